What follows belongs to an exercise in optimizing a design on an open flow for small area and few clock cycles per item; a production flow would make more cautious choices. RTL that was checked went through simulation tests only; none was proved equivalent to the original. Order is by start time. A run may have started before the one above it ended, and the first run may already hold edits. The series may have gaps, and a smaller design here may also do less where the tests do not look. Only the layout flow was run in runs 12 to 15; the RTL was not checked for function there. No activity file was given, so power comes from the tool's default toggle rates.

## design/flow/config.mk

```make
export PLATFORM = sky130hd
export DESIGN_NAME = posture_deviation_dwell_detector_unit
export DESIGN_NICKNAME = posture_deviation_dwell_detector_unit
export VERILOG_FILES = /design/flow/design.v
export SDC_FILE = /design/flow/constraint.sdc
export NUM_CORES = 4
export LEC_CHECK = 0
export CAP_MARGIN = 20
export CORE_MARGIN = 2
export CORE_UTILIZATION = 40
export SLEW_MARGIN = 20
```

## design/flow/design.v

```verilog
package pdd_pkg;
    localparam int CFG_W      = 6;
    localparam int PITCH_W    = 11;
    localparam int DEV_W      = 12;
    localparam int MAG_W      = 11;
    localparam int DWELL_W    = 16;
    localparam int CNT_W      = 6;
    localparam int WORD_W     = 32;
    localparam int DUR_W      = 23;
    localparam int ADDR_W     = 5;
    localparam int IDX_W      = 3;
    localparam int DIV_SPLIT  = 12;
    localparam int DIV_LO     = DUR_W - DIV_SPLIT;
    localparam logic [CFG_W-1:0]   CFG_MIN       = 6'd1;
    localparam logic [CFG_W-1:0]   CFG_MAX       = 6'd60;
    localparam logic [CFG_W-1:0]   THRESHOLD_RST = 6'd15;
    localparam logic [CFG_W-1:0]   SUSTAIN_RST   = 6'd5;
    localparam logic [CFG_W-1:0]   RECOVER_RST   = 6'd5;
    localparam logic [CNT_W-1:0]   CNT_MAX       = 6'd63;
    typedef enum logic [1:0] {
        POSTURE_UNKNOWN = 2'd0,
        POSTURE_UPRIGHT = 2'd1,
        POSTURE_SLOUCH  = 2'd2
    } posture_t;
    typedef enum logic [1:0] {
        OP_TICK        = 2'd0,
        OP_CALIBRATE   = 2'd1,
        OP_STATS_CLEAR = 2'd2,
        OP_UNUSED      = 2'd3
    } opcode_t;
    typedef enum logic [IDX_W-1:0] {
        REG_THRESHOLD    = 3'd0,
        REG_SUSTAIN      = 3'd1,
        REG_RECOVER      = 3'd2,
        REG_PRESET_BASE  = 3'd3,
        REG_PRESET_VALID = 3'd4
    } reg_idx_t;
    typedef struct packed {
        logic [CFG_W-1:0] threshold_deg;
        logic [CFG_W-1:0] slouch_delay;
        logic [CFG_W-1:0] recover_sec;
    } cfg_t;
    typedef struct packed {
        logic                      baseline_we;
        logic signed [PITCH_W-1:0] baseline;
        logic                      valid_we;
        logic                      valid;
    } preset_load_t;
    function automatic logic [CFG_W-1:0] clamp_cfg(input logic [CFG_W-1:0] v);
        logic [CFG_W-1:0] r;
        begin
            r = v;
            if (v < CFG_MIN)
            begin
                r = CFG_MIN;
            end
            else if (v > CFG_MAX)
            begin
                r = CFG_MAX;
            end
            clamp_cfg = r;
        end
    endfunction
    function automatic logic [7:0] div125_step(input logic [6:0] r, input logic b);
        logic [7:0] t;
        logic [7:0] d;
        begin
            t = {r, b};
            d = t - 8'd125;
            if (t >= 8'd125)
            begin
                div125_step = {1'b1, d[6:0]};
            end
            else
            begin
                div125_step = {1'b0, t[6:0]};
            end
        end
    endfunction
endpackage
module pdd_regs
(
    input  logic                              clk,
    input  logic                              rst_n,
    input  logic                              psel,
    input  logic                              penable,
    input  logic                              pwrite,
    input  logic [pdd_pkg::ADDR_W-1:0]        paddr,
    input  logic [pdd_pkg::WORD_W-1:0]        pwdata,
    output logic [pdd_pkg::WORD_W-1:0]        prdata,
    output logic                              pready,
    output pdd_pkg::cfg_t                     cfg,
    output pdd_pkg::preset_load_t             preset_load
);
    logic [pdd_pkg::CFG_W-1:0]          threshold_reg;
    logic [pdd_pkg::CFG_W-1:0]          sustain_reg;
    logic [pdd_pkg::CFG_W-1:0]          recover_reg;
    logic signed [pdd_pkg::PITCH_W-1:0] preset_base_reg;
    logic                               preset_valid_reg;
    logic                               wr_en;
    pdd_pkg::reg_idx_t                  idx;
    logic [pdd_pkg::CFG_W-1:0]          wr_clamped;
    assign pready     = 1'b1;
    assign wr_en      = psel && penable && pwrite;
    assign idx        = pdd_pkg::reg_idx_t'(paddr[pdd_pkg::ADDR_W-1:2]);
    assign wr_clamped = pdd_pkg::clamp_cfg(pwdata[pdd_pkg::CFG_W-1:0]);
    always_ff @(posedge clk or negedge rst_n)
    begin
        if (!rst_n)
        begin
            threshold_reg    <= pdd_pkg::THRESHOLD_RST;
            sustain_reg      <= pdd_pkg::SUSTAIN_RST;
            recover_reg      <= pdd_pkg::RECOVER_RST;
            preset_base_reg  <= '0;
            preset_valid_reg <= 1'b0;
        end
        else if (wr_en)
        begin
            case (idx)
                pdd_pkg::REG_THRESHOLD:    threshold_reg    <= wr_clamped;
                pdd_pkg::REG_SUSTAIN:      sustain_reg      <= wr_clamped;
                pdd_pkg::REG_RECOVER:      recover_reg      <= wr_clamped;
                pdd_pkg::REG_PRESET_BASE:  preset_base_reg  <= pwdata[pdd_pkg::PITCH_W-1:0];
                pdd_pkg::REG_PRESET_VALID: preset_valid_reg <= pwdata[0];
                default:                   ;
            endcase
        end
    end
    always_comb
    begin
        preset_load.baseline_we = wr_en && (idx == pdd_pkg::REG_PRESET_BASE);
        preset_load.baseline    = pwdata[pdd_pkg::PITCH_W-1:0];
        preset_load.valid_we    = wr_en && (idx == pdd_pkg::REG_PRESET_VALID);
        preset_load.valid       = pwdata[0];
    end
    assign cfg.threshold_deg = threshold_reg;
    assign cfg.slouch_delay  = sustain_reg;
    assign cfg.recover_sec   = recover_reg;
    always_comb
    begin
        case (idx)
            pdd_pkg::REG_THRESHOLD:    prdata = {26'd0, threshold_reg};
            pdd_pkg::REG_SUSTAIN:      prdata = {26'd0, sustain_reg};
            pdd_pkg::REG_RECOVER:      prdata = {26'd0, recover_reg};
            pdd_pkg::REG_PRESET_BASE:  prdata = {{21{preset_base_reg[10]}}, preset_base_reg};
            pdd_pkg::REG_PRESET_VALID: prdata = {31'd0, preset_valid_reg};
            default:                   prdata = '0;
        endcase
    end
endmodule
module pdd_tracker
(
    input  logic                               clk,
    input  logic                               rst_n,
    input  pdd_pkg::cfg_t                      cfg,
    input  pdd_pkg::preset_load_t              preset_load,
    input  logic                               in_valid,
    output logic                               in_ready,
    input  logic [1:0]                         opcode,
    input  logic signed [pdd_pkg::PITCH_W-1:0] pitch_x10,
    input  logic [pdd_pkg::WORD_W-1:0]         now_ms,
    output logic                               out_valid,
    input  logic                               out_ready,
    output logic [1:0]                         posture,
    output logic signed [pdd_pkg::DEV_W-1:0]   deviation_x10,
    output logic [pdd_pkg::WORD_W-1:0]         session_count,
    output logic [pdd_pkg::WORD_W-1:0]         slouch_time_sec,
    output logic [pdd_pkg::DUR_W-1:0]          longest_session_sec,
    output logic [pdd_pkg::WORD_W-1:0]         since_upright_sec,
    output logic                               event_valid,
    output logic [pdd_pkg::WORD_W-1:0]         event_start_ms,
    output logic [pdd_pkg::DUR_W-1:0]          event_duration_sec,
    output logic [pdd_pkg::MAG_W-1:0]          event_peak_dev_x10
);
    localparam int SPLIT = pdd_pkg::DIV_SPLIT;
    localparam int LO    = pdd_pkg::DIV_LO;
    logic                               out_valid_reg;
    logic [1:0]                         posture_reg;
    logic signed [pdd_pkg::PITCH_W-1:0] baseline_reg;
    logic                               calibrated_reg;
    logic [pdd_pkg::CNT_W-1:0]          dwell_reg;
    logic                               dwell_above_reg;
    logic [pdd_pkg::WORD_W-1:0]         start_reg;
    logic [pdd_pkg::MAG_W-1:0]          peak_reg;
    logic [pdd_pkg::WORD_W-1:0]         sessions_reg;
    logic [pdd_pkg::WORD_W-1:0]         slouch_reg;
    logic [pdd_pkg::DUR_W-1:0]          longest_reg;
    logic [pdd_pkg::WORD_W-1:0]         seconds_reg;
    logic [pdd_pkg::WORD_W-1:0]         since_reg;
    logic                               mark_zero_reg;
    logic                               mark_above_reg;
    logic                               ev_reg;
    logic signed [pdd_pkg::DEV_W-1:0]   dev_reg;
    logic [SPLIT-1:0]                   dq_hi_reg;
    logic [6:0]                         dq_rem_reg;
    logic [LO-1:0]                      dq_lo_reg;
    logic                               accept;
    logic                               is_tick, is_cal, is_clear;
    logic signed [pdd_pkg::DEV_W-1:0]   dev;
    logic [pdd_pkg::DEV_W-1:0]          dev_abs;
    logic [pdd_pkg::MAG_W-1:0]          mag;
    logic [9:0]                         thr_x10;
    logic                               over;
    logic                               in_slouch;
    logic [pdd_pkg::CNT_W-1:0]          dwell_inc;
    logic [pdd_pkg::CNT_W-1:0]          above_inc;
    logic [pdd_pkg::CNT_W-1:0]          below_inc;
    logic                               enter, leave, mark;
    logic [15:0]                        sustain_ms;
    logic [pdd_pkg::WORD_W-1:0]         diff;
    logic [SPLIT-1:0]                   q_hi;
    logic [6:0]                         rem_hi;
    logic [LO-1:0]                      q_lo;
    logic [pdd_pkg::DUR_W-1:0]          dur;
    logic [pdd_pkg::DUR_W-1:0]          longest_cur;
    logic [pdd_pkg::WORD_W:0]           seconds_inc;
    logic [pdd_pkg::WORD_W:0]           since_inc;
    assign in_ready = !out_valid_reg || out_ready;
    assign accept   = in_valid && in_ready;
    assign is_tick  = (opcode == pdd_pkg::OP_TICK);
    assign is_cal   = (opcode == pdd_pkg::OP_CALIBRATE);
    assign is_clear = (opcode == pdd_pkg::OP_STATS_CLEAR);
    assign dev       = {pitch_x10[10], pitch_x10} - {baseline_reg[10], baseline_reg};
    assign dev_abs   = dev[pdd_pkg::DEV_W-1] ? -dev : dev;
    assign mag       = dev_abs[pdd_pkg::MAG_W-1:0];
    assign thr_x10   = {cfg.threshold_deg, 3'd0} + {2'd0, cfg.threshold_deg, 1'b0};
    assign over      = mag > {1'b0, thr_x10};
    assign in_slouch = (posture_reg == pdd_pkg::POSTURE_SLOUCH);
    assign dwell_inc = (dwell_reg == pdd_pkg::CNT_MAX) ? dwell_reg : dwell_reg + 6'd1;
    assign above_inc = dwell_above_reg ? dwell_inc : 6'd1;
    assign below_inc = dwell_above_reg ? 6'd1 : dwell_inc;
    assign enter = is_tick && calibrated_reg && over && !in_slouch
                   && (above_inc >= cfg.slouch_delay);
    assign leave = is_tick && calibrated_reg && !over && in_slouch
                   && (below_inc >= cfg.recover_sec);
    assign mark  = is_tick && calibrated_reg && !over
                   && (!in_slouch || (below_inc >= cfg.recover_sec));
    assign sustain_ms  = {cfg.slouch_delay, 10'd0} - {5'd0, cfg.slouch_delay, 5'd0}
                         + {7'd0, cfg.slouch_delay, 3'd0};
    assign diff        = now_ms - start_reg;
    assign seconds_inc = {1'b0, seconds_reg} + 33'd1;
    assign since_inc   = {1'b0, since_reg} + 33'd1;
    always_comb
    begin
        logic [7:0] s;
        rem_hi = {1'b0, diff[31:26]};
        for (int i = SPLIT - 1; i >= 0; i--)
        begin
            s       = pdd_pkg::div125_step(rem_hi, diff[3 + LO + i]);
            q_hi[i] = s[7];
            rem_hi  = s[6:0];
        end
    end
    always_comb
    begin
        logic [7:0] s;
        logic [6:0] r;
        r = dq_rem_reg;
        for (int i = LO - 1; i >= 0; i--)
        begin
            s       = pdd_pkg::div125_step(r, dq_lo_reg[i]);
            q_lo[i] = s[7];
            r       = s[6:0];
        end
    end
    assign dur         = {dq_hi_reg, q_lo};
    assign longest_cur = (ev_reg && (dur > longest_reg)) ? dur : longest_reg;
    always_ff @(posedge clk or negedge rst_n)
    begin
        if (!rst_n)
        begin
            out_valid_reg <= 1'b0;
        end
        else if (in_ready)
        begin
            out_valid_reg <= in_valid;
        end
    end
    always_ff @(posedge clk or negedge rst_n)
    begin
        if (!rst_n)
        begin
            posture_reg     <= pdd_pkg::POSTURE_UNKNOWN;
            baseline_reg    <= '0;
            calibrated_reg  <= 1'b0;
            dwell_reg       <= '0;
            dwell_above_reg <= 1'b0;
            start_reg       <= '0;
            peak_reg        <= '0;
            sessions_reg    <= '0;
            slouch_reg      <= '0;
            longest_reg     <= '0;
            seconds_reg     <= '0;
            since_reg       <= '0;
            mark_zero_reg   <= 1'b1;
            mark_above_reg  <= 1'b0;
            ev_reg          <= 1'b0;
        end
        else if (accept)
        begin
            ev_reg      <= leave;
            longest_reg <= is_clear ? '0 : longest_cur;
            if (is_tick)
            begin
                seconds_reg <= seconds_inc[pdd_pkg::WORD_W-1:0];
                if (mark)
                begin
                    since_reg      <= '0;
                    mark_zero_reg  <= seconds_inc[pdd_pkg::WORD_W];
                    mark_above_reg <= 1'b0;
                end
                else
                begin
                    since_reg <= since_inc[pdd_pkg::WORD_W-1:0];
                    if (seconds_inc[pdd_pkg::WORD_W])
                    begin
                        mark_above_reg <= 1'b1;
                    end
                    else if (since_inc[pdd_pkg::WORD_W])
                    begin
                        mark_above_reg <= 1'b0;
                    end
                end
                if (!calibrated_reg)
                begin
                    posture_reg <= pdd_pkg::POSTURE_UNKNOWN;
                end
                else if (over)
                begin
                    dwell_reg       <= above_inc;
                    dwell_above_reg <= 1'b1;
                    if (in_slouch)
                    begin
                        if (mag > peak_reg)
                        begin
                            peak_reg <= mag;
                        end
                        slouch_reg <= slouch_reg + 32'd1;
                    end
                    else if (enter)
                    begin
                        posture_reg  <= pdd_pkg::POSTURE_SLOUCH;
                        start_reg    <= now_ms - {16'd0, sustain_ms};
                        peak_reg     <= mag;
                        sessions_reg <= sessions_reg + 32'd1;
                        slouch_reg   <= slouch_reg + {26'd0, cfg.slouch_delay};
                    end
                end
                else
                begin
                    dwell_reg       <= below_inc;
                    dwell_above_reg <= 1'b0;
                    if (in_slouch && !leave)
                    begin
                        slouch_reg <= slouch_reg + 32'd1;
                    end
                    else
                    begin
                        posture_reg <= pdd_pkg::POSTURE_UPRIGHT;
                    end
                end
            end
            else if (is_cal)
            begin
                baseline_reg   <= pitch_x10;
                calibrated_reg <= 1'b1;
                posture_reg    <= pdd_pkg::POSTURE_UPRIGHT;
                dwell_reg      <= '0;
            end
            else if (is_clear)
            begin
                sessions_reg <= '0;
                slouch_reg   <= '0;
                dwell_reg    <= '0;
                start_reg    <= '0;
                peak_reg     <= '0;
            end
        end
        else
        begin
            if (preset_load.baseline_we)
            begin
                baseline_reg <= preset_load.baseline;
            end
            if (preset_load.valid_we)
            begin
                calibrated_reg <= preset_load.valid;
            end
        end
    end
    always_ff @(posedge clk)
    begin
        if (accept)
        begin
            dev_reg <= is_cal ? '0 : dev;
            if (leave)
            begin
                dq_hi_reg  <= q_hi;
                dq_rem_reg <= rem_hi;
                dq_lo_reg  <= diff[3 +: LO];
            end
            else
            begin
                dq_hi_reg  <= '0;
                dq_rem_reg <= '0;
                dq_lo_reg  <= '0;
            end
        end
    end
    assign out_valid           = out_valid_reg;
    assign posture             = posture_reg;
    assign deviation_x10       = dev_reg;
    assign session_count       = sessions_reg;
    assign slouch_time_sec     = slouch_reg;
    assign longest_session_sec = longest_cur;
    assign since_upright_sec   = (mark_zero_reg || mark_above_reg) ? '0 : since_reg;
    assign event_valid         = ev_reg;
    assign event_start_ms      = ev_reg ? start_reg : '0;
    assign event_duration_sec  = dur;
    assign event_peak_dev_x10  = ev_reg ? peak_reg : '0;
endmodule
module posture_deviation_dwell_detector_unit
(
    input  logic                               clk,
    input  logic                               rst_n,
    input  logic                               psel,
    input  logic                               penable,
    input  logic                               pwrite,
    input  logic [pdd_pkg::ADDR_W-1:0]         paddr,
    input  logic [pdd_pkg::WORD_W-1:0]         pwdata,
    output logic [pdd_pkg::WORD_W-1:0]         prdata,
    output logic                               pready,
    input  logic                               in_valid,
    output logic                               in_ready,
    input  logic [1:0]                         opcode,
    input  logic signed [pdd_pkg::PITCH_W-1:0] pitch_x10,
    input  logic [pdd_pkg::WORD_W-1:0]         now_ms,
    output logic                               out_valid,
    input  logic                               out_ready,
    output logic [1:0]                         posture,
    output logic signed [pdd_pkg::DEV_W-1:0]   deviation_x10,
    output logic [pdd_pkg::WORD_W-1:0]         session_count,
    output logic [pdd_pkg::WORD_W-1:0]         slouch_time_sec,
    output logic [pdd_pkg::DUR_W-1:0]          longest_session_sec,
    output logic [pdd_pkg::WORD_W-1:0]         since_upright_sec,
    output logic                               event_valid,
    output logic [pdd_pkg::WORD_W-1:0]         event_start_ms,
    output logic [pdd_pkg::DUR_W-1:0]          event_duration_sec,
    output logic [pdd_pkg::MAG_W-1:0]          event_peak_dev_x10
);
    pdd_pkg::cfg_t         cfg;
    pdd_pkg::preset_load_t preset_load;
    pdd_regs u_regs
    (
        .clk         (clk),
        .rst_n       (rst_n),
        .psel        (psel),
        .penable     (penable),
        .pwrite      (pwrite),
        .paddr       (paddr),
        .pwdata      (pwdata),
        .prdata      (prdata),
        .pready      (pready),
        .cfg         (cfg),
        .preset_load (preset_load)
    );
    pdd_tracker u_tracker
    (
        .clk                 (clk),
        .rst_n               (rst_n),
        .cfg                 (cfg),
        .preset_load         (preset_load),
        .in_valid            (in_valid),
        .in_ready            (in_ready),
        .opcode              (opcode),
        .pitch_x10           (pitch_x10),
        .now_ms              (now_ms),
        .out_valid           (out_valid),
        .out_ready           (out_ready),
        .posture             (posture),
        .deviation_x10       (deviation_x10),
        .session_count       (session_count),
        .slouch_time_sec     (slouch_time_sec),
        .longest_session_sec (longest_session_sec),
        .since_upright_sec   (since_upright_sec),
        .event_valid         (event_valid),
        .event_start_ms      (event_start_ms),
        .event_duration_sec  (event_duration_sec),
        .event_peak_dev_x10  (event_peak_dev_x10)
    );
endmodule
```

## design/flow/constraint.sdc

```tcl
create_clock -name core_clock -period 14.0 [get_ports {clk}]
set_input_delay 2.8000 -clock core_clock [delete_from_list [all_inputs] [get_ports {clk}]]
set_output_delay 2.8000 -clock core_clock [all_outputs]
set_load 0.01 [all_outputs]
```

## design/flow/run.sh

```bash
#!/bin/bash
# synth_recipe.tcl (not shown) runs the flow's synth.tcl, then flattens the netlist and writes it again
# the make line also repeats each setting of config.mk as NAME=value (left out here)
make -C /OpenROAD-flow-scripts/flow DESIGN_CONFIG=/design/flow/config.mk WORK_HOME=/design/flow/orfs CLKGATE_MAP_FILE= SYNTH_SCRIPT=/design/flow/synth_recipe.tcl finish
```

==> summary.md, run 1 <==
| Metric | Value |
|---|---|
| Die width | roughly 260 µm |
| Layout Cells excl Fill | roughly 5000 |
| CP Data Required Time | approximately 11 ns |
| Post-placement cell count | ~4700 |
| Proportion of layout cells with a drive suffix above 1 | between 30% and 40% |
| Fraction of the mapped netlist area in compound gates | a little over a fifth |
| CTS buffer count | 37 |
| Buffers on Ports | ~300 |
| Via density | roughly 5.5 |
| Post-synthesis simple-gate area fraction | 23.8% |
| Core Area | roughly 63000 µm² |
| Setup crit start kind | flip-flop |
| Synthesized area | between 20000 and 30000 µm² |
| Final nets | around 4300 |
| Seq/Total Area, Yosys | slightly below 30% |
| Fmax | 0.0619 GHz |
| First-pass GRT wire length | approximately 150000 µm |
| Critical path's largest stage delay | just over 0.5 ns |
| Mean Syn Cell Area | between 8 and 9 µm² |
| Final Cycle Share | 115% |
| Final RePlAce weighted congestion | about 0.96 |
| H-tree levels | 2 |
| Max Cap Viol | 0 |
| Final slew viol count | 0 |
| CTS tree | done |
| Initial antenna violation count | 9 |
| DR vias | about 27000 |
| Hold-fix buffers, CTS | 0 |
| DRC errors left | 0 |
| Hold Vio Cnt, Final | 0 |
| Main combinational cell family by area after synthesis | simple AND/OR/NAND/NOR gates |
| Initial cell density of the core | 40.4% |
| Clk sinks | ~290 |
| CTS Buffer Depth | 3 |
| Total global-route track usage | between 20% and 30% |
| Chip height | roughly 260 µm |
| Adder-cell share of the synthesized area | roughly 8.3% |
| Most frequent cells in the layout | 756 x buf_4, 262 x nor2_1, 254 x nand2_1 |
| CP max-delay cell | o41a_1 |
| Fillers | roughly 5400 |
| Detail Placement HPWL | around 68000 µm |
| Post-synth EDFFs | 42 |
| Clock Latency Late Sink | ~0.57 ns |
| Blocking Checks | setup timing |
| Crit path capture type | primary output |
| CTS root buffer | clkbuf_16 |
| Most frequent CP cell | buf_4 |
| Outcome | finished with violations |
| Number of global-route vias before repair | 27600 |
| Setup TNS | -64.22 ns |
| Setup Viol. Count Final | 32 |
| Clock skew | around 0.019 ns |
| Netlist cell types | around 110 |
| Worst-Margin Slew | about 1.2 ns |
| Syn. warnings | 2 |
| Mux contribution to synthesized area | 5.07% |
| Max transition margin | a little under a fifth |
| Fin crit period | around 16 ns |
| Num ports | between 300 and 400 |
| Most common flop cell mapped by yosys | dfrtp_1 |
| Commonest non-fill, non-tap cell in the layout | buf_4 |
| Mapped Cells | between 3000 and 4000 |
| Routed Antenna Nets | 0 |
| Mapped Nets | ~3300 |
| 1st-iter DRT viols | between 1500 and 2000 |
| Critical Path AT | ~13 ns |
| Async SR Flop Fraction | a little under nine tenths |
| Post-route setup slack | -2.15 ns |
| WL per Instance | between 15 and 20 µm |
| Final WL | 91400 µm |
| Pin count of the biggest net entering global routing | about 150 |
| Die ar. | 65600 µm² |
| Unrepaired setup endpoints after global routing | yes |
| CP Class | flip-flop to primary output |
| Hold Crit Class | flip-flop to flip-flop |
| Xor and xnor fraction of the mapped netlist area | under 10% |
| Gr ovfl total | 0 |
| Area Growth Syn to Fin | 50.3% |
| Hold slack final | around 0.47 ns |
| Clock slew at reported path FFs | about 0.06 ns |
| Drt pass-1 iters | 7 |
| # rows | slightly above 90 |
| Maximum fanout along the worst path | 5 |
| #FFs+latches synth | slightly below 300 |
-- area by class of cell --
class                           instances  area [µm²]  area share [%]
Sequential cell                       291        7500            19.6
Multi-Input combinational cell       2468       18700            49.0
Clock inverter                         20         226           0.592
Antenna cell                            3        7.51          0.0196
Tap cell                              846        1060            2.77
Inverter                              191         738            1.93
Clock buffer                           48         998            2.61
Timing Repair Buffer                 1084        8950            23.4
-- path summary, 6_finish.rpt --
check                                         start                        end  slack, ns  cells past startpoint
setup / recovery            u_tracker.dq_lo_reg[10]    longest_session_sec[13]      -2.15                     75
hold / removal             u_tracker.seconds_reg[6]   u_tracker.seconds_reg[6]       0.47                      1
setup reg to reg            u_tracker.start_reg[20]    u_tracker.dq_rem_reg[0]      -0.05                     82
hold reg to reg            u_tracker.seconds_reg[6]   u_tracker.seconds_reg[6]       0.47                      1
max in group asynchronous                     rst_n           u_tracker.ev_reg      10.44                      2
min in group asynchronous                     rst_n  u_regs.preset_base_reg[8]       2.24                      1
-- stage by stage --
stage	cell area (µm²)	util, %	worst slack, ns
2_1_floorplan	26200	-	-3.09
3_3_place_gp	34500	54.8	-2.73
3_5_place_dp	34500	54.8	-3.08
4_1_cts	37500	59.6	-2.14
5_1_grt	38200	60.7	-2.86
6_report	38200	60.7	-2.15
-- cell usage after synthesis, drive strengths merged, types with 9 or more instances --
master / count / area share, %
o31ai: 33 / 1.1
or4: 13 / 0.43
nor3: 72 / 1.4
mux2: 45 / 2.0
a21boi: 10 / 0.30
nand4: 58 / 1.4
a21o: 45 / 1.3
clkbuf: 79 / 1.2
mux2i: 64 / 2.5
nor4b: 12 / 0.50
nand3: 100 / 2.0
a211oi: 28 / 0.89
a21oi: 148 / 2.9
o21a: 32 / 0.94
nor2: 284 / 4.2
or2: 23 / 0.57
o211ai: 22 / 0.71
xnor2: 120 / 4.2
a31oi: 34 / 0.98
inv: 190 / 2.8
o22ai: 30 / 0.74
a22o: 11 / 0.38
nand2: 272 / 4.0
and2: 108 / 2.7
o21ai: 223 / 4.4
edfxtp: 42 / 5.0
ha: 164 / 8.1
buf: 38 / 0.97
o21bai: 11 / 0.32
a2111oi: 9 / 0.41
dfstp: 9 / 0.93
or3: 27 / 0.66
nor4: 37 / 1.1
nor2b: 46 / 1.1
nand2b: 52 / 1.3
o31a: 10 / 0.34
a211o: 14 / 0.48
xor2: 97 / 3.3
and4: 22 / 0.76
and3: 39 / 0.96
a41oi: 10 / 0.42
dfrtp: 240 / 24
-- timing repair --
| item | CTS | global route |
|---|---|---|
| pin swaps | 138 | 105 |
| setup buffers | 117 | 34 |
| setup endpoints to repair | 35 | 39 |
| cloned | 1 | 0 |
| resized for setup | 341 | 109 |
-- worst max-delay path, delay by kind of cell, from the launching register on --
kind | cells | cell delay [ns]
AOI/OAI and AO/OA | 20 | 4.24
adders and majority gates | 10 | 2.27
buffers and inverters | 19 | 2.19
and+or+nand+nor | 17 | 1.80
xor gates and xnor gates | 8 | 1.54
DFF | 1 | 0.47
muxes | 1 | 0.25
-- cells by family after synthesis --
group	count (synthesis)
AND/OR/NAND/NOR	1188
AO/OA/AOI/OAI	780
buffers and inverters	308
flip-flops	291
XOR/XNOR	217
adder cells (fa/ha/maj)	167
multiplexers	115
other	1
-- routing by layer --
metal | share of wire [%] | global-route usage, %
met3 | 5.0 | 4.11
met4 | 3.1 | 8.59
met1 | 45 | 35.8
met2 | 47 | 45.5
met5 | 0.080 | 0
Testbench counts, summed over its fixed seeds: cycles 24,016, items 24,000.
Power of run 1 is not shown: default switching activity piles up to over one toggle a cycle in this logic, so the estimate is an artifact.
==> run 2: changes to the inputs <==
--- a/design/flow/design.v
+++ b/design/flow/design.v
@@ -9,7 +9,7 @@
     localparam int DUR_W      = 23;
     localparam int ADDR_W     = 5;
     localparam int IDX_W      = 3;
-    localparam int DIV_SPLIT  = 12;
+    localparam int DIV_SPLIT  = 14;
     localparam int DIV_LO     = DUR_W - DIV_SPLIT;
     localparam logic [CFG_W-1:0]   CFG_MIN       = 6'd1;
     localparam logic [CFG_W-1:0]   CFG_MAX       = 6'd60;
@@ -77,6 +77,32 @@
             end
         end
     endfunction
+    function automatic logic [8:0] div125_step2(input logic [6:0] r, input logic [1:0] b);
+        logic [8:0] t;
+        logic [8:0] d1, d2, d3;
+        begin
+            t  = {r, b};
+            d1 = t - 9'd125;
+            d2 = t - 9'd250;
+            d3 = t - 9'd375;
+            if (t >= 9'd375)
+            begin
+                div125_step2 = {2'd3, d3[6:0]};
+            end
+            else if (t >= 9'd250)
+            begin
+                div125_step2 = {2'd2, d2[6:0]};
+            end
+            else if (t >= 9'd125)
+            begin
+                div125_step2 = {2'd1, d1[6:0]};
+            end
+            else
+            begin
+                div125_step2 = {2'd0, t[6:0]};
+            end
+        end
+    endfunction
 endpackage
 module pdd_regs
 (
@@ -194,6 +220,8 @@
     logic [SPLIT-1:0]                   dq_hi_reg;
     logic [6:0]                         dq_rem_reg;
     logic [LO-1:0]                      dq_lo_reg;
+    logic                               dq_gt_reg;
+    logic                               dq_eq_reg;
     logic                               accept;
     logic                               is_tick, is_cal, is_clear;
     logic signed [pdd_pkg::DEV_W-1:0]   dev;
@@ -211,6 +239,7 @@
     logic [SPLIT-1:0]                   q_hi;
     logic [6:0]                         rem_hi;
     logic [LO-1:0]                      q_lo;
+    logic                               lo_gt, hi_gt, hi_eq;
     logic [pdd_pkg::DUR_W-1:0]          dur;
     logic [pdd_pkg::DUR_W-1:0]          longest_cur;
     logic [pdd_pkg::WORD_W:0]           seconds_inc;
@@ -242,29 +271,37 @@
     assign since_inc   = {1'b0, since_reg} + 33'd1;
     always_comb
     begin
-        logic [7:0] s;
+        logic [8:0] s;
         rem_hi = {1'b0, diff[31:26]};
-        for (int i = SPLIT - 1; i >= 0; i--)
+        for (int i = SPLIT - 2; i >= 0; i -= 2)
         begin
-            s       = pdd_pkg::div125_step(rem_hi, diff[3 + LO + i]);
-            q_hi[i] = s[7];
-            rem_hi  = s[6:0];
+            s              = pdd_pkg::div125_step2(rem_hi, diff[3 + LO + i +: 2]);
+            q_hi[i +: 2]   = s[8:7];
+            rem_hi         = s[6:0];
         end
     end
     always_comb
     begin
         logic [7:0] s;
         logic [6:0] r;
-        r = dq_rem_reg;
+        logic       gt, eq;
+        r  = dq_rem_reg;
+        gt = 1'b0;
+        eq = 1'b1;
         for (int i = LO - 1; i >= 0; i--)
         begin
             s       = pdd_pkg::div125_step(r, dq_lo_reg[i]);
             q_lo[i] = s[7];
             r       = s[6:0];
+            gt      = gt || (eq && s[7] && !longest_reg[i]);
+            eq      = eq && (s[7] == longest_reg[i]);
         end
+        lo_gt = gt;
     end
     assign dur         = {dq_hi_reg, q_lo};
-    assign longest_cur = (ev_reg && (dur > longest_reg)) ? dur : longest_reg;
+    assign hi_gt       = q_hi > longest_reg[pdd_pkg::DUR_W-1:LO];
+    assign hi_eq       = q_hi == longest_reg[pdd_pkg::DUR_W-1:LO];
+    assign longest_cur = (ev_reg && (dq_gt_reg || (dq_eq_reg && lo_gt))) ? dur : longest_reg;
     always_ff @(posedge clk or negedge rst_n)
     begin
         if (!rst_n)
@@ -398,12 +435,16 @@
                 dq_hi_reg  <= q_hi;
                 dq_rem_reg <= rem_hi;
                 dq_lo_reg  <= diff[3 +: LO];
+                dq_gt_reg  <= hi_gt;
+                dq_eq_reg  <= hi_eq;
             end
             else
             begin
                 dq_hi_reg  <= '0;
                 dq_rem_reg <= '0;
                 dq_lo_reg  <= '0;
+                dq_gt_reg  <= 1'b0;
+                dq_eq_reg  <= 1'b0;
             end
         end
     end
==> run 2 against run 1 <==
Against the previous run:
- now clean on timing, DRC and antenna
- synthesized cell count down 0.85%
- sequential share of layout area up 1.7 points
- die area about the same
- routed wire length down 7.8%
- cell area down 7.3%
- register-to-register slack better by 2.4 ns
- count of clock-buffer cells in the layout down 1
- synthesized area about the same
- non-clock buffer count down 278
- highest routed layer unchanged
==> summary.md, run 2 <==
| Metric | Value |
|---|---|
| Outcome | finished clean (was finished with violations) |
| 1st-iter DRT viols | 1479 (was 1692) |
| Initial antenna violation count | 9 (unchanged) |
| CTS tree | done (unchanged) |
| Num ports | 324 (unchanged) |
| Die width | 256 µm (about the same) |
| Clock Latency Late Sink | 0.58 ns (was 0.57 ns) |
| Post-route setup slack | 0.455 ns (was -2.15 ns) |
| Mapped Nets | 3312 (was 3323) |
| Setup TNS | 0 ns (was -64.22 ns) |
| Synth top cells by count | 265 x nor2_1, 261 x nand2_1, 240 x dfrtp_1, 203 x o21ai_0, 181 x inv_1 (was 284 x nor2_1, 272 x nand2_1, 240 x dfrtp_1, 211 x o21ai_0, 185 x inv_1) |
| Mean Syn Cell Area | 8.36 µm² (was 8.29 µm²) |
| Leading area contributor after synthesis | dfrtp_1 (unchanged) |
| Die ar. | 65600 µm² (about the same) |
| Netlist cell types | 126 (was 113) |
| CTS Buffer Depth | 3 (unchanged) |
| N_diodes | 0 (was 3) |
| Async SR Flop Fraction | 85.0% (was 85.6%) |
| Synth area leaders | dfrtp_1 24%, ha_1 8.8%, edfxtp_1 5.2% (was dfrtp_1 24%, ha_1 8.1%, edfxtp_1 5.0%) |
| Fin crit period | 13.54 ns (was 16.15 ns) |
| CTS buffer count | 38 (was 37) |
| Routed Antenna Nets | 0 (unchanged) |
| Synthesized area | 25400 µm² (about the same) |
| Share of the synthesized area in the top cell type | 23.6% (about the same) |
| Area Growth Syn to Fin | 39.5% (was 50.3%) |
| DRC errors left | 0 (unchanged) |
| Post-placement cell count | 4496 (was 4728) |
| Most frequent CP cell | ha_1 (was buf_4) |
| Hold Crit Class | flip-flop to flip-flop (unchanged) |
| First-pass GRT wire length | 132000 µm (was 146000 µm) |
| Crit path capture type | flip-flop (was primary output) |
| Total global-route track usage | 24.6% (was 27.1%) |
| Worst-Margin Slew | 1.16 ns (was 1.22 ns) |
| Setup Viol. Count Final | 0 (was 32) |
| Initial cell density of the core | 40.4% (about the same) |
| DR vias | 25500 (was 27400) |
| Maximum fanout along the worst path | 14 (was 5) |
| Gr ovfl total | 0 (unchanged) |
| Most frequent cells in the layout | 493 x buf_4, 268 x clkdlybuf4s50_1, 253 x nor2_1 (was 756 x buf_4, 262 x nor2_1, 254 x nand2_1) |
| R2R depth | 54 (was 82) |
| Layout Cells excl Fill | 4626 (was 4951) |
| Cell with the most instances after synthesis | nor2_1 (unchanged) |
| Clock slew at reported path FFs | 0.06 ns (about the same) |
| Clock skew | 0.0208 ns (was 0.0193 ns) |
| Drt pass-1 iters | 6 (was 7) |
| Number of global-route vias before repair | 25000 (was 27600) |
| CP Data Required Time | 14.31 ns (was 11.20 ns) |
| Post-synth EDFFs | 44 (was 42) |
| Layout Utilization | 56.3% (was 60.7%) |
| Buffers on Ports | 299 (unchanged) |
| # rows | 92 (unchanged) |
| Hold Vio Cnt, Final | 0 (unchanged) |
| Max Cap Viol | 0 (unchanged) |
| Hold path depth | 1 (unchanged) |
| Final Cycle Share | 96.7% (was 115%) |
| Final WL | 84300 µm (was 91400 µm) |
| H-tree levels | 2 (unchanged) |
| Commonest non-fill, non-tap cell in the layout | buf_4 (unchanged) |
| Proportion of layout cells with a drive suffix above 1 | 24.5% (was 31.5%) |
| #FFs+latches synth | 293 (was 291) |
| Syn. warnings | 2 (unchanged) |
| Critical Path AT | 13.85 ns (was 13.35 ns) |
| Setup crit start kind | input port (was flip-flop) |
| Max transition margin | 22.0% (was 18.4%) |
| Seq/Total Area, Yosys | 29.8% (was 29.5%) |
| Mapped Cells | 3041 (was 3067) |
| Pin count of the biggest net entering global routing | 71 (was 147) |
| CP max-delay cell | or4_4 (was o41a_1) |
| CP Class | input port to flip-flop (was flip-flop to primary output) |
| Final RePlAce weighted congestion | 0.907 (was 0.956) |
| Chip height | 256 µm (about the same) |
| Detail Placement HPWL | 64700 µm (was 68000 µm) |
| Via density | 5.52 (about the same) |
| WL per Instance | 18.2 µm (was 18.5 µm) |
| Hold-fix buffers, CTS | 0 (unchanged) |
| Core Area | 63000 µm² (unchanged) |
| Dpl ws | -1.14 ns (was -3.08 ns) |
| CTS root buffer | clkbuf_16 (unchanged) |
| Final nets | 4022 (was 4329) |
| Fmax | 0.0738 GHz (was 0.0619 GHz) |
| Clk sinks | 293 (was 291) |
| Most common flop cell mapped by yosys | dfrtp_1 (unchanged) |
| Critical path's largest stage delay | 0.58 ns (was 0.51 ns) |
| Final slew viol count | 0 (unchanged) |
-- run 2: final cells by class --
class,instances,area (µm²)
sequential,293,7560
inverter,187,711
clock buffer,47,1010
fill,5668,27500
multi-input combinational,2425,18000
clock inverter,22,228
tap,846,1060
timing repair buffer,806,6860
-- run 2: timing repair --
action | CTS | global route
setup buffers | 15 | 46
pin swaps | 29 | 101
setup endpoints to repair | 30 | 32
resized for setup | 85 | 211
-- run 2: cells by family after synthesis --
group,after synthesis,synth area share [%]
XOR/XNOR,226,7.95
AO/OA/AOI/OAI,783,21.4
multiplexers,82,3.74
other,1,0.0148
adder cells (fa/ha/maj),185,9.17
flip-flops,293,29.8
AND/OR/NAND/NOR,1148,22.7
buffers and inverters,323,5.29
-- run 2: metal layers --
metal,global-route usage [%],up-vias,part of all wire [%]
met5,0,-,0.14
met2,42.8,612,49
met4,7.28,18,2.5
met3,4.06,142,4.7
li1,-,12300,-
met1,31.2,12400,44
-- run 2: through the flow --
stage,hold WS (ns),cell area (µm²)
after floorplan,0.434,25600
after CTS,0.470,34200
after global routing,0.478,35400
after detailed placement,0.455,32400
final,0.470,35400
after global placement,0.449,32400
-- run 2: path summary, 6_finish.rpt --
| check | from | endpoint | slack (ns) |
|---|---|---|---|
| hold / removal | u_tracker.seconds_reg[9] | u_tracker.seconds_reg[9] | 0.47 |
| min in group asynchronous | rst_n | u_tracker.since_reg[19] | 2.23 |
| setup / recovery | now_ms[8] | u_tracker.dq_gt_reg | 0.46 |
| hold reg to reg | u_tracker.seconds_reg[9] | u_tracker.seconds_reg[9] | 0.47 |
| max in group asynchronous | rst_n | u_tracker.sessions_reg[10] | 10.39 |
| setup reg to reg | u_tracker.start_reg[14] | u_tracker.dq_gt_reg | 2.36 |
-- run 2: critical path, delay by kind of cell --
family	cells	cell delay, ns
AO/OA/AOI/OAI	23	4.95
XOR/XNOR	2	0.38
adder cells (fa/ha/maj)	5	1.21
buffers and inverters	4	0.58
multiplexers	1	0.13
AND/OR/NAND/NOR	16	3.74
Testbench counts for the RTL of run 2, summed over its fixed seeds: cycles 24,016, items 24,000.
Power of run 2 is left out for the same reason.
==> run 3: changes to the inputs <==
--- a/design/flow/design.v
+++ b/design/flow/design.v
@@ -9,7 +9,7 @@
     localparam int DUR_W      = 23;
     localparam int ADDR_W     = 5;
     localparam int IDX_W      = 3;
-    localparam int DIV_SPLIT  = 14;
+    localparam int DIV_SPLIT  = 16;
     localparam int DIV_LO     = DUR_W - DIV_SPLIT;
     localparam logic [CFG_W-1:0]   CFG_MIN       = 6'd1;
     localparam logic [CFG_W-1:0]   CFG_MAX       = 6'd60;
==> run 3 against run 2 <==
Against the previous run:
- now fails the layout checks on setup timing
- first-iteration DRC count is 5.3% higher
- register-to-register slack worse by 2.2 ns
- via count is 2.7% higher
- routed wire length is 6.7% higher
- synthesized cell count is 1.2% higher
- sequential cell count stayed put
- non-clock buffer count is 104 higher
- critical path type unchanged
==> summary.md, run 3 <==
| Metric | Value |
|---|---|
| Maximum fanout along the worst path | 6 (was 14) |
| Proportion of layout cells with a drive suffix above 1 | 26.1% (was 24.5%) |
| Blocking Checks | setup timing |
| CP Class | input port to flip-flop (unchanged) |
| Post-placement cell count | 4627 (was 4496) |
| Layout Utilization | 56.7% (was 56.3%) |
| R2R setup slack | 0.17 ns (was 2.36 ns) |
| Post-synth EDFFs | 44 (unchanged) |
| Layout Cells excl Fill | 4782 (was 4626) |
| Die width | 258 µm (was 256 µm) |
| Clock skew | 0.0331 ns (was 0.0208 ns) |
| Final instance area | 36400 µm² (was 35400 µm²) |
| Worst-Margin Slew | 0.979 ns (was 1.16 ns) |
| Fin crit period | 15.69 ns (was 13.54 ns) |
| Fmax | 0.0637 GHz (was 0.0738 GHz) |
| Final WL | 90000 µm (was 84300 µm) |
| Clk sinks | 293 (unchanged) |
| Leading area contributor after synthesis | dfrtp_1 (unchanged) |
| Critical path origin | now_ms[2] (was now_ms[8]) |
| Synthesized area | 25900 µm² (was 25400 µm²) |
| Drt pass-1 iters | 5 (was 6) |
| Num ports | 324 (unchanged) |
| 1st-iter DRT viols | 1557 (was 1479) |
| Number of global-route vias before repair | 26200 (was 25000) |
| Max Cap Viol | 0 (unchanged) |
| Critical Path AT | 15.98 ns (was 13.85 ns) |
| Area of placed instances | 33400 µm² (was 32400 µm²) |
| R2R depth | 76 (was 54) |
| Setup Viol. Count Final | 11 (was 0) |
| Mapped Nets | 3354 (was 3312) |
| Routed Antenna Nets | 0 (unchanged) |
| Worst R2R Start | u_tracker.start_reg[17] (was u_tracker.start_reg[14]) |
| Post-route setup slack | -1.69 ns (was 0.455 ns) |
| DRC errors left | 0 (unchanged) |
| WL per Instance | 18.8 µm (was 18.2 µm) |
| Syn. warnings | 2 (unchanged) |
| DR vias | 26200 (was 25500) |
| Area Growth Syn to Fin | 40.8% (was 39.5%) |
| CTS tree | done (unchanged) |
| Core Area | 64200 µm² (was 63000 µm²) |
| Seq/Total Area, Yosys | 29.2% (was 29.8%) |
| Hold Crit Class | flip-flop to flip-flop (unchanged) |
| Fillers | 5860 (was 5668) |
| Hold slack final | 0.463 ns (was 0.470 ns) |
| Mapped Cells | 3078 (was 3041) |
| H-tree levels | 2 (unchanged) |
| CTS buffer count | 37 (was 38) |
| CP Data Required Time | 14.29 ns (was 14.31 ns) |
| Detail Placement HPWL | 69200 µm (was 64700 µm) |
| Die ar. | 66700 µm² (was 65600 µm²) |
| Final nets | 4170 (was 4022) |
| Final slew viol count | 0 (unchanged) |
| Chip height | 258 µm (was 256 µm) |
| Most frequent CP cell | buf_4 (was ha_1) |
| Unrepaired setup endpoints after global routing | yes |
| Clock slew at reported path FFs | 0.06 ns (about the same) |
| Initial antenna violation count | 9 (unchanged) |
| CP max-delay cell | a2111oi_4 (was or4_4) |
| Buffers on Ports | 299 (unchanged) |
| Critical path's largest stage delay | 0.48 ns (was 0.58 ns) |
| Hold Vio Cnt, Final | 0 (unchanged) |
| Gr ovfl total | 0 (unchanged) |
| Commonest non-fill, non-tap cell in the layout | buf_4 (unchanged) |
| CTS Buffer Depth | 3 (unchanged) |
| #FFs+latches synth | 293 (unchanged) |
| Netlist cell types | 146 (was 126) |
| Via density | 5.48 (was 5.52) |
| Setup crit end | u_tracker.dq_gt_reg (unchanged) |
| Async SR Flop Fraction | 85.0% (unchanged) |
| Most frequent cells in the layout | 595 x buf_4, 274 x nor2_1, 271 x clkdlybuf4s50_1 (was 493 x buf_4, 268 x clkdlybuf4s50_1, 253 x nor2_1) |
| Synth top cells by count | 284 x nor2_1, 265 x nand2_1, 240 x dfrtp_1, 220 x o21ai_0, 189 x inv_1 (was 265 x nor2_1, 261 x nand2_1, 240 x dfrtp_1, 203 x o21ai_0, 181 x inv_1) |
| CTS root buffer | clkbuf_16 (unchanged) |
| Synth area leaders | dfrtp_1 23%, ha_1 8.9%, edfxtp_1 5.1% (was dfrtp_1 24%, ha_1 8.8%, edfxtp_1 5.2%) |
| Final RePlAce weighted congestion | 0.948 (was 0.907) |
| Mean Syn Cell Area | 8.41 µm² (was 8.36 µm²) |
| Initial cell density of the core | 40.3% (was 40.4%) |
| Share of the synthesized area in the top cell type | 23.2% (was 23.6%) |
| Crit path capture type | flip-flop (unchanged) |
| Outcome | finished with violations (was finished clean) |
| Cell with the most instances after synthesis | nor2_1 (unchanged) |
| Worst R2R End | u_tracker.dq_gt_reg (unchanged) |
| # rows | 93 (was 92) |
| Total global-route track usage | 26.1% (was 24.6%) |
| Most common flop cell mapped by yosys | dfrtp_1 (unchanged) |
| Max transition margin | 34.7% (was 22.0%) |
| First-pass GRT wire length | 142000 µm (was 132000 µm) |
| Setup crit start kind | input port (unchanged) |
| Final Cycle Share | 112% (was 96.7%) |
| Clock Latency Late Sink | 0.57 ns (was 0.58 ns) |
| Pin count of the biggest net entering global routing | 73 (was 71) |
==> run 3: cell count changes after synthesis, moves of 13 or more <==
cell | before | now
a21oi_1 | 152 | 128
a22o_1 | 28 | 2
mux2_2 | 42 | 29
nand4_1 | 51 | 64
clkbuf_1 | 78 | 64
mux2i_1 | 32 | 62
buf_2 | 25 | 12
nor3_1 | 83 | 65
o22ai_1 | 11 | 27
o21ai_0 | 203 | 220
nor2_1 | 265 | 284
==> run 3: worst min path at each step <==
stage | slack [ns] | cells past startpoint | from | endpoint
2_1_floorplan | 0.43 | 1 | u_tracker.seconds_reg[28] | u_tracker.seconds_reg[28]
3_3_place_gp | 0.45 | 1 | u_tracker.seconds_reg[28] | u_tracker.seconds_reg[28]
3_5_place_dp | 0.45 | 1 | u_tracker.seconds_reg[28] | u_tracker.seconds_reg[28]
4_1_cts | 0.47 | 1 | u_tracker.seconds_reg[28] | u_tracker.seconds_reg[28]
5_1_grt | 0.49 | 1 | u_tracker.seconds_reg[30] | u_tracker.seconds_reg[30]
6_report | 0.46 | 1 | u_tracker.seconds_reg[28] | u_tracker.seconds_reg[28]
==> run 3: cells by family (layout without fill, tap and decap cells) <==
logic type / after synthesis / after routing / share of synthesized area (%)
AO/OA/AOI/OAI: 770 / 770 / 20.5
buffers and inverters: 332 / 1177 / 5.89
multiplexers: 100 / 100 / 4.34
adder cells (fa/ha/maj): 193 / 193 / 9.36
AND/OR/NAND/NOR: 1168 / 1168 / 22.9
XOR/XNOR: 221 / 221 / 7.76
other: 1 / 5 / 0.0145
flip-flops: 293 / 293 / 29.2
==> run 3: critical path: cells and delay by family <==
family                   cells  cell delay [ns]
adder cells (fa/ha/maj)      6             1.13
XOR/XNOR                     2             0.48
AND/OR/NAND/NOR             21             3.09
AO/OA/AOI/OAI               32             6.36
multiplexers                 2             0.48
buffers and inverters       13             1.63
==> run 3: layer usage <==
layer / vias to the layer above / global-route usage [%] / part of all wire, %
met1: 12700 / 35.1 / 45
met3: 129 / 4.85 / 6.2
met2: 668 / 43.2 / 46
li1: 12700 / - / -
met4: 10 / 6.45 / 2.2
met5: - / 0 / 0.077
==> run 3: area by class of cell <==
type / instances / area (µm²) / share of cell area, %
Inverter: 199 / 761 / 2.09
Multi-Input combinational cell: 2453 / 18200 / 50.0
Timing Repair Buffer: 910 / 7570 / 20.8
Tap cell: 855 / 1070 / 2.94
Antenna cell: 4 / 10.0 / 0.0275
Clock inverter: 18 / 235 / 0.646
Sequential cell: 293 / 7560 / 20.8
Clock buffer: 50 / 1000 / 2.76
==> run 3: repair_timing <==
item                                    in CTS  in global routing
setup buffers                               56                 32
gates resized for setup                    248                 71
pin swaps                                  129                 66
hold buffers                                 0                  0
endpoints found under the setup margin      13                 34
==> run 3: through the flow <==
| step | TNS (ns) | setup WS (ns) |
|---|---|---|
| after floorplan | -17.10 | -2.41 |
| after global placement | -21.54 | -2.76 |
| after detailed placement | -26.91 | -3.17 |
| after CTS | -7.16 | -1.31 |
| after global routing | -17.00 | -2.22 |
| final | -11.63 | -1.69 |
Testbench counts for the RTL of run 3, summed over its fixed seeds: cycles 24,016, items 24,000.
Power of run 3 is left out for the same reason.
==> run 4: changes to the inputs <==
--- a/design/flow/design.v
+++ b/design/flow/design.v
@@ -9,7 +9,7 @@
     localparam int DUR_W      = 23;
     localparam int ADDR_W     = 5;
     localparam int IDX_W      = 3;
-    localparam int DIV_SPLIT  = 16;
+    localparam int DIV_SPLIT  = 14;
     localparam int DIV_LO     = DUR_W - DIV_SPLIT;
     localparam logic [CFG_W-1:0]   CFG_MIN       = 6'd1;
     localparam logic [CFG_W-1:0]   CFG_MAX       = 6'd60;
--- a/design/flow/config.mk
+++ b/design/flow/config.mk
@@ -8,4 +8,5 @@
 export CAP_MARGIN = 20
 export CORE_MARGIN = 2
 export CORE_UTILIZATION = 40
+export GPL_TIMING_DRIVEN = 0
 export SLEW_MARGIN = 20
==> run 4 against run 3 <==
Against the previous run:
- the layout still fails its checks (setup timing)
- die area down 1.8%
- critical endpoint unchanged
- maximum frequency increased by 12%
- sequential cell count did not move
- setup slack better by 1.7 ns
==> summary.md, run 4 <==
| Metric | Value |
|---|---|
| Worst-Margin Slew | 1.12 ns (was 0.979 ns) |
| Fmax | 0.0714 GHz (was 0.0637 GHz) |
| Number of global-route vias before repair | 24500 (was 26200) |
| Gr ovfl total | 0 (unchanged) |
| Routed Antenna Nets | 0 (unchanged) |
| Fin crit period | 14.00 ns (was 15.69 ns) |
| Via density | 5.65 (was 5.48) |
| First-pass GRT wire length | 135000 µm (was 142000 µm) |
| Area Growth Syn to Fin | 37.1% (was 40.8%) |
| Clock slew at reported path FFs | 0.05 ns (was 0.06 ns) |
| Synth area leaders | dfrtp_1 24%, ha_1 8.8%, edfxtp_1 5.2% (was dfrtp_1 23%, ha_1 8.9%, edfxtp_1 5.1%) |
| Initial cell density of the core | 40.4% (was 40.3%) |
| Blocking Checks | setup timing (unchanged) |
| 1st-iter DRT viols | 1718 (was 1557) |
| Final slew viol count | 0 (unchanged) |
| Share of the synthesized area in the top cell type | 23.6% (was 23.2%) |
| #FFs+latches synth | 293 (unchanged) |
| Cell with the most instances after synthesis | nor2_1 (unchanged) |
| Die ar. | 65600 µm² (was 66700 µm²) |
| Detail Placement HPWL | 64300 µm (was 69200 µm) |
| CP Class | input port to flip-flop (unchanged) |
| Chip height | 256 µm (was 258 µm) |
| Num ports | 324 (unchanged) |
| CTS tree | done (unchanged) |
| Total global-route track usage | 25.3% (was 26.1%) |
| Critical path's largest stage delay | 0.52 ns (was 0.48 ns) |
| CTS buffer count | 39 (was 37) |
| Hold Vio Cnt, Final | 0 (unchanged) |
| Max transition margin | 25.1% (was 34.7%) |
| Synthesized area | 25400 µm² (was 25900 µm²) |
| # rows | 92 (was 93) |
| Setup crit start kind | input port (unchanged) |
| Setup TNS | -0.000830 ns (was -11.63 ns) |
| Initial antenna violation count | 10 (was 9) |
| Proportion of layout cells with a drive suffix above 1 | 21.3% (was 26.1%) |
| CTS Buffer Depth | 3 (unchanged) |
| Leading area contributor after synthesis | dfrtp_1 (unchanged) |
| Syn. warnings | 2 (unchanged) |
| Clock Latency Late Sink | 0.57 ns (about the same) |
| Most common flop cell mapped by yosys | dfrtp_1 (unchanged) |
| Final WL | 87500 µm (was 90000 µm) |
| GR peak layer | met2 (unchanged) |
| Post-route setup slack | -0.000830 ns (was -1.69 ns) |
| DRC errors left | 0 (unchanged) |
| Die width | 256 µm (was 258 µm) |
| Outcome | finished with violations (unchanged) |
| Crit path capture type | flip-flop (unchanged) |
| DR vias | 25200 (was 26200) |
| Most frequent CP cell | ha_4 (was buf_4) |
| CP max-delay cell | or4_4 (was a2111oi_4) |
| Clock skew | 0.0190 ns (was 0.0331 ns) |
| Async SR Flop Fraction | 85.0% (unchanged) |
| Netlist cell types | 126 (was 146) |
| Pin count of the biggest net entering global routing | 94 (was 73) |
| Global routing usage on met2 | 43.6% (was 43.2%) |
| Mapped Cells | 3041 (was 3078) |
| GR Util met3 | 4.51% (was 4.85%) |
| Maximum fanout along the worst path | 10 (was 6) |
| Final RePlAce weighted congestion | 0.918 (was 0.948) |
| Fillers | 5728 (was 5860) |
| Buffers on Ports | 298 (was 299) |
| Max Cap Viol | 0 (unchanged) |
| Unrepaired setup endpoints after global routing | yes (unchanged) |
| Post-synth EDFFs | 44 (unchanged) |
| WL per Instance | 19.6 µm (was 18.8 µm) |
| Hold slack final | 0.470 ns (was 0.463 ns) |
| Core Area | 63000 µm² (was 64200 µm²) |
| CTS root buffer | clkbuf_16 (unchanged) |
| Critical Path AT | 14.29 ns (was 15.98 ns) |
| Final nets | 3854 (was 4170) |
| Setup Viol. Count Final | 1 (was 11) |
| Hold Crit Class | flip-flop to flip-flop (unchanged) |
| Synth top cells by count | 265 x nor2_1, 261 x nand2_1, 240 x dfrtp_1, 203 x o21ai_0, 181 x inv_1 (was 284 x nor2_1, 265 x nand2_1, 240 x dfrtp_1, 220 x o21ai_0, 189 x inv_1) |
| Clk sinks | 293 (unchanged) |
| H-tree levels | 2 (unchanged) |
| Final Cycle Share | 100% (was 112%) |
| CP Data Required Time | 14.29 ns (about the same) |
| Mapped Nets | 3312 (was 3354) |
| Drt pass-1 iters | 5 (unchanged) |
| Commonest non-fill, non-tap cell in the layout | clkdlybuf4s50_1 (was buf_4) |
| Seq/Total Area, Yosys | 29.8% (was 29.2%) |
| Mean Syn Cell Area | 8.36 µm² (was 8.41 µm²) |
| Most frequent cells in the layout | 261 x clkdlybuf4s50_1, 255 x nor2_1, 246 x nand2_1 (was 595 x buf_4, 274 x nor2_1, 271 x clkdlybuf4s50_1) |
| Met1 GRT Util | 32.1% (was 35.1%) |
run 4: changes by cell type in the layout (fill, tap and decap cells not counted), sizes merged, moves of 14 or more:
cell	previous run	this run
nand4	66	52
buf	629	279
mux2i	63	32
a21oi	132	158
o21ai	246	223
nor3	67	87
a22o	2	28
clkbuf	53	140
o22ai	28	12
nor2	288	266
run 4: cell type report:
type                            instances  area [µm²]  area share, %
Multi-Input combinational cell       2426       18800           53.8
Sequential cell                       293        7560           21.7
Timing Repair Buffer                  514        4700           13.5
Clock buffer                           54        1110           3.20
Tap cell                              846        1060           3.04
Buffer                                122         734           2.11
Inverter                              187         714           2.05
Clock inverter                         15         203          0.582
Antenna cell                            1        2.50        0.00718
run 4: routing by layer:
layer,wire (µm),part of all wire [%],up-vias
met5,116,0.13,-
met4,2720,3.1,18
met3,4850,5.5,175
met2,42500,49,708
met1,37200,43,12300
li1,-,-,12000
run 4: path summary, 6_finish.rpt:
kind / startpoint / end / slack, ns / cells past startpoint
worst max-delay path: now_ms[6] / u_tracker.dq_gt_reg / -0.0008 / 56
worst min-delay path: u_tracker.seconds_reg[9] / u_tracker.seconds_reg[9] / 0.47 / 1
worst max register to register: u_tracker.start_reg[11] / u_tracker.dq_gt_reg / 1.88 / 58
worst min register to register: u_tracker.seconds_reg[9] / u_tracker.seconds_reg[9] / 0.47 / 1
max in group asynchronous: rst_n / u_regs.sustain_reg[2] / 10.63 / 3
min in group asynchronous: rst_n / u_tracker.seconds_reg[25] / 2.13 / 1
run 4: critical path, delay by kind of cell:
| kind | cells | cell delay [ns] |
|---|---|---|
| buffers and inverters | 4 | 0.52 |
| adders and majority gates | 6 | 1.15 |
| xor gates and xnor gates | 2 | 0.42 |
| AOI/OAI and AO/OA | 29 | 6.56 |
| and+or+nand+nor | 15 | 2.82 |
run 4: timing repair:
action	in CTS	in global routing
hold buffers	0	0
gates resized for setup	296	267
cloned	0	2
pin swaps	127	140
setup buffers	134	79
endpoints found under the setup margin	36	34
run 4: metrics by stage:
step	std cells	cell area [µm²]	setup slack, ns	util (%)
after floorplan	3041	25600	0.00205	-
after CTS	4384	33300	-0.0286	52.9
after detailed placement	4189	29700	-3.13	47.2
final	4458	34800	-0.000830	55.3
after global placement	4185	29600	-3.11	47.1
after global routing	4458	34800	-0.412	55.3
run 4: kinds of logic after synthesis:
family,after synthesis,synth area share [%]
compound gates,783,21.4
xor+xnor,226,7.95
fa+ha+maj,185,9.17
buf+inv,323,5.29
flops,293,29.8
mux,82,3.74
other cells,1,0.0148
simple gates,1148,22.7
Testbench counts for the RTL of run 4, summed over its fixed seeds: cycles 24,016, items 24,000.
Power of run 4 is left out for the same reason.
==> run 5: changes to the inputs <==
--- a/design/flow/config.mk
+++ b/design/flow/config.mk
@@ -7,6 +7,6 @@
 export LEC_CHECK = 0
 export CAP_MARGIN = 20
 export CORE_MARGIN = 2
-export CORE_UTILIZATION = 40
+export CORE_UTILIZATION = 60
 export GPL_TIMING_DRIVEN = 0
 export SLEW_MARGIN = 20
==> run 5 against run 4 <==
Against the previous run:
- still fails the layout checks on setup timing
- count of clock-buffer cells in the layout decreased by 3
- synthesized area unchanged
- global-route usage increased by 12 points
- sequential share of layout area increased by 0.86 points
- critical path depth decreased by 6
- cell area decreased by 3.8%
- setup slack got worse by 0.24 ns
- first-iteration DRC count increased by 58%
- critical path type unchanged
==> summary.md, run 5 <==
| Metric | Value |
|---|---|
| Unrepaired setup endpoints after global routing | yes (unchanged) |
| Hold Crit Class | flip-flop to flip-flop (unchanged) |
| Mapped Nets | 3312 (unchanged) |
| DRC errors left | 0 (unchanged) |
| Chip height | 210 µm (was 256 µm) |
| Clk sinks | 293 (unchanged) |
| Via density | 6.38 (was 5.65) |
| Buffers on Ports | 298 (unchanged) |
| Buf+Inv Stages, Crit Path | 4 (unchanged) |
| R2R setup slack | 1.71 ns (was 1.88 ns) |
| Crit. path cell count | 50 (was 56) |
| Most frequent cells in the layout | 268 x clkdlybuf4s50_1, 255 x nor2_1, 249 x nand2_1 (was 261 x clkdlybuf4s50_1, 255 x nor2_1, 246 x nand2_1) |
| CP Class | input port to flip-flop (unchanged) |
| 1st-iter DRT viols | 2711 (was 1718) |
| Detail Placement HPWL | 59300 µm (was 64300 µm) |
| Pin count of the biggest net entering global routing | 98 (was 94) |
| Die width | 210 µm (was 256 µm) |
| Share of the synthesized area in the top cell type | 23.6% (unchanged) |
| Fin crit period | 14.24 ns (was 14.00 ns) |
| Synth top cells by count | 265 x nor2_1, 261 x nand2_1, 240 x dfrtp_1, 203 x o21ai_0, 181 x inv_1 (unchanged) |
| CTS Buffer Depth | 3 (unchanged) |
| Post-synth EDFFs | 44 (unchanged) |
| Final WL | 85300 µm (was 87500 µm) |
| Clock Latency Late Sink | 0.57 ns (about the same) |
| Outcome | finished with violations (unchanged) |
| Seq/Total Area, Yosys | 29.8% (unchanged) |
| Critical path origin | now_ms[5] (was now_ms[6]) |
| R2R depth | 50 (was 58) |
| Cell with the most instances after synthesis | nor2_1 (unchanged) |
| Met1 GRT Util | 47.1% (was 32.1%) |
| Proportion of layout cells with a drive suffix above 1 | 18.8% (was 21.3%) |
| Synthesized area | 25400 µm² (unchanged) |
| Setup crit end | u_tracker.dq_gt_reg (unchanged) |
| GR peak layer | met2 (unchanged) |
| Gr ovfl total | 0 (unchanged) |
| Setup Viol. Count Final | 1 (unchanged) |
| Final RePlAce weighted congestion | 0.962 (was 0.918) |
| Clock slew at reported path FFs | 0.07 ns (was 0.05 ns) |
| Critical path's largest stage delay | 0.56 ns (was 0.52 ns) |
| Syn. warnings | 2 (unchanged) |
| H-tree levels | 2 (unchanged) |
| Initial antenna violation count | 11 (was 10) |
| Initial cell density of the core | 60.7% (was 40.4%) |
| Leading area contributor after synthesis | dfrtp_1 (unchanged) |
| CTS tree | done (unchanged) |
| Hold-fix buffers, CTS | 0 (unchanged) |
| Final nets | 3792 (was 3854) |
| Number of global-route vias before repair | 25100 (was 24500) |
| Worst-Margin Slew | 1.19 ns (was 1.12 ns) |
| CTS root buffer | clkbuf_16 (unchanged) |
| # rows | 75 (was 92) |
| Area Growth Syn to Fin | 31.9% (was 37.1%) |
| Mean Syn Cell Area | 8.36 µm² (unchanged) |
| First-pass GRT wire length | 132000 µm (was 135000 µm) |
| Critical Path AT | 14.54 ns (was 14.29 ns) |
| Maximum fanout along the worst path | 5 (was 10) |
| Final slew viol count | 0 (unchanged) |
| Worst R2R End | u_tracker.dq_gt_reg (unchanged) |
| Core Area | 41900 µm² (was 63000 µm²) |
| Netlist cell types | 126 (unchanged) |
| Blocking Checks | setup timing (unchanged) |
| Most frequent CP cell | a32o_2 (was ha_4) |
| Total global-route track usage | 37.2% (was 25.3%) |
| Global routing usage on met2 | 62.1% (was 43.6%) |
| CTS buffer count | 34 (was 39) |
| Drt pass-1 iters | 7 (was 5) |
| Most common flop cell mapped by yosys | dfrtp_1 (unchanged) |
| Hold slack final | 0.467 ns (was 0.470 ns) |
| CP max-delay cell | or4_4 (unchanged) |
| Critical path's top delay family | compound AO/OA/AOI/OAI gates (unchanged) |
| GR Util met3 | 7.71% (was 4.51%) |
| Routed Antenna Nets | 0 (unchanged) |
| Commonest non-fill, non-tap cell in the layout | clkdlybuf4s50_1 (unchanged) |
| Mapped Cells | 3041 (unchanged) |
| Worst R2R Start | u_tracker.start_reg[15] (was u_tracker.start_reg[11]) |
| Async SR Flop Fraction | 85.0% (unchanged) |
| Num ports | 324 (unchanged) |
| Fmax | 0.0702 GHz (was 0.0714 GHz) |
| WL per Instance | 20.9 µm (was 19.6 µm) |
| DR vias | 26100 (was 25200) |
| Final Cycle Share | 102% (was 100%) |
| Hold Vio Cnt, Final | 0 (unchanged) |
| Setup crit start kind | input port (unchanged) |
| #FFs+latches synth | 293 (unchanged) |
| Die ar. | 44000 µm² (was 65600 µm²) |
| Clock skew | 0.0255 ns (was 0.0190 ns) |
| CP Data Required Time | 14.30 ns (was 14.29 ns) |
| Synth area leaders | dfrtp_1 24%, ha_1 8.8%, edfxtp_1 5.2% (unchanged) |
| Crit path capture type | flip-flop (unchanged) |
| Max transition margin | 20.3% (was 25.1%) |
| Post-route setup slack | -0.241 ns (was -0.000830 ns) |
| Max Cap Viol | 0 (unchanged) |
-- run 5: cell types whose count changed in the layout (fill, tap and decap cells not counted), moves of 7 or more --
cell / change
buf_4: -54
clkdlybuf4s50_1: +7
dlygate4sd2_1: +7
ha_1: +9
ha_4: -9
nor3_2: +9
-- run 5: how the worst min path moves through the flow --
| stage | from | endpoint | slack [ns] | depth (start not counted) |
|---|---|---|---|---|
| finish | u_tracker.seconds_reg[5] | u_tracker.seconds_reg[5] | 0.47 | 1 |
| global route | u_tracker.seconds_reg[5] | u_tracker.seconds_reg[5] | 0.49 | 1 |
| CTS | u_tracker.seconds_reg[5] | u_tracker.seconds_reg[5] | 0.47 | 1 |
| detailed placement | u_tracker.seconds_reg[5] | u_tracker.seconds_reg[5] | 0.45 | 1 |
| global placement | u_tracker.seconds_reg[5] | u_tracker.seconds_reg[5] | 0.45 | 1 |
| floorplan | u_tracker.seconds_reg[5] | u_tracker.seconds_reg[5] | 0.43 | 1 |
-- run 5: cell type report --
type,count,area [µm²]
fillers,2754,8330
plain buffers,125,729
clock inverters,9,118
repair buffers,455,4180
flip-flops and latches,293,7560
diodes,7,17.5
inverters,187,712
clock buffers,51,1050
multi-input cells,2425,18500
well taps,539,674
-- run 5: timing repair --
item | 4_1_cts | 5_1_grt
endpoints found under the hold margin | 0 | 0
setup buffers | 103 | 51
setup endpoints to repair | 36 | 33
pin swaps | 115 | 87
resized for setup | 272 | 175
-- run 5: through the flow --
step / instance area [µm²] / worst slack (ns) / std cells / utilization, % / TNS [ns]
final: 33500 / -0.241 / 4091 / 80.1 / -0.241
after global routing: 33500 / -0.713 / 4090 / 80.1 / -3.04
after CTS: 32400 / -0.0256 / 4036 / 77.5 / -0.0256
after detailed placement: 29300 / -2.77 / 3881 / 70.1 / -46.39
after global placement: 29200 / -2.60 / 3878 / 69.9 / -177.04
after floorplan: 25600 / 0.00205 / 3041 / - / 0
-- run 5: kinds of logic after synthesis --
| group | share of synthesized area [%] |
|---|---|
| buffers and inverters | 5.29 |
| adders and majority gates | 9.17 |
| muxes | 3.74 |
| other | 0.0148 |
| and+or+nand+nor | 22.7 |
| xor gates and xnor gates | 7.95 |
| AOI/OAI and AO/OA | 21.4 |
| DFF | 29.8 |
-- run 5: worst reg2reg max path: cells and delay by family, from the launching register on --
family / cells / cell delay (ns)
AND/OR/NAND/NOR: 12 / 2.93
buffers and inverters: 5 / 0.65
flip-flops: 1 / 0.44
XOR/XNOR: 2 / 0.44
multiplexers: 1 / 0.19
adder cells (fa/ha/maj): 4 / 0.94
AO/OA/AOI/OAI: 26 / 6.45
-- run 5: layer usage --
layer | vias up | share of wire (%)
li1 | 11900 | -
met1 | 12600 | 39
met2 | 1308 | 47
met3 | 289 | 8.5
met4 | 8 | 4.9
met5 | - | 0.071
Power of run 5 is left out for the same reason.
==> run 6: changes to the inputs <==
--- a/design/flow/design.v
+++ b/design/flow/design.v
@@ -9,7 +9,7 @@
     localparam int DUR_W      = 23;
     localparam int ADDR_W     = 5;
     localparam int IDX_W      = 3;
-    localparam int DIV_SPLIT  = 14;
+    localparam int DIV_SPLIT  = 12;
     localparam int DIV_LO     = DUR_W - DIV_SPLIT;
     localparam logic [CFG_W-1:0]   CFG_MIN       = 6'd1;
     localparam logic [CFG_W-1:0]   CFG_MAX       = 6'd60;
@@ -78,6 +78,7 @@
         end
     endfunction
     function automatic logic [8:0] div125_step2(input logic [6:0] r, input logic [1:0] b);
+        logic       k1, k2, k3;
         logic [8:0] t;
         logic [8:0] d1, d2, d3;
         begin
@@ -85,15 +86,18 @@
             d1 = t - 9'd125;
             d2 = t - 9'd250;
             d3 = t - 9'd375;
-            if (t >= 9'd375)
+            k1 = (r >= 7'd32) || ((r == 7'd31) && (b != 2'd0));
+            k2 = (r >= 7'd63) || ((r == 7'd62) && b[1]);
+            k3 = (r >= 7'd94) || ((r == 7'd93) && (b == 2'd3));
+            if (k3)
             begin
                 div125_step2 = {2'd3, d3[6:0]};
             end
-            else if (t >= 9'd250)
+            else if (k2)
             begin
                 div125_step2 = {2'd2, d2[6:0]};
             end
-            else if (t >= 9'd125)
+            else if (k1)
             begin
                 div125_step2 = {2'd1, d1[6:0]};
             end
@@ -244,6 +248,8 @@
     logic [pdd_pkg::DUR_W-1:0]          longest_cur;
     logic [pdd_pkg::WORD_W:0]           seconds_inc;
     logic [pdd_pkg::WORD_W:0]           since_inc;
+    logic                               tick_acc, clear_acc;
+    logic [pdd_pkg::CFG_W-1:0]          slouch_add;
     assign in_ready = !out_valid_reg || out_ready;
     assign accept   = in_valid && in_ready;
     assign is_tick  = (opcode == pdd_pkg::OP_TICK);
@@ -267,8 +273,12 @@
     assign sustain_ms  = {cfg.slouch_delay, 10'd0} - {5'd0, cfg.slouch_delay, 5'd0}
                          + {7'd0, cfg.slouch_delay, 3'd0};
     assign diff        = now_ms - start_reg;
-    assign seconds_inc = {1'b0, seconds_reg} + 33'd1;
-    assign since_inc   = {1'b0, since_reg} + 33'd1;
+    assign tick_acc    = accept && is_tick;
+    assign seconds_inc = {1'b0, seconds_reg} + {32'd0, tick_acc};
+    assign since_inc   = {1'b0, since_reg} + {32'd0, tick_acc};
+    assign clear_acc   = accept && is_clear;
+    assign slouch_add  = (accept && enter) ? cfg.slouch_delay
+                         : {5'd0, tick_acc && calibrated_reg && in_slouch && !leave};
     always_comb
     begin
         logic [8:0] s;
@@ -283,18 +293,27 @@
     always_comb
     begin
         logic [7:0] s;
+        logic [8:0] s2;
         logic [6:0] r;
         logic       gt, eq;
         r  = dq_rem_reg;
         gt = 1'b0;
         eq = 1'b1;
-        for (int i = LO - 1; i >= 0; i--)
+        if (LO % 2 == 1)
         begin
-            s       = pdd_pkg::div125_step(r, dq_lo_reg[i]);
-            q_lo[i] = s[7];
-            r       = s[6:0];
-            gt      = gt || (eq && s[7] && !longest_reg[i]);
-            eq      = eq && (s[7] == longest_reg[i]);
+            s           = pdd_pkg::div125_step(r, dq_lo_reg[LO-1]);
+            q_lo[LO-1]  = s[7];
+            r           = s[6:0];
+            gt          = s[7] && !longest_reg[LO-1];
+            eq          = (s[7] == longest_reg[LO-1]);
+        end
+        for (int i = LO - 2 - (LO % 2 == 1 ? 1 : 0); i >= 0; i -= 2)
+        begin
+            s2          = pdd_pkg::div125_step2(r, dq_lo_reg[i +: 2]);
+            q_lo[i +: 2] = s2[8:7];
+            r           = s2[6:0];
+            gt          = gt || (eq && (s2[8:7] > longest_reg[i +: 2]));
+            eq          = eq && (s2[8:7] == longest_reg[i +: 2]);
         end
         lo_gt = gt;
     end
@@ -324,11 +343,7 @@
             dwell_above_reg <= 1'b0;
             start_reg       <= '0;
             peak_reg        <= '0;
-            sessions_reg    <= '0;
-            slouch_reg      <= '0;
             longest_reg     <= '0;
-            seconds_reg     <= '0;
-            since_reg       <= '0;
             mark_zero_reg   <= 1'b1;
             mark_above_reg  <= 1'b0;
             ev_reg          <= 1'b0;
@@ -339,16 +354,13 @@
             longest_reg <= is_clear ? '0 : longest_cur;
             if (is_tick)
             begin
-                seconds_reg <= seconds_inc[pdd_pkg::WORD_W-1:0];
                 if (mark)
                 begin
-                    since_reg      <= '0;
                     mark_zero_reg  <= seconds_inc[pdd_pkg::WORD_W];
                     mark_above_reg <= 1'b0;
                 end
                 else
                 begin
-                    since_reg <= since_inc[pdd_pkg::WORD_W-1:0];
                     if (seconds_inc[pdd_pkg::WORD_W])
                     begin
                         mark_above_reg <= 1'b1;
@@ -372,26 +384,19 @@
                         begin
                             peak_reg <= mag;
                         end
-                        slouch_reg <= slouch_reg + 32'd1;
                     end
                     else if (enter)
                     begin
                         posture_reg  <= pdd_pkg::POSTURE_SLOUCH;
                         start_reg    <= now_ms - {16'd0, sustain_ms};
                         peak_reg     <= mag;
-                        sessions_reg <= sessions_reg + 32'd1;
-                        slouch_reg   <= slouch_reg + {26'd0, cfg.slouch_delay};
                     end
                 end
                 else
                 begin
                     dwell_reg       <= below_inc;
                     dwell_above_reg <= 1'b0;
-                    if (in_slouch && !leave)
-                    begin
-                        slouch_reg <= slouch_reg + 32'd1;
-                    end
-                    else
+                    if (!in_slouch || leave)
                     begin
                         posture_reg <= pdd_pkg::POSTURE_UPRIGHT;
                     end
@@ -406,8 +411,6 @@
             end
             else if (is_clear)
             begin
-                sessions_reg <= '0;
-                slouch_reg   <= '0;
                 dwell_reg    <= '0;
                 start_reg    <= '0;
                 peak_reg     <= '0;
@@ -425,6 +428,23 @@
             end
         end
     end
+    always_ff @(posedge clk or negedge rst_n)
+    begin
+        if (!rst_n)
+        begin
+            seconds_reg  <= '0;
+            since_reg    <= '0;
+            sessions_reg <= '0;
+            slouch_reg   <= '0;
+        end
+        else
+        begin
+            seconds_reg  <= seconds_inc[pdd_pkg::WORD_W-1:0];
+            since_reg    <= (tick_acc && mark) ? '0 : since_inc[pdd_pkg::WORD_W-1:0];
+            sessions_reg <= clear_acc ? '0 : sessions_reg + {31'd0, accept && enter};
+            slouch_reg   <= clear_acc ? '0 : slouch_reg + {26'd0, slouch_add};
+        end
+    end
     always_ff @(posedge clk)
     begin
         if (accept)
--- a/design/flow/config.mk
+++ b/design/flow/config.mk
@@ -7,6 +7,6 @@
 export LEC_CHECK = 0
 export CAP_MARGIN = 20
 export CORE_MARGIN = 2
-export CORE_UTILIZATION = 60
+export CORE_UTILIZATION = 40
 export GPL_TIMING_DRIVEN = 0
 export SLEW_MARGIN = 20
==> run 6 against run 5 <==
Against the previous run:
- now clean on timing, DRC and antenna
- die area up 43%
- setup slack better by 0.70 ns
- count of clock-buffer cells in the layout is 1 higher
- via count fell by 12%
- final cell count down 1.3%
- global-route usage fell by 13 points
- critical path type unchanged
- hold slack worse by 0.0032 ns
- critical endpoint unchanged
- largest cell class unchanged
==> summary.md, run 6 <==
| Metric | Value |
|---|---|
| DRC errors left | 0 (unchanged) |
| Total global-route track usage | 24.2% (was 37.2%) |
| Final slew viol count | 0 (unchanged) |
| H-tree levels | 2 (unchanged) |
| Die width | 251 µm (was 210 µm) |
| Commonest non-fill, non-tap cell in the layout | clkdlybuf4s50_1 (unchanged) |
| Synth area leaders | dfrtp_1 25%, ha_1 9.3%, edfxtp_1 5.4% (was dfrtp_1 24%, ha_1 8.8%, edfxtp_1 5.2%) |
| Pin count of the biggest net entering global routing | 90 (was 98) |
| DR vias | 22900 (was 26100) |
| Syn. warnings | 2 (unchanged) |
| Fillers | 5628 (was 2754) |
| Fin crit period | 13.54 ns (was 14.24 ns) |
| Crit path capture type | flip-flop (unchanged) |
| Die ar. | 63000 µm² (was 44000 µm²) |
| Setup Viol. Count Final | 0 (was 1) |
| Setup crit start kind | input port (unchanged) |
| Post-synthesis simple-gate area fraction | 22.0% (was 22.7%) |
| CTS root buffer | clkbuf_16 (unchanged) |
| Most frequent cells in the layout | 293 x clkdlybuf4s50_1, 241 x nor2_1, 240 x dfrtp_1 (was 268 x clkdlybuf4s50_1, 255 x nor2_1, 249 x nand2_1) |
| Initial antenna violation count | 8 (was 11) |
| Hold-fix buffers, CTS | 0 (unchanged) |
| Xor and xnor fraction of the mapped netlist area | 7.99% (was 7.95%) |
| Mapped Cells | 2828 (was 3041) |
| CP Class | input port to flip-flop (unchanged) |
| Num ports | 324 (unchanged) |
| Worst-Margin Slew | 1.03 ns (was 1.19 ns) |
| Adder-cell share of the synthesized area | 9.57% (was 9.17%) |
| Clock slew at reported path FFs | 0.06 ns (was 0.07 ns) |
| Power per cell area | approximately 190 nW/µm² |
| Final RePlAce weighted congestion | 0.901 (was 0.962) |
| Final WL | 79200 µm (was 85300 µm) |
| Synth top cells by count | 244 x nor2_1, 240 x dfrtp_1, 213 x nand2_1, 181 x ha_1, 179 x inv_1 (was 265 x nor2_1, 261 x nand2_1, 240 x dfrtp_1, 203 x o21ai_0, 181 x inv_1) |
| # rows | 90 (was 75) |
| Maximum fanout along the worst path | 10 (was 5) |
| Drt pass-1 iters | 6 (was 7) |
| Setup TNS | 0 ns (was -0.241 ns) |
| Fmax | 0.0739 GHz (was 0.0702 GHz) |
| Max transition margin | 31.1% (was 20.3%) |
| CTS buffer count | 38 (was 34) |
| Final nets | 3498 (was 3792) |
| CP max-delay cell | clkdlybuf4s50_1 (was or4_4) |
| Critical Path AT | 13.81 ns (was 14.54 ns) |
| Main combinational cell family by area after synthesis | simple AND/OR/NAND/NOR gates (unchanged) |
| Post-synth EDFFs | 44 (unchanged) |
| Proportion of layout cells with a drive suffix above 1 | 13.4% (was 18.8%) |
| Most common flop cell mapped by yosys | dfrtp_1 (unchanged) |
| 1st-iter DRT viols | 1637 (was 2711) |
| Share of the synthesized area in the top cell type | 24.6% (was 23.6%) |
| Met1 Wirelength | 34000 µm (was 33600 µm) |
| Cell with the most instances after synthesis | nor2_1 (unchanged) |
| Met3 WL post-DR | 4210 µm (was 7260 µm) |
| Detail Placement HPWL | 60900 µm (was 59300 µm) |
| Final Power | 5.97 mW |
| Core Area | 60400 µm² (was 41900 µm²) |
| Fraction of the mapped netlist area in compound gates | 20.4% (was 21.4%) |
| Critical path's largest stage delay | 0.54 ns (was 0.56 ns) |
| Static leakage | about 13 nW |
| #FFs+latches synth | 293 (unchanged) |
| Highest routed layer | met5 (unchanged) |
| WL per Instance | 19.6 µm (was 20.9 µm) |
| Hold Crit Class | flip-flop to flip-flop (unchanged) |
| Hold Vio Cnt, Final | 0 (unchanged) |
| Initial cell density of the core | 40.4% (was 60.7%) |
| Leading area contributor after synthesis | dfrtp_1 (unchanged) |
| Outcome | finished clean (was finished with violations) |
| Clock skew | 0.0324 ns (was 0.0255 ns) |
| Mux contribution to synthesized area | 3.66% (was 3.74%) |
| Clock Latency Late Sink | 0.58 ns (was 0.57 ns) |
| Gr ovfl total | 0 (unchanged) |
| CP Data Required Time | 14.27 ns (was 14.30 ns) |
| CTS Buffer Depth | 3 (unchanged) |
| Via density | 5.66 (was 6.38) |
| Synthesized area | 24400 µm² (was 25400 µm²) |
| Area of placed instances | 28500 µm² (was 29300 µm²) |
| DR WL met2 | 38700 µm (was 40300 µm) |
| Seq/Total Area, Yosys | 31.0% (was 29.8%) |
| Hold slack final | 0.464 ns (was 0.467 ns) |
| Buffers on Ports | 298 (unchanged) |
| Final Cycle Share | 96.7% (was 102%) |
| Max Cap Viol | 0 (unchanged) |
| Mean Syn Cell Area | 8.63 µm² (was 8.36 µm²) |
| Mapped Nets | 3101 (was 3312) |
| Final instance area | 31200 µm² (was 33500 µm²) |
| Async SR Flop Fraction | 85.0% (unchanged) |
| Number of global-route vias before repair | 22500 (was 25100) |
| Netlist cell types | 127 (was 126) |
| First-pass GRT wire length | 123000 µm (was 132000 µm) |
| Chip height | 251 µm (was 210 µm) |
| CTS tree | done (unchanged) |
| Clk sinks | 293 (unchanged) |
| Routed Antenna Nets | 0 (unchanged) |
| Peak VDD IR | ~160 µV |
| Area Growth Syn to Fin | 27.8% (was 31.9%) |
==> run 6: where the power goes <==
group | switching [mW] | total [mW] | internal (mW)
Clock | 0.406 | 1.03 | 0.625
Combinational | 2.36 | 3.92 | 1.56
Sequential | 0.0648 | 1.02 | 0.953
Total | 2.83 | 5.97 | 3.14
==> run 6: through the flow <==
step | setup WS, ns | utilization [%] | instances
6_report | 0.464 | 51.7 | 4038
5_1_grt | -0.0701 | 51.7 | 4037
4_1_cts | 0.00212 | 50.2 | 4000
3_5_place_dp | -2.39 | 47.2 | 3911
3_3_place_gp | -2.16 | 47.0 | 3908
2_1_floorplan | 0.916 | - | 2828
==> run 6: layer usage <==
| layer | up-vias | track usage [%] |
|---|---|---|
| met3 | 132 | 4.17 |
| met1 | 11100 | 30.6 |
| li1 | 11000 | - |
| met2 | 585 | 42.0 |
| met5 | - | 0 |
| met4 | 10 | 7.87 |
==> run 6: cell families (layout without fill, tap and decap cells) <==
logic type / count (synthesis) / after routing
xor gates and xnor gates: 219 / 219
AOI/OAI and AO/OA: 707 / 707
muxes: 77 / 77
DFF: 293 / 293
and+or+nand+nor: 1038 / 1038
buffers and inverters: 308 / 733
adders and majority gates: 185 / 185
other: 1 / 4
==> run 6: worst paths after layout <==
path                                           start                   endpoint  slack, ns  depth (start not counted)
hold reg to reg            u_tracker.seconds_reg[14]  u_tracker.seconds_reg[14]       0.46                          1
setup reg to reg              u_tracker.start_reg[3]        u_tracker.dq_gt_reg       2.78                         53
hold / removal             u_tracker.seconds_reg[14]  u_tracker.seconds_reg[14]       0.46                          1
min in group asynchronous                      rst_n  u_tracker.longest_reg[12]       2.07                          1
setup / recovery                          now_ms[14]        u_tracker.dq_gt_reg       0.46                         52
max in group asynchronous                      rst_n    u_tracker.start_reg[14]      10.42                          4
==> run 6: layout make-up <==
type                    instances  area (µm²)  share of cell area [%]
plain buffers                 121         637                    2.04
clock inverters                16         213                   0.682
clock buffers                  52        1100                    3.51
diodes                          3        7.51                  0.0241
well taps                     782         978                    3.14
multi-input cells            2227       16500                    52.8
flip-flops and latches        293        7560                    24.3
repair buffers                361        3530                    11.3
inverters                     183         689                    2.21
==> run 6: worst max-delay path: cells and delay by family <==
family	cells	cell delay [ns]
AOI/OAI and AO/OA	24	5.14
adders and majority gates	3	0.85
buffers and inverters	9	1.77
and+or+nand+nor	16	3.21
==> run 6: timing repair <==
item	CTS	global route
resized for setup	70	131
pin swaps	15	40
setup buffers	22	38
setup endpoints to repair	27	26
cloned	0	0
Testbench counts for the RTL of run 6, summed over its fixed seeds: cycles 24,016, items 24,000.
==> run 7: changes to the inputs <==
--- a/design/flow/design.v
+++ b/design/flow/design.v
@@ -243,7 +243,8 @@
     logic [SPLIT-1:0]                   q_hi;
     logic [6:0]                         rem_hi;
     logic [LO-1:0]                      q_lo;
-    logic                               lo_gt, hi_gt, hi_eq;
+    logic                               hi_gt, hi_eq;
+    logic [LO-1:0]                      longest_lo;
     logic [pdd_pkg::DUR_W-1:0]          dur;
     logic [pdd_pkg::DUR_W-1:0]          longest_cur;
     logic [pdd_pkg::WORD_W:0]           seconds_inc;
@@ -282,45 +283,60 @@
     always_comb
     begin
         logic [8:0] s;
+        logic       gt, eq;
         rem_hi = {1'b0, diff[31:26]};
+        gt     = 1'b0;
+        eq     = 1'b1;
         for (int i = SPLIT - 2; i >= 0; i -= 2)
         begin
-            s              = pdd_pkg::div125_step2(rem_hi, diff[3 + LO + i +: 2]);
-            q_hi[i +: 2]   = s[8:7];
-            rem_hi         = s[6:0];
+            s            = pdd_pkg::div125_step2(rem_hi, diff[3 + LO + i +: 2]);
+            q_hi[i +: 2] = s[8:7];
+            rem_hi       = s[6:0];
+            for (int j = 1; j >= 0; j--)
+            begin
+                gt = gt || (eq && s[7 + j] && !longest_reg[LO + i + j]);
+                eq = eq && (s[7 + j] == longest_reg[LO + i + j]);
+            end
         end
+        hi_gt = gt;
+        hi_eq = eq;
     end
     always_comb
     begin
         logic [7:0] s;
         logic [8:0] s2;
         logic [6:0] r;
-        logic       gt, eq;
-        r  = dq_rem_reg;
-        gt = 1'b0;
-        eq = 1'b1;
+        r = dq_rem_reg;
         if (LO % 2 == 1)
         begin
-            s           = pdd_pkg::div125_step(r, dq_lo_reg[LO-1]);
-            q_lo[LO-1]  = s[7];
-            r           = s[6:0];
-            gt          = s[7] && !longest_reg[LO-1];
-            eq          = (s[7] == longest_reg[LO-1]);
+            s          = pdd_pkg::div125_step(r, dq_lo_reg[LO-1]);
+            q_lo[LO-1] = s[7];
+            r          = s[6:0];
         end
-        for (int i = LO - 2 - (LO % 2 == 1 ? 1 : 0); i >= 0; i -= 2)
+        for (int i = LO - 2 - (LO % 2); i >= 0; i -= 2)
         begin
-            s2          = pdd_pkg::div125_step2(r, dq_lo_reg[i +: 2]);
+            s2           = pdd_pkg::div125_step2(r, dq_lo_reg[i +: 2]);
             q_lo[i +: 2] = s2[8:7];
-            r           = s2[6:0];
-            gt          = gt || (eq && (s2[8:7] > longest_reg[i +: 2]));
-            eq          = eq && (s2[8:7] == longest_reg[i +: 2]);
+            r            = s2[6:0];
+        end
+    end
+    always_comb
+    begin
+        logic qbig, eq, qb, lb;
+        qbig = ev_reg && dq_gt_reg;
+        eq   = ev_reg && dq_eq_reg;
+        for (int i = LO - 1; i >= 0; i--)
+        begin
+            qb            = q_lo[i];
+            lb            = longest_reg[i];
+            longest_lo[i] = qbig ? qb : (eq ? (qb || lb) : lb);
+            qbig          = qbig || (eq && qb && !lb);
+            eq            = eq && (qb == lb);
         end
-        lo_gt = gt;
     end
     assign dur         = {dq_hi_reg, q_lo};
-    assign hi_gt       = q_hi > longest_reg[pdd_pkg::DUR_W-1:LO];
-    assign hi_eq       = q_hi == longest_reg[pdd_pkg::DUR_W-1:LO];
-    assign longest_cur = (ev_reg && (dq_gt_reg || (dq_eq_reg && lo_gt))) ? dur : longest_reg;
+    assign longest_cur = {(ev_reg && dq_gt_reg) ? dq_hi_reg : longest_reg[pdd_pkg::DUR_W-1:LO],
+                          longest_lo};
     always_ff @(posedge clk or negedge rst_n)
     begin
         if (!rst_n)
==> run 7 against run 6 <==
Against the previous run:
- still clean
- sequential power about the same
- cell area down 2.9%
- total power up 9.0%
- sequential share of layout area up 0.72 points
- non-clock buffer count down 20
- critical path type unchanged
- largest cell class unchanged
==> summary.md, run 7 <==
| Metric | Value |
|---|---|
| Outcome | finished clean (unchanged) |
| Synthesized area | 24500 µm² (was 24400 µm²) |
| Commonest non-fill, non-tap cell in the layout | clkdlybuf4s50_1 (unchanged) |
| CTS buffer count | 37 (was 38) |
| Setup Viol. Count Final | 0 (unchanged) |
| Detail Placement HPWL | 62100 µm (was 60900 µm) |
| CP Data Required Time | 14.32 ns (was 14.27 ns) |
| Internal | 3.25 mW (was 3.14 mW) |
| Max Cap Viol | 0 (unchanged) |
| Max transition margin | 29.5% (was 31.1%) |
| CP Class | input port to flip-flop (unchanged) |
| Peak VDD IR | 283 µV (was 160 µV) |
| Via density | 5.67 (was 5.66) |
| Switching power total | 3.26 mW (was 2.83 mW) |
| Post-synth EDFFs | 44 (unchanged) |
| Worst R2R Start | u_tracker.start_reg[6] (was u_tracker.start_reg[3]) |
| Setup crit start kind | input port (unchanged) |
| Worst R2R End | u_tracker.dq_rem_reg[3] (was u_tracker.dq_gt_reg) |
| Cell with the most instances after synthesis | nor2_1 (unchanged) |
| DR WL met2 | 38000 µm (was 38700 µm) |
| # rows | 90 (unchanged) |
| Hold Crit Class | flip-flop to flip-flop (unchanged) |
| Hold-fix buffers, CTS | 0 (unchanged) |
| Final Cycle Share | 96.0% (was 96.7%) |
| DRC errors left | 0 (unchanged) |
| Core Area | 60500 µm² (was 60400 µm²) |
| Clk sinks | 293 (unchanged) |
| Area Growth Syn to Fin | 23.7% (was 27.8%) |
| Met1 Wirelength | 34900 µm (was 34000 µm) |
| Num ports | 324 (unchanged) |
| Proportion of layout cells with a drive suffix above 1 | 9.29% (was 13.4%) |
| Syn. warnings | 2 (unchanged) |
| Switching part of the total | 50.1% (was 47.4%) |
| Maximum fanout along the worst path | 7 (was 10) |
| Fmax | 0.0744 GHz (was 0.0739 GHz) |
| Critical path's largest stage delay | 0.72 ns (was 0.54 ns) |
| Initial antenna violation count | 9 (was 8) |
| Clock skew | 0.0285 ns (was 0.0324 ns) |
| Final WL | 79700 µm (was 79200 µm) |
| Number of global-route vias before repair | 22700 (was 22500) |
| Crit path capture type | flip-flop (unchanged) |
| Leading area contributor after synthesis | dfrtp_1 (unchanged) |
| Buffers on Ports | 298 (unchanged) |
| Mapped Cells | 2899 (was 2828) |
| Mapped Nets | 3160 (was 3101) |
| Drt pass-1 iters | 5 (was 6) |
| Gate power share | 69.9% (was 65.7%) |
| Met3 WL post-DR | 4110 µm (was 4210 µm) |
| Critical path origin | now_ms[12] (was now_ms[14]) |
| Clock slew at reported path FFs | 0.06 ns (about the same) |
| DR vias | 23100 (was 22900) |
| 1st-iter DRT viols | 1324 (was 1637) |
| Most frequent cells in the layout | 297 x clkdlybuf4s50_1, 264 x nor2_1, 247 x nand2_1 (was 293 x clkdlybuf4s50_1, 241 x nor2_1, 240 x dfrtp_1) |
| Initial cell density of the core | 40.5% (was 40.4%) |
| Worst-Margin Slew | 1.06 ns (was 1.03 ns) |
| Final nets | 3527 (was 3498) |
| Share of the synthesized area in the top cell type | 24.5% (was 24.6%) |
| First-pass GRT wire length | 125000 µm (was 123000 µm) |
| Sequential share of power | 15.6% (was 17.0%) |
| Netlist cell types | 123 (was 127) |
| Async SR Flop Fraction | 85.0% (unchanged) |
| Static leakage | 12.7 nW (was 13.3 nW) |
| Clock Latency Late Sink | 0.57 ns (was 0.58 ns) |
| Chip height | 251 µm (about the same) |
| Die width | 251 µm (about the same) |
| R2R setup slack | 2.89 ns (was 2.78 ns) |
| R2R depth | 35 (was 53) |
| Mean Syn Cell Area | 8.44 µm² (was 8.63 µm²) |
| H-tree levels | 2 (unchanged) |
| Most common flop cell mapped by yosys | dfrtp_1 (unchanged) |
| Hold Vio Cnt, Final | 0 (unchanged) |
| CTS root buffer | clkbuf_16 (unchanged) |
| Synth area leaders | dfrtp_1 25%, ha_1 8.6%, edfxtp_1 5.4% (was dfrtp_1 25%, ha_1 9.3%, edfxtp_1 5.4%) |
| #FFs+latches synth | 293 (unchanged) |
| CTS Buffer Depth | 3 (unchanged) |
| WL per Instance | 19.5 µm (was 19.6 µm) |
| Fin crit period | 13.44 ns (was 13.54 ns) |
| Area of placed instances | 28600 µm² (was 28500 µm²) |
| Final RePlAce weighted congestion | 0.883 (was 0.901) |
| Pin count of the biggest net entering global routing | 97 (was 90) |
| Clock share of power | 14.5% (was 17.3%) |
| Power per cell area | 215 nW/µm² (was 191 nW/µm²) |
| Die ar. | 63200 µm² (was 63000 µm²) |
| Seq/Total Area, Yosys | 30.9% (was 31.0%) |
| Total global-route track usage | 24.6% (was 24.2%) |
| Highest routed layer | met5 (unchanged) |
| Routed Antenna Nets | 0 (unchanged) |
| Most frequent CP cell | o21ai_0 |
| Critical Path AT | 13.76 ns (was 13.81 ns) |
| Synth top cells by count | 266 x nor2_1, 247 x nand2_1, 240 x dfrtp_1, 175 x inv_1, 169 x ha_1 (was 244 x nor2_1, 240 x dfrtp_1, 213 x nand2_1, 181 x ha_1, 179 x inv_1) |
| Final instance area | 30300 µm² (was 31200 µm²) |
| Final slew viol count | 0 (unchanged) |
| CP max-delay cell | or4b_2 (was clkdlybuf4s50_1) |
| Setup crit end | u_tracker.dq_rem_reg[3] (was u_tracker.dq_gt_reg) |
| Gr ovfl total | 0 (unchanged) |
| Setup TNS | 0 ns (unchanged) |
| CTS tree | done (unchanged) |
run 7: logic make-up (layout without fill, tap and decap cells):
group                    count (synthesis)  in the layout  share of synthesized area (%)
AO/OA/AOI/OAI                          721            721                           20.4
XOR/XNOR                               215            215                           7.69
adder cells (fa/ha/maj)                176            176                           9.05
buffers and inverters                  311            707                           5.27
flip-flops                             293            293                           30.9
multiplexers                            74             74                           3.54
other                                    1              6                         0.0153
AND/OR/NAND/NOR                       1108           1108                           23.1
run 7: area by class of cell:
type | count | area [µm²]
Clock buffer | 47 | 1000
Multi-Input combinational cell | 2295 | 16000
Clock inverter | 21 | 168
Buffer | 133 | 631
Fill cell | 5714 | 30200
Antenna cell | 5 | 12.5
Inverter | 177 | 664
Sequential cell | 293 | 7560
Timing Repair Buffer | 329 | 3290
Tap cell | 782 | 978
run 7: worst max-delay path: cells and delay by family:
family                   cells  cell delay [ns]
AO/OA/AOI/OAI               19             5.60
adder cells (fa/ha/maj)      2             0.66
buffers and inverters        2             0.80
AND/OR/NAND/NOR             10             3.21
multiplexers                 1             0.34
XOR/XNOR                     1             0.36
run 7: power by group through the flow:
| stage | registers (mW) | logic, mW | clock network, mW |
|---|---|---|---|
| 2_1_floorplan | 1.01 | 3.05 | 0 |
| 3_3_place_gp | 1.03 | 3.97 | 0 |
| 3_5_place_dp | 1.03 | 4.03 | 0 |
| 4_1_cts | 1.01 | 4.07 | 0.968 |
| 5_1_grt | 1.03 | 4.95 | 1.00 |
| 6_report | 1.01 | 4.55 | 0.942 |
run 7: repair_timing:
item,CTS,global route
pin swaps,0,13
setup endpoints to repair,13,16
gates resized for setup,13,48
setup buffers,0,27
run 7: metrics by stage:
stage / std cells / worst slack [ns] / power, mW / hold WS (ns) / utilization (%)
floorplan: 2899 / 2.08 / 4.06 / 0.438 / -
finish: 4082 / 0.555 / 6.51 / 0.470 / 50.1
detailed placement: 3983 / -1.00 / 5.06 / 0.460 / 47.2
global route: 4077 / -0.0493 / 6.98 / 0.493 / 50.1
CTS: 4051 / 0.000496 / 6.06 / 0.472 / 49.3
global placement: 3979 / -1.22 / 5.00 / 0.453 / 47.0
run 7: worst min path at each step:
stage                         startpoint                        end  cells past startpoint
3_5_place_dp   u_tracker.seconds_reg[27]  u_tracker.seconds_reg[27]                      1
2_1_floorplan  u_tracker.seconds_reg[18]  u_tracker.seconds_reg[18]                      1
6_report       u_tracker.seconds_reg[18]  u_tracker.seconds_reg[18]                      1
5_1_grt         u_tracker.seconds_reg[6]   u_tracker.seconds_reg[6]                      1
3_3_place_gp   u_tracker.seconds_reg[20]  u_tracker.seconds_reg[20]                      1
4_1_cts        u_tracker.seconds_reg[18]  u_tracker.seconds_reg[18]                      1
run 7: layer usage:
layer  vias up  track usage (%)
met2       595             41.5
met4         8             8.49
li1      11200                -
met5         -                0
met1     11200             31.7
met3       130             4.08
Testbench counts for the RTL of run 7, summed over its fixed seeds: cycles 24,016, items 24,000.
==> run 8: changes to the inputs <==
==> design/flow/flow/run.sh (new file) <==
#!/bin/bash
# The standard layout (standard.sh, unchanged synthesis), with two
# changes made through ORFS variables:
#  - the port buffers are the smallest plain buffer, buf_1;
#  - after global routing, non-critical gates are downsized (power recovery).
set -o pipefail
export BUFFER_PORTS_ARGS="-buffer_cell sky130_fd_sc_hd__buf_1"
export RECOVER_POWER=100
bash standard.sh > standard.log 2>&1
==> design/flow/standard.sh (new file) <==
#!/bin/bash
# synth_recipe.tcl (not shown) runs the flow's synth.tcl, then flattens the netlist and writes it again
# the make line also repeats each setting of config.mk as NAME=value (left out here)
make -C /OpenROAD-flow-scripts/flow DESIGN_CONFIG=/design/flow/config.mk WORK_HOME=/design/flow/orfs CLKGATE_MAP_FILE= SYNTH_SCRIPT=/design/flow/synth_recipe.tcl "${@:-finish}"
removed: design/flow/run.sh
==> run 8 against run 7 <==
Against the previous run:
- the layout now fails its checks (capacitance limit, slew limit)
- maximum frequency up 0.41%
- routed wire length down 7.0%
- hold slack worse by 0.0035 ns
- combinational power down 12%
- clock power up 13%
- synthesized area unchanged
- critical path type is now flip-flop to primary output
- largest cell class unchanged
- largest power group unchanged
==> summary.md, run 8 <==
| Metric | Value |
|---|---|
| R2R depth | 37 (was 35) |
| Critical Path AT | 10.59 ns (was 13.76 ns) |
| Clock slew at reported path FFs | 0.06 ns (about the same) |
| Switching power total | 3.00 mW (was 3.26 mW) |
| Clock Latency Late Sink | 0.56 ns (was 0.57 ns) |
| Most frequent cells in the layout | 302 x buf_1, 265 x nor2_1, 247 x nand2_1 (was 297 x clkdlybuf4s50_1, 264 x nor2_1, 247 x nand2_1) |
| CP Data Required Time | 11.20 ns (was 14.32 ns) |
| Fraction of the mapped netlist area in compound gates | 20.4% (unchanged) |
| WL per Instance | 18.2 µm (was 19.5 µm) |
| Syn. warnings | 2 (unchanged) |
| DR vias | 22500 (was 23100) |
| Dpl ws | -0.392 ns (was -1.00 ns) |
| Detail Placement HPWL | 58300 µm (was 62100 µm) |
| Via density | 5.53 (was 5.67) |
| Critical path's top delay family | compound AO/OA/AOI/OAI gates (unchanged) |
| Worst R2R End | u_tracker.dq_rem_reg[5] (was u_tracker.dq_rem_reg[3]) |
| H-tree levels | 2 (unchanged) |
| Synth top cells by count | 266 x nor2_1, 247 x nand2_1, 240 x dfrtp_1, 175 x inv_1, 169 x ha_1 (unchanged) |
| Final Cycle Share | 95.6% (was 96.0%) |
| Final WL | 74100 µm (was 79700 µm) |
| Most common flop cell mapped by yosys | dfrtp_1 (unchanged) |
| Static leakage | 11.9 nW (was 12.7 nW) |
| #FFs+latches synth | 293 (unchanged) |
| Clock skew | 0.0307 ns (was 0.0285 ns) |
| Hold Vio Cnt, Final | 0 (unchanged) |
| Final RePlAce weighted congestion | 0.935 (was 0.883) |
| Final Power | 6.09 mW (was 6.51 mW) |
| Fmax | 0.0747 GHz (was 0.0744 GHz) |
| Synth area leaders | dfrtp_1 25%, ha_1 8.6%, edfxtp_1 5.4% (unchanged) |
| Total global-route track usage | 23.0% (was 24.6%) |
| Pin count of the biggest net entering global routing | 38 (was 97) |
| Chip height | 251 µm (unchanged) |
| Synthesized area | 24500 µm² (unchanged) |
| Outcome | finished with violations (was finished clean) |
| Final nets | 3512 (was 3527) |
| 1st-iter DRT viols | 1584 (was 1324) |
| Clock share of power | 17.4% (was 14.5%) |
| Crit path capture type | primary output (was flip-flop) |
| Mapped Nets | 3160 (unchanged) |
| DRC errors left | 0 (unchanged) |
| Gate power share | 66.0% (was 69.9%) |
| Share of the synthesized area in the top cell type | 24.5% (unchanged) |
| Die width | 251 µm (unchanged) |
| Leading area contributor after synthesis | dfrtp_1 (unchanged) |
| Peak VDD IR | 259 µV (was 283 µV) |
| Gr ovfl total | 0 (unchanged) |
| # rows | 90 (unchanged) |
| Worst R2R Start | u_tracker.start_reg[4] (was u_tracker.start_reg[6]) |
| Fin crit period | 13.39 ns (was 13.44 ns) |
| Cell with the most instances after synthesis | nor2_1 (unchanged) |
| CTS Buffer Depth | 3 (unchanged) |
| CTS root buffer | clkbuf_16 (unchanged) |
| Mapped Cells | 2899 (unchanged) |
| Setup crit end | longest_session_sec[0] (was u_tracker.dq_rem_reg[3]) |
| Setup crit start kind | flip-flop (was input port) |
| Async SR Flop Fraction | 85.0% (unchanged) |
| Netlist cell types | 123 (unchanged) |
| Post-route setup slack | 0.610 ns (was 0.555 ns) |
| Power per cell area | 216 nW/µm² (was 215 nW/µm²) |
| Mux contribution to synthesized area | 3.54% (unchanged) |
| Final slew viol count | 156 (was 0) |
| Sequential share of power | 16.6% (was 15.6%) |
| Clk sinks | 293 (unchanged) |
| Number of global-route vias before repair | 21300 (was 22700) |
| Hold-fix buffers, CTS | 0 (unchanged) |
| Main combinational cell family by area after synthesis | simple AND/OR/NAND/NOR gates (unchanged) |
| CP max-delay cell | or4_1 (was or4b_2) |
| Num ports | 324 (unchanged) |
| Area of placed instances | 26800 µm² (was 28600 µm²) |
| CTS tree | done (unchanged) |
| Blocking Checks | capacitance limit, slew limit |
| Core Area | 60500 µm² (unchanged) |
| Mean Syn Cell Area | 8.44 µm² (unchanged) |
| CTS buffer count | 39 (was 37) |
| Hold Crit Class | flip-flop to flip-flop (unchanged) |
| Seq/Total Area, Yosys | 30.9% (unchanged) |
| Final instance area | 28200 µm² (was 30300 µm²) |
| Xor and xnor fraction of the mapped netlist area | 7.69% (unchanged) |
| Setup Viol. Count Final | 0 (unchanged) |
| Switching part of the total | 49.2% (was 50.1%) |
| Drt pass-1 iters | 5 (unchanged) |
| Hold slack final | 0.467 ns (was 0.470 ns) |
| CP Class | flip-flop to primary output (was input port to flip-flop) |
| Internal | 3.10 mW (was 3.25 mW) |
| Crit. path cell count | 38 (was 35) |
| Proportion of layout cells with a drive suffix above 1 | 7.77% (was 9.29%) |
| Max transition margin | -55.0% (was 29.5%) |
| First-pass GRT wire length | 117000 µm (was 125000 µm) |
| Initial antenna violation count | 13 (was 9) |
| Critical path's largest stage delay | 0.58 ns (was 0.72 ns) |
| Post-synth EDFFs | 44 (unchanged) |
| Area Growth Syn to Fin | 15.2% (was 23.7%) |
| Die ar. | 63200 µm² (unchanged) |
| Maximum fanout along the worst path | 10 (was 7) |
| Initial cell density of the core | 40.5% (unchanged) |
| Commonest non-fill, non-tap cell in the layout | buf_1 (was clkdlybuf4s50_1) |
| R2R setup slack | 2.69 ns (was 2.89 ns) |
| Worst-Margin Slew | 2.33 ns (was 1.06 ns) |
| Routed Antenna Nets | 0 (unchanged) |
| Buf+Inv Stages, Crit Path | 7 (was 2) |
| Post-synthesis simple-gate area fraction | 23.1% (unchanged) |
| Critical path origin | u_tracker.dq_lo_reg[10] (was now_ms[12]) |
| Max Cap Viol | 5 (was 0) |
| Buffers on Ports | 298 (unchanged) |
| Adder-cell share of the synthesized area | 9.05% (unchanged) |
-- run 8: changes by cell type in the layout (fill, tap and decap cells not counted), sizes merged --
cell,change
clkinv,-4
buf,+256
diode,-1
clkdlybuf4s50,-297
clkinvlp,-2
clkbuf,+29
bufinv,+4
-- run 8: worst min-delay path by stage --
stage / start / slack, ns / to / cells after the start
final: u_tracker.seconds_reg[3] / 0.47 / u_tracker.seconds_reg[3] / 1
after global routing: u_tracker.seconds_reg[12] / 0.49 / u_tracker.seconds_reg[12] / 1
after CTS: u_tracker.seconds_reg[20] / 0.47 / u_tracker.seconds_reg[20] / 1
after detailed placement: u_tracker.seconds_reg[20] / 0.46 / u_tracker.seconds_reg[20] / 1
after global placement: u_tracker.seconds_reg[18] / 0.45 / u_tracker.seconds_reg[18] / 1
after floorplan: u_tracker.seconds_reg[18] / 0.44 / u_tracker.seconds_reg[18] / 1
-- run 8: cell type report --
| type | instances | area, µm² |
|---|---|---|
| timing repair buffer | 311 | 1170 |
| buffer | 134 | 628 |
| multi-input combinational | 2295 | 15800 |
| fill | 5996 | 32300 |
| tap | 782 | 978 |
| clock inverter | 19 | 251 |
| inverter | 177 | 664 |
| antenna | 4 | 10.0 |
| sequential | 293 | 7560 |
| clock buffer | 52 | 1110 |
-- run 8: cell families (layout without fill, tap and decap cells) --
logic type                 count (synthesis)  count (layout)
and+or+nand+nor                         1108            1108
DFF                                      293             293
adders and majority gates                176             176
xor gates and xnor gates                 215             215
AOI/OAI and AO/OA                        721             721
buffers and inverters                    311             693
other                                      1               5
muxes                                     74              74
-- run 8: metal layers --
metal	track usage, %	wire [µm]	up-vias
li1	-	-	11200
met1	30.2	32900	10600
met2	38.1	34600	576
met3	4.40	4340	126
met4	7.31	2130	18
met5	0	103	-
-- run 8: power by group through the flow --
| stage | Sequential (mW) | Clock (mW) | Combinational (mW) |
|---|---|---|---|
| after floorplan | 1.01 | 0 | 3.05 |
| after global placement | 1.03 | 0 | 3.88 |
| after detailed placement | 1.03 | 0 | 3.88 |
| after CTS | 1.01 | 1.09 | 3.91 |
| after global routing | 1.02 | 1.12 | 4.44 |
| final | 1.01 | 1.06 | 4.02 |
-- run 8: what timing repair did --
item | 4_1_cts | 5_1_grt
setup buffers | 0 | 2
gates resized for setup | 4 | 33
setup endpoints to repair | 3 | 15
hold endpoints to repair | 0 | 0
pin swaps | 0 | 3
-- run 8: stage by stage --
stage,setup TNS [ns],cells,utilization (%)
2_1_floorplan,0,2899,-
3_3_place_gp,-793.94,3979,43.9
3_5_place_dp,-0.997,3990,44.4
4_1_cts,0,4061,46.6
5_1_grt,-0.0675,4067,46.6
6_report,0,4067,46.6
==> run 9: changes to the inputs <==
==> design/flow/flow/run.sh (replaced) <==
#!/bin/bash
# The standard layout (standard.sh, unchanged synthesis), with the port
# buffers made as the smallest plain buffer, buf_1, through an ORFS variable.
# Each tool's output is in standard.log and in the ORFS logs under orfs/logs.
set -o pipefail
export BUFFER_PORTS_ARGS="-buffer_cell sky130_fd_sc_hd__buf_1"
bash standard.sh > standard.log 2>&1
--- a/design/flow/config.mk
+++ b/design/flow/config.mk
@@ -8,5 +8,8 @@
 export CAP_MARGIN = 20
 export CORE_MARGIN = 2
 export CORE_UTILIZATION = 40
+export CTS_BUF_LIST = sky130_fd_sc_hd__clkbuf_8
+export CTS_CLUSTER_DIAMETER = 80
+export CTS_CLUSTER_SIZE = 20
 export GPL_TIMING_DRIVEN = 0
 export SLEW_MARGIN = 20
==> run 9 against run 8 <==
Against the previous run:
- combinational power about the same
- utilization is 0.72 points lower
- sequential power is essentially flat
- critical path depth up 1
- synthesized cell count unchanged
- critical endpoint unchanged
- now clean on timing, DRC and antenna
- critical path type unchanged
- cell area decreased by 1.5%
- largest power group unchanged
- global-route usage fell by 0.24 points
- highest routed layer unchanged
- final cell count shrank 0.37%
- first-iteration DRC count decreased by 4.8%
- sequential share of layout area grew 0.42 points
==> summary.md, run 9 <==
| Metric | Value |
|---|---|
| WL per Instance | 18.2 µm (about the same) |
| Clock skew | 0.0337 ns (was 0.0307 ns) |
| Die width | 251 µm (unchanged) |
| Initial antenna violation count | 14 (was 13) |
| Mapped Nets | 3160 (unchanged) |
| Critical path's top delay family | compound AO/OA/AOI/OAI gates (unchanged) |
| Core Area | 60500 µm² (unchanged) |
| DRC errors left | 0 (unchanged) |
| Proportion of layout cells with a drive suffix above 1 | 8.18% (was 7.77%) |
| Static leakage | 11.7 nW (was 11.9 nW) |
| Final nets | 3505 (was 3512) |
| Setup crit start kind | flip-flop (unchanged) |
| Most common flop cell mapped by yosys | dfrtp_1 (unchanged) |
| # rows | 90 (unchanged) |
| First-pass GRT wire length | 116000 µm (was 117000 µm) |
| Synth area leaders | dfrtp_1 25%, ha_1 8.6%, edfxtp_1 5.4% (unchanged) |
| Peak VDD IR | 260 µV (was 259 µV) |
| Synth top cells by count | 266 x nor2_1, 247 x nand2_1, 240 x dfrtp_1, 175 x inv_1, 169 x ha_1 (unchanged) |
| Seq/Total Area, Yosys | 30.9% (unchanged) |
| Area Growth Syn to Fin | 13.4% (was 15.2%) |
| Power per cell area | 205 nW/µm² (was 216 nW/µm²) |
| Critical path's largest stage delay | 0.57 ns (was 0.58 ns) |
| Async SR Flop Fraction | 85.0% (unchanged) |
| Final slew viol count | 0 (was 156) |
| Mapped Cells | 2899 (unchanged) |
| Maximum fanout along the worst path | 10 (unchanged) |
| Buf+Inv Stages, Crit Path | 8 (was 7) |
| Worst R2R Start | u_tracker.start_reg[4] (unchanged) |
| Max Cap Viol | 0 (was 5) |
| Crit. path cell count | 39 (was 38) |
| Setup TNS | 0 ns (unchanged) |
| Total global-route track usage | 22.7% (was 23.0%) |
| Worst-Margin Slew | 1.09 ns (was 2.33 ns) |
| Max transition margin | 27.3% (was -55.0%) |
| Initial cell density of the core | 40.5% (unchanged) |
| Hold Vio Cnt, Final | 0 (unchanged) |
| Netlist cell types | 123 (unchanged) |
| Syn. warnings | 2 (unchanged) |
| Setup Viol. Count Final | 0 (unchanged) |
| 1st-iter DRT viols | 1508 (was 1584) |
| Most frequent cells in the layout | 305 x buf_1, 265 x nor2_1, 247 x nand2_1 (was 302 x buf_1, 265 x nor2_1, 247 x nand2_1) |
| Hold path depth | 1 (unchanged) |
| Clock slew at reported path FFs | 0.12 ns (was 0.06 ns) |
| Final RePlAce weighted congestion | 0.935 (unchanged) |
| Final instance area | 27700 µm² (was 28200 µm²) |
| Share of the synthesized area in the top cell type | 24.5% (unchanged) |
| Outcome | finished clean (was finished with violations) |
| CP Class | flip-flop to primary output (unchanged) |
| Chip height | 251 µm (unchanged) |
| CP max-delay cell | or4_1 (unchanged) |
| Hold slack final | 0.476 ns (was 0.467 ns) |
| H-tree levels | 1 (was 2) |
| Detail Placement HPWL | 58300 µm (unchanged) |
| GR peak layer | met2 (unchanged) |
| Hold-fix buffers, CTS | 0 (unchanged) |
| Pin count of the biggest net entering global routing | 38 (unchanged) |
| Clk sinks | 293 (unchanged) |
| Gr ovfl total | 0 (unchanged) |
| Crit path capture type | primary output (unchanged) |
| GR Util met3 | 4.18% (was 4.40%) |
| Buffers on Ports | 298 (unchanged) |
| Met1 GRT Util | 30.1% (was 30.2%) |
| #FFs+latches synth | 293 (unchanged) |
| Critical Path AT | 10.59 ns (about the same) |
| R2R depth | 37 (unchanged) |
| CTS Buffer Depth | 3 (unchanged) |
| Mean Syn Cell Area | 8.44 µm² (unchanged) |
| Fmax | 0.0747 GHz (about the same) |
| Post-placement cell count | 3990 (unchanged) |
| Num ports | 324 (unchanged) |
| Final Power | 5.68 mW (was 6.09 mW) |
| Post-synth EDFFs | 44 (unchanged) |
| Cell with the most instances after synthesis | nor2_1 (unchanged) |
| CTS root buffer | clkbuf_8 (was clkbuf_16) |
| Clock Latency Late Sink | 0.68 ns (was 0.56 ns) |
| CTS buffer count | 27 (was 39) |
| DR vias | 22500 (about the same) |
| Final WL | 73700 µm (was 74100 µm) |
| Critical path origin | u_tracker.dq_rem_reg[0] (was u_tracker.dq_lo_reg[10]) |
| CP Data Required Time | 11.20 ns (about the same) |
| Drt pass-1 iters | 5 (unchanged) |
| Number of global-route vias before repair | 21100 (was 21300) |
| Leading area contributor after synthesis | dfrtp_1 (unchanged) |
| Die ar. | 63200 µm² (unchanged) |
| Final Cycle Share | 95.6% (about the same) |
| Hold Crit Start | u_tracker.seconds_reg[3] (unchanged) |
| Global routing usage on met2 | 37.9% (was 38.1%) |
| Area of placed instances | 26800 µm² (unchanged) |
| Fin crit period | 13.39 ns (about the same) |
| Synthesized area | 24500 µm² (unchanged) |
| Hold Crit Class | flip-flop to flip-flop (unchanged) |
| Via density | 5.55 (was 5.53) |
| CTS tree | done (unchanged) |
| Commonest non-fill, non-tap cell in the layout | buf_1 (unchanged) |
| Layout Cells excl Fill | 4052 (was 4067) |
| Routed Antenna Nets | 0 (unchanged) |
==> run 9: cell count changes in the layout (fill, tap and decap cells not counted), moves of 12 or more <==
cell       change
and2_0        -55
and2_1        +55
buf_4         +13
clkbuf_1      -22
clkbuf_16     -40
clkbuf_8      +22
mux2_1        -12
mux2_2        +12
==> run 9: worst paths after layout <==
path                                             endpoint  slack [ns]
worst max-delay path               longest_session_sec[0]        0.61
max in group asynchronous         u_tracker.start_reg[31]       10.82
worst min register to register   u_tracker.seconds_reg[3]        0.48
worst min-delay path             u_tracker.seconds_reg[3]        0.48
min in group asynchronous       u_tracker.sessions_reg[9]        2.03
worst max register to register    u_tracker.dq_rem_reg[5]        2.70
==> run 9: kinds of logic after synthesis <==
| group | Yosys count | synth area share, % |
|---|---|---|
| compound gates | 721 | 20.4 |
| other cells | 1 | 0.0153 |
| flops | 293 | 30.9 |
| xor+xnor | 215 | 7.69 |
| simple gates | 1108 | 23.1 |
| buf+inv | 311 | 5.27 |
| fa+ha+maj | 176 | 9.05 |
| mux | 74 | 3.54 |
==> run 9: layer usage <==
layer / vias up / wire (µm) / part of all wire (%)
li1: 11100 / - / -
met1: 10700 / 32800 / 45
met2: 526 / 34500 / 47
met3: 128 / 4290 / 5.8
met4: 18 / 2040 / 2.8
met5: - / 103 / 0.14
==> run 9: report_power, final <==
part | internal, mW | total [mW] | switching, mW
sequential | 0.947 | 1.01 | 0.0648
clock | 0.272 | 0.660 | 0.388
combinational | 1.50 | 4.01 | 2.51
total | 2.72 | 5.68 | 2.96
==> run 9: layout make-up <==
type | count | area, µm²
Fill cell | 6020 | 32700
Clock inverter | 22 | 310
Buffer | 134 | 632
Clock buffer | 28 | 385
Antenna cell | 5 | 12.5
Multi-Input combinational cell | 2295 | 15800
Inverter | 177 | 664
Timing Repair Buffer | 316 | 1420
Sequential cell | 293 | 7560
Tap cell | 782 | 978
==> run 9: metrics by stage <==
step,setup WS [ns],util (%)
after floorplan,2.08,-
after global placement,-3.35,43.9
after detailed placement,-0.392,44.4
after CTS,0.00497,45.5
after global routing,-0.0837,45.9
final,0.609,45.9
==> run 9: timing repair <==
action	in CTS	in global routing
pin swaps	0	3
gates cloned	0	0
setup endpoints to repair	3	15
setup buffers	0	7
resized for setup	4	29
==> run 10: changes to the inputs <==
--- a/design/flow/design.v
+++ b/design/flow/design.v
@@ -356,9 +356,6 @@
             baseline_reg    <= '0;
             calibrated_reg  <= 1'b0;
             dwell_reg       <= '0;
-            dwell_above_reg <= 1'b0;
-            start_reg       <= '0;
-            peak_reg        <= '0;
             longest_reg     <= '0;
             mark_zero_reg   <= 1'b1;
             mark_above_reg  <= 1'b0;
@@ -393,25 +390,14 @@
                 else if (over)
                 begin
                     dwell_reg       <= above_inc;
-                    dwell_above_reg <= 1'b1;
-                    if (in_slouch)
+                    if (enter)
                     begin
-                        if (mag > peak_reg)
-                        begin
-                            peak_reg <= mag;
-                        end
-                    end
-                    else if (enter)
-                    begin
-                        posture_reg  <= pdd_pkg::POSTURE_SLOUCH;
-                        start_reg    <= now_ms - {16'd0, sustain_ms};
-                        peak_reg     <= mag;
+                        posture_reg <= pdd_pkg::POSTURE_SLOUCH;
                     end
                 end
                 else
                 begin
                     dwell_reg       <= below_inc;
-                    dwell_above_reg <= 1'b0;
                     if (!in_slouch || leave)
                     begin
                         posture_reg <= pdd_pkg::POSTURE_UPRIGHT;
@@ -428,8 +414,6 @@
             else if (is_clear)
             begin
                 dwell_reg    <= '0;
-                start_reg    <= '0;
-                peak_reg     <= '0;
             end
         end
         else
@@ -462,6 +446,30 @@
         end
     end
     always_ff @(posedge clk)
+    begin
+        if (accept)
+        begin
+            if (is_tick && calibrated_reg)
+            begin
+                dwell_above_reg <= over;
+            end
+            if (enter)
+            begin
+                start_reg <= now_ms - {16'd0, sustain_ms};
+                peak_reg  <= mag;
+            end
+            else if (is_tick && calibrated_reg && over && in_slouch && (mag > peak_reg))
+            begin
+                peak_reg <= mag;
+            end
+            else if (is_clear)
+            begin
+                start_reg <= '0;
+                peak_reg  <= '0;
+            end
+        end
+    end
+    always_ff @(posedge clk)
     begin
         if (accept)
         begin
--- a/design/flow/config.mk
+++ b/design/flow/config.mk
@@ -8,8 +8,8 @@
 export CAP_MARGIN = 20
 export CORE_MARGIN = 2
 export CORE_UTILIZATION = 40
-export CTS_BUF_LIST = sky130_fd_sc_hd__clkbuf_8
-export CTS_CLUSTER_DIAMETER = 80
-export CTS_CLUSTER_SIZE = 20
+export CTS_BUF_LIST = sky130_fd_sc_hd__clkbuf_4
+export CTS_CLUSTER_DIAMETER = 50
+export CTS_CLUSTER_SIZE = 8
 export GPL_TIMING_DRIVEN = 0
 export SLEW_MARGIN = 20
==> run 10 against run 9 <==
Against the previous run:
- count of clock-buffer cells in the layout rose by 42
- highest routed layer unchanged
- global-route usage up 1.0 points
- synthesized area shrank 1.9%
- clock power increased by 4.7%
- largest power group unchanged
- still clean
- clock skew up 0.046 ns
==> summary.md, run 10 <==
| Metric | Value |
|---|---|
| Post-synth EDFFs | 88 (was 44) |
| Outcome | finished clean (unchanged) |
| DRC errors left | 0 (unchanged) |
| Clock skew | 0.0800 ns (was 0.0337 ns) |
| Fin crit period | 13.40 ns (was 13.39 ns) |
| Final Cycle Share | 95.7% (was 95.6%) |
| First-pass GRT wire length | 120000 µm (was 116000 µm) |
| Pin count of the biggest net entering global routing | 40 (was 38) |
| Worst-Margin Slew | 1.02 ns (was 1.09 ns) |
| Critical path's largest stage delay | 0.62 ns (was 0.57 ns) |
| Netlist cell types | 125 (was 123) |
| Proportion of layout cells with a drive suffix above 1 | 9.86% (was 8.18%) |
| Synth area leaders | dfrtp_1 20%, edfxtp_1 11%, ha_1 8.9% (was dfrtp_1 25%, ha_1 8.6%, edfxtp_1 5.4%) |
| Async SR Flop Fraction | 70.0% (was 85.0%) |
| Area of placed instances | 26400 µm² (was 26800 µm²) |
| Mapped Cells | 2778 (was 2899) |
| CP Data Required Time | 14.54 ns (was 11.20 ns) |
| WL per Instance | 19.0 µm (was 18.2 µm) |
| GR peak layer | met2 (unchanged) |
| Buf+Inv Stages, Crit Path | 6 (was 8) |
| Peak VDD IR | 177 µV (was 260 µV) |
| CTS root buffer | clkbuf_4 (was clkbuf_8) |
| Num ports | 324 (unchanged) |
| Buffers on Ports | 299 (was 298) |
| Crit path capture type | flip-flop (was primary output) |
| Commonest non-fill, non-tap cell in the layout | buf_1 (unchanged) |
| Critical path origin | now_ms[17] (was u_tracker.dq_rem_reg[0]) |
| Critical Path AT | 13.93 ns (was 10.59 ns) |
| Synthesized area | 24000 µm² (was 24500 µm²) |
| # rows | 89 (was 90) |
| Layout Cells excl Fill | 3962 (was 4052) |
| Mean Syn Cell Area | 8.64 µm² (was 8.44 µm²) |
| #FFs+latches synth | 293 (unchanged) |
| Unrepaired setup endpoints after global routing | no |
| Final slew viol count | 0 (unchanged) |
| Most common flop cell mapped by yosys | dfrtp_1 (unchanged) |
| Hold Vio Cnt, Final | 0 (unchanged) |
| Max transition margin | 32.3% (was 27.3%) |
| Setup crit start kind | input port (was flip-flop) |
| Power per cell area | 167 nW/µm² (was 205 nW/µm²) |
| Die ar. | 62000 µm² (was 63200 µm²) |
| Drt pass-1 iters | 7 (was 5) |
| Cell with the most instances after synthesis | nor2_1 (unchanged) |
| Routed Antenna Nets | 0 (unchanged) |
| Die width | 249 µm (was 251 µm) |
| Core Area | 59100 µm² (was 60500 µm²) |
| DR vias | 22100 (was 22500) |
| Met1 GRT Util | 30.1% (about the same) |
| Initial cell density of the core | 40.6% (was 40.5%) |
| CP max-delay cell | xor2_1 (was or4_1) |
| H-tree levels | 2 (was 1) |
| Gr ovfl total | 0 (unchanged) |
| Max Cap Viol | 0 (unchanged) |
| Setup Viol. Count Final | 0 (unchanged) |
| Leading area contributor after synthesis | dfrtp_1 (unchanged) |
| Mapped Nets | 3041 (was 3160) |
| Setup TNS | 0 ns (unchanged) |
| Seq/Total Area, Yosys | 32.4% (was 30.9%) |
| Chip height | 249 µm (was 251 µm) |
| Synth top cells by count | 300 x nor2_1, 199 x nand2_1, 196 x dfrtp_1, 174 x inv_1, 171 x ha_1 (was 266 x nor2_1, 247 x nand2_1, 240 x dfrtp_1, 175 x inv_1, 169 x ha_1) |
| Multi-input gate area | 15200 µm² (was 15800 µm²) |
| Detail Placement HPWL | 59500 µm (was 58300 µm) |
| Area Growth Syn to Fin | 14.0% (was 13.4%) |
| Final WL | 75400 µm (was 73700 µm) |
| CP Class | input port to flip-flop (was flip-flop to primary output) |
| GR Util met3 | 5.04% (was 4.18%) |
| Clk sinks | 293 (unchanged) |
| Initial antenna violation count | 11 (was 14) |
| CTS tree | done (unchanged) |
| 1st-iter DRT viols | 1334 (was 1508) |
| Maximum fanout along the worst path | 10 (unchanged) |
| Fmax | 0.0746 GHz (was 0.0747 GHz) |
| Clock Latency Late Sink | 0.84 ns (was 0.68 ns) |
| Final RePlAce weighted congestion | 0.936 (was 0.935) |
| Total global-route track usage | 23.8% (was 22.7%) |
| Storage cell area | 7780 µm² (was 7560 µm²) |
| Hold Crit Start | u_tracker.seconds_reg[30] (was u_tracker.seconds_reg[3]) |
| Final Power | 4.58 mW (was 5.68 mW) |
| Share of the synthesized area in the top cell type | 20.4% (was 24.5%) |
| Final nets | 3408 (was 3505) |
| Static leakage | 11.6 nW (was 11.7 nW) |
| Via density | 5.59 (was 5.55) |
| Number of global-route vias before repair | 21800 (was 21100) |
| Syn. warnings | 2 (unchanged) |
| Hold Crit Class | flip-flop to flip-flop (unchanged) |
| Post-placement cell count | 3861 (was 3990) |
| Worst R2R Start | u_tracker.start_reg[8] (was u_tracker.start_reg[4]) |
| Hold slack final | 0.476 ns (about the same) |
| Fillers | 5774 (was 6020) |
| Most frequent cells in the layout | 300 x buf_1, 297 x nor2_1, 199 x nand2_1 (was 305 x buf_1, 265 x nor2_1, 247 x nand2_1) |
| Final instance area | 27400 µm² (was 27700 µm²) |
| Critical path's top delay family | compound AO/OA/AOI/OAI gates (unchanged) |
| Global routing usage on met2 | 40.3% (was 37.9%) |
| Clock slew at reported path FFs | 0.09 ns (was 0.12 ns) |
| CTS buffer count | 53 (was 27) |
| CTS Buffer Depth | 3 (unchanged) |
-- run 10: changes by cell type in the layout (fill, tap and decap cells not counted), moves of 13 or more --
cell / change
clkbuf_4: +70
nand2_1: -48
dfrtp_1: -44
edfxtp_1: +44
o21ai_0: -34
nor2_1: +32
clkbuf_8: -28
o31ai_1: -24
clkbuf_1: -19
or3_1: -19
a22o_1: -18
nand3_1: +15
xnor2_1: +13
-- run 10: logic make-up after synthesis --
| family | count (synthesis) | synth area share (%) |
|---|---|---|
| muxes | 60 | 2.99 |
| and+or+nand+nor | 1070 | 22.4 |
| DFF | 293 | 32.4 |
| xor gates and xnor gates | 230 | 8.53 |
| adders and majority gates | 178 | 9.33 |
| buffers and inverters | 289 | 5.05 |
| AOI/OAI and AO/OA | 657 | 19.2 |
| other | 1 | 0.0156 |
-- run 10: layer usage --
metal  share of wire [%]  vias up
met3                 5.9      134
met1                  43    10700
met4                 3.1       14
met5                0.13        -
met2                  48      598
li1                    -    10700
-- run 10: per-stage QoR --
step	util, %	setup slack, ns
floorplan	-	1.78
global placement	44.1	-0.893
detailed placement	44.6	-0.844
CTS	45.9	0.0295
global route	46.3	0.0171
finish	46.3	0.600
-- run 10: final cells by class --
type                    instances  share of cell area (%)
multi-input cells            2196                    55.6
diodes                          5                  0.0457
clock buffers                  70                    1.92
well taps                     773                    3.53
plain buffers                 109                    1.98
inverters                     180                    2.47
repair buffers                312                    5.03
flip-flops and latches        293                    28.4
clock inverters                24                   0.933
-- run 10: power breakdown --
group	total, mW	switching [mW]	internal [mW]	leakage [nW]
sequential	0.996	0.0498	0.946	3.59
clock	0.691	0.374	0.317	0.431
combinational	2.90	1.80	1.10	7.59
-- run 10: final timing paths --
kind	endpoint	slack (ns)	cells after the start
worst max register to register	u_tracker.dq_rem_reg[5]	2.39	40
max in group asynchronous	u_tracker.slouch_reg[19]	10.77	6
worst max-delay path	u_tracker.dq_rem_reg[5]	0.60	39
worst min register to register	u_tracker.seconds_reg[30]	0.48	1
min in group asynchronous	u_tracker.since_reg[24]	1.88	1
worst min-delay path	u_tracker.seconds_reg[30]	0.48	1
-- run 10: timing repair --
| item | in CTS | in global routing |
|---|---|---|
| hold buffers | 0 | 0 |
| pin swaps | 0 | 2 |
| gates resized for setup | 4 | 33 |
| setup buffers | 0 | 2 |
| endpoints found under the setup margin | 2 | 15 |
Testbench counts for the RTL of run 10, summed over its fixed seeds: cycles 24,016, items 24,000.
==> run 11: changes to the inputs <==
--- a/design/flow/config.mk
+++ b/design/flow/config.mk
@@ -8,8 +8,8 @@
 export CAP_MARGIN = 20
 export CORE_MARGIN = 2
 export CORE_UTILIZATION = 40
-export CTS_BUF_LIST = sky130_fd_sc_hd__clkbuf_4
-export CTS_CLUSTER_DIAMETER = 50
-export CTS_CLUSTER_SIZE = 8
+export CTS_BUF_LIST = sky130_fd_sc_hd__clkbuf_8
+export CTS_CLUSTER_DIAMETER = 60
+export CTS_CLUSTER_SIZE = 12
 export GPL_TIMING_DRIVEN = 0
 export SLEW_MARGIN = 20
==> run 11 against run 10 <==
Against the previous run:
- via count is 0.85% lower
- largest cell class unchanged
- clock skew is 0.037 ns lower
- largest power group unchanged
- total power is 0.24% higher
- clock power is 5.5% lower
- cell area hardly changed
==> summary.md, run 11 <==
| Metric | Value |
|---|---|
| Outcome | finished clean (unchanged) |
| 1st-iter DRT viols | 1366 (was 1334) |
| Netlist cell types | 125 (unchanged) |
| Max transition margin | 29.1% (was 32.3%) |
| Final RePlAce weighted congestion | 0.936 (unchanged) |
| Chip height | 249 µm (unchanged) |
| Async SR Flop Fraction | 70.0% (unchanged) |
| Fmax | 0.0744 GHz (was 0.0746 GHz) |
| Leading area contributor after synthesis | dfrtp_1 (unchanged) |
| Clock slew at reported path FFs | 0.09 ns (about the same) |
| CTS root buffer | clkbuf_8 (was clkbuf_4) |
| CP Class | input port to flip-flop (unchanged) |
| DR vias | 22000 (was 22100) |
| Number of global-route vias before repair | 21500 (was 21800) |
| Setup crit start kind | input port (unchanged) |
| Hold slack final | 0.475 ns (was 0.476 ns) |
| Initial antenna violation count | 10 (was 11) |
| Crit path capture type | flip-flop (unchanged) |
| Share of the synthesized area in the top cell type | 20.4% (unchanged) |
| Worst R2R End | u_tracker.dq_rem_reg[5] (unchanged) |
| Initial cell density of the core | 40.6% (unchanged) |
| Core Area | 59100 µm² (unchanged) |
| Fin crit period | 13.45 ns (was 13.40 ns) |
| Gate power share | 64.1% (was 63.2%) |
| CTS Buffer Depth | 3 (unchanged) |
| Clock share of power | 14.2% (was 15.1%) |
| Detail Placement HPWL | 59500 µm (unchanged) |
| CP Data Required Time | 14.34 ns (was 14.54 ns) |
| R2R depth | 41 (was 40) |
| Proportion of layout cells with a drive suffix above 1 | 8.85% (was 9.86%) |
| Total global-route track usage | 23.7% (was 23.8%) |
| Final slew viol count | 0 (unchanged) |
| Clk sinks | 293 (unchanged) |
| Power per cell area | 168 nW/µm² (was 167 nW/µm²) |
| Clock Latency Late Sink | 0.62 ns (was 0.84 ns) |
| Area Growth Syn to Fin | 13.9% (was 14.0%) |
| WL per Instance | 19.1 µm (was 19.0 µm) |
| Mapped Nets | 3041 (unchanged) |
| Post-synth EDFFs | 88 (unchanged) |
| Buffers on Ports | 299 (unchanged) |
| Critical Path AT | 13.79 ns (was 13.93 ns) |
| Final nets | 3391 (was 3408) |
| Hold-fix buffers, CTS | 0 (unchanged) |
| Hold Crit Class | flip-flop to flip-flop (unchanged) |
| Seq/Total Area, Yosys | 32.4% (unchanged) |
| CP max-delay cell | or4_4 (was xor2_1) |
| Critical path's largest stage delay | 0.54 ns (was 0.62 ns) |
| Die ar. | 62000 µm² (unchanged) |
| Most common flop cell mapped by yosys | dfrtp_1 (unchanged) |
| Die width | 249 µm (unchanged) |
| Setup Viol. Count Final | 0 (unchanged) |
| Unrepaired setup endpoints after global routing | no (unchanged) |
| R2R setup slack | 2.55 ns (was 2.39 ns) |
| #FFs+latches synth | 293 (unchanged) |
| Sequential share of power | 21.7% (about the same) |
| Worst-Margin Slew | 1.06 ns (was 1.02 ns) |
| Hold Vio Cnt, Final | 0 (unchanged) |
| Critical path origin | now_ms[17] (unchanged) |
| Peak VDD IR | 180 µV (was 177 µV) |
| Clock skew | 0.0432 ns (was 0.0800 ns) |
| Synth area leaders | dfrtp_1 20%, edfxtp_1 11%, ha_1 8.9% (unchanged) |
| Setup crit end | u_tracker.dq_rem_reg[5] (unchanged) |
| CTS tree | done (unchanged) |
| Final WL | 75200 µm (was 75400 µm) |
| Critical path's top delay family | compound AO/OA/AOI/OAI gates (unchanged) |
| # rows | 89 (unchanged) |
| Via density | 5.59 (about the same) |
| Synthesized area | 24000 µm² (unchanged) |
| Buf+Inv Stages, Crit Path | 7 (was 6) |
| Mapped Cells | 2778 (unchanged) |
| Max Cap Viol | 0 (unchanged) |
| Routed Antenna Nets | 0 (unchanged) |
| Pin count of the biggest net entering global routing | 40 (unchanged) |
| Synth top cells by count | 300 x nor2_1, 199 x nand2_1, 196 x dfrtp_1, 174 x inv_1, 171 x ha_1 (unchanged) |
| Cell with the most instances after synthesis | nor2_1 (unchanged) |
| Static leakage | 11.6 nW (about the same) |
| CTS buffer count | 36 (was 53) |
| Most frequent cells in the layout | 300 x buf_1, 298 x nor2_1, 199 x nand2_1 (was 300 x buf_1, 297 x nor2_1, 199 x nand2_1) |
| Drt pass-1 iters | 6 (was 7) |
| DRC errors left | 0 (unchanged) |
| Maximum fanout along the worst path | 10 (unchanged) |
| Switching power total | 2.22 mW (about the same) |
| Commonest non-fill, non-tap cell in the layout | buf_1 (unchanged) |
| Switching part of the total | 48.3% (was 48.5%) |
| First-pass GRT wire length | 119000 µm (was 120000 µm) |
| Gr ovfl total | 0 (unchanged) |
| Crit. path cell count | 40 (was 39) |
| Final Power | 4.59 mW (was 4.58 mW) |
| Syn. warnings | 2 (unchanged) |
| H-tree levels | 2 (unchanged) |
| Internal | 2.37 mW (was 2.36 mW) |
| Num ports | 324 (unchanged) |
| Mean Syn Cell Area | 8.64 µm² (unchanged) |
| Worst R2R Start | u_tracker.start_reg[8] (unchanged) |
| Layout Utilization | 46.3% (about the same) |
| Final Cycle Share | 96.1% (was 95.7%) |
run 11: changes by cell type in the layout (fill, tap and decap cells not counted), moves of 4 or more:
cell | before | now
clkbuf_4 | 71 | 1
clkbuf_8 | 0 | 42
clkinv_1 | 6 | 1
clkinv_4 | 7 | 3
clkinvlp_4 | 4 | 0
inv_1 | 174 | 183
run 11: power groups by stage:
stage | clock (mW) | sequential, mW | combinational (mW)
2_1_floorplan | 0 | 0.998 | 2.14
3_3_place_gp | 0 | 1.01 | 2.74
3_5_place_dp | 0 | 1.01 | 2.80
4_1_cts | 0.679 | 0.995 | 2.82
5_1_grt | 0.710 | 1.00 | 3.25
6_report | 0.653 | 0.996 | 2.95
run 11: routing by layer:
layer  share of wire, %  track usage [%]  vias up
li1                   -                -    10700
met1                 43             30.2    10600
met2                 47             39.8      535
met3                5.9             4.94      124
met4                3.2             7.83        6
met5              0.041                0        -
run 11: worst min path at each step:
| stage | depth (start not counted) | end | startpoint | slack (ns) |
|---|---|---|---|---|
| floorplan | 1 | u_tracker.seconds_reg[30] | u_tracker.seconds_reg[30] | 0.43 |
| global placement | 1 | u_tracker.seconds_reg[30] | u_tracker.seconds_reg[30] | 0.45 |
| detailed placement | 1 | u_tracker.seconds_reg[24] | u_tracker.seconds_reg[24] | 0.46 |
| CTS | 1 | u_tracker.seconds_reg[24] | u_tracker.seconds_reg[24] | 0.48 |
| global route | 1 | u_tracker.seconds_reg[24] | u_tracker.seconds_reg[24] | 0.49 |
| finish | 1 | u_tracker.seconds_reg[30] | u_tracker.seconds_reg[30] | 0.48 |
run 11: repair_timing:
item / 4_1_cts / 5_1_grt
endpoints found under the setup margin: 3 / 16
hold endpoints to repair: 0 / 0
setup buffers: 0 / 2
gates resized for setup: 4 / 40
pin swaps: 0 / 3
run 11: cell families (layout without fill, tap and decap cells):
logic type | count (synthesis) | in the layout | share of synthesized area, %
buffers and inverters | 289 | 662 | 5.05
other | 1 | 7 | 0.0156
xor gates and xnor gates | 230 | 230 | 8.53
and+or+nand+nor | 1070 | 1070 | 22.4
muxes | 60 | 60 | 2.99
DFF | 293 | 293 | 32.4
AOI/OAI and AO/OA | 657 | 657 | 19.2
adders and majority gates | 178 | 178 | 9.33
run 11: final cells by class:
cell class	count	area, µm²
Multi-Input combinational cell	2196	15300
Antenna cell	6	15.0
Fill cell	5780	31800
Clock inverter	19	139
Inverter	180	676
Tap cell	773	967
Buffer	109	544
Sequential cell	293	7780
Timing Repair Buffer	312	1380
Clock buffer	42	578
run 11: stage by stage:
step | cells | instance area [µm²] | TNS (ns) | setup WS, ns
after global placement | 3850 | 26100 | -81.21 | -0.893
after global routing | 3928 | 27300 | 0 | 0.0137
after CTS | 3922 | 27100 | 0 | 0.0518
after floorplan | 2778 | 24000 | 0 | 1.78
after detailed placement | 3861 | 26400 | -3.81 | -0.844
final | 3930 | 27400 | 0 | 0.550
==> run 12: changes to the inputs <==
--- a/design/flow/design.v
+++ b/design/flow/design.v
@@ -9,8 +9,8 @@
     localparam int DUR_W      = 23;
     localparam int ADDR_W     = 5;
     localparam int IDX_W      = 3;
-    localparam int DIV_SPLIT  = 12;
-    localparam int DIV_LO     = DUR_W - DIV_SPLIT;
+    localparam int DIV_ACC    = 5;
+    localparam int DIV_BLK    = 9;
     localparam logic [CFG_W-1:0]   CFG_MIN       = 6'd1;
     localparam logic [CFG_W-1:0]   CFG_MAX       = 6'd60;
     localparam logic [CFG_W-1:0]   THRESHOLD_RST = 6'd15;
@@ -77,36 +77,6 @@
             end
         end
     endfunction
-    function automatic logic [8:0] div125_step2(input logic [6:0] r, input logic [1:0] b);
-        logic       k1, k2, k3;
-        logic [8:0] t;
-        logic [8:0] d1, d2, d3;
-        begin
-            t  = {r, b};
-            d1 = t - 9'd125;
-            d2 = t - 9'd250;
-            d3 = t - 9'd375;
-            k1 = (r >= 7'd32) || ((r == 7'd31) && (b != 2'd0));
-            k2 = (r >= 7'd63) || ((r == 7'd62) && b[1]);
-            k3 = (r >= 7'd94) || ((r == 7'd93) && (b == 2'd3));
-            if (k3)
-            begin
-                div125_step2 = {2'd3, d3[6:0]};
-            end
-            else if (k2)
-            begin
-                div125_step2 = {2'd2, d2[6:0]};
-            end
-            else if (k1)
-            begin
-                div125_step2 = {2'd1, d1[6:0]};
-            end
-            else
-            begin
-                div125_step2 = {2'd0, t[6:0]};
-            end
-        end
-    endfunction
 endpackage
 module pdd_regs
 (
@@ -202,8 +172,8 @@
     output logic [pdd_pkg::DUR_W-1:0]          event_duration_sec,
     output logic [pdd_pkg::MAG_W-1:0]          event_peak_dev_x10
 );
-    localparam int SPLIT = pdd_pkg::DIV_SPLIT;
-    localparam int LO    = pdd_pkg::DIV_LO;
+    localparam int ACC = pdd_pkg::DIV_ACC;
+    localparam int BLK = pdd_pkg::DIV_BLK;
     logic                               out_valid_reg;
     logic [1:0]                         posture_reg;
     logic signed [pdd_pkg::PITCH_W-1:0] baseline_reg;
@@ -221,9 +191,10 @@
     logic                               mark_above_reg;
     logic                               ev_reg;
     logic signed [pdd_pkg::DEV_W-1:0]   dev_reg;
-    logic [SPLIT-1:0]                   dq_hi_reg;
+    logic [ACC-1:0]                     dq_hi_reg;
     logic [6:0]                         dq_rem_reg;
-    logic [LO-1:0]                      dq_lo_reg;
+    logic [2*BLK-1:0]                   dq_sh_reg;
+    logic                               busy_reg;
     logic                               dq_gt_reg;
     logic                               dq_eq_reg;
     logic                               accept;
@@ -240,18 +211,19 @@
     logic                               enter, leave, mark;
     logic [15:0]                        sustain_ms;
     logic [pdd_pkg::WORD_W-1:0]         diff;
-    logic [SPLIT-1:0]                   q_hi;
+    logic [ACC-1:0]                     q_hi;
     logic [6:0]                         rem_hi;
-    logic [LO-1:0]                      q_lo;
-    logic                               hi_gt, hi_eq;
-    logic [LO-1:0]                      longest_lo;
+    logic [BLK-1:0]                     q_blk;
+    logic [6:0]                         rem_blk;
+    logic                               mid_gt, mid_eq;
+    logic [BLK-1:0]                     longest_lo;
     logic [pdd_pkg::DUR_W-1:0]          dur;
     logic [pdd_pkg::DUR_W-1:0]          longest_cur;
     logic [pdd_pkg::WORD_W:0]           seconds_inc;
     logic [pdd_pkg::WORD_W:0]           since_inc;
     logic                               tick_acc, clear_acc;
     logic [pdd_pkg::CFG_W-1:0]          slouch_add;
-    assign in_ready = !out_valid_reg || out_ready;
+    assign in_ready = !busy_reg && (!out_valid_reg || out_ready);
     assign accept   = in_valid && in_ready;
     assign is_tick  = (opcode == pdd_pkg::OP_TICK);
     assign is_cal   = (opcode == pdd_pkg::OP_CALIBRATE);
@@ -282,70 +254,75 @@
                          : {5'd0, tick_acc && calibrated_reg && in_slouch && !leave};
     always_comb
     begin
-        logic [8:0] s;
-        logic       gt, eq;
+        logic [7:0] s;
         rem_hi = {1'b0, diff[31:26]};
-        gt     = 1'b0;
-        eq     = 1'b1;
-        for (int i = SPLIT - 2; i >= 0; i -= 2)
+        for (int i = ACC - 1; i >= 0; i--)
         begin
-            s            = pdd_pkg::div125_step2(rem_hi, diff[3 + LO + i +: 2]);
-            q_hi[i +: 2] = s[8:7];
-            rem_hi       = s[6:0];
-            for (int j = 1; j >= 0; j--)
-            begin
-                gt = gt || (eq && s[7 + j] && !longest_reg[LO + i + j]);
-                eq = eq && (s[7 + j] == longest_reg[LO + i + j]);
-            end
+            s       = pdd_pkg::div125_step(rem_hi, diff[3 + 2 * BLK + i]);
+            q_hi[i] = s[7];
+            rem_hi  = s[6:0];
         end
-        hi_gt = gt;
-        hi_eq = eq;
     end
     always_comb
     begin
         logic [7:0] s;
-        logic [8:0] s2;
-        logic [6:0] r;
-        r = dq_rem_reg;
-        if (LO % 2 == 1)
-        begin
-            s          = pdd_pkg::div125_step(r, dq_lo_reg[LO-1]);
-            q_lo[LO-1] = s[7];
-            r          = s[6:0];
-        end
-        for (int i = LO - 2 - (LO % 2); i >= 0; i -= 2)
-        begin
-            s2           = pdd_pkg::div125_step2(r, dq_lo_reg[i +: 2]);
-            q_lo[i +: 2] = s2[8:7];
-            r            = s2[6:0];
+        rem_blk = dq_rem_reg;
+        for (int i = BLK - 1; i >= 0; i--)
+        begin
+            s        = pdd_pkg::div125_step(rem_blk, dq_sh_reg[BLK + i]);
+            q_blk[i] = s[7];
+            rem_blk  = s[6:0];
+        end
+    end
+    always_comb
+    begin
+        logic [ACC+BLK-1:0] q;
+        logic               gt, eq;
+        q  = {dq_hi_reg, q_blk};
+        gt = 1'b0;
+        eq = 1'b1;
+        for (int i = ACC + BLK - 1; i >= 0; i--)
+        begin
+            gt = gt || (eq && q[i] && !longest_reg[BLK + i]);
+            eq = eq && (q[i] == longest_reg[BLK + i]);
         end
+        mid_gt = gt;
+        mid_eq = eq;
     end
     always_comb
     begin
         logic qbig, eq, qb, lb;
         qbig = ev_reg && dq_gt_reg;
         eq   = ev_reg && dq_eq_reg;
-        for (int i = LO - 1; i >= 0; i--)
+        for (int i = BLK - 1; i >= 0; i--)
         begin
-            qb            = q_lo[i];
+            qb            = q_blk[i];
             lb            = longest_reg[i];
             longest_lo[i] = qbig ? qb : (eq ? (qb || lb) : lb);
             qbig          = qbig || (eq && qb && !lb);
             eq            = eq && (qb == lb);
         end
     end
-    assign dur         = {dq_hi_reg, q_lo};
-    assign longest_cur = {(ev_reg && dq_gt_reg) ? dq_hi_reg : longest_reg[pdd_pkg::DUR_W-1:LO],
+    assign dur         = {dq_hi_reg, dq_sh_reg[BLK-1:0], q_blk};
+    assign longest_cur = {(ev_reg && dq_gt_reg) ? {dq_hi_reg, dq_sh_reg[BLK-1:0]}
+                                                : longest_reg[pdd_pkg::DUR_W-1:BLK],
                           longest_lo};
     always_ff @(posedge clk or negedge rst_n)
     begin
         if (!rst_n)
         begin
             out_valid_reg <= 1'b0;
+            busy_reg      <= 1'b0;
+        end
+        else if (busy_reg)
+        begin
+            out_valid_reg <= 1'b1;
+            busy_reg      <= 1'b0;
         end
         else if (in_ready)
         begin
-            out_valid_reg <= in_valid;
+            out_valid_reg <= in_valid && !leave;
+            busy_reg      <= in_valid && leave;
         end
     end
     always_ff @(posedge clk or negedge rst_n)
@@ -473,24 +450,29 @@
     begin
         if (accept)
         begin
-            dev_reg <= is_cal ? '0 : dev;
+            dev_reg   <= is_cal ? '0 : dev;
+            dq_gt_reg <= 1'b0;
+            dq_eq_reg <= 1'b0;
             if (leave)
             begin
                 dq_hi_reg  <= q_hi;
                 dq_rem_reg <= rem_hi;
-                dq_lo_reg  <= diff[3 +: LO];
-                dq_gt_reg  <= hi_gt;
-                dq_eq_reg  <= hi_eq;
+                dq_sh_reg  <= diff[3 +: 2 * BLK];
             end
             else
             begin
                 dq_hi_reg  <= '0;
                 dq_rem_reg <= '0;
-                dq_lo_reg  <= '0;
-                dq_gt_reg  <= 1'b0;
-                dq_eq_reg  <= 1'b0;
+                dq_sh_reg  <= '0;
             end
         end
+        else if (busy_reg)
+        begin
+            dq_rem_reg <= rem_blk;
+            dq_sh_reg  <= {dq_sh_reg[BLK-1:0], q_blk};
+            dq_gt_reg  <= mid_gt;
+            dq_eq_reg  <= mid_eq;
+        end
     end
     assign out_valid           = out_valid_reg;
     assign posture             = posture_reg;
==> run 12 against run 11 <==
Against the previous run:
- die area down 6.3%
- non-clock buffer count down 4
- first-iteration DRC count down 20%
- global-route usage down 0.43 points
- critical path type is now flip-flop to primary output
==> summary.md, run 12 <==
| Metric | Value |
|---|---|
| Initial antenna violation count | 8 (was 10) |
| Storage cell area | 7790 µm² (was 7780 µm²) |
| DR vias | 19900 (was 22000) |
| Proportion of layout cells with a drive suffix above 1 | 8.72% (was 8.85%) |
| Post-synth EDFFs | 86 (was 88) |
| Share of the synthesized area in the top cell type | 21.9% (was 20.4%) |
| Fmax | 0.0793 GHz (was 0.0744 GHz) |
| Area Growth Syn to Fin | 13.1% (was 13.9%) |
| Total global-route track usage | 23.2% (was 23.7%) |
| Gr ovfl total | 0 (unchanged) |
| Outcome | finished clean (unchanged) |
| # rows | 86 (was 89) |
| Maximum fanout along the worst path | 10 (unchanged) |
| CTS root buffer | clkbuf_8 (unchanged) |
| Setup crit start kind | flip-flop (was input port) |
| R2R depth | 40 (was 41) |
| Netlist cell types | 129 (was 125) |
| Buffers on Ports | 299 (unchanged) |
| DRC errors left | 0 (unchanged) |
| Commonest non-fill, non-tap cell in the layout | buf_1 (unchanged) |
| Layout Utilization | 46.0% (was 46.3%) |
| Synth area leaders | dfrtp_1 22%, edfxtp_1 11%, ha_1 7.6% (was dfrtp_1 20%, edfxtp_1 11%, ha_1 8.9%) |
| Number of global-route vias before repair | 19300 (was 21500) |
| Via density | 5.43 (was 5.59) |
| Post-CTS setup buffers | 0 (unchanged) |
| Worst-Margin Slew | 0.951 ns (was 1.06 ns) |
| H-tree levels | 2 (unchanged) |
| WL per Instance | 18.8 µm (was 19.1 µm) |
| CP max-delay cell | a222oi_1 (was or4_4) |
| Hold Vio Cnt, Final | 0 (unchanged) |
| Chip height | 241 µm (was 249 µm) |
| Most common flop cell mapped by yosys | dfrtp_1 (unchanged) |
| Clock slew at reported path FFs | 0.08 ns (was 0.09 ns) |
| Num ports | 324 (unchanged) |
| First-pass GRT wire length | 106000 µm (was 119000 µm) |
| Final nets | 3116 (was 3391) |
| Hold Crit Class | flip-flop to flip-flop (unchanged) |
| Final Cycle Share | 90.1% (was 96.1%) |
| Fin crit period | 12.62 ns (was 13.45 ns) |
| Clock skew | 0.0412 ns (was 0.0432 ns) |
| CP Data Required Time | 11.20 ns (was 14.34 ns) |
| Fillers | 5489 (was 5780) |
| Crit path capture type | primary output (was flip-flop) |
| Setup Viol. Count Final | 0 (unchanged) |
| Final slew viol count | 0 (unchanged) |
| Detail Placement HPWL | 54900 µm (was 59500 µm) |
| Cell with the most instances after synthesis | nor2_1 (unchanged) |
| Multi-input gate area | 13500 µm² (was 15300 µm²) |
| Clk sinks | 294 (was 293) |
| Hold-fix buffers, CTS | 0 (unchanged) |
| Initial cell density of the core | 40.6% (about the same) |
| Leading area contributor after synthesis | dfrtp_1 (unchanged) |
| Routed Antenna Nets | 0 (unchanged) |
| Critical path's largest stage delay | 0.73 ns (was 0.54 ns) |
| Seq/Total Area, Yosys | 34.7% (was 32.4%) |
| Synth top cells by count | 265 x nor2_1, 211 x nand2_1, 197 x dfrtp_1, 150 x inv_1, 137 x ha_1 (was 300 x nor2_1, 199 x nand2_1, 196 x dfrtp_1, 174 x inv_1, 171 x ha_1) |
| #FFs+latches synth | 294 (was 293) |
| CTS Buffer Depth | 3 (unchanged) |
| Unrepaired setup endpoints after global routing | no (unchanged) |
| Mean Syn Cell Area | 8.84 µm² (was 8.64 µm²) |
| Async SR Flop Fraction | 70.1% (was 70.0%) |
| Final RePlAce weighted congestion | 0.968 (was 0.936) |
| Mapped Nets | 2772 (was 3041) |
| CP Class | flip-flop to primary output (was input port to flip-flop) |
| Drt pass-1 iters | 5 (was 6) |
| Most frequent cells in the layout | 305 x buf_1, 265 x nor2_1, 211 x nand2_1 (was 300 x buf_1, 298 x nor2_1, 199 x nand2_1) |
| Die ar. | 58100 µm² (was 62000 µm²) |
| CTS buffer count | 35 (was 36) |
| Mapped Cells | 2543 (was 2778) |
| Post-CTS sizing | 0 (was 4) |
| Synthesized area | 22500 µm² (was 24000 µm²) |
| Pin count of the biggest net entering global routing | 33 (was 40) |
| Die width | 241 µm (was 249 µm) |
| Critical Path AT | 9.82 ns (was 13.79 ns) |
| Hold path depth | 1 (unchanged) |
| Syn. warnings | 2 (unchanged) |
| Final WL | 68800 µm (was 75200 µm) |
| 1st-iter DRT viols | 1099 (was 1366) |
| Core Area | 55300 µm² (was 59100 µm²) |
| Clock Latency Late Sink | 0.62 ns (about the same) |
| CTS tree | done (unchanged) |
| Max transition margin | 36.4% (was 29.1%) |
| Max Cap Viol | 0 (unchanged) |
==> run 12: changes by cell type in the layout (fill, tap and decap cells not counted), moves of 12 or more <==
cell     previous run  this run
nand4_1            43        30
ha_1              171       137
a21oi_1           149       117
nor2b_1            45        62
o21ai_1            21         7
nand3_1           111        92
o21a_1             32        17
nor2_1            298       265
inv_1             183       163
nand2_1           199       211
nor3_1             71        55
o22ai_1            10        24
==> run 12: worst paths after layout <==
kind | startpoint | to | slack, ns
setup / recovery | u_tracker.dq_sh_reg[17] | longest_session_sec[0] | 1.38
hold / removal | u_tracker.seconds_reg[20] | u_tracker.seconds_reg[20] | 0.46
setup reg to reg | u_tracker.start_reg[7] | u_tracker.dq_rem_reg[3] | 3.78
hold reg to reg | u_tracker.seconds_reg[20] | u_tracker.seconds_reg[20] | 0.46
max in group asynchronous | rst_n | u_tracker.slouch_reg[24] | 10.42
min in group asynchronous | rst_n | u_tracker.since_reg[17] | 2.25
==> run 12: kinds of logic after synthesis <==
group	Yosys count	synth area share (%)
compound gates	541	16.6
simple gates	987	22.2
buf+inv	267	5.23
flops	294	34.7
fa+ha+maj	147	8.21
other cells	1	0.0167
mux	81	4.29
xor+xnor	225	8.88
==> run 12: layer usage <==
metal  global-route usage, %  part of all wire, %  vias to the layer above
met1                    29.6                   43                     9577
met2                    39.6                   48                      532
li1                        -                    -                     9651
met5                       0                0.087                        -
met3                    4.27                  6.0                      108
met4                    7.76                  2.9                       10
==> run 12: through the flow <==
stage / area (µm²) / instances / TNS, ns / setup WS (ns) / hold WS, ns
finish: 25400 / 3664 / 0 / 1.38 / 0.463
global route: 25400 / 3663 / 0 / 0.801 / 0.488
CTS: 25400 / 3661 / 0 / 1.38 / 0.467
detailed placement: 24700 / 3598 / 0 / 1.32 / 0.451
global placement: 24500 / 3590 / -95.32 / -0.513 / 0.448
floorplan: 22500 / 2543 / 0 / 3.09 / 0.434
==> run 12: cell type report <==
| type | count | share of cell area (%) |
|---|---|---|
| Buffer | 110 | 2.29 |
| Inverter | 157 | 2.34 |
| Multi-Input combinational cell | 1982 | 53.2 |
| Timing Repair Buffer | 307 | 5.08 |
| Tap cell | 748 | 3.68 |
| Clock inverter | 27 | 0.783 |
| Sequential cell | 294 | 30.6 |
| Antenna cell | 3 | 0.0295 |
| Clock buffer | 36 | 1.95 |
==> run 12: worst max-delay path: cells and delay by family (launching register included) <==
kind	cells	cell delay (ns)
buf+inv	11	1.73
flops	1	0.39
simple gates	7	1.94
compound gates	12	3.79
fa+ha+maj	2	0.52
xor+xnor	1	0.31
mux	2	0.52
Power of run 12 is not shown: the default activity estimate is doubtful for this run.
==> run 13: changes to the inputs <==
--- a/design/flow/design.v
+++ b/design/flow/design.v
@@ -180,8 +180,8 @@
     logic                               calibrated_reg;
     logic [pdd_pkg::CNT_W-1:0]          dwell_reg;
     logic                               dwell_above_reg;
-    logic [pdd_pkg::WORD_W-1:0]         start_reg;
-    logic [pdd_pkg::MAG_W-1:0]          peak_reg;
+    logic [pdd_pkg::WORD_W-1:0]         start_n_reg;
+    logic [pdd_pkg::MAG_W-1:0]          peak_n_reg;
     logic [pdd_pkg::WORD_W-1:0]         sessions_reg;
     logic [pdd_pkg::WORD_W-1:0]         slouch_reg;
     logic [pdd_pkg::DUR_W-1:0]          longest_reg;
@@ -211,6 +211,7 @@
     logic                               enter, leave, mark;
     logic [15:0]                        sustain_ms;
     logic [pdd_pkg::WORD_W-1:0]         diff;
+    logic [pdd_pkg::WORD_W:0]           diff_c;
     logic [ACC-1:0]                     q_hi;
     logic [6:0]                         rem_hi;
     logic [BLK-1:0]                     q_blk;
@@ -245,7 +246,8 @@
                    && (!in_slouch || (below_inc >= cfg.recover_sec));
     assign sustain_ms  = {cfg.slouch_delay, 10'd0} - {5'd0, cfg.slouch_delay, 5'd0}
                          + {7'd0, cfg.slouch_delay, 3'd0};
-    assign diff        = now_ms - start_reg;
+    assign diff_c      = {now_ms, 1'b1} + {start_n_reg, 1'b1};
+    assign diff        = diff_c[pdd_pkg::WORD_W:1];
     assign tick_acc    = accept && is_tick;
     assign seconds_inc = {1'b0, seconds_reg} + {32'd0, tick_acc};
     assign since_inc   = {1'b0, since_reg} + {32'd0, tick_acc};
@@ -432,17 +434,17 @@
             end
             if (enter)
             begin
-                start_reg <= now_ms - {16'd0, sustain_ms};
-                peak_reg  <= mag;
+                start_n_reg <= ~(now_ms - {16'd0, sustain_ms});
+                peak_n_reg  <= ~mag;
             end
-            else if (is_tick && calibrated_reg && over && in_slouch && (mag > peak_reg))
+            else if (is_tick && calibrated_reg && over && in_slouch && (mag > ~peak_n_reg))
             begin
-                peak_reg <= mag;
+                peak_n_reg <= ~mag;
             end
             else if (is_clear)
             begin
-                start_reg <= '0;
-                peak_reg  <= '0;
+                start_n_reg <= '1;
+                peak_n_reg  <= '1;
             end
         end
     end
@@ -482,9 +484,9 @@
     assign longest_session_sec = longest_cur;
     assign since_upright_sec   = (mark_zero_reg || mark_above_reg) ? '0 : since_reg;
     assign event_valid         = ev_reg;
-    assign event_start_ms      = ev_reg ? start_reg : '0;
+    assign event_start_ms      = ev_reg ? ~start_n_reg : '0;
     assign event_duration_sec  = dur;
-    assign event_peak_dev_x10  = ev_reg ? peak_reg : '0;
+    assign event_peak_dev_x10  = ev_reg ? ~peak_n_reg : '0;
 endmodule
 module posture_deviation_dwell_detector_unit
 (
==> run 13 against run 12 <==
Against the previous run:
- final cell count decreased by 0.87%
- still clean on timing, DRC and antenna
- largest cell class unchanged
- critical endpoint unchanged
- register-to-register slack improved by 0.41 ns
- count of clock-buffer cells in the layout increased by 1
==> summary.md, run 13 <==
| Metric | Value |
|---|---|
| Detail Placement HPWL | 53800 µm (was 54900 µm) |
| Switching power total | ~3.2 mW |
| CP Class | flip-flop to primary output (unchanged) |
| Storage cell area | 7790 µm² (unchanged) |
| Drt pass-1 iters | 5 (unchanged) |
| Final instance area | 25200 µm² (was 25400 µm²) |
| Setup crit end | longest_session_sec[0] (unchanged) |
| Async SR Flop Fraction | 70.1% (unchanged) |
| Most frequent CP cell | a211oi_1 |
| Chip height | 240 µm (was 241 µm) |
| Worst R2R End | u_tracker.dq_rem_reg[5] (was u_tracker.dq_rem_reg[3]) |
| Die ar. | 57500 µm² (was 58100 µm²) |
| Setup crit start kind | flip-flop (unchanged) |
| Hold Crit Class | flip-flop to flip-flop (unchanged) |
| Post-synth EDFFs | 86 (unchanged) |
| Buf+Inv Stages, Crit Path | 6 (was 11) |
| Sequential share of power | about 18% |
| Area of placed instances | 24500 µm² (was 24700 µm²) |
| Static leakage | 10.3 nW |
| Synth top cells by count | 249 x nand2_1, 241 x nor2_1, 197 x dfrtp_1, 135 x ha_1, 134 x o21ai_0 (was 265 x nor2_1, 211 x nand2_1, 197 x dfrtp_1, 150 x inv_1, 137 x ha_1) |
| Fmax | 0.0837 GHz (was 0.0793 GHz) |
| Max Cap Viol | 0 (unchanged) |
| Core Area | 55000 µm² (was 55300 µm²) |
| H-tree levels | 2 (unchanged) |
| DR vias | 19700 (was 19900) |
| Routed Antenna Nets | 0 (unchanged) |
| Critical path's top delay family | compound AO/OA/AOI/OAI gates (unchanged) |
| Critical Path AT | 9.14 ns (was 9.82 ns) |
| Initial cell density of the core | 40.4% (was 40.6%) |
| Hold path depth | 1 (unchanged) |
| Die width | 240 µm (was 241 µm) |
| Netlist cell types | 116 (was 129) |
| Share of the synthesized area in the top cell type | 22.2% (was 21.9%) |
| Fillers | 5427 (was 5489) |
| Pin count of the biggest net entering global routing | 34 (was 33) |
| CTS Buffer Depth | 3 (unchanged) |
| Clk sinks | 294 (unchanged) |
| #FFs+latches synth | 294 (unchanged) |
| Synth area leaders | dfrtp_1 22%, edfxtp_1 12%, ha_1 7.6% (was dfrtp_1 22%, edfxtp_1 11%, ha_1 7.6%) |
| Hold Vio Cnt, Final | 0 (unchanged) |
| Hold-fix buffers, CTS | 0 (unchanged) |
| First-pass GRT wire length | 106000 µm (about the same) |
| Clock skew | 0.0583 ns (was 0.0412 ns) |
| Unrepaired setup endpoints after global routing | no (unchanged) |
| CP max-delay cell | a211oi_2 (was a222oi_1) |
| Total global-route track usage | 23.3% (was 23.2%) |
| Clock share of power | about a tenth |
| Gate power share | between 70% and 80% |
| R2R depth | 38 (was 40) |
| Most common flop cell mapped by yosys | dfrtp_1 (unchanged) |
| # rows | 86 (unchanged) |
| Mapped Cells | 2507 (was 2543) |
| Final WL | 68100 µm (was 68800 µm) |
| Outcome | finished clean (unchanged) |
| Buffers on Ports | 299 (unchanged) |
| Final nets | 3078 (was 3116) |
| Syn. warnings | 2 (unchanged) |
| CTS buffer count | 35 (unchanged) |
| 1st-iter DRT viols | 1039 (was 1099) |
| Final slew viol count | 0 (unchanged) |
| Worst-Margin Slew | 1.10 ns (was 0.951 ns) |
| Gr ovfl total | 0 (unchanged) |
| Fin crit period | 11.94 ns (was 12.62 ns) |
| Max transition margin | 26.5% (was 36.4%) |
| Area Growth Syn to Fin | 13.3% (was 13.1%) |
| Proportion of layout cells with a drive suffix above 1 | 8.51% (was 8.72%) |
| Layout Utilization | 45.8% (was 46.0%) |
| WL per Instance | 18.7 µm (was 18.8 µm) |
| Mapped Nets | 2734 (was 2772) |
| Most frequent cells in the layout | 303 x buf_1, 249 x nand2_1, 240 x nor2_1 (was 305 x buf_1, 265 x nor2_1, 211 x nand2_1) |
| Clock slew at reported path FFs | 0.09 ns (was 0.08 ns) |
| Power per cell area | between 200 and 250 nW/µm² |
| Commonest non-fill, non-tap cell in the layout | buf_1 (unchanged) |
| DRC errors left | 0 (unchanged) |
| Setup Viol. Count Final | 0 (unchanged) |
| Worst R2R Start | u_tracker.start_n_reg[1] (was u_tracker.start_reg[7]) |
| Multi-input gate area | 13300 µm² (was 13500 µm²) |
| Initial antenna violation count | 11 (was 8) |
| Num ports | 324 (unchanged) |
| Cell with the most instances after synthesis | nand2_1 (was nor2_1) |
| Number of global-route vias before repair | 19200 (was 19300) |
| Switching part of the total | between 50% and 60% |
| Internal | between 3 and 4 mW |
| Via density | 5.41 (was 5.43) |
| Synthesized area | 22200 µm² (was 22500 µm²) |
| Maximum fanout along the worst path | 10 (unchanged) |
| CP Data Required Time | 11.20 ns (about the same) |
| Peak VDD IR | between 400 and 500 µV |
| CTS tree | done (unchanged) |
| CTS root buffer | clkbuf_8 (unchanged) |
| Critical path origin | u_tracker.dq_sh_reg[17] (unchanged) |
| Post-CTS sizing | 0 (unchanged) |
| Final RePlAce weighted congestion | 0.910 (was 0.968) |
| Post-CTS setup buffers | 0 (unchanged) |
| R2R setup slack | 4.19 ns (was 3.78 ns) |
| Leading area contributor after synthesis | dfrtp_1 (unchanged) |
| Crit. path cell count | 32 (was 35) |
| Clock Latency Late Sink | 0.65 ns (was 0.62 ns) |
| Critical path's largest stage delay | 0.60 ns (was 0.73 ns) |
| Final Cycle Share | 85.3% (was 90.1%) |
| Seq/Total Area, Yosys | 35.0% (was 34.7%) |
| Crit path capture type | primary output (unchanged) |
| Mean Syn Cell Area | 8.86 µm² (was 8.84 µm²) |
## run 13: power groups by stage
stage               logic (mW)  registers, mW  clock network (mW)
floorplan                 3.32           1.10                   0
global placement          4.33           1.12                   0
detailed placement        4.41           1.13                   0
CTS                       4.44           1.11               0.656
global route              4.89           1.12               0.690
finish                    4.46           1.11               0.636
## run 13: through the flow
step	setup TNS [ns]	hold slack, ns	cells	total power, mW	worst slack [ns]
3_3_place_gp	-71.67	0.447	3554	5.45	-0.389
4_1_cts	0	0.470	3626	6.20	2.07
5_1_grt	0	0.494	3629	6.70	1.33
2_1_floorplan	0	0.434	2507	4.42	3.75
3_5_place_dp	0	0.456	3562	5.54	1.87
6_report	0	0.464	3632	6.20	2.06
## run 13: cell type report
| cell class | instances | area share (%) |
|---|---|---|
| sequential | 294 | 30.9 |
| timing repair buffer | 307 | 5.13 |
| buffer | 129 | 2.81 |
| multi-input combinational | 1969 | 52.9 |
| clock buffer | 37 | 2.02 |
| clock inverter | 27 | 0.726 |
| tap | 748 | 3.72 |
| inverter | 115 | 1.72 |
| antenna | 6 | 0.0596 |
## run 13: metal layers
| layer | up-vias | part of all wire (%) | track usage (%) |
|---|---|---|---|
| met5 | - | 0.10 | 0 |
| met3 | 108 | 5.5 | 4.71 |
| li1 | 9568 | - | - |
| met4 | 10 | 3.2 | 8.69 |
| met1 | 9536 | 43 | 29.3 |
| met2 | 439 | 48 | 39.4 |
## run 13: cells by family after synthesis
kind of cell | after synthesis | share of synthesized area, %
multiplexers | 77 | 4.12
AO/OA/AOI/OAI | 531 | 16.2
buffers and inverters | 244 | 5.13
XOR/XNOR | 231 | 9.10
other | 1 | 0.0169
flip-flops | 294 | 35.0
adder cells (fa/ha/maj) | 143 | 8.10
AND/OR/NAND/NOR | 986 | 22.2
## run 13: worst min-delay path by stage
| stage | start | end | slack, ns |
|---|---|---|---|
| final | u_tracker.seconds_reg[13] | u_tracker.seconds_reg[13] | 0.46 |
| after global routing | u_tracker.seconds_reg[27] | u_tracker.seconds_reg[27] | 0.49 |
| after CTS | u_tracker.seconds_reg[27] | u_tracker.seconds_reg[27] | 0.47 |
| after detailed placement | u_tracker.seconds_reg[13] | u_tracker.seconds_reg[13] | 0.46 |
| after global placement | u_tracker.seconds_reg[27] | u_tracker.seconds_reg[27] | 0.45 |
| after floorplan | u_tracker.seconds_reg[27] | u_tracker.seconds_reg[27] | 0.43 |
==> run 14: changes to the inputs <==
--- a/design/flow/design.v
+++ b/design/flow/design.v
@@ -412,20 +412,22 @@
         if (!rst_n)
         begin
             seconds_reg  <= '0;
-            since_reg    <= '0;
             sessions_reg <= '0;
             slouch_reg   <= '0;
         end
         else
         begin
             seconds_reg  <= seconds_inc[pdd_pkg::WORD_W-1:0];
-            since_reg    <= (tick_acc && mark) ? '0 : since_inc[pdd_pkg::WORD_W-1:0];
             sessions_reg <= clear_acc ? '0 : sessions_reg + {31'd0, accept && enter};
             slouch_reg   <= clear_acc ? '0 : slouch_reg + {26'd0, slouch_add};
         end
     end
     always_ff @(posedge clk)
     begin
+        since_reg <= (tick_acc && mark) ? '0 : since_inc[pdd_pkg::WORD_W-1:0];
+    end
+    always_ff @(posedge clk)
+    begin
         if (accept)
         begin
             if (is_tick && calibrated_reg)
--- a/design/flow/config.mk
+++ b/design/flow/config.mk
@@ -5,6 +5,7 @@
 export SDC_FILE = /design/flow/constraint.sdc
 export NUM_CORES = 4
 export LEC_CHECK = 0
+export ABC_AREA = 1
 export CAP_MARGIN = 20
 export CORE_MARGIN = 2
 export CORE_UTILIZATION = 40
==> run 14 against run 13 <==
Against the previous run:
- still clean on timing, DRC and antenna
- die area down 2.1%
- non-clock buffer count down 42
- final cell count up 12%
- hold slack better by 0.0046 ns
- maximum frequency up 9.9%
- clock skew up 0.010 ns
==> summary.md, run 14 <==
| Metric | Value |
|---|---|
| WL per Instance | 15.3 µm (was 18.7 µm) |
| Setup TNS | 0 ns (unchanged) |
| Multi-input gate area | 11800 µm² (was 13300 µm²) |
| Hold Crit Start | u_tracker.mark_zero_reg (was u_tracker.seconds_reg[13]) |
| Netlist cell types | 66 (was 116) |
| Cell with the most instances after synthesis | nand2_1 (unchanged) |
| CP Class | input port to flip-flop (was flip-flop to primary output) |
| Max Cap Viol | 0 (unchanged) |
| Buffers on Ports | 299 (unchanged) |
| CTS root buffer | clkbuf_8 (unchanged) |
| Final nets | 3575 (was 3078) |
| Mapped Nets | 3230 (was 2734) |
| First-pass GRT wire length | 98800 µm (was 106000 µm) |
| Num ports | 324 (unchanged) |
| DRC errors left | 0 (unchanged) |
| Final WL | 62300 µm (was 68100 µm) |
| Number of global-route vias before repair | 18700 (was 19200) |
| Drt pass-1 iters | 5 (unchanged) |
| Worst R2R Start | u_tracker.start_n_reg[2] (was u_tracker.start_n_reg[1]) |
| CTS buffer count | 35 (unchanged) |
| Fmax | 0.0920 GHz (was 0.0837 GHz) |
| Via density | 4.93 (was 5.41) |
| Mapped Cells | 3003 (was 2507) |
| Main combinational cell family by area after synthesis | simple AND/OR/NAND/NOR gates (unchanged) |
| Core Area | 53800 µm² (was 55000 µm²) |
| # rows | 85 (was 86) |
| Post-CTS sizing | 0 (unchanged) |
| Syn. warnings | 2 (unchanged) |
| Hold Crit Class | flip-flop to flip-flop (unchanged) |
| Clock skew | 0.0684 ns (was 0.0583 ns) |
| Worst-Margin Slew | 0.998 ns (was 1.10 ns) |
| Total global-route track usage | 21.9% (was 23.3%) |
| GR Util met3 | 3.84% (was 4.71%) |
| CP Data Required Time | 14.34 ns (was 11.20 ns) |
| CTS tree | done (unchanged) |
| Final Cycle Share | 77.6% (was 85.3%) |
| Synth top cells by count | 645 x nand2_1, 465 x inv_1, 369 x nor2_1, 172 x o21ai_0, 171 x nand3_1 (was 249 x nand2_1, 241 x nor2_1, 197 x dfrtp_1, 135 x ha_1, 134 x o21ai_0) |
| Initial cell density of the core | 40.4% (about the same) |
| Post-CTS setup buffers | 0 (unchanged) |
| Hold slack final | 0.469 ns (was 0.464 ns) |
| CP max-delay cell | a31oi_1 (was a211oi_2) |
| Clock slew at reported path FFs | 0.09 ns (about the same) |
| Outcome | finished clean (unchanged) |
| Setup crit start kind | input port (was flip-flop) |
| GR peak layer | met2 (unchanged) |
| CTS Buffer Depth | 3 (unchanged) |
| Max transition margin | 33.3% (was 26.5%) |
| Layout Utilization | 45.8% (about the same) |
| Proportion of layout cells with a drive suffix above 1 | 6.76% (was 8.51%) |
| Most common flop cell mapped by yosys | dfrtp_1 (unchanged) |
| Fillers | 5685 (was 5427) |
| Global routing usage on met2 | 35.9% (was 39.4%) |
| Pin count of the biggest net entering global routing | 32 (was 34) |
| Async SR Flop Fraction | 59.2% (was 70.1%) |
| Final slew viol count | 0 (unchanged) |
| #FFs+latches synth | 294 (unchanged) |
| Clock Latency Late Sink | 0.64 ns (was 0.65 ns) |
| Adder-cell share of the synthesized area | 8.04% (was 8.10%) |
| Leading area contributor after synthesis | dfrtp_1 (unchanged) |
| Mean Syn Cell Area | 7.24 µm² (was 8.86 µm²) |
| Fin crit period | 10.87 ns (was 11.94 ns) |
| DR vias | 20100 (was 19700) |
| Synthesized area | 21800 µm² (was 22200 µm²) |
| Fraction of the mapped netlist area in compound gates | 11.9% (was 16.2%) |
| Detail Placement HPWL | 50400 µm (was 53800 µm) |
| Die width | 237 µm (was 240 µm) |
| Gr ovfl total | 0 (unchanged) |
| Dpl ws | 2.55 ns (was 1.87 ns) |
| H-tree levels | 2 (unchanged) |
| Setup Viol. Count Final | 0 (unchanged) |
| Met1 GRT Util | 29.0% (was 29.3%) |
| Routed Antenna Nets | 0 (unchanged) |
| Post-synth EDFFs | 86 (unchanged) |
| Most frequent CP cell | nand2_1 (was a211oi_1) |
| Seq/Total Area, Yosys | 35.1% (was 35.0%) |
| Post-route setup slack | 3.13 ns (was 2.06 ns) |
| Critical Path AT | 11.21 ns (was 9.14 ns) |
| Die ar. | 56300 µm² (was 57500 µm²) |
| Commonest non-fill, non-tap cell in the layout | nand2_1 (was buf_1) |
| Synth area leaders | dfrtp_1 19%, edfxtp_1 12%, nand2_1 11% (was dfrtp_1 22%, edfxtp_1 12%, ha_1 7.6%) |
| Final RePlAce weighted congestion | 0.891 (was 0.910) |
| Crit path capture type | flip-flop (was primary output) |
| Most frequent cells in the layout | 645 x nand2_1, 480 x inv_1, 368 x nor2_1 (was 303 x buf_1, 249 x nand2_1, 240 x nor2_1) |
| Share of the synthesized area in the top cell type | 19.0% (was 22.2%) |
| Unrepaired setup endpoints after global routing | no (unchanged) |
| Maximum fanout along the worst path | 10 (unchanged) |
| 1st-iter DRT viols | 1215 (was 1039) |
| Critical path origin | now_ms[2] (was u_tracker.dq_sh_reg[17]) |
| Hold Vio Cnt, Final | 0 (unchanged) |
| Chip height | 237 µm (was 240 µm) |
| Mux contribution to synthesized area | 0.0518% (was 4.12%) |
| Storage cell area | 7630 µm² (was 7790 µm²) |
| Xor and xnor fraction of the mapped netlist area | 5.11% (was 9.10%) |
| Initial antenna violation count | 2 (was 11) |
| Clk sinks | 294 (unchanged) |
| Post-synthesis simple-gate area fraction | 29.1% (was 22.2%) |
| Critical path's largest stage delay | 0.37 ns (was 0.60 ns) |
| Hold-fix buffers, CTS | 0 (unchanged) |
| Area Growth Syn to Fin | 13.3% (about the same) |
run 14: cell types whose count changed after synthesis, moves of 38 or more:
cell and change:
nor2_1 +128, and2_1 -47, xnor2_1 -98, mux2_2 -41
nand2b_1 -38, nor2b_1 -86, inv_1 +355, and3_1 -46
o21ai_0 +38, nand2_1 +396, nand3_1 +97
run 14: critical path, delay by kind of cell:
kind	cells	cell delay (ns)
xor+xnor	1	0.37
buf+inv	11	1.44
fa+ha+maj	5	1.07
simple gates	34	3.44
compound gates	9	2.09
run 14: metrics by stage:
step | std cells | instance area (µm²)
3_3_place_gp | 3998 | 23700
6_report | 4072 | 24600
4_1_cts | 4071 | 24600
2_1_floorplan | 3003 | 21800
3_5_place_dp | 4007 | 24000
5_1_grt | 4072 | 24600
run 14: worst paths after layout:
path                                        endpoint  slack, ns  depth (start not counted)
setup / recovery             u_tracker.dq_rem_reg[1]       3.13                         60
hold / removal               u_tracker.mark_zero_reg       0.47                          2
setup reg to reg             u_tracker.dq_rem_reg[1]       4.99                         59
hold reg to reg              u_tracker.mark_zero_reg       0.47                          2
max in group asynchronous   u_tracker.slouch_reg[13]      10.67                          5
min in group asynchronous  u_tracker.baseline_reg[8]       2.09                          1
run 14: kinds of logic after synthesis:
group | count (synthesis)
simple gates | 1422
buf+inv | 570
compound gates | 450
flops | 294
fa+ha+maj | 138
xor+xnor | 127
other cells | 1
mux | 1
run 14: layer usage:
metal	part of all wire, %	up-vias	routed length (µm)
li1	-	10400	-
met1	46	9118	28500
met2	45	443	28300
met3	5.5	91	3460
met4	3.2	2	2020
met5	0.024	-	15
run 14: cell type report:
class                      instances  share of cell area (%)
tap                              696                    3.53
clock buffer                      39                    2.18
timing repair buffer             308                    5.33
buffer                            86                    2.05
multi-input combinational       2139                    47.9
clock inverter                    25                   0.650
inverter                         484                    7.37
antenna                            1                  0.0102
sequential                       294                    30.9
Power of run 14 is not shown: default switching activity piles up to over one toggle a cycle in this logic, so the estimate is an artifact.
==> run 15: changes to the inputs <==
--- a/design/flow/design.v
+++ b/design/flow/design.v
@@ -9,7 +9,6 @@
     localparam int DUR_W      = 23;
     localparam int ADDR_W     = 5;
     localparam int IDX_W      = 3;
-    localparam int DIV_ACC    = 5;
     localparam int DIV_BLK    = 9;
     localparam logic [CFG_W-1:0]   CFG_MIN       = 6'd1;
     localparam logic [CFG_W-1:0]   CFG_MAX       = 6'd60;
@@ -172,8 +171,8 @@
     output logic [pdd_pkg::DUR_W-1:0]          event_duration_sec,
     output logic [pdd_pkg::MAG_W-1:0]          event_peak_dev_x10
 );
-    localparam int ACC = pdd_pkg::DIV_ACC;
     localparam int BLK = pdd_pkg::DIV_BLK;
+    localparam int SHW = 3 * BLK;
     logic                               out_valid_reg;
     logic [1:0]                         posture_reg;
     logic signed [pdd_pkg::PITCH_W-1:0] baseline_reg;
@@ -191,12 +190,9 @@
     logic                               mark_above_reg;
     logic                               ev_reg;
     logic signed [pdd_pkg::DEV_W-1:0]   dev_reg;
-    logic [ACC-1:0]                     dq_hi_reg;
     logic [6:0]                         dq_rem_reg;
-    logic [2*BLK-1:0]                   dq_sh_reg;
-    logic                               busy_reg;
-    logic                               dq_gt_reg;
-    logic                               dq_eq_reg;
+    logic [SHW-1:0]                     dq_sh_reg;
+    logic [1:0]                         busy_reg;
     logic                               accept;
     logic                               is_tick, is_cal, is_clear;
     logic signed [pdd_pkg::DEV_W-1:0]   dev;
@@ -212,11 +208,10 @@
     logic [15:0]                        sustain_ms;
     logic [pdd_pkg::WORD_W-1:0]         diff;
     logic [pdd_pkg::WORD_W:0]           diff_c;
-    logic [ACC-1:0]                     q_hi;
-    logic [6:0]                         rem_hi;
+    logic                               short_dur;
     logic [BLK-1:0]                     q_blk;
     logic [6:0]                         rem_blk;
-    logic                               mid_gt, mid_eq;
+    logic                               hi_gt, hi_eq;
     logic [BLK-1:0]                     longest_lo;
     logic [pdd_pkg::DUR_W-1:0]          dur;
     logic [pdd_pkg::DUR_W-1:0]          longest_cur;
@@ -224,7 +219,7 @@
     logic [pdd_pkg::WORD_W:0]           since_inc;
     logic                               tick_acc, clear_acc;
     logic [pdd_pkg::CFG_W-1:0]          slouch_add;
-    assign in_ready = !busy_reg && (!out_valid_reg || out_ready);
+    assign in_ready = (busy_reg == 2'd0) && (!out_valid_reg || out_ready);
     assign accept   = in_valid && in_ready;
     assign is_tick  = (opcode == pdd_pkg::OP_TICK);
     assign is_cal   = (opcode == pdd_pkg::OP_CALIBRATE);
@@ -254,48 +249,25 @@
     assign clear_acc   = accept && is_clear;
     assign slouch_add  = (accept && enter) ? cfg.slouch_delay
                          : {5'd0, tick_acc && calibrated_reg && in_slouch && !leave};
-    always_comb
-    begin
-        logic [7:0] s;
-        rem_hi = {1'b0, diff[31:26]};
-        for (int i = ACC - 1; i >= 0; i--)
-        begin
-            s       = pdd_pkg::div125_step(rem_hi, diff[3 + 2 * BLK + i]);
-            q_hi[i] = s[7];
-            rem_hi  = s[6:0];
-        end
-    end
+    assign short_dur = diff[31:3] < 29'd64000;
     always_comb
     begin
         logic [7:0] s;
         rem_blk = dq_rem_reg;
         for (int i = BLK - 1; i >= 0; i--)
         begin
-            s        = pdd_pkg::div125_step(rem_blk, dq_sh_reg[BLK + i]);
+            s        = pdd_pkg::div125_step(rem_blk, dq_sh_reg[2 * BLK + i]);
             q_blk[i] = s[7];
             rem_blk  = s[6:0];
         end
     end
-    always_comb
-    begin
-        logic [ACC+BLK-1:0] q;
-        logic               gt, eq;
-        q  = {dq_hi_reg, q_blk};
-        gt = 1'b0;
-        eq = 1'b1;
-        for (int i = ACC + BLK - 1; i >= 0; i--)
-        begin
-            gt = gt || (eq && q[i] && !longest_reg[BLK + i]);
-            eq = eq && (q[i] == longest_reg[BLK + i]);
-        end
-        mid_gt = gt;
-        mid_eq = eq;
-    end
+    assign hi_gt = dq_sh_reg[2*BLK-5:0] > longest_reg[pdd_pkg::DUR_W-1:BLK];
+    assign hi_eq = dq_sh_reg[2*BLK-5:0] == longest_reg[pdd_pkg::DUR_W-1:BLK];
     always_comb
     begin
         logic qbig, eq, qb, lb;
-        qbig = ev_reg && dq_gt_reg;
-        eq   = ev_reg && dq_eq_reg;
+        qbig = ev_reg && hi_gt;
+        eq   = ev_reg && hi_eq;
         for (int i = BLK - 1; i >= 0; i--)
         begin
             qb            = q_blk[i];
@@ -305,26 +277,26 @@
             eq            = eq && (qb == lb);
         end
     end
-    assign dur         = {dq_hi_reg, dq_sh_reg[BLK-1:0], q_blk};
-    assign longest_cur = {(ev_reg && dq_gt_reg) ? {dq_hi_reg, dq_sh_reg[BLK-1:0]}
-                                                : longest_reg[pdd_pkg::DUR_W-1:BLK],
+    assign dur         = {dq_sh_reg[2*BLK-5:0], q_blk};
+    assign longest_cur = {(ev_reg && hi_gt) ? dq_sh_reg[2*BLK-5:0]
+                                            : longest_reg[pdd_pkg::DUR_W-1:BLK],
                           longest_lo};
     always_ff @(posedge clk or negedge rst_n)
     begin
         if (!rst_n)
         begin
             out_valid_reg <= 1'b0;
-            busy_reg      <= 1'b0;
+            busy_reg      <= 2'd0;
         end
-        else if (busy_reg)
+        else if (busy_reg != 2'd0)
         begin
-            out_valid_reg <= 1'b1;
-            busy_reg      <= 1'b0;
+            out_valid_reg <= (busy_reg == 2'd1);
+            busy_reg      <= busy_reg - 2'd1;
         end
         else if (in_ready)
         begin
-            out_valid_reg <= in_valid && !leave;
-            busy_reg      <= in_valid && leave;
+            out_valid_reg <= in_valid && !(leave && !short_dur);
+            busy_reg      <= (in_valid && leave && !short_dur) ? 2'd2 : 2'd0;
         end
     end
     always_ff @(posedge clk or negedge rst_n)
@@ -454,28 +426,27 @@
     begin
         if (accept)
         begin
-            dev_reg   <= is_cal ? '0 : dev;
-            dq_gt_reg <= 1'b0;
-            dq_eq_reg <= 1'b0;
-            if (leave)
-            begin
-                dq_hi_reg  <= q_hi;
-                dq_rem_reg <= rem_hi;
-                dq_sh_reg  <= diff[3 +: 2 * BLK];
+            dev_reg <= is_cal ? '0 : dev;
+            if (leave && short_dur)
+            begin
+                dq_rem_reg <= diff[18:12];
+                dq_sh_reg  <= {diff[11:3], {(2 * BLK){1'b0}}};
+            end
+            else if (leave)
+            begin
+                dq_rem_reg <= {5'd0, diff[31:30]};
+                dq_sh_reg  <= diff[29:3];
             end
             else
             begin
-                dq_hi_reg  <= '0;
                 dq_rem_reg <= '0;
                 dq_sh_reg  <= '0;
             end
         end
-        else if (busy_reg)
+        else if (busy_reg != 2'd0)
         begin
             dq_rem_reg <= rem_blk;
-            dq_sh_reg  <= {dq_sh_reg[BLK-1:0], q_blk};
-            dq_gt_reg  <= mid_gt;
-            dq_eq_reg  <= mid_eq;
+            dq_sh_reg  <= {dq_sh_reg[2*BLK-1:0], q_blk};
         end
     end
     assign out_valid           = out_valid_reg;
==> run 15 against run 14 <==
Against the previous run:
- die area shrank 5.3%
- routed wire length decreased by 2.4%
- setup slack got worse by 1.1 ns
- final cell count is 7.4% lower
- critical path depth increased by 3
- non-clock buffer count increased by 1
- count of clock-buffer cells in the layout down 4
- synthesized cell count decreased by 9.4%
- utilization rose by 0.090 points
- maximum frequency down 9.5%
==> summary.md, run 15 <==
| Metric | Value |
|---|---|
| Worst R2R Start | u_tracker.dq_rem_reg[0] (was u_tracker.start_n_reg[2]) |
| Most frequent CP cell | nand2_1 (unchanged) |
| CTS buffer count | 34 (was 35) |
| Syn. warnings | 2 (unchanged) |
| Crit. path cell count | 63 (was 60) |
| R2R setup slack | 5.01 ns (was 4.99 ns) |
| CP Class | flip-flop to primary output (was input port to flip-flop) |
| Most common flop cell mapped by yosys | dfrtp_1 (unchanged) |
| Share of the synthesized area in the top cell type | 20.2% (was 19.0%) |
| Core Area | 51100 µm² (was 53800 µm²) |
| Clock Latency Late Sink | 0.58 ns (was 0.64 ns) |
| Synth top cells by count | 550 x nand2_1, 426 x inv_1, 328 x nor2_1, 166 x dfrtp_1, 162 x o21ai_0 (was 645 x nand2_1, 465 x inv_1, 369 x nor2_1, 172 x o21ai_0, 171 x nand3_1) |
| # rows | 83 (was 85) |
| Gr ovfl total | 0 (unchanged) |
| #FFs+latches synth | 297 (was 294) |
| Mapped Nets | 2959 (was 3230) |
| Post-CTS setup buffers | 0 (unchanged) |
| Fin crit period | 12.01 ns (was 10.87 ns) |
| Via density | 5.03 (was 4.93) |
| Outcome | finished clean (unchanged) |
| Final nets | 3303 (was 3575) |
| Mapped Cells | 2722 (was 3003) |
| Hold-fix buffers, CTS | 0 (unchanged) |
| Seq/Total Area, Yosys | 37.6% (was 35.1%) |
| Setup TNS | 0 ns (unchanged) |
| CP max-delay cell | edfxtp_1 (was a31oi_1) |
| Chip height | 231 µm (was 237 µm) |
| Fmax | 0.0833 GHz (was 0.0920 GHz) |
| CP Data Required Time | 11.20 ns (was 14.34 ns) |
| Final slew viol count | 0 (unchanged) |
| CTS root buffer | clkbuf_8 (unchanged) |
| Synthesized area | 20600 µm² (was 21800 µm²) |
| Leading area contributor after synthesis | dfrtp_1 (unchanged) |
| Setup crit end | longest_session_sec[0] (was u_tracker.dq_rem_reg[1]) |
| Area Growth Syn to Fin | 14.0% (was 13.3%) |
| Final RePlAce weighted congestion | 0.907 (was 0.891) |
| Total global-route track usage | 22.6% (was 21.9%) |
| Initial antenna violation count | 4 (was 2) |
| Final instance area | 23500 µm² (was 24600 µm²) |
| Post-placement cell count | 3710 (was 4007) |
| Fillers | 5201 (was 5685) |
| Mean Syn Cell Area | 7.56 µm² (was 7.24 µm²) |
| CTS Buffer Depth | 3 (unchanged) |
| Clock skew | 0.0356 ns (was 0.0684 ns) |
| Number of global-route vias before repair | 18300 (was 18700) |
| H-tree levels | 2 (unchanged) |
| Synth area leaders | dfrtp_1 20%, edfxtp_1 13%, nand2_1 10% (was dfrtp_1 19%, edfxtp_1 12%, nand2_1 11%) |
| Final Cycle Share | 85.8% (was 77.6%) |
| Num ports | 324 (unchanged) |
| Setup crit start kind | flip-flop (was input port) |
| Dpl ws | 2.62 ns (was 2.55 ns) |
| Layout Cells excl Fill | 3770 (was 4072) |
| Clk sinks | 297 (was 294) |
| Post-route setup slack | 1.99 ns (was 3.13 ns) |
| Max transition margin | 31.1% (was 33.3%) |
| DR vias | 19000 (was 20100) |
| WL per Instance | 16.1 µm (was 15.3 µm) |
| Unrepaired setup endpoints after global routing | no (unchanged) |
| Hold Vio Cnt, Final | 0 (unchanged) |
| Area of placed instances | 22700 µm² (was 24000 µm²) |
| Pin count of the biggest net entering global routing | 32 (unchanged) |
| Async SR Flop Fraction | 58.9% (was 59.2%) |
| Max Cap Viol | 0 (unchanged) |
| Buf+Inv Stages, Crit Path | 11 (unchanged) |
| Cell with the most instances after synthesis | nand2_1 (unchanged) |
| Critical path origin | u_tracker.dq_rem_reg[0] (was now_ms[2]) |
| Maximum fanout along the worst path | 10 (unchanged) |
| Most frequent cells in the layout | 550 x nand2_1, 440 x inv_1, 327 x nor2_1 (was 645 x nand2_1, 480 x inv_1, 368 x nor2_1) |
| Final WL | 60800 µm (was 62300 µm) |
| Netlist cell types | 65 (was 66) |
| Drt pass-1 iters | 5 (unchanged) |
| Post-CTS sizing | 0 (unchanged) |
| Initial cell density of the core | 40.3% (was 40.4%) |
| Worst R2R End | u_tracker.dq_rem_reg[6] (was u_tracker.dq_rem_reg[1]) |
| Clock slew at reported path FFs | 0.07 ns (was 0.09 ns) |
| Proportion of layout cells with a drive suffix above 1 | 6.73% (was 6.76%) |
| Routed Antenna Nets | 0 (unchanged) |
| Critical path's top delay family | simple AND/OR/NAND/NOR gates (unchanged) |
| DRC errors left | 0 (unchanged) |
| Worst-Margin Slew | 1.03 ns (was 0.998 ns) |
| Hold Crit Class | flip-flop to flip-flop (unchanged) |
| Post-synth EDFFs | 90 (was 86) |
| Detail Placement HPWL | 49000 µm (was 50400 µm) |
| Die ar. | 53300 µm² (was 56300 µm²) |
| Critical Path AT | 9.21 ns (was 11.21 ns) |
| Commonest non-fill, non-tap cell in the layout | nand2_1 (unchanged) |
| R2R depth | 65 (was 59) |
| Buffers on Ports | 299 (unchanged) |
| Critical path's largest stage delay | 0.46 ns (was 0.37 ns) |
| Crit path capture type | primary output (was flip-flop) |
| First-pass GRT wire length | 96200 µm (was 98800 µm) |
| CTS tree | done (unchanged) |
| 1st-iter DRT viols | 1106 (was 1215) |
| Setup Viol. Count Final | 0 (unchanged) |
| Die width | 231 µm (was 237 µm) |
-- run 15: cell types whose count changed in the layout (fill, tap and decap cells not counted), sizes merged, moves of 11 or more --
cell / previous run / this run
nand2: 683 / 581
inv: 502 / 452
nor2: 387 / 347
o21ai: 189 / 172
nand3: 182 / 166
a21oi: 127 / 115
xnor2: 31 / 20
-- run 15: final cells by class --
type                            count  area [µm²]  area share, %
Clock inverter                     24         218          0.928
Buffer                             87         499           2.13
Inverter                          435        1630           6.96
Tap cell                          680         851           3.63
Antenna cell                        1        2.50         0.0107
Timing Repair Buffer              308        1310           5.57
Multi-Input combinational cell   1903       10700           45.7
Sequential cell                   297        7730           33.0
Clock buffer                       35         482           2.05
-- run 15: layer usage --
metal  vias to the layer above  part of all wire (%)  wire length (µm)  GRT usage (%)
met5                         -                 0.072                44              0
met4                         6                   2.9              1750           7.58
met3                       104                   5.9              3580           4.32
met2                       479                    48             29100           38.7
met1                      8871                    43             26300           28.5
li1                       9494                     -                 -              -
-- run 15: worst min-delay path by stage --
stage / startpoint / to / slack (ns) / depth (start not counted)
2_1_floorplan: u_tracker.busy_reg[1] / u_tracker.out_valid_reg / 0.42 / 1
3_3_place_gp: u_tracker.seconds_reg[5] / u_tracker.seconds_reg[5] / 0.46 / 1
3_5_place_dp: u_tracker.seconds_reg[5] / u_tracker.seconds_reg[5] / 0.46 / 1
4_1_cts: u_tracker.seconds_reg[5] / u_tracker.seconds_reg[5] / 0.47 / 1
5_1_grt: u_tracker.seconds_reg[5] / u_tracker.seconds_reg[5] / 0.49 / 1
6_report: u_tracker.seconds_reg[5] / u_tracker.seconds_reg[5] / 0.47 / 1
-- run 15: worst register-to-register path: cells and delay by family (launching register included) --
kind / cells / cell delay (ns)
adders and majority gates: 5 / 1.04
and+or+nand+nor: 46 / 5.09
buffers and inverters: 11 / 1.32
AOI/OAI and AO/OA: 2 / 0.48
xor gates and xnor gates: 1 / 0.35
DFF: 1 / 0.46
-- run 15: kinds of logic after synthesis --
| family | Yosys count | synth area share [%] |
|---|---|---|
| adder cells (fa/ha/maj) | 148 | 9.11 |
| multiplexers | 1 | 0.0547 |
| other | 1 | 0.0182 |
| buffers and inverters | 522 | 10.4 |
| XOR/XNOR | 112 | 4.90 |
| AO/OA/AOI/OAI | 409 | 11.5 |
| flip-flops | 297 | 37.6 |
| AND/OR/NAND/NOR | 1232 | 26.5 |
-- run 15: stage by stage --
stage	utilization [%]	hold WS [ns]
4_1_cts	45.9	0.471
6_report	45.9	0.468
3_5_place_dp	44.5	0.462
5_1_grt	45.9	0.487
3_3_place_gp	44.1	0.456
2_1_floorplan	-	0.422
Power of run 15 is left out for the same reason.
==> run 16: changes to the inputs <==
--- a/design/flow/design.v
+++ b/design/flow/design.v
@@ -9,7 +9,7 @@
     localparam int DUR_W      = 23;
     localparam int ADDR_W     = 5;
     localparam int IDX_W      = 3;
-    localparam int DIV_BLK    = 9;
+    localparam int DIV_BLK    = 8;
     localparam logic [CFG_W-1:0]   CFG_MIN       = 6'd1;
     localparam logic [CFG_W-1:0]   CFG_MAX       = 6'd60;
     localparam logic [CFG_W-1:0]   THRESHOLD_RST = 6'd15;
@@ -173,6 +173,7 @@
 );
     localparam int BLK = pdd_pkg::DIV_BLK;
     localparam int SHW = 3 * BLK;
+    localparam int HIW = pdd_pkg::DUR_W - BLK;
     logic                               out_valid_reg;
     logic [1:0]                         posture_reg;
     logic signed [pdd_pkg::PITCH_W-1:0] baseline_reg;
@@ -249,7 +250,7 @@
     assign clear_acc   = accept && is_clear;
     assign slouch_add  = (accept && enter) ? cfg.slouch_delay
                          : {5'd0, tick_acc && calibrated_reg && in_slouch && !leave};
-    assign short_dur = diff[31:3] < 29'd64000;
+    assign short_dur = diff[31:3] < 29'(125 << BLK);
     always_comb
     begin
         logic [7:0] s;
@@ -261,8 +262,8 @@
             rem_blk  = s[6:0];
         end
     end
-    assign hi_gt = dq_sh_reg[2*BLK-5:0] > longest_reg[pdd_pkg::DUR_W-1:BLK];
-    assign hi_eq = dq_sh_reg[2*BLK-5:0] == longest_reg[pdd_pkg::DUR_W-1:BLK];
+    assign hi_gt = dq_sh_reg[HIW-1:0] > longest_reg[pdd_pkg::DUR_W-1:BLK];
+    assign hi_eq = dq_sh_reg[HIW-1:0] == longest_reg[pdd_pkg::DUR_W-1:BLK];
     always_comb
     begin
         logic qbig, eq, qb, lb;
@@ -277,8 +278,8 @@
             eq            = eq && (qb == lb);
         end
     end
-    assign dur         = {dq_sh_reg[2*BLK-5:0], q_blk};
-    assign longest_cur = {(ev_reg && hi_gt) ? dq_sh_reg[2*BLK-5:0]
+    assign dur         = {dq_sh_reg[HIW-1:0], q_blk};
+    assign longest_cur = {(ev_reg && hi_gt) ? dq_sh_reg[HIW-1:0]
                                             : longest_reg[pdd_pkg::DUR_W-1:BLK],
                           longest_lo};
     always_ff @(posedge clk or negedge rst_n)
@@ -429,13 +430,13 @@
             dev_reg <= is_cal ? '0 : dev;
             if (leave && short_dur)
             begin
-                dq_rem_reg <= diff[18:12];
-                dq_sh_reg  <= {diff[11:3], {(2 * BLK){1'b0}}};
+                dq_rem_reg <= diff[3 + BLK +: 7];
+                dq_sh_reg  <= {diff[3 +: BLK], {(2 * BLK){1'b0}}};
             end
             else if (leave)
             begin
-                dq_rem_reg <= {5'd0, diff[31:30]};
-                dq_sh_reg  <= diff[29:3];
+                dq_rem_reg <= 7'(diff[31:3 + SHW]);
+                dq_sh_reg  <= diff[3 +: SHW];
             end
             else
             begin
==> run 16 against run 15 <==
Against the previous run:
- still clean
- synthesized area down 1.7%
- utilization rose by 0.39 points
- maximum frequency increased by 5.8%
- routed wire length decreased by 3.5%
- sequential cell count fell by 3
- final cell count decreased by 1.9%
- highest routed layer is now met4
==> summary.md, run 16 <==
| Metric | Value |
|---|---|
| H-tree levels | 2 (unchanged) |
| R2R setup slack | 4.67 ns (was 5.01 ns) |
| First-pass GRT wire length | 93500 µm (was 96200 µm) |
| Clock slew at reported path FFs | 0.08 ns (was 0.07 ns) |
| DRC errors left | 0 (unchanged) |
| Post-CTS sizing | 0 (unchanged) |
| Leading area contributor after synthesis | dfrtp_1 (unchanged) |
| Hold-fix buffers, CTS | 0 (unchanged) |
| Share of the synthesized area in the top cell type | 20.5% (was 20.2%) |
| DR vias | 18500 (was 19000) |
| Mapped Cells | 2647 (was 2722) |
| Layout Utilization | 46.3% (was 45.9%) |
| Seq/Total Area, Yosys | 37.8% (was 37.6%) |
| Hold Vio Cnt, Final | 0 (unchanged) |
| Detail Placement HPWL | 47000 µm (was 49000 µm) |
| Crit path capture type | flip-flop (was primary output) |
| Initial cell density of the core | 40.4% (was 40.3%) |
| Dpl ws | 2.12 ns (was 2.62 ns) |
| Maximum fanout along the worst path | 7 (was 10) |
| Num ports | 324 (unchanged) |
| Async SR Flop Fraction | 59.5% (was 58.9%) |
| Most common flop cell mapped by yosys | dfrtp_1 (unchanged) |
| Number of global-route vias before repair | 17800 (was 18300) |
| Syn. warnings | 2 (unchanged) |
| Fin crit period | 11.34 ns (was 12.01 ns) |
| Clock skew | 0.0390 ns (was 0.0356 ns) |
| Final WL | 58700 µm (was 60800 µm) |
| #FFs+latches synth | 294 (was 297) |
| CTS buffer count | 38 (was 34) |
| Critical path's largest stage delay | 0.65 ns (was 0.46 ns) |
| Buffers on Ports | 299 (unchanged) |
| Post-CTS setup buffers | 0 (unchanged) |
| Final nets | 3229 (was 3303) |
| Max Cap Viol | 0 (unchanged) |
| Routed Antenna Nets | 0 (unchanged) |
| Die ar. | 52400 µm² (was 53300 µm²) |
| Pin count of the biggest net entering global routing | 32 (unchanged) |
| Fillers | 5150 (was 5201) |
| Most frequent CP cell | nor2_1 (was nand2_1) |
| Proportion of layout cells with a drive suffix above 1 | 7.64% (was 6.73%) |
| CTS root buffer | clkbuf_8 (unchanged) |
| Drt pass-1 iters | 6 (was 5) |
| Initial antenna violation count | 3 (was 4) |
| Fmax | 0.0881 GHz (was 0.0833 GHz) |
| Max transition margin | 34.0% (was 31.1%) |
| Netlist cell types | 67 (was 65) |
| Unrepaired setup endpoints after global routing | no (unchanged) |
| Gr ovfl total | 0 (unchanged) |
| Final slew viol count | 0 (unchanged) |
| CP Data Required Time | 14.50 ns (was 11.20 ns) |
| Total global-route track usage | 22.0% (was 22.6%) |
| CP Class | input port to flip-flop (was flip-flop to primary output) |
| Via density | 5.01 (was 5.03) |
| Mean Syn Cell Area | 7.64 µm² (was 7.56 µm²) |
| Synth area leaders | dfrtp_1 21%, edfxtp_1 13%, nand2_1 9.5% (was dfrtp_1 20%, edfxtp_1 13%, nand2_1 10%) |
| Area Growth Syn to Fin | 14.6% (was 14.0%) |
| CTS Buffer Depth | 3 (unchanged) |
| CTS tree | done (unchanged) |
| Setup crit start kind | input port (was flip-flop) |
| Outcome | finished clean (unchanged) |
| Clock Latency Late Sink | 0.62 ns (was 0.58 ns) |
| Setup Viol. Count Final | 0 (unchanged) |
| Die width | 229 µm (was 231 µm) |
| Critical Path AT | 11.85 ns (was 9.21 ns) |
| Cell with the most instances after synthesis | nand2_1 (unchanged) |
| Post-route setup slack | 2.66 ns (was 1.99 ns) |
| Mapped Nets | 2881 (was 2959) |
| CP max-delay cell | nor4_1 (was edfxtp_1) |
| Worst-Margin Slew | 0.986 ns (was 1.03 ns) |
| Commonest non-fill, non-tap cell in the layout | nand2_1 (unchanged) |
| Synth top cells by count | 511 x nand2_1, 415 x inv_1, 319 x nor2_1, 166 x dfrtp_1, 159 x o21ai_0 (was 550 x nand2_1, 426 x inv_1, 328 x nor2_1, 166 x dfrtp_1, 162 x o21ai_0) |
| # rows | 82 (was 83) |
| Final RePlAce weighted congestion | 0.899 (was 0.907) |
| Hold Crit Class | flip-flop to flip-flop (unchanged) |
| Clk sinks | 294 (was 297) |
| Post-synth EDFFs | 87 (was 90) |
| Final Cycle Share | 81.0% (was 85.8%) |
| 1st-iter DRT viols | 1225 (was 1106) |
| Core Area | 50100 µm² (was 51100 µm²) |
| Setup TNS | 0 ns (unchanged) |
| Most frequent cells in the layout | 511 x nand2_1, 424 x inv_1, 318 x nor2_1 (was 550 x nand2_1, 440 x inv_1, 327 x nor2_1) |
| Synthesized area | 20200 µm² (was 20600 µm²) |
| WL per Instance | 15.9 µm (was 16.1 µm) |
| Chip height | 229 µm (was 231 µm) |
-- run 16: cell types whose count changed after synthesis, sizes merged, moves of 4 or more --
cell    before  now
o211ai      12   16
a21o         5   10
nand3      166  138
inv        435  425
nor2       347  332
clkbuf      39   43
nand2      581  558
nor3        67   56
nor4         9   14
nand4       27   33
o21bai      13    9
a31oi       16    9
-- run 16: layout make-up --
type	count	area [µm²]	share of cell area (%)
Antenna cell	3	7.51	0.0324
Clock inverter	27	213	0.918
Tap cell	672	841	3.63
Clock buffer	40	551	2.38
Inverter	427	1610	6.93
Buffer	88	498	2.15
Timing Repair Buffer	308	1320	5.70
Sequential cell	294	7640	33.0
Multi-Input combinational cell	1838	10500	45.3
-- run 16: routing by layer --
metal | up-vias | track usage (%) | wire length (µm)
li1 | 9279 | - | -
met1 | 8689 | 28.4 | 25700
met2 | 478 | 37.6 | 27900
met3 | 93 | 4.17 | 3470
met4 | 0 | 6.49 | 1560
met5 | - | 0 | 0
-- run 16: worst max-delay path, delay by kind of cell --
| family | cells | cell delay [ns] |
|---|---|---|
| AND/OR/NAND/NOR | 22 | 4.13 |
| buffers and inverters | 8 | 0.87 |
| AO/OA/AOI/OAI | 11 | 2.08 |
| adder cells (fa/ha/maj) | 5 | 1.27 |
| XOR/XNOR | 2 | 0.68 |
-- run 16: final timing paths --
check,to,cells after the start,startpoint
worst max-delay path,u_tracker.slouch_reg[30],48,pitch_x10[0]
worst max register to register,u_tracker.slouch_reg[30],46,u_tracker.baseline_reg[0]
max in group asynchronous,u_tracker.sessions_reg[20],7,rst_n
worst min register to register,u_tracker.seconds_reg[2],1,u_tracker.seconds_reg[2]
worst min-delay path,u_tracker.seconds_reg[2],1,u_tracker.seconds_reg[2]
min in group asynchronous,u_tracker.baseline_reg[3],1,rst_n
-- run 16: through the flow --
stage | area (µm²) | hold slack, ns | cells
6_report | 23200 | 0.471 | 3697
5_1_grt | 23200 | 0.489 | 3697
4_1_cts | 23200 | 0.474 | 3694
3_5_place_dp | 22400 | 0.454 | 3627
3_3_place_gp | 22200 | 0.454 | 3618
2_1_floorplan | 20200 | 0.422 | 2647
-- run 16: kinds of logic (layout without fill, tap and decap cells) --
family | count (synthesis) | after routing | synth area share (%)
XOR/XNOR | 116 | 116 | 5.10
adder cells (fa/ha/maj) | 145 | 145 | 9.08
AO/OA/AOI/OAI | 406 | 406 | 11.7
flip-flops | 294 | 294 | 37.8
other | 1 | 4 | 0.0185
buffers and inverters | 515 | 890 | 10.4
AND/OR/NAND/NOR | 1168 | 1168 | 25.8
multiplexers | 2 | 2 | 0.105
Testbench counts for the RTL of run 16, summed over its fixed seeds: cycles 24,070, items 24,000.
Power of run 16 is not shown: the default activity estimate is doubtful for this run.
==> run 17: changes to the inputs <==
--- a/design/flow/config.mk
+++ b/design/flow/config.mk
@@ -8,7 +8,7 @@
 export ABC_AREA = 1
 export CAP_MARGIN = 20
 export CORE_MARGIN = 2
-export CORE_UTILIZATION = 40
+export CORE_UTILIZATION = 60
 export CTS_BUF_LIST = sky130_fd_sc_hd__clkbuf_8
 export CTS_CLUSTER_DIAMETER = 60
 export CTS_CLUSTER_SIZE = 12
==> run 17 against run 16 <==
Against the previous run:
- utilization increased by 22 points
- clock skew increased by 0.016 ns
- via count increased by 0.48%
- register-to-register slack got worse by 0.40 ns
- routed wire length decreased by 6.2%
- critical path depth increased by 4
- largest cell class unchanged
- highest routed layer unchanged
==> summary.md, run 17 <==
| Metric | Value |
|---|---|
| Outcome | finished clean (unchanged) |
| DR vias | 18600 (was 18500) |
| CTS Buffer Depth | 3 (unchanged) |
| CTS tree | done (unchanged) |
| Synth area leaders | dfrtp_1 21%, edfxtp_1 13%, nand2_1 9.5% (unchanged) |
| Max transition margin | 25.7% (was 34.0%) |
| Final RePlAce weighted congestion | 0.923 (was 0.899) |
| Hold Vio Cnt, Final | 0 (unchanged) |
| Area Growth Syn to Fin | 12.3% (was 14.6%) |
| Crit path capture type | flip-flop (unchanged) |
| CTS buffer count | 30 (was 38) |
| Worst-Margin Slew | 1.11 ns (was 0.986 ns) |
| Maximum fanout along the worst path | 7 (unchanged) |
| CP max-delay cell | o41ai_1 (was nor4_1) |
| Buffers on Ports | 299 (unchanged) |
| Die ar. | 35200 µm² (was 52400 µm²) |
| WL per Instance | 15.9 µm (about the same) |
| Commonest non-fill, non-tap cell in the layout | nand2_1 (unchanged) |
| Unrepaired setup endpoints after global routing | no (unchanged) |
| Post-route setup slack | 2.26 ns (was 2.66 ns) |
| Pin count of the biggest net entering global routing | 34 (was 32) |
| CP Data Required Time | 14.53 ns (was 14.50 ns) |
| Proportion of layout cells with a drive suffix above 1 | 7.11% (was 7.64%) |
| Gr ovfl total | 0 (unchanged) |
| Mapped Cells | 2647 (unchanged) |
| Clock Latency Late Sink | 0.64 ns (was 0.62 ns) |
| Seq/Total Area, Yosys | 37.8% (unchanged) |
| Max Cap Viol | 0 (unchanged) |
| Most common flop cell mapped by yosys | dfrtp_1 (unchanged) |
| Setup TNS | 0 ns (unchanged) |
| Post-placement cell count | 3403 (was 3627) |
| Clock slew at reported path FFs | 0.09 ns (was 0.08 ns) |
| Via density | 5.38 (was 5.01) |
| Setup crit start kind | input port (unchanged) |
| Setup Viol. Count Final | 0 (unchanged) |
| Clock skew | 0.0546 ns (was 0.0390 ns) |
| Syn. warnings | 2 (unchanged) |
| #FFs+latches synth | 294 (unchanged) |
| Core Area | 33400 µm² (was 50100 µm²) |
| Detail Placement HPWL | 44200 µm (was 47000 µm) |
| 1st-iter DRT viols | 1297 (was 1225) |
| Final slew viol count | 0 (unchanged) |
| Die width | 188 µm (was 229 µm) |
| # rows | 67 (was 82) |
| Critical Path AT | 12.27 ns (was 11.85 ns) |
| Clk sinks | 294 (unchanged) |
| Num ports | 324 (unchanged) |
| Final WL | 55100 µm (was 58700 µm) |
| CP Class | input port to flip-flop (unchanged) |
| Layout Cells excl Fill | 3460 (was 3697) |
| Leading area contributor after synthesis | dfrtp_1 (unchanged) |
| Synth top cells by count | 511 x nand2_1, 415 x inv_1, 319 x nor2_1, 166 x dfrtp_1, 159 x o21ai_0 (unchanged) |
| Chip height | 188 µm (was 229 µm) |
| Number of global-route vias before repair | 17800 (about the same) |
| Mean Syn Cell Area | 7.64 µm² (unchanged) |
| Final nets | 3221 (was 3229) |
| DRC errors left | 0 (unchanged) |
| Drt pass-1 iters | 6 (unchanged) |
| Share of the synthesized area in the top cell type | 20.5% (unchanged) |
| Total global-route track usage | 31.1% (was 22.0%) |
| Initial antenna violation count | 2 (was 3) |
| Most frequent cells in the layout | 511 x nand2_1, 431 x inv_1, 318 x nor2_1 (was 511 x nand2_1, 424 x inv_1, 318 x nor2_1) |
| Async SR Flop Fraction | 59.5% (unchanged) |
| Initial cell density of the core | 60.6% (was 40.4%) |
| CTS root buffer | clkbuf_8 (unchanged) |
| Critical path's largest stage delay | 0.92 ns (was 0.65 ns) |
| Netlist cell types | 67 (unchanged) |
| Post-CTS setup buffers | 0 (unchanged) |
| Fin crit period | 11.74 ns (was 11.34 ns) |
| Cell with the most instances after synthesis | nand2_1 (unchanged) |
| Final Cycle Share | 83.8% (was 81.0%) |
| Post-CTS sizing | 0 (unchanged) |
| H-tree levels | 1 (was 2) |
| Fmax | 0.0852 GHz (was 0.0881 GHz) |
| Mapped Nets | 2881 (unchanged) |
| First-pass GRT wire length | 89400 µm (was 93500 µm) |
| Dpl ws | 1.88 ns (was 2.12 ns) |
| Synthesized area | 20200 µm² (unchanged) |
| Routed Antenna Nets | 0 (unchanged) |
| Hold Crit Class | flip-flop to flip-flop (unchanged) |
| Post-synth EDFFs | 87 (unchanged) |
| Hold-fix buffers, CTS | 0 (unchanged) |
| Most frequent CP cell | inv_1 (was nor2_1) |
-- run 17: final timing paths --
path                            slack, ns                       from  cells past startpoint                       end
min in group asynchronous            2.14                      rst_n                      1   u_regs.preset_valid_reg
worst min register to register       0.45      u_tracker.busy_reg[1]                      1   u_tracker.out_valid_reg
worst max-delay path                 2.26               pitch_x10[0]                     52  u_tracker.slouch_reg[31]
worst max register to register       4.27  u_tracker.baseline_reg[0]                     50  u_tracker.slouch_reg[31]
worst min-delay path                 0.45      u_tracker.busy_reg[1]                      1   u_tracker.out_valid_reg
max in group asynchronous           10.79                      rst_n                      4   u_tracker.mark_zero_reg
-- run 17: through the flow --
stage	util (%)	cell area, µm²	hold WS [ns]
2_1_floorplan	-	20200	0.422
3_3_place_gp	65.6	21900	0.434
3_5_place_dp	66.2	22100	0.439
4_1_cts	68.0	22700	0.452
5_1_grt	68.0	22700	0.477
6_report	68.0	22700	0.447
-- run 17: cell type report --
type	count	area (µm²)
Tap cell	448	561
Timing Repair Buffer	308	1300
Antenna cell	1	2.50
Inverter	427	1610
Fill cell	3009	10700
Clock inverter	25	168
Sequential cell	294	7640
Multi-Input combinational cell	1838	10500
Buffer	88	497
Clock buffer	31	427
-- run 17: worst max-delay path, delay by kind of cell --
family / cells / cell delay [ns]
AND/OR/NAND/NOR: 24 / 4.39
AO/OA/AOI/OAI: 10 / 2.15
buffers and inverters: 12 / 1.17
adder cells (fa/ha/maj): 4 / 1.12
XOR/XNOR: 2 / 0.65
-- run 17: cell families after synthesis --
| kind of cell | Yosys count | synth area share [%] |
|---|---|---|
| other | 1 | 0.0185 |
| AOI/OAI and AO/OA | 406 | 11.7 |
| buffers and inverters | 515 | 10.4 |
| and+or+nand+nor | 1168 | 25.8 |
| DFF | 294 | 37.8 |
| adders and majority gates | 145 | 9.08 |
| xor gates and xnor gates | 116 | 5.10 |
| muxes | 2 | 0.105 |
-- run 17: routing by layer --
metal,global-route usage [%],vias to the layer above,routed length (µm)
met5,0,-,0
met4,8.57,0,1420
met3,5.84,88,4360
met2,51.9,640,25100
met1,41.7,8647,24200
li1,-,9253,-
Power of run 17 is not shown: the default activity estimate is doubtful for this run.
==> run 18: changes to the inputs <==
==> design/flow/config.mk (replaced) <==
export PLATFORM = sky130hd
export DESIGN_NAME = posture_deviation_dwell_detector_unit
export DESIGN_NICKNAME = posture_deviation_dwell_detector_unit
export VERILOG_FILES = /design/flow/design.v
export SDC_FILE = /design/flow/constraint.sdc
export NUM_CORES = 4
export LEC_CHECK = 0
export ABC_AREA = 1
export CAP_MARGIN = 10
export CORE_MARGIN = 2
export CORE_UTILIZATION = 60
export CTS_BUF_LIST = sky130_fd_sc_hd__clkbuf_4
export CTS_CLUSTER_DIAMETER = 50
export CTS_CLUSTER_SIZE = 8
export GPL_TIMING_DRIVEN = 0
export SLEW_MARGIN = 10
==> run 18 against run 17 <==
Against the previous run:
- utilization is essentially flat
- cell area about the same
- synthesized cell count stayed put
- still clean
- critical endpoint unchanged
==> summary.md, run 18 <==
| Metric | Value |
|---|---|
| Num ports | 324 (unchanged) |
| Number of global-route vias before repair | 17900 (was 17800) |
| Most common flop cell mapped by yosys | dfrtp_1 (unchanged) |
| Hold Crit Class | flip-flop to flip-flop (unchanged) |
| Pin count of the biggest net entering global routing | 36 (was 34) |
| Share of the synthesized area in the top cell type | 20.5% (unchanged) |
| Die ar. | 35200 µm² (unchanged) |
| Synthesized area | 20200 µm² (unchanged) |
| Final slew viol count | 0 (unchanged) |
| Area Growth Syn to Fin | 12.4% (was 12.3%) |
| CTS Buffer Depth | 3 (unchanged) |
| # rows | 67 (unchanged) |
| Final RePlAce weighted congestion | 0.923 (unchanged) |
| Layout Utilization | 68.1% (was 68.0%) |
| Critical path's largest stage delay | 0.94 ns (was 0.92 ns) |
| Gr ovfl total | 0 (unchanged) |
| DRC errors left | 0 (unchanged) |
| Maximum fanout along the worst path | 7 (unchanged) |
| Most frequent cells in the layout | 511 x nand2_1, 415 x inv_1, 318 x nor2_1 (was 511 x nand2_1, 431 x inv_1, 318 x nor2_1) |
| Clock slew at reported path FFs | 0.10 ns (was 0.09 ns) |
| Clk sinks | 294 (unchanged) |
| Via density | 5.38 (about the same) |
| Initial cell density of the core | 60.6% (unchanged) |
| 1st-iter DRT viols | 1192 (was 1297) |
| First-pass GRT wire length | 89500 µm (was 89400 µm) |
| DR vias | 18800 (was 18600) |
| Final Cycle Share | 83.1% (was 83.8%) |
| Critical Path AT | 12.25 ns (was 12.27 ns) |
| Hold-fix buffers, CTS | 0 (unchanged) |
| Routed Antenna Nets | 0 (unchanged) |
| Clock Latency Late Sink | 0.72 ns (was 0.64 ns) |
| Fillers | 2959 (was 3009) |
| CP max-delay cell | o41ai_1 (unchanged) |
| Syn. warnings | 2 (unchanged) |
| Outcome | finished clean (unchanged) |
| #FFs+latches synth | 294 (unchanged) |
| Hold path depth | 1 (unchanged) |
| Die width | 188 µm (unchanged) |
| Fmax | 0.0860 GHz (was 0.0852 GHz) |
| Most frequent CP cell | inv_1 (unchanged) |
| Core Area | 33400 µm² (unchanged) |
| WL per Instance | 15.9 µm (about the same) |
| Worst-Margin Slew | 1.14 ns (was 1.11 ns) |
| Final nets | 3235 (was 3221) |
| CTS tree | done (unchanged) |
| Post-synth EDFFs | 87 (unchanged) |
| Post-CTS sizing | 0 (unchanged) |
| Netlist cell types | 67 (unchanged) |
| Fin crit period | 11.63 ns (was 11.74 ns) |
| Mapped Cells | 2647 (unchanged) |
| CTS root buffer | clkbuf_4 (was clkbuf_8) |
| Max Cap Viol | 0 (unchanged) |
| Mapped Nets | 2881 (unchanged) |
| Commonest non-fill, non-tap cell in the layout | nand2_1 (unchanged) |
| Crit path capture type | flip-flop (unchanged) |
| Dpl ws | 1.87 ns (was 1.88 ns) |
| Setup Viol. Count Final | 0 (unchanged) |
| Synth area leaders | dfrtp_1 21%, edfxtp_1 13%, nand2_1 9.5% (unchanged) |
| Max transition margin | 23.8% (was 25.7%) |
| Synth top cells by count | 511 x nand2_1, 415 x inv_1, 319 x nor2_1, 166 x dfrtp_1, 159 x o21ai_0 (unchanged) |
| Critical path's top delay family | simple AND/OR/NAND/NOR gates (unchanged) |
| Proportion of layout cells with a drive suffix above 1 | 8.33% (was 7.11%) |
| Final WL | 55300 µm (was 55100 µm) |
| Mean Syn Cell Area | 7.64 µm² (unchanged) |
| R2R depth | 50 (unchanged) |
| Setup crit start kind | input port (unchanged) |
| Post-CTS setup buffers | 0 (unchanged) |
| Seq/Total Area, Yosys | 37.8% (unchanged) |
| Initial antenna violation count | 1 (was 2) |
| Total global-route track usage | 31.3% (was 31.1%) |
| Clock skew | 0.0944 ns (was 0.0546 ns) |
| CTS buffer count | 44 (was 30) |
| Chip height | 188 µm (unchanged) |
| Setup TNS | 0 ns (unchanged) |
| Buf+Inv Stages, Crit Path | 12 (unchanged) |
| CP Class | input port to flip-flop (unchanged) |
| Cell with the most instances after synthesis | nand2_1 (unchanged) |
| Detail Placement HPWL | 43900 µm (was 44200 µm) |
| Hold Vio Cnt, Final | 0 (unchanged) |
| Async SR Flop Fraction | 59.5% (unchanged) |
| CP Data Required Time | 14.62 ns (was 14.53 ns) |
| Hold slack final | 0.426 ns (was 0.447 ns) |
| H-tree levels | 2 (was 1) |
| Unrepaired setup endpoints after global routing | no (unchanged) |
| Post-route setup slack | 2.37 ns (was 2.26 ns) |
| Buffers on Ports | 299 (unchanged) |
| Drt pass-1 iters | 5 (was 6) |
| Crit. path cell count | 52 (unchanged) |
| Leading area contributor after synthesis | dfrtp_1 (unchanged) |
==> run 18: cell counts after synthesis <==
Identical to the previous run, type by type.
==> run 18: worst reg2reg max path, delay by kind of cell, from the launching register on <==
family                     cells  cell delay, ns
buffers and inverters         10            0.99
xor gates and xnor gates       2            0.66
adders and majority gates      4            1.13
and+or+nand+nor               24            4.32
AOI/OAI and AO/OA             10            2.19
DFF                            1            0.37
==> run 18: layer usage <==
layer  global-route usage (%)  wire [µm]  vias to the layer above
met2                     51.4      25000                      644
li1                         -          -                     9309
met3                     6.61       4360                       99
met5                        0          0                        -
met1                     41.8      24500                     8701
met4                     9.51       1520                        0
==> run 18: per-stage QoR <==
step | std cells | instance area, µm²
finish | 3487 | 22700
global route | 3486 | 22700
CTS | 3484 | 22700
detailed placement | 3403 | 22100
global placement | 3394 | 21900
floorplan | 2647 | 20200
==> run 18: kinds of logic after synthesis <==
kind of cell / Yosys count / synth area share, %
fa+ha+maj: 145 / 9.08
xor+xnor: 116 / 5.10
mux: 2 / 0.105
compound gates: 406 / 11.7
flops: 294 / 37.8
simple gates: 1168 / 25.8
other cells: 1 / 0.0185
buf+inv: 515 / 10.4
==> run 18: cell type report <==
cell class	instances	area (µm²)	area share [%]
Tap cell	448	561	2.47
Buffer	88	497	2.19
Clock buffer	73	548	2.41
Inverter	427	1610	7.07
Antenna cell	3	7.51	0.0330
Timing Repair Buffer	308	1290	5.68
Multi-Input combinational cell	1838	10500	46.2
Clock inverter	8	65.1	0.286
Sequential cell	294	7640	33.6
==> run 18: worst paths after layout <==
kind | from | end | slack [ns]
hold reg to reg | u_tracker.busy_reg[1] | u_tracker.out_valid_reg | 0.43
setup / recovery | pitch_x10[0] | u_tracker.slouch_reg[31] | 2.37
max in group asynchronous | rst_n | u_tracker.mark_zero_reg | 11.20
hold / removal | u_tracker.busy_reg[1] | u_tracker.out_valid_reg | 0.43
setup reg to reg | u_tracker.baseline_reg[0] | u_tracker.slouch_reg[31] | 4.27
min in group asynchronous | rst_n | u_regs.threshold_reg[5] | 2.06
Power of run 18 is not shown: the default activity estimate is doubtful for this run.
==> run 19: changes to the inputs <==
==> design/flow/flow/run.sh (replaced) <==
#!/bin/bash
# Layout flow: the standard flow (standard.sh), with one added step.
#  1. the standard synthesis, unchanged (standard.sh synth).
#  2. The logic between the flip-flops of its netlist is remapped by ABC for
#     area (area.abc). The flip-flops are kept as black boxes, so they keep
#     their names and cell types; then ORFS's own closing synthesis steps
#     (splitnets, tie cells, pass-through buffers) are repeated.
#  3. the standard flow continues from that netlist to the final layout,
#     with the port buffers made as the smallest plain buffer, buf_1.
# Each tool's full output goes to a log file of its own in this folder.
set -euo pipefail
HERE=$(pwd)
RES=$HERE/orfs/results/$FLOW_PLATFORM/posture_deviation_dwell_detector_unit/base
LIB=$FLOW_HOME/platforms/sky130hd/lib/sky130_fd_sc_hd__tt_025C_1v80.lib
export BUFFER_PORTS_ARGS="-buffer_cell sky130_fd_sc_hd__buf_1"

bash standard.sh synth > standard_synth.log 2>&1

cp $RES/1_2_yosys.v $HERE/synth_standard.v
python3 flow/cells_gen.py $HERE/synth_standard.v $HERE/cells.v > cells_gen.log 2>&1
DONT_USE=$(grep -o -- '-dont_use [A-Za-z0-9_]*' orfs/logs/$FLOW_PLATFORM/posture_deviation_dwell_detector_unit/base/1_2_yosys.log | sort -u | tr '\n' ' ')
cat > remap.ys <<EOS
read_verilog $HERE/cells.v
read_verilog $HERE/synth_standard.v
hierarchy -check -top $FLOW_TOP
flatten
rename -hide w:* i:* o:* %u %d
techmap
opt -purge
abc -liberty $LIB $DONT_USE -script $HERE/flow/area.abc
delete A:blackbox
delete sky130_fd_sc_hd__*
read_liberty -lib $LIB
splitnets
opt_clean -purge
hilomap -singleton -hicell sky130_fd_sc_hd__conb_1 HI -locell sky130_fd_sc_hd__conb_1 LO
insbuf -buf sky130_fd_sc_hd__buf_4 A X
rename -hide w:* i:* o:* %u %d
opt_clean -purge
tee -o $HERE/remap_stat.txt stat -liberty $LIB
check -assert -mapped
write_verilog -noattr -nohex -nodec $HERE/synth_remap.v
EOS
yosys -s remap.ys > remap.log 2>&1

cp $HERE/synth_remap.v $RES/1_2_yosys.v
rm -f $RES/1_synth.odb
bash standard.sh > standard.log 2>&1
==> design/flow/flow/area.abc (new file) <==
strash
&get -n
&dch -f
&nf -R 1000 -p
&put
topo
==> design/flow/flow/cells_gen.py (new file) <==
# Writes a Verilog model of the standard cells a netlist uses: the
# combinational cells as assigns of their liberty functions, the flip-flops
# as black boxes, so that yosys can remap the logic between the flip-flops.
import re,sys
L='/OpenROAD-flow-scripts/flow/platforms/sky130hd/lib/sky130_fd_sc_hd__tt_025C_1v80.lib'
lib=open(L).read()
cells=sorted(set(re.findall(r'sky130_fd_sc_hd__[a-z0-9_]+', open(sys.argv[1]).read())))
flops={'sky130_fd_sc_hd__dfrtp_1':('CLK D RESET_B','Q'),'sky130_fd_sc_hd__dfstp_2':('CLK D SET_B','Q'),
       'sky130_fd_sc_hd__dfxtp_1':('CLK D','Q'),'sky130_fd_sc_hd__edfxtp_1':('CLK D DE','Q')}
out=[]
for c in cells:
    if c in flops:
        ins,o=flops[c]
        out.append(f"(* blackbox *) module {c}({', '.join(ins.split()+[o])});\n"+''.join(f"  input {i};\n" for i in ins.split())+f"  output {o};\nendmodule\n")
        continue
    i=lib.index(f'cell ("{c}")')
    j=lib.find('\n    cell (', i+10)
    body=lib[i:j if j>0 else len(lib)]
    pins=re.findall(r'\n        pin \("(\w+)"\) \{(.*?)\n        \}', body, re.S)
    ins=[];outs=[]
    for p,pb in pins:
        d=re.search(r'direction : "(\w+)"',pb).group(1)
        if d=='input': ins.append(p)
        else:
            fm=re.search(r'\n            function : "([^"]*)"',pb)
            outs.append((p,fm.group(1)))
    s=f"module {c}({', '.join(ins+[o for o,_ in outs])});\n"+''.join(f"  input {i};\n" for i in ins)
    for o,f in outs:
        f=f.replace('!','~').replace('+','|')
        if f in ('0','1'): f="1'b"+f
        s+=f"  output {o};\n  assign {o} = {f};\n"
    out.append(s+"endmodule\n")
open(sys.argv[2],'w').write('\n'.join(out))
==> design/flow/config.mk (replaced) <==
export PLATFORM = sky130hd
export DESIGN_NAME = posture_deviation_dwell_detector_unit
export DESIGN_NICKNAME = posture_deviation_dwell_detector_unit
export VERILOG_FILES = /design/flow/design.v
export SDC_FILE = /design/flow/constraint.sdc
export NUM_CORES = 4
export LEC_CHECK = 0
export ABC_AREA = 1
export CAP_MARGIN = 20
export CORE_MARGIN = 2
export CORE_UTILIZATION = 40
export CTS_BUF_LIST = sky130_fd_sc_hd__clkbuf_8
export CTS_CLUSTER_DIAMETER = 60
export CTS_CLUSTER_SIZE = 12
export GPL_TIMING_DRIVEN = 0
export SLEW_MARGIN = 20
==> run 19 against run 18 <==
Against the previous run:
- non-clock buffer count down 53
- global-route usage shrank 10 points
- largest cell class unchanged
- critical path depth fell by 5
- count of clock-buffer cells in the layout decreased by 37
- die area is 25% higher
- clock skew is 0.062 ns lower
- utilization shrank 21 points
- still clean on timing, DRC and antenna
- sequential share of layout area up 5.1 points
- cell area decreased by 13%
- sequential cell count did not move
- final cell count decreased by 21%
- hold slack better by 0.040 ns
==> summary.md, run 19 <==
| Metric | Value |
|---|---|
| Initial cell density of the core | 40.4% (was 60.6%) |
| Synthesized area | 16900 µm² (was 20200 µm²) |
| Hold Vio Cnt, Final | 0 (unchanged) |
| Number of global-route vias before repair | 13500 (was 17900) |
| Met1 Wirelength | 21700 µm (was 24500 µm) |
| CTS tree | done (unchanged) |
| Final slew viol count | 0 (unchanged) |
| DRC errors left | 0 (unchanged) |
| Clock skew | 0.0320 ns (was 0.0944 ns) |
| Clk sinks | 294 (unchanged) |
| Final WL | 47200 µm (was 55300 µm) |
| Worst-Margin Slew | 0.983 ns (was 1.14 ns) |
| 1st-iter DRT viols | 967 (was 1192) |
| Gr ovfl total | 0 (unchanged) |
| Proportion of layout cells with a drive suffix above 1 | 5.77% (was 8.33%) |
| Mean Syn Cell Area | 9.19 µm² (was 7.64 µm²) |
| Clock slew at reported path FFs | 0.07 ns (was 0.10 ns) |
| First-pass GRT wire length | 73700 µm (was 89500 µm) |
| Drt pass-1 iters | 5 (unchanged) |
| Mapped Nets | 1924 (was 2881) |
| CTS root buffer | clkbuf_8 (was clkbuf_4) |
| CTS buffer count | 35 (was 44) |
| Setup Viol. Count Final | 0 (unchanged) |
| CTS Buffer Depth | 3 (unchanged) |
| Final Cycle Share | 94.5% (was 83.1%) |
| Worst R2R End | u_tracker.sessions_reg[31] (was u_tracker.slouch_reg[31]) |
| Worst R2R Start | u_tracker.baseline_reg[0] (unchanged) |
| Hold Crit Class | flip-flop to flip-flop (unchanged) |
| Critical path's largest stage delay | 0.45 ns (was 0.94 ns) |
| Maximum fanout along the worst path | 10 (was 7) |
| Buffers on Ports | 299 (unchanged) |
| Fmax | 0.0756 GHz (was 0.0860 GHz) |
| Final nets | 2282 (was 3235) |
| Area Growth Syn to Fin | 17.1% (was 12.4%) |
| Num ports | 324 (unchanged) |
| Pin count of the biggest net entering global routing | 51 (was 36) |
| DR vias | 14700 (was 18800) |
| Die width | 209 µm (was 188 µm) |
| Syn. warnings | 2 (unchanged) |
| Setup TNS | 0 ns (unchanged) |
| Detail Placement HPWL | 35200 µm (was 43900 µm) |
| Chip height | 209 µm (was 188 µm) |
| Most frequent CP cell | nor2_1 (was inv_1) |
| Via density | 5.31 (was 5.38) |
| CP max-delay cell | edfxtp_1 (was o41ai_1) |
| CP Class | flip-flop to primary output (was input port to flip-flop) |
| Setup crit start kind | flip-flop (was input port) |
| Setup crit end | longest_session_sec[0] (was u_tracker.slouch_reg[31]) |
| Met3 WL post-DR | 3320 µm (was 4360 µm) |
| Area of placed instances | 19000 µm² (was 22100 µm²) |
| Mapped Cells | 1835 (was 2647) |
| Initial antenna violation count | 7 (was 1) |
| Final RePlAce weighted congestion | 0.863 (was 0.923) |
| Routed Antenna Nets | 0 (unchanged) |
| # rows | 75 (was 67) |
| Hold Crit Start | u_tracker.seconds_reg[21] (was u_tracker.busy_reg[1]) |
| DR WL met2 | 21100 µm (was 25000 µm) |
| Core Area | 41800 µm² (was 33400 µm²) |
| H-tree levels | 2 (unchanged) |
| R2R depth | 49 (was 50) |
| Final instance area | 19800 µm² (was 22700 µm²) |
| Most frequent cells in the layout | 298 x buf_1, 204 x nand2_1, 174 x nor2_1 (was 511 x nand2_1, 415 x inv_1, 318 x nor2_1) |
| Max Cap Viol | 0 (unchanged) |
| Max transition margin | 34.4% (was 23.8%) |
| Outcome | finished clean (unchanged) |
| WL per Instance | 17.1 µm (was 15.9 µm) |
| R2R setup slack | 3.17 ns (was 4.27 ns) |
| Critical path origin | u_tracker.dq_sh_reg[23] (was pitch_x10[0]) |
| Total global-route track usage | 21.1% (was 31.3%) |
| Unrepaired setup endpoints after global routing | yes (was no) |
| Clock Latency Late Sink | 0.61 ns (was 0.72 ns) |
| CP Data Required Time | 11.20 ns (was 14.62 ns) |
| Crit path capture type | primary output (was flip-flop) |
| Commonest non-fill, non-tap cell in the layout | buf_1 (was nand2_1) |
| Fin crit period | 13.24 ns (was 11.63 ns) |
| Critical Path AT | 10.44 ns (was 12.25 ns) |
| Highest routed layer | met5 (was met4) |
| Die ar. | 43800 µm² (was 35200 µm²) |
==> run 19: worst min path at each step <==
stage                                 to  slack, ns  cells past startpoint
2_1_floorplan   u_tracker.seconds_reg[9]       0.44                      1
4_1_cts        u_tracker.seconds_reg[21]       0.47                      1
5_1_grt        u_tracker.seconds_reg[13]       0.48                      1
3_5_place_dp    u_tracker.seconds_reg[9]       0.46                      1
6_report       u_tracker.seconds_reg[21]       0.47                      1
3_3_place_gp   u_tracker.seconds_reg[31]       0.45                      1
==> run 19: layout make-up <==
cell class / instances / area (µm²)
Buffer: 22 / 165
Antenna cell: 2 / 5.00
Sequential cell: 294 / 7640
Fill cell: 4090 / 22000
Tap cell: 539 / 674
Inverter: 40 / 151
Clock buffer: 36 / 495
Multi-Input combinational cell: 1479 / 9000
Timing Repair Buffer: 321 / 1420
Clock inverter: 25 / 195
==> run 19: metrics by stage <==
stage	hold WS, ns	worst slack, ns	utilization (%)	cells
6_report	0.466	0.764	47.3	2758
3_3_place_gp	0.453	-1.59	44.7	2673
3_5_place_dp	0.456	-0.102	45.5	2692
4_1_cts	0.470	0.0912	47.1	2753
5_1_grt	0.480	-0.210	47.3	2758
2_1_floorplan	0.439	1.39	-	1835
==> run 19: per-layer routing <==
metal / up-vias / global-route usage (%)
li1: 7225 / -
met1: 6954 / 28.8
met2: 395 / 32.6
met3: 72 / 5.33
met4: 10 / 7.54
met5: - / 0
==> run 19: timing repair <==
item	4_1_cts	5_1_grt
hold buffers	0	0
pin swaps	0	0
setup endpoints to repair	2	8
setup buffers	0	3
gates resized for setup	4	7
==> run 19: critical path: cells and delay by family (launching register included) <==
kind	cells	cell delay, ns
buffers and inverters	2	0.34
DFF	1	0.45
and+or+nand+nor	31	5.87
xor gates and xnor gates	6	1.45
AOI/OAI and AO/OA	8	1.70
Power of run 19 is not shown: the default activity estimate is doubtful for this run.
==> run 20: changes to the inputs <==
--- a/design/flow/config.mk
+++ b/design/flow/config.mk
@@ -8,7 +8,7 @@
 export ABC_AREA = 1
 export CAP_MARGIN = 20
 export CORE_MARGIN = 2
-export CORE_UTILIZATION = 40
+export CORE_UTILIZATION = 60
 export CTS_BUF_LIST = sky130_fd_sc_hd__clkbuf_8
 export CTS_CLUSTER_DIAMETER = 60
 export CTS_CLUSTER_SIZE = 12
==> run 20 against run 19 <==
Against the previous run:
- still clean
- cell area decreased by 1.4%
- setup slack improved by 0.021 ns
- clock skew rose by 0.017 ns
- utilization rose by 23 points
- die area decreased by 33%
- largest cell class unchanged
- first-iteration DRC count is 14% higher
==> summary.md, run 20 <==
| Metric | Value |
|---|---|
| Num ports | 324 (unchanged) |
| Pin count of the biggest net entering global routing | 51 (unchanged) |
| Final instance area | 19500 µm² (was 19800 µm²) |
| Layout Utilization | 70.3% (was 47.3%) |
| CP Data Required Time | 11.20 ns (about the same) |
| Post-CTS setup buffers | 0 (unchanged) |
| Buffers on Ports | 299 (unchanged) |
| Initial cell density of the core | 60.9% (was 40.4%) |
| Mapped Nets | 1924 (unchanged) |
| CTS root buffer | clkbuf_8 (unchanged) |
| Final nets | 2276 (was 2282) |
| CP max-delay cell | edfxtp_1 (unchanged) |
| Final RePlAce weighted congestion | 0.918 (was 0.863) |
| Drt pass-1 iters | 6 (was 5) |
| Mean Syn Cell Area | 9.19 µm² (unchanged) |
| First-pass GRT wire length | 68700 µm (was 73700 µm) |
| Proportion of layout cells with a drive suffix above 1 | 5.34% (was 5.77%) |
| Outcome | finished clean (unchanged) |
| Most frequent cells in the layout | 298 x buf_1, 205 x nand2_1, 174 x nor2_1 (was 298 x buf_1, 204 x nand2_1, 174 x nor2_1) |
| WL per Instance | 16.9 µm (was 17.1 µm) |
| Die ar. | 29500 µm² (was 43800 µm²) |
| Max Cap Viol | 0 (unchanged) |
| Final slew viol count | 0 (unchanged) |
| Critical Path AT | 10.42 ns (was 10.44 ns) |
| Final Cycle Share | 94.4% (was 94.5%) |
| CP Class | flip-flop to primary output (unchanged) |
| CTS Buffer Depth | 3 (unchanged) |
| DR vias | 14900 (was 14700) |
| Post-placement cell count | 2532 (was 2692) |
| Worst-Margin Slew | 1.02 ns (was 0.983 ns) |
| Setup Viol. Count Final | 0 (unchanged) |
| Clock slew at reported path FFs | 0.09 ns (was 0.07 ns) |
| Number of global-route vias before repair | 13600 (was 13500) |
| CTS tree | done (unchanged) |
| Die width | 172 µm (was 209 µm) |
| Fmax | 0.0757 GHz (was 0.0756 GHz) |
| Layout Cells excl Fill | 2595 (was 2758) |
| Initial antenna violation count | 4 (was 7) |
| Core Area | 27700 µm² (was 41800 µm²) |
| H-tree levels | 1 (was 2) |
| Clk sinks | 294 (unchanged) |
| Maximum fanout along the worst path | 10 (unchanged) |
| 1st-iter DRT viols | 1106 (was 967) |
| Hold Vio Cnt, Final | 0 (unchanged) |
| Crit path capture type | primary output (unchanged) |
| Setup crit start kind | flip-flop (unchanged) |
| Critical path's largest stage delay | 0.46 ns (was 0.45 ns) |
| Synthesized area | 16900 µm² (unchanged) |
| Area of placed instances | 18800 µm² (was 19000 µm²) |
| CTS buffer count | 31 (was 35) |
| Clock Latency Late Sink | 0.63 ns (was 0.61 ns) |
| Hold Crit Class | flip-flop to flip-flop (unchanged) |
| Most frequent CP cell | nor2_1 (unchanged) |
| Chip height | 172 µm (was 209 µm) |
| Routed Antenna Nets | 0 (unchanged) |
| Detail Placement HPWL | 32400 µm (was 35200 µm) |
| Final WL | 43800 µm (was 47200 µm) |
| Area Growth Syn to Fin | 15.5% (was 17.1%) |
| Clock skew | 0.0490 ns (was 0.0320 ns) |
| Commonest non-fill, non-tap cell in the layout | buf_1 (unchanged) |
| Syn. warnings | 2 (unchanged) |
| DRC errors left | 0 (unchanged) |
| Gr ovfl total | 0 (unchanged) |
| Total global-route track usage | 29.1% (was 21.1%) |
| Fillers | 2266 (was 4090) |
| Hold-fix buffers, CTS | 0 (unchanged) |
| Fin crit period | 13.22 ns (was 13.24 ns) |
| Via density | 5.75 (was 5.31) |
| Mapped Cells | 1835 (unchanged) |
| # rows | 61 (was 75) |
| Max transition margin | 31.9% (was 34.4%) |
[run 20: timing repair]
| action | CTS | global route |
|---|---|---|
| gates resized for setup | 3 | 10 |
| endpoints found under the setup margin | 2 | 12 |
| gates cloned | 0 | 0 |
[run 20: cell type report]
| class | count | area, µm² | area share (%) |
|---|---|---|---|
| inverter | 40 | 151 | 0.777 |
| sequential | 294 | 7640 | 39.3 |
| tap | 378 | 473 | 2.43 |
| multi-input combinational | 1479 | 9010 | 46.3 |
| antenna | 6 | 15.0 | 0.0771 |
| timing repair buffer | 319 | 1410 | 7.26 |
| buffer | 22 | 165 | 0.848 |
| clock inverter | 24 | 148 | 0.758 |
| clock buffer | 33 | 454 | 2.33 |
[run 20: critical path, delay by kind of cell (launching register included)]
kind | cells | cell delay (ns)
AO/OA/AOI/OAI | 8 | 2.06
AND/OR/NAND/NOR | 30 | 5.74
buffers and inverters | 1 | 0.16
flip-flops | 1 | 0.46
XOR/XNOR | 6 | 1.39
[run 20: path summary, 6_finish.rpt]
| kind | startpoint | slack (ns) | cells after the start | endpoint |
|---|---|---|---|---|
| worst max-delay path | u_tracker.dq_sh_reg[23] | 0.78 | 45 | longest_session_sec[0] |
| max in group asynchronous | rst_n | 10.85 | 5 | u_tracker.mark_zero_reg |
| worst min-delay path | u_tracker.seconds_reg[24] | 0.46 | 1 | u_tracker.seconds_reg[24] |
| min in group asynchronous | rst_n | 2.02 | 1 | u_tracker.baseline_reg[7] |
| worst min register to register | u_tracker.seconds_reg[24] | 0.46 | 1 | u_tracker.seconds_reg[24] |
| worst max register to register | u_tracker.baseline_reg[0] | 3.18 | 49 | u_tracker.sessions_reg[31] |
[run 20: metal layers]
metal / wire length [µm] / track usage (%) / share of wire [%] / vias to the layer above
met5: 12 / 0 / 0.027 / -
met4: 1450 / 9.43 / 3.3 / 2
met3: 3420 / 5.82 / 7.8 / 93
met2: 20100 / 46.7 / 46 / 521
met1: 18900 / 39.7 / 43 / 7108
li1: - / - / - / 7190
[run 20: through the flow]
step	setup slack (ns)	hold slack [ns]	setup TNS (ns)
floorplan	1.39	0.439	0
global placement	-0.934	0.453	-10.05
detailed placement	0.134	0.456	0
CTS	0.110	0.473	0
global route	-0.0524	0.486	-0.0524
finish	0.785	0.465	0
Power of run 20 is not shown: the default activity estimate is doubtful for this run.
==> run 21: changes to the inputs <==
--- a/design/flow/flow/run.sh
+++ b/design/flow/flow/run.sh
@@ -2,7 +2,7 @@
 # Layout flow: the standard flow (standard.sh), with one added step.
 #  1. the standard synthesis, unchanged (standard.sh synth).
 #  2. The logic between the flip-flops of its netlist is remapped by ABC for
-#     area (area.abc). The flip-flops are kept as black boxes, so they keep
+#     area (area.abc, two rounds of area mapping). The flip-flops are kept as black boxes, so they keep
 #     their names and cell types; then ORFS's own closing synthesis steps
 #     (splitnets, tie cells, pass-through buffers) are repeated.
 #  3. the standard flow continues from that netlist to the final layout,
==> design/flow/flow/area.abc (replaced) <==
strash
&get -n
&dch -f
&nf -R 1000 -p
&put
strash
&get -n
&dch -f
&nf -R 1000 -p
&put
topo
==> run 21 against run 20 <==
Against the previous run:
- routed wire length down 1.6%
- setup slack worse by 0.041 ns
- sequential cell count unchanged
- count of clock-buffer cells in the layout unchanged
- synthesized area down 0.76%
- synthesized cell count down 0.16%
- critical endpoint unchanged
- largest cell class unchanged
==> summary.md, run 21 <==
| Metric | Value |
|---|---|
| Outcome | finished clean (unchanged) |
| Hold Vio Cnt, Final | 0 (unchanged) |
| Synthesized area | 16700 µm² (was 16900 µm²) |
| Post-placement cell count | 2527 (was 2532) |
| Critical path origin | u_tracker.dq_sh_reg[23] (unchanged) |
| Final Cycle Share | 94.7% (was 94.4%) |
| Proportion of layout cells with a drive suffix above 1 | 5.12% (was 5.34%) |
| GR Util met3 | 4.90% (was 5.82%) |
| Storage cell area | 7640 µm² (unchanged) |
| Layout Cells excl Fill | 2585 (was 2595) |
| Critical path's largest stage delay | 0.47 ns (was 0.46 ns) |
| Global routing usage on met2 | 48.7% (was 46.7%) |
| 1st-iter DRT viols | 1148 (was 1106) |
| Final WL | 43100 µm (was 43800 µm) |
| Area Growth Syn to Fin | 15.2% (was 15.5%) |
| CTS tree | done (unchanged) |
| Number of global-route vias before repair | 13400 (was 13600) |
| Most frequent CP cell | nor2_1 (unchanged) |
| Fmax | 0.0754 GHz (was 0.0757 GHz) |
| Initial cell density of the core | 60.6% (was 60.9%) |
| Total global-route track usage | 28.4% (was 29.1%) |
| CTS buffer count | 30 (was 31) |
| Worst-Margin Slew | 1.05 ns (was 1.02 ns) |
| Hold Crit Start | u_tracker.seconds_reg[27] (was u_tracker.seconds_reg[24]) |
| Post-route setup slack | 0.743 ns (was 0.785 ns) |
| Final nets | 2271 (was 2276) |
| Detail Placement HPWL | 32200 µm (was 32400 µm) |
| Initial antenna violation count | 3 (was 4) |
| CP max-delay cell | or4b_1 (was edfxtp_1) |
| Worst R2R Start | u_tracker.baseline_reg[0] (unchanged) |
| Setup crit start kind | flip-flop (unchanged) |
| Maximum fanout along the worst path | 10 (unchanged) |
| Hold Crit Class | flip-flop to flip-flop (unchanged) |
| Mapped Cells | 1832 (was 1835) |
| CP Data Required Time | 11.20 ns (about the same) |
| Hold-fix buffers, CTS | 0 (unchanged) |
| Core Area | 27600 µm² (was 27700 µm²) |
| GR peak layer | met2 (unchanged) |
| Max Cap Viol | 0 (unchanged) |
| Num ports | 324 (unchanged) |
| Clk sinks | 294 (unchanged) |
| Clock slew at reported path FFs | 0.08 ns (was 0.09 ns) |
| Die width | 171 µm (was 172 µm) |
| Crit path capture type | primary output (unchanged) |
| Die ar. | 29300 µm² (was 29500 µm²) |
| Fin crit period | 13.26 ns (was 13.22 ns) |
| Mapped Nets | 1921 (was 1924) |
| Syn. warnings | 2 (unchanged) |
| Final slew viol count | 0 (unchanged) |
| CTS root buffer | clkbuf_8 (unchanged) |
| Pin count of the biggest net entering global routing | 49 (was 51) |
| Met1 GRT Util | 37.1% (was 39.7%) |
| First-pass GRT wire length | 67000 µm (was 68700 µm) |
| WL per Instance | 16.7 µm (was 16.9 µm) |
| Multi-input gate area | 8840 µm² (was 9010 µm²) |
| Buffers on Ports | 299 (unchanged) |
| CTS Buffer Depth | 3 (unchanged) |
| CP Class | flip-flop to primary output (unchanged) |
| Clock Latency Late Sink | 0.61 ns (was 0.63 ns) |
| Commonest non-fill, non-tap cell in the layout | buf_1 (unchanged) |
| Final RePlAce weighted congestion | 0.904 (was 0.918) |
| Gr ovfl total | 0 (unchanged) |
| Critical Path AT | 10.46 ns (was 10.42 ns) |
| Setup Viol. Count Final | 0 (unchanged) |
| # rows | 61 (unchanged) |
| DR vias | 14700 (was 14900) |
| Critical path's top delay family | simple AND/OR/NAND/NOR gates (unchanged) |
| Buf+Inv Stages, Crit Path | 1 (unchanged) |
| Mean Syn Cell Area | 9.14 µm² (was 9.19 µm²) |
| Chip height | 171 µm (was 172 µm) |
| Post-CTS sizing | 4 (was 3) |
| Clock skew | 0.0230 ns (was 0.0490 ns) |
| Most frequent cells in the layout | 298 x buf_1, 215 x nor2_1, 175 x nand2_1 (was 298 x buf_1, 205 x nand2_1, 174 x nor2_1) |
| Fillers | 2312 (was 2266) |
| DRC errors left | 0 (unchanged) |
| Dpl ws | -0.269 ns (was 0.134 ns) |
| Drt pass-1 iters | 6 (unchanged) |
| Via density | 5.68 (was 5.75) |
| Routed Antenna Nets | 0 (unchanged) |
| Post-CTS setup buffers | 0 (unchanged) |
| Max transition margin | 30.2% (was 31.9%) |
| H-tree levels | 1 (unchanged) |
==> run 21: worst paths after layout <==
path,to,slack [ns],depth (start not counted)
max,longest_session_sec[0],0.74,42
min,u_tracker.seconds_reg[27],0.47,1
max reg2reg,u_tracker.slouch_reg[31],3.11,53
min reg2reg,u_tracker.seconds_reg[27],0.47,1
max in group asynchronous,u_regs.threshold_reg[2],10.69,4
min in group asynchronous,u_tracker.longest_reg[4],2.23,1
==> run 21: layout make-up <==
| cell class | instances | share of cell area (%) |
|---|---|---|
| buffer | 22 | 0.857 |
| multi-input combinational | 1466 | 45.9 |
| tap | 378 | 2.45 |
| timing repair buffer | 318 | 7.16 |
| inverter | 50 | 0.980 |
| antenna | 1 | 0.0130 |
| clock buffer | 33 | 2.36 |
| sequential | 294 | 39.7 |
| clock inverter | 23 | 0.668 |
==> run 21: through the flow <==
step | utilization [%] | instance area [µm²] | setup TNS (ns) | hold slack, ns
finish | 69.8 | 19300 | 0 | 0.468
global route | 69.8 | 19300 | -0.0607 | 0.477
CTS | 69.6 | 19200 | 0 | 0.467
detailed placement | 67.4 | 18600 | -1.07 | 0.453
global placement | 66.4 | 18300 | -103.86 | 0.449
floorplan | - | 16700 | 0 | 0.435
==> run 21: routing by layer <==
metal	routed length (µm)	part of all wire [%]	up-vias
met5	27	0.063	-
met4	911	2.1	4
met3	2900	6.7	67
met2	20800	48	446
met1	18400	43	6941
li1	-	-	7214
Power of run 21 is not shown: the default activity estimate is doubtful for this run.
==> run 22: changes to the inputs <==
==> design/flow/flow/area.abc (replaced) <==
strash
&get -n
&dch -f
&nf -R 1000 -p
&put
strash
&get -n
&dch -f
&nf -R 1000 -p
&put
strash
&get -n
&dch -f
&nf -R 1000 -p
&put
topo
==> run 22 against run 21 <==
Against the previous run:
- still clean on timing, DRC and antenna
- sequential cell count stayed put
- sequential share of layout area fell by 0.19 points
- count of clock-buffer cells in the layout down 1
- routed wire length rose by 1.4%
- maximum frequency down 0.21%
- cell area grew 0.49%
- critical path type unchanged
- largest cell class unchanged
==> summary.md, run 22 <==
| Metric | Value |
|---|---|
| Outcome | finished clean (unchanged) |
| Post-route setup slack | 0.715 ns (was 0.743 ns) |
| Hold Vio Cnt, Final | 0 (unchanged) |
| Initial antenna violation count | 7 (was 3) |
| CP max-delay cell | or3_1 (was or4b_1) |
| Dpl ws | -0.171 ns (was -0.269 ns) |
| Max transition margin | 34.3% (was 30.2%) |
| Crit path capture type | primary output (unchanged) |
| # rows | 61 (unchanged) |
| Buffers on Ports | 299 (unchanged) |
| Worst R2R End | u_tracker.sessions_reg[31] (was u_tracker.slouch_reg[31]) |
| Routed Antenna Nets | 0 (unchanged) |
| Commonest non-fill, non-tap cell in the layout | buf_1 (unchanged) |
| Unrepaired setup endpoints after global routing | yes |
| Detail Placement HPWL | 32100 µm (was 32200 µm) |
| Final WL | 43700 µm (was 43100 µm) |
| Max Cap Viol | 0 (unchanged) |
| Worst-Margin Slew | 0.985 ns (was 1.05 ns) |
| Mean Syn Cell Area | 9.09 µm² (was 9.14 µm²) |
| Clock Latency Late Sink | 0.61 ns (about the same) |
| Drt pass-1 iters | 7 (was 6) |
| Syn. warnings | 2 (unchanged) |
| CTS Buffer Depth | 3 (unchanged) |
| Num ports | 324 (unchanged) |
| Most frequent cells in the layout | 298 x buf_1, 200 x nand2_1, 195 x nor2_1 (was 298 x buf_1, 215 x nor2_1, 175 x nand2_1) |
| Worst R2R Start | u_tracker.baseline_reg[0] (unchanged) |
| R2R setup slack | 3.10 ns (was 3.11 ns) |
| First-pass GRT wire length | 67300 µm (was 67000 µm) |
| Most frequent CP cell | nor2_1 (unchanged) |
| Via density | 5.78 (was 5.68) |
| CTS root buffer | clkbuf_8 (unchanged) |
| R2R depth | 50 (was 53) |
| DRC errors left | 0 (unchanged) |
| Synthesized area | 16800 µm² (was 16700 µm²) |
| Layout Utilization | 70.1% (was 69.8%) |
| Critical path's largest stage delay | 0.47 ns (about the same) |
| Proportion of layout cells with a drive suffix above 1 | 5.15% (was 5.12%) |
| Setup crit start kind | flip-flop (unchanged) |
| Fillers | 2313 (was 2312) |
| Critical path origin | u_tracker.dq_sh_reg[23] (unchanged) |
| Total global-route track usage | 28.6% (was 28.4%) |
| Hold Crit Class | flip-flop to flip-flop (unchanged) |
| Die width | 171 µm (about the same) |
| CP Data Required Time | 11.20 ns (about the same) |
| Setup crit end | longest_session_sec[0] (unchanged) |
| WL per Instance | 16.9 µm (was 16.7 µm) |
| CP Class | flip-flop to primary output (unchanged) |
| Fin crit period | 13.29 ns (was 13.26 ns) |
| CTS tree | done (unchanged) |
| Clock skew | 0.0168 ns (was 0.0230 ns) |
| Final slew viol count | 0 (unchanged) |
| Fmax | 0.0753 GHz (was 0.0754 GHz) |
| Clk sinks | 294 (unchanged) |
| Post-CTS setup buffers | 0 (unchanged) |
| 1st-iter DRT viols | 1191 (was 1148) |
| Hold Crit Start | u_tracker.seconds_reg[28] (was u_tracker.seconds_reg[27]) |
| Critical Path AT | 10.49 ns (was 10.46 ns) |
| Initial cell density of the core | 60.7% (was 60.6%) |
| H-tree levels | 1 (unchanged) |
| Hold slack final | 0.467 ns (was 0.468 ns) |
| DR vias | 15000 (was 14700) |
| Final nets | 2277 (was 2271) |
| Chip height | 171 µm (about the same) |
| Pin count of the biggest net entering global routing | 57 (was 49) |
| Number of global-route vias before repair | 13400 (about the same) |
| Maximum fanout along the worst path | 10 (unchanged) |
| Area Growth Syn to Fin | 15.5% (was 15.2%) |
| Mapped Cells | 1845 (was 1832) |
| Gr ovfl total | 0 (unchanged) |
| Clock slew at reported path FFs | 0.08 ns (about the same) |
| Final Cycle Share | 94.9% (was 94.7%) |
| Final RePlAce weighted congestion | 0.920 (was 0.904) |
| Core Area | 27600 µm² (unchanged) |
| Setup Viol. Count Final | 0 (unchanged) |
| CTS buffer count | 31 (was 30) |
| Die ar. | 29300 µm² (about the same) |
| Hold path depth | 1 (unchanged) |
| Mapped Nets | 1934 (was 1921) |
run 22: cell count changes in the layout (fill, tap and decap cells not counted), sizes merged, moves of 8 or more:
cell / before / now
nor2: 219 / 200
nor2b: 79 / 91
and3: 56 / 45
nand2: 177 / 203
o21ai: 131 / 115
mux2i: 17 / 6
nand3: 26 / 39
xor2: 75 / 66
a31oi: 14 / 22
run 22: area by class of cell:
type                    count  area, µm²  share of cell area, %
clock inverters            26        196                   1.01
well taps                 378        473                   2.44
plain buffers              22        165                  0.852
multi-input cells        1484       8930                   46.1
inverters                  45        170                  0.878
clock buffers              32        440                   2.27
repair buffers            310       1340                   6.92
diodes                      4       10.0                 0.0517
flip-flops and latches    294       7640                   39.5
run 22: critical path: cells and delay by family, from the launching register on:
| family | cells | cell delay, ns |
|---|---|---|
| DFF | 1 | 0.46 |
| xor gates and xnor gates | 6 | 1.28 |
| and+or+nand+nor | 26 | 5.81 |
| buffers and inverters | 3 | 0.36 |
| AOI/OAI and AO/OA | 8 | 1.99 |
run 22: worst min path at each step:
stage	to	slack, ns
finish	u_tracker.seconds_reg[28]	0.47
global route	u_tracker.seconds_reg[4]	0.48
CTS	u_tracker.seconds_reg[22]	0.47
detailed placement	u_tracker.seconds_reg[22]	0.46
global placement	u_tracker.seconds_reg[4]	0.45
floorplan	u_tracker.seconds_reg[4]	0.43
run 22: through the flow:
step	cell area, µm²	setup TNS [ns]	std cells
after floorplan	16800	0	1845
after global placement	18400	0	2522
after detailed placement	18600	-0.171	2533
after CTS	19300	0	2591
after global routing	19400	-0.0558	2593
final	19400	0	2595
run 22: what timing repair did:
item,in CTS,in global routing
cloned,0,0
endpoints found under the setup margin,2,12
resized for setup,6,14
endpoints found under the hold margin,0,0
hold buffers,0,0
run 22: per-layer routing:
metal / wire length, µm / GRT usage [%] / vias up / part of all wire [%]
li1: - / - / 7264 / -
met1: 19000 / 39.8 / 7090 / 43
met2: 19900 / 45.6 / 544 / 45
met3: 3700 / 6.05 / 88 / 8.4
met4: 1130 / 7.89 / 6 / 2.6
met5: 38 / 0 / - / 0.087
Power of run 22 is not shown: the default activity estimate is doubtful for this run.
==> run 23: changes to the inputs <==
--- a/design/flow/design.v
+++ b/design/flow/design.v
@@ -212,7 +212,7 @@
     logic                               short_dur;
     logic [BLK-1:0]                     q_blk;
     logic [6:0]                         rem_blk;
-    logic                               hi_gt, hi_eq;
+    logic                               hi_gt, hi_eq, ev_done;
     logic [BLK-1:0]                     longest_lo;
     logic [pdd_pkg::DUR_W-1:0]          dur;
     logic [pdd_pkg::DUR_W-1:0]          longest_cur;
@@ -267,8 +267,8 @@
     always_comb
     begin
         logic qbig, eq, qb, lb;
-        qbig = ev_reg && hi_gt;
-        eq   = ev_reg && hi_eq;
+        qbig = ev_done && hi_gt;
+        eq   = ev_done && hi_eq;
         for (int i = BLK - 1; i >= 0; i--)
         begin
             qb            = q_blk[i];
@@ -278,8 +278,9 @@
             eq            = eq && (qb == lb);
         end
     end
+    assign ev_done     = ev_reg && (busy_reg == 2'd0);
     assign dur         = {dq_sh_reg[HIW-1:0], q_blk};
-    assign longest_cur = {(ev_reg && hi_gt) ? dq_sh_reg[HIW-1:0]
+    assign longest_cur = {(ev_done && hi_gt) ? dq_sh_reg[HIW-1:0]
                                             : longest_reg[pdd_pkg::DUR_W-1:BLK],
                           longest_lo};
     always_ff @(posedge clk or negedge rst_n)
@@ -308,7 +309,6 @@
             baseline_reg    <= '0;
             calibrated_reg  <= 1'b0;
             dwell_reg       <= '0;
-            longest_reg     <= '0;
             mark_zero_reg   <= 1'b1;
             mark_above_reg  <= 1'b0;
             ev_reg          <= 1'b0;
@@ -316,7 +316,6 @@
         else if (accept)
         begin
             ev_reg      <= leave;
-            longest_reg <= is_clear ? '0 : longest_cur;
             if (is_tick)
             begin
                 if (mark)
@@ -387,12 +386,14 @@
             seconds_reg  <= '0;
             sessions_reg <= '0;
             slouch_reg   <= '0;
+            longest_reg  <= '0;
         end
         else
         begin
             seconds_reg  <= seconds_inc[pdd_pkg::WORD_W-1:0];
             sessions_reg <= clear_acc ? '0 : sessions_reg + {31'd0, accept && enter};
             slouch_reg   <= clear_acc ? '0 : slouch_reg + {26'd0, slouch_add};
+            longest_reg  <= clear_acc ? '0 : longest_cur;
         end
     end
     always_ff @(posedge clk)
==> design/flow/flow/area.abc (replaced) <==
strash
&get -n
&dch -f
&nf -R 1000 -p
&put
strash
&get -n
&dch -f
&nf -R 1000 -p
&put
topo
==> run 23 against run 22 <==
Against the previous run:
- still clean
- register-to-register slack better by 0.25 ns
- critical path depth up 3
- utilization up 0.92 points
- cell area down 0.63%
- die area down 0.76%
- maximum frequency up 0.72%
- sequential share of layout area up 0.25 points
- global-route usage up 0.29 points
- first-iteration DRC count down 24%
==> summary.md, run 23 <==
| Metric | Value |
|---|---|
| Detail Placement HPWL | 32200 µm (was 32100 µm) |
| Peak VDD IR | ~260 µV |
| Critical path's largest stage delay | 0.43 ns (was 0.47 ns) |
| Clk sinks | 294 (unchanged) |
| CP Class | flip-flop to primary output (unchanged) |
| Worst Hold Path EP | u_tracker.mark_zero_reg (was u_tracker.seconds_reg[28]) |
| CP Data Required Time | 11.20 ns (about the same) |
| Gr ovfl total | 0 (unchanged) |
| Area Growth Syn to Fin | 15.7% (was 15.5%) |
| Clock Latency Late Sink | 0.60 ns (was 0.61 ns) |
| Worst R2R Start | u_tracker.baseline_reg[0] (unchanged) |
| CTS tree | done (unchanged) |
| Routed Antenna Nets | 0 (unchanged) |
| Via density | 5.70 (was 5.78) |
| Worst R2R End | u_tracker.sessions_reg[31] (unchanged) |
| Most frequent CP cell | nor2_1 (unchanged) |
| Maximum fanout along the worst path | 11 (was 10) |
| DRC errors left | 0 (unchanged) |
| Commonest non-fill, non-tap cell in the layout | buf_1 (unchanged) |
| Buffers on Ports | 299 (unchanged) |
| Hold slack final | 0.469 ns (was 0.467 ns) |
| Hold Crit Class | flip-flop to flip-flop (unchanged) |
| Hold path depth | 2 (was 1) |
| Crit path capture type | primary output (unchanged) |
| R2R setup slack | 3.35 ns (was 3.10 ns) |
| Final Cycle Share | 94.2% (was 94.9%) |
| Fin crit period | 13.19 ns (was 13.29 ns) |
| Proportion of layout cells with a drive suffix above 1 | 5.47% (was 5.15%) |
| Mapped Nets | 1927 (was 1934) |
| Final RePlAce weighted congestion | 0.865 (was 0.920) |
| Critical Path AT | 10.39 ns (was 10.49 ns) |
| WL per Instance | 16.6 µm (was 16.9 µm) |
| Power per cell area | 197 nW/µm² |
| Most frequent cells in the layout | 298 x buf_1, 224 x nand2_1, 200 x nor2_1 (was 298 x buf_1, 200 x nand2_1, 195 x nor2_1) |
| Setup crit start kind | flip-flop (unchanged) |
| Layout Utilization | 71.0% (was 70.1%) |
| Syn. warnings | 2 (unchanged) |
| DR vias | 14800 (was 15000) |
| Layout Cells excl Fill | 2588 (was 2595) |
| Mapped Cells | 1838 (was 1845) |
| Clock skew | 0.0382 ns (was 0.0168 ns) |
| First-pass GRT wire length | 68100 µm (was 67300 µm) |
| Mean Syn Cell Area | 9.06 µm² (was 9.09 µm²) |
| Final slew viol count | 0 (unchanged) |
| Number of global-route vias before repair | 13800 (was 13400) |
| Hold Vio Cnt, Final | 0 (unchanged) |
| Total global-route track usage | 28.9% (was 28.6%) |
| Clock slew at reported path FFs | 0.09 ns (was 0.08 ns) |
| Setup TNS | 0 ns (unchanged) |
| # rows | 60 (was 61) |
| H-tree levels | 1 (unchanged) |
| Static leakage | roughly 7.5 nW |
| Post-placement cell count | 2522 (was 2533) |
| Num ports | 324 (unchanged) |
| Die ar. | 29100 µm² (was 29300 µm²) |
| Fmax | 0.0758 GHz (was 0.0753 GHz) |
| CTS root buffer | clkbuf_8 (unchanged) |
| Initial antenna violation count | 0 (was 7) |
| Outcome | finished clean (unchanged) |
| Synthesized area | 16600 µm² (was 16800 µm²) |
| Max transition margin | 37.0% (was 34.3%) |
| Final WL | 42900 µm (was 43700 µm) |
| R2R depth | 51 (was 50) |
| CTS buffer count | 31 (unchanged) |
| Worst-Margin Slew | 0.945 ns (was 0.985 ns) |
| Max Cap Viol | 0 (unchanged) |
| 1st-iter DRT viols | 908 (was 1191) |
| CP max-delay cell | edfxtp_1 (was or3_1) |
| Core Area | 27100 µm² (was 27600 µm²) |
| Hold Crit Start | u_tracker.mark_zero_reg (was u_tracker.seconds_reg[28]) |
| Drt pass-1 iters | 5 (was 7) |
| Final nets | 2276 (was 2277) |
| Chip height | 171 µm (about the same) |
| Setup Viol. Count Final | 0 (unchanged) |
| Pin count of the biggest net entering global routing | 49 (was 57) |
| Die width | 171 µm (about the same) |
| CTS Buffer Depth | 3 (unchanged) |
| Initial cell density of the core | 61.4% (was 60.7%) |
run 23: changes by cell type in the layout (fill, tap and decap cells not counted), moves of 12 or more:
cell     previous run  this run
a22o_1             30         3
a21oi_1           136       119
o21ai_0           114       126
nor2b_1            90        75
xnor2_1           105       117
nand2_1           200       224
run 23: timing repair:
| action | 4_1_cts | 5_1_grt |
|---|---|---|
| setup buffers | 0 | 2 |
| pin swaps | 0 | 2 |
| setup endpoints to repair | 2 | 14 |
| hold buffers | 0 | 0 |
| resized for setup | 5 | 20 |
run 23: area by class of cell:
type / count / area [µm²]
Sequential cell: 294 / 7640
Clock buffer: 35 / 482
Timing Repair Buffer: 316 / 1380
Antenna cell: 5 / 12.5
Fill cell: 2239 / 7850
Inverter: 47 / 178
Buffer: 22 / 165
Multi-Input combinational cell: 1475 / 8820
Tap cell: 372 / 465
Clock inverter: 22 / 105
run 23: through the flow:
step | instance area [µm²] | setup slack [ns] | total power [mW]
floorplan | 16600 | 1.91 | 2.61
detailed placement | 18500 | -0.289 | 3.10
global placement | 18200 | -0.408 | 3.04
CTS | 19100 | 0.212 | 3.67
global route | 19200 | -0.0841 | 4.06
finish | 19300 | 0.810 | 3.79
run 23: critical path, delay by kind of cell, from the launching register on:
family | cells | cell delay, ns
simple gates | 34 | 6.91
xor+xnor | 5 | 1.14
compound gates | 5 | 0.96
flops | 1 | 0.43
buf+inv | 2 | 0.30
run 23: report_power, final:
part           total, mW  internal, mW  switching [mW]  leakage (nW)
Combinational       2.12         0.790            1.33          3.79
Clock              0.546         0.232           0.313         0.363
Sequential          1.12          1.03          0.0899          3.31
Total               3.79          2.05            1.74          7.46
run 23: per-layer routing:
metal / GRT usage, % / vias to the layer above / wire length [µm]
met1: 37.9 / 7026 / 18200
met4: 10.4 / 0 / 1450
met5: 0 / - / 0
met2: 49.2 / 443 / 20700
li1: - / 7206 / -
met3: 3.93 / 89 / 2490
run 23: worst max path at each step:
stage,start,endpoint,cells past startpoint
final,u_tracker.dq_sh_reg[23],longest_session_sec[0],46
after global routing,u_tracker.dq_sh_reg[23],longest_session_sec[0],47
after CTS,u_tracker.dq_sh_reg[23],longest_session_sec[0],47
after detailed placement,u_tracker.dq_sh_reg[23],longest_session_sec[0],47
after global placement,pitch_x10[0],u_tracker.slouch_reg[27],56
after floorplan,pitch_x10[0],u_tracker.sessions_reg[31],50
Testbench counts for the RTL of run 23, summed over its fixed seeds: cycles 24,070, items 24,000.

separate check: timing with driven ports:
In the flow no input, the clock included, has a driving cell. The finished layouts below were timed again as built, in two steps.
Step 1: set_driving_cell puts a clkbuf_16 on clk and a buf_2 on each other input, an assumption about the parent block.
Step 2 also shifts input and output timing later by t, the mid clock arrival at the registers, as if the neighbouring blocks saw the same clock.
a / b / c = ideal / step 1 / step 2; a / b = the first two.
| run | t (ns) | setup slack, ns | hold WS [ns] |
|---|---|---|---|
| run 1 | 0.621 | -2.151 / -2.213 / -2.573 | 0.468 / 0.468 / 0.468 |
| run 2 | 0.633 | 0.455 / 0.418 / -0.151 | 0.470 / 0.470 / 0.470 |
| run 3 | 0.619 | -1.694 / -1.691 / -2.310 | 0.463 / 0.463 / 0.463 |
| run 4 | 0.627 | -0.001 / 0.035 / -0.592 | 0.470 / 0.470 / 0.470 |
| run 5 | 0.617 | -0.241 / -0.222 / -0.839 | 0.467 / 0.467 / 0.467 |
| run 6 | 0.631 | 0.464 / 0.441 / -0.190 | 0.464 / 0.464 / 0.464 |
| run 7 | 0.621 | 0.555 / 0.555 / -0.065 | 0.470 / 0.470 / 0.470 |
| run 8 | 0.611 | 0.610 / 0.548 / 0.102 | 0.467 / 0.467 / 0.467 |
| run 9 | 0.726 | 0.609 / 0.546 / 0.130 | 0.476 / 0.476 / 0.476 |
| run 10 | 0.864 | 0.600 / 0.622 / -0.242 | 0.476 / 0.476 / 0.476 |
| run 11 | 0.663 | 0.550 / 0.579 / -0.084 | 0.475 / 0.475 / 0.475 |
| run 12 | 0.659 | 1.383 / 1.326 / 1.189 | 0.463 / 0.463 / 0.463 |
| run 13 | 0.673 | 2.058 / 2.005 / 1.652 | 0.464 / 0.464 / 0.464 |
| run 14 | 0.660 | 3.134 / 3.163 / 2.503 | 0.469 / 0.469 / 0.469 |
| run 15 | 0.616 | 1.994 / 1.940 / 2.556 | 0.468 / 0.468 / 0.468 |
| run 16 | 0.655 | 2.656 / 2.688 / 2.033 | 0.471 / 0.471 / 0.471 |
| run 17 | 0.663 | 2.262 / 2.293 / 1.630 | 0.447 / 0.447 / 0.447 |
| run 18 | 0.730 | 2.369 / 2.401 / 1.671 | 0.426 / 0.426 / 0.426 |
| run 19 | 0.645 | 0.764 / 0.714 / 0.523 | 0.466 / 0.466 / 0.466 |
| run 20 | 0.657 | 0.785 / 0.733 / 0.509 | 0.465 / 0.465 / 0.465 |
| run 21 | 0.651 | 0.743 / 0.692 / 0.514 | 0.468 / 0.468 / 0.468 |
| run 22 | 0.651 | 0.715 / 0.669 / 0.498 | 0.467 / 0.467 / 0.467 |
| run 23 | 0.629 | 0.810 / 0.765 / 0.753 | 0.469 / 0.469 / 0.469 |
Met with ideal ports but missed after step 2: setup timing in 5 of these runs. For run 10, which loses most, drivers alone change the setup slack by +0.022 ns; drivers and shift together by -0.842 ns.
